This is an optimization exercise on Yosys and OpenROAD, whose aim is small area, a short achievable clock period and few clock cycles per item, not a production implementation. At most, simulation tests tie the RTL to the original design; equivalence was not proved. The runs stand in the order in which they began. Some may have run side by side, so a run need not build on the results above it, and the first need not be the original design. Some runs may be left out. An edit can pass the tests and still lose a function that they never use. Function not checked in runs 2, 3 and 5 to 9: the RTL went through the layout flow alone.

File: flow/config.mk
export PLATFORM = sky130hd
export DESIGN_NAME = interface_omega_damping
export DESIGN_NICKNAME = interface_omega_damping
export VERILOG_FILES = /design/flow/design.v
export SDC_FILE = /design/flow/constraint.sdc
export NUM_CORES = 4
export LEC_CHECK = 0
export CAP_MARGIN = 20
export CORE_MARGIN = 2
export CORE_UTILIZATION = 40
export SETUP_SLACK_MARGIN = 0.4
export SLEW_MARGIN = 20
File: flow/constraint.sdc
create_clock -name core_clock -period 13.5 [get_ports {clk}]
set_input_delay 2.7000 -clock core_clock [delete_from_list [all_inputs] [get_ports {clk}]]
set_output_delay 2.7000 -clock core_clock [all_outputs]
set_load 0.01 [all_outputs]
File: flow/design.v
package iod_pkg;
  localparam int COUNT_WIDTH = 32;
  localparam logic [1:0] REG_LOWER = 2'd0;
  localparam logic [1:0] REG_UPPER = 2'd1;
  localparam logic [1:0] REG_GAIN  = 2'd2;
  localparam logic [1:0] REG_BETA  = 2'd3;
  localparam logic [16:0] LOWER_RESET = 17'd0;
  localparam logic [16:0] UPPER_RESET = 17'd65536;
  localparam logic [15:0] GAIN_RESET  = 16'd256;
  localparam logic [15:0] BETA_RESET  = 16'd5898;
endpackage
module iod_cbrt_step (
  input  logic [44:0] rem,
  input  logic [2:0]  grp,
  input  logic [21:0] y,
  input  logic [42:0] s,
  input  logic [37:0] u,
  input  logic [58:0] d,
  input  logic [15:0] beta,
  output logic [44:0] rem_n,
  output logic [21:0] y_n,
  output logic [42:0] s_n,
  output logic [37:0] u_n,
  output logic [58:0] d_n
);
  logic [47:0] cur;
  logic [47:0] b;
  logic [48:0] diff;
  logic        t;
  assign cur  = {rem, grp};
  assign b    = {2'b0, s, 3'b0} + {3'b0, s, 2'b0} + {24'b0, y, 2'b0} + {25'b0, y, 1'b0} + 48'd1;
  assign diff = {1'b0, cur} - {1'b0, b};
  assign t    = !diff[48];
  assign rem_n = t ? diff[44:0] : cur[44:0];
  assign y_n   = {y[20:0], t};
  assign s_n   = t ? ({s[40:0], 2'b0} + {y[20:0], 2'b0} + 43'd1) : {s[40:0], 2'b0};
  assign u_n   = t ? ({u[36:0], 1'b0} + {22'b0, beta}) : {u[36:0], 1'b0};
  assign d_n   = t ? ({d[56:0], 2'b0} + {19'b0, u, 2'b0} + {43'b0, beta}) : {d[56:0], 2'b0};
endmodule
module iod_div_step (
  input  logic [58:0] rem,
  input  logic [1:0]  bits,
  input  logic [58:0] d,
  input  logic [60:0] d3,
  output logic [58:0] rem_n,
  output logic [1:0]  digit
);
  logic [60:0] r;
  logic [61:0] r1;
  logic [61:0] r2;
  logic [61:0] r3;
  assign r  = {rem, bits};
  assign r1 = {1'b0, r} - {3'b0, d};
  assign r2 = {1'b0, r} - {2'b0, d, 1'b0};
  assign r3 = {1'b0, r} - {1'b0, d3};
  always_comb begin
    if (!r3[61]) begin
      digit = 2'd3;
      rem_n = r3[58:0];
    end else if (!r2[61]) begin
      digit = 2'd2;
      rem_n = r2[58:0];
    end else if (!r1[61]) begin
      digit = 2'd1;
      rem_n = r1[58:0];
    end else begin
      digit = 2'd0;
      rem_n = r[58:0];
    end
  end
endmodule
module interface_omega_damping (
  input  logic        clk,
  input  logic        rst,
  input  logic        cfg_we,
  input  logic [1:0]  cfg_index,
  input  logic [16:0] cfg_data,
  input  logic        in_valid,
  output logic        in_ready,
  input  logic        start_of_pass,
  input  logic [16:0] phase_fraction,
  input  logic [31:0] eddy_viscosity,
  input  logic [63:0] cell_volume,
  input  logic [63:0] omega_in,
  output logic        out_valid,
  input  logic        out_ready,
  output logic [63:0] omega_out,
  output logic        was_corrected,
  output logic        saturated,
  output logic [31:0] corrected_so_far,
  output logic [31:0] cells_so_far
);
  logic [16:0] lower_limit;
  logic [16:0] upper_limit;
  logic [15:0] damping_gain;
  logic [15:0] beta_star;
  logic [18:0] g6;     
  logic [20:0] g18;    
  always_ff @(posedge clk) begin
    if (rst) begin
      lower_limit  <= iod_pkg::LOWER_RESET;
      upper_limit  <= iod_pkg::UPPER_RESET;
      damping_gain <= iod_pkg::GAIN_RESET;
      beta_star    <= iod_pkg::BETA_RESET;
    end else if (cfg_we) begin
      case (cfg_index)
        iod_pkg::REG_LOWER: lower_limit  <= cfg_data;
        iod_pkg::REG_UPPER: upper_limit  <= cfg_data;
        iod_pkg::REG_GAIN:  damping_gain <= cfg_data[15:0];
        iod_pkg::REG_BETA:  beta_star    <= cfg_data[15:0];
        default: ;
      endcase
    end
  end
  always_ff @(posedge clk) begin
    g6  <= {1'b0, damping_gain, 2'b0} + {2'b0, damping_gain, 1'b0};
    g18 <= {1'b0, damping_gain, 4'b0} + {4'b0, damping_gain, 1'b0};
  end
  logic        c_v;
  logic        c_corr;
  logic        c_sop;
  logic        c_done;
  logic [4:0]  c_gleft;    
  logic [4:0]  c_mleft;    
  logic [65:0] c_src;      
  logic [44:0] c_rem;
  logic [21:0] c_y;
  logic [42:0] c_s;
  logic [37:0] c_u;
  logic [58:0] c_d;
  logic [51:0] c_p;        
  logic        h_v;
  logic        h_sop;
  logic [63:0] h_omega;
  logic        d_busy;
  logic        d_sop;
  logic [5:0]  d_left;     
  logic [58:0] d_rem;
  logic [63:0] d_q;
  logic [58:0] d_d;
  logic [60:0] d_d3;
  logic in_window;
  logic accept;
  logic d_free;
  logic take_h;
  logic take_c;
  logic to_h;
  logic to_c;
  logic c_v_next;
  assign in_window = (phase_fraction > lower_limit) && (phase_fraction < upper_limit);
  assign accept    = in_valid && in_ready;
  assign d_free    = !d_busy && (!out_valid || out_ready);
  assign take_h    = d_free && h_v;
  assign take_c    = d_free && !h_v && c_v && (!c_corr || c_done);
  assign to_h      = accept && !in_window && (!h_v || take_h);
  assign to_c      = accept && !to_h;
  assign c_v_next  = to_c || (c_v && !take_c);
  always_ff @(posedge clk) begin
    if (rst) begin
      in_ready <= 1'b1;
    end else begin
      in_ready <= !c_v_next;
    end
  end
  logic [44:0] cs_rem;
  logic [21:0] cs_y;
  logic [42:0] cs_s;
  logic [37:0] cs_u;
  logic [58:0] cs_d;
  logic        skip_g;
  logic [4:0]  gleft_n;
  logic [4:0]  mleft_n;
  logic [20:0] m_mult;
  logic [21:0] m_sum;
  iod_cbrt_step u_cbrt_step (
    .rem   (c_rem),
    .grp   (c_src[65:63]),
    .y     (c_y),
    .s     (c_s),
    .u     (c_u),
    .d     (c_d),
    .beta  (beta_star),
    .rem_n (cs_rem),
    .y_n   (cs_y),
    .s_n   (cs_s),
    .u_n   (cs_u),
    .d_n   (cs_d)
  );
  assign skip_g  = (c_y == 22'd0) && (c_src[65:54] == 12'd0) && (c_gleft[4:2] != 3'd0);
  assign gleft_n = (c_gleft == 5'd0) ? 5'd0 : skip_g ? c_gleft - 5'd4 : c_gleft - 5'd1;
  assign mleft_n = (c_mleft == 5'd0) ? 5'd0 : c_mleft - 5'd1;
  always_comb begin
    case (c_p[1:0])
      2'd0:    m_mult = 21'd0;
      2'd1:    m_mult = {2'b0, g6};
      2'd2:    m_mult = {1'b0, g6, 1'b0};
      default: m_mult = g18;
    endcase
  end
  assign m_sum = {2'b0, c_p[51:32]} + {1'b0, m_mult};
  always_ff @(posedge clk) begin
    if (rst) begin
      c_v <= 1'b0;
    end else begin
      c_v <= c_v_next;
    end
  end
  always_ff @(posedge clk) begin
    if (to_c) begin
      c_corr  <= in_window;
      c_sop   <= start_of_pass;
      c_done  <= 1'b0;
      c_gleft <= 5'd22;
      c_src   <= {2'b00, in_window ? cell_volume : omega_in};
      c_rem   <= '0;
      c_y     <= '0;
      c_s     <= '0;
      c_u     <= '0;
      c_d     <= '0;
      c_p     <= {20'd0, eddy_viscosity};
      c_mleft <= 5'd16;
    end else if (c_v && c_corr && !c_done) begin
      c_gleft <= gleft_n;
      c_mleft <= mleft_n;
      c_done  <= (gleft_n == 5'd0) && (mleft_n == 5'd0);
      if (c_gleft != 5'd0) begin
        if (skip_g) begin
          c_src <= {c_src[53:0], 12'd0};
        end else begin
          c_src <= {c_src[62:0], 3'd0};
          c_rem <= cs_rem;
          c_y   <= cs_y;
          c_s   <= cs_s;
          c_u   <= cs_u;
          c_d   <= cs_d;
        end
      end
      if (c_mleft != 5'd0) begin
        c_p <= {m_sum, c_p[31:2]};
      end
    end
  end
  always_ff @(posedge clk) begin
    if (rst) begin
      h_v <= 1'b0;
    end else begin
      h_v <= to_h || (h_v && !take_h);
    end
  end
  always_ff @(posedge clk) begin
    if (to_h) begin
      h_sop   <= start_of_pass;
      h_omega <= omega_in;
    end
  end
  logic        c_ovf;
  logic [58:0] ds_rem;
  logic [1:0]  ds_digit;
  logic [66:0] r8;
  logic        skip_q;
  logic [5:0]  dleft_n;
  logic        finish;
  assign c_ovf = (c_d[58:29] == 30'd0) && (c_p[50:22] >= c_d[28:0]);
  iod_div_step u_div_step (
    .rem   (d_rem),
    .bits  (d_q[63:62]),
    .d     (d_d),
    .d3    (d_d3),
    .rem_n (ds_rem),
    .digit (ds_digit)
  );
  assign r8      = {d_rem, d_q[63:56]};
  assign skip_q  = (r8 < {8'd0, d_d}) && (d_left[5:2] != 4'd0);
  assign dleft_n = skip_q ? d_left - 6'd4 : d_left - 6'd1;
  assign finish  = d_busy && (dleft_n == 6'd0);
  always_ff @(posedge clk) begin
    if (rst) begin
      d_busy    <= 1'b0;
      out_valid <= 1'b0;
    end else begin
      if (out_valid && out_ready) begin
        out_valid <= 1'b0;
      end
      if (take_h) begin
        out_valid <= 1'b1;
      end else if (take_c) begin
        if (!c_corr || c_ovf) begin
          out_valid <= 1'b1;
        end else begin
          d_busy <= 1'b1;
        end
      end else if (finish) begin
        d_busy    <= 1'b0;
        out_valid <= 1'b1;
      end
    end
  end
  always_ff @(posedge clk) begin
    if (take_h) begin
      d_q           <= h_omega;
      was_corrected <= 1'b0;
      saturated     <= 1'b0;
    end else if (take_c) begin
      was_corrected <= c_corr;
      saturated     <= c_corr && c_ovf;
      d_sop         <= c_sop;
      if (!c_corr) begin
        d_q <= c_src[63:0];
      end else if (c_ovf) begin
        d_q <= '1;
      end else begin
        d_q    <= {c_p[21:0], 42'd0};
        d_rem  <= {30'd0, c_p[50:22]};
        d_d    <= c_d;
        d_d3   <= {2'b0, c_d} + {1'b0, c_d, 1'b0};
        d_left <= 6'd32;
      end
    end else if (d_busy) begin
      d_left <= dleft_n;
      if (skip_q) begin
        d_rem <= r8[58:0];
        d_q   <= {d_q[55:0], 8'd0};
      end else begin
        d_rem <= ds_rem;
        d_q   <= {d_q[61:0], ds_digit};
      end
    end
  end
  assign omega_out = d_q;
  logic        emit;
  logic        emit_sop;
  logic        emit_corr;
  logic [31:0] tc_base;
  logic [31:0] cc_base;
  always_comb begin
    emit      = 1'b0;
    emit_sop  = 1'b0;
    emit_corr = 1'b0;
    if (take_h) begin
      emit     = 1'b1;
      emit_sop = h_sop;
    end else if (take_c && (!c_corr || c_ovf)) begin
      emit      = 1'b1;
      emit_sop  = c_sop;
      emit_corr = c_corr;
    end else if (finish) begin
      emit      = 1'b1;
      emit_sop  = d_sop;
      emit_corr = 1'b1;
    end
  end
  assign tc_base = emit_sop ? 32'd0 : cells_so_far;
  assign cc_base = emit_sop ? 32'd0 : corrected_so_far;
  always_ff @(posedge clk) begin
    if (rst) begin
      cells_so_far     <= '0;
      corrected_so_far <= '0;
    end else if (emit) begin
      cells_so_far     <= (&tc_base) ? tc_base : tc_base + 32'd1;
      corrected_so_far <= (emit_corr && !(&cc_base)) ? cc_base + 32'd1 : cc_base;
    end
  end
endmodule
File: flow/run.sh
#!/bin/bash
# synth_recipe.tcl (not shown) runs the flow's synth.tcl, then flattens the netlist and writes it again
# the make line also repeats each setting of config.mk as NAME=value (left out here)
make -C /OpenROAD-flow-scripts/flow DESIGN_CONFIG=/design/flow/config.mk WORK_HOME=/design/flow/orfs CLKGATE_MAP_FILE= SYNTH_SCRIPT=/design/flow/synth_recipe.tcl finish
==> impl_metrics.prom, run 1 <==
# TYPE chip_impl_metric gauge
chip_impl_metric{name="synth_top_area_share",unit="%"} 19.24
chip_impl_info{name="clockRootBuffer",value="clkbuf_16"} 1
chip_impl_metric{name="synth_edf_count",unit=""} 412
chip_impl_metric{name="dp_hpwl",unit="um"} 160900
chip_impl_metric{name="timing.critical_path.fanout_max",unit=""} 75
chip_impl_metric{name="yosys.area_share.xor_xnor",unit="%"} 6.877
chip_impl_metric{name="syn_avg_cell_area",unit="um^2"} 8.252
chip_impl_metric{name="synth_adder_area_share",unit="%"} 13.87
chip_impl_metric{name="num-fill-cells",unit=""} 15710
chip_impl_info{name="outcome",value="finished clean"} 1
chip_impl_info{name="synth_comb_area_leader",value="compound AO/OA/AOI/OAI gates"} 1
chip_impl_metric{name="cts_buffer_depth",unit=""} 3
chip_impl_metric{name="number_of_flip_flops_and_latches_in_the_synthesized_netlist",unit=""} 823
chip_impl_metric{name="timing.critical_path.arrival",unit="ns"} 9.95
chip_impl_metric{name="design.die.area",unit="um^2"} 164000
chip_impl_metric{name="slew_headroom",unit="%"} 22.92
chip_impl_metric{name="grtUsageTotal",unit="%"} 25.51
chip_impl_metric{name="clkLatencyLatePin",unit="ns"} 0.76
chip_impl_metric{name="cts_num_sinks",unit=""} 823
chip_impl_metric{name="area_fraction_in_compound_gates_after_synthesis",unit="%"} 23.65
chip_impl_metric{name="finClkSkew",unit="ns"} 0.05250
chip_impl_metric{name="cts_htree_levels",unit=""} 3
chip_impl_info{name="synth_flop_cell",value="edfxtp_1"} 1
chip_impl_metric{name="dp_worst_setup_slack",unit="ns"} 4.242
chip_impl_info{name="critical-path-slowest-cell",value="buf_4"} 1
chip_impl_metric{name="worst_path_largest_cell_delay",unit="ns"} 0.74
chip_impl_metric{name="detailedRoute.firstIterationViolations",unit=""} 5122
chip_impl_metric{name="clk_transition_reported_paths",unit="ns"} 0.06
chip_impl_metric{name="finalCritPeriodShare",unit="%"} 69.06
chip_impl_metric{name="syn2layout_area_growth",unit="%"} 13.97
chip_impl_metric{name="place.port_buffers",unit=""} 333
chip_impl_metric{name="post_synth_mux_area_share",unit="%"} 1.585
chip_impl_metric{name="hold_viol",unit=""} 0
chip_impl_metric{name="core",unit="um^2"} 160200
chip_impl_metric{name="met2_wirelength",unit="um"} 97580
chip_impl_metric{name="synthesis.nets",unit=""} 8682
chip_impl_metric{name="gr-total-overflow",unit=""} 0
chip_impl_metric{name="simple_gate_share_of_the_synthesized_area",unit="%"} 17.37
chip_impl_metric{name="maxCapViolations",unit=""} 0
chip_impl_metric{name="grt_antenna_before_repair",unit=""} 27
chip_impl_metric{name="synth-async-reset-ratio",unit="%"} 0
chip_impl_metric{name="worst_margin_pin_slew",unit="ns"} 1.156
chip_impl_metric{name="first_global_vias",unit=""} 56350
chip_impl_info{name="critPathCaptureType",value="register"} 1
chip_impl_metric{name="final_layout_size_suffix_gt1_share",unit="%"} 3.900
chip_impl_metric{name="crit_required",unit="ns"} 14.13
chip_impl_metric{name="cts_repair_resize_count",unit=""} 0
chip_impl_metric{name="synth_warnings",unit=""} 2
chip_impl_metric{name="floorplan.initialDensity",unit="%"} 40.15
chip_impl_info{name="synthDominantAreaCellType",value="edfxtp_1"} 1
chip_impl_metric{name="place_congestion",unit=""} 0.9341
chip_impl_metric{name="die_width",unit="um"} 405.0
chip_impl_metric{name="post_cts.repair.setup_buffers",unit=""} 0
chip_impl_metric{name="fin_setup_tns",unit="ns"} 0
chip_impl_metric{name="min_cycle_time_layout",unit="ns"} 9.322
chip_impl_metric{name="synthesis.instances",unit=""} 7794
chip_impl_metric{name="drt_pre_antenna_iters",unit=""} 7
chip_impl_metric{name="total_cts_buffers",unit=""} 99
chip_impl_metric{name="design.portCount",unit=""} 334
chip_impl_info{name="rsz_0062_raised_after_global_routing",value="no"} 1
chip_impl_metric{name="holdBufCountCts",unit=""} 0
chip_impl_metric{name="synth.yosys.seq_area_share",unit="%"} 32.03
chip_impl_info{name="startpoint_class_of_the_critical_path",value="register"} 1
chip_impl_metric{name="syn_area",unit="um^2"} 64320
chip_impl_metric{name="dr_total_vias",unit=""} 59070
chip_impl_metric{name="route.met3.wl",unit="um"} 14080
chip_impl_info{name="timing.hold.worst.class",value="reg2reg"} 1
chip_impl_metric{name="die_height",unit="um"} 405.0
chip_impl_info{name="worst_path_most_repeated_cell",value="a21oi_1"} 1
chip_impl_info{name="route.top_layer_used",value="met4"} 1
chip_impl_info{name="synth.area.top_cells",value="edfxtp_1 (19%), dfxtp_1 (13%), ha_1 (12%), a21oi_1 (6.2%), nand2_1 (5.7%)"} 1
chip_impl_metric{name="first_pass_grt_wire_length",unit="um"} 330800
chip_impl_metric{name="maximum_number_of_pins_on_one_net_before_global_route_repair",unit=""} 183
chip_impl_metric{name="drt-wirelength-per-cell",unit="um"} 20.94
chip_impl_metric{name="antenna_left",unit=""} 0
chip_impl_metric{name="postRouteWirelength",unit="um"} 213800
chip_impl_metric{name="post-route-worst-setup-slack",unit="ns"} 4.178
chip_impl_metric{name="timing.final.max_slew_violations",unit=""} 0
chip_impl_metric{name="fmax",unit="GHz"} 0.1073
chip_impl_metric{name="synth_cell_types",unit=""} 96
chip_impl_metric{name="final_net_count",unit=""} 8827
chip_impl_metric{name="avgViaCountPerCell",unit=""} 5.786
chip_impl_metric{name="num_rows",unit=""} 147
chip_impl_info{name="tritoncts_clock_tree",value="built"} 1
chip_impl_info{name="crit_type",value="reg2reg"} 1
chip_impl_metric{name="drc",unit=""} 0
chip_impl_metric{name="wl_met1",unit="um"} 94890
chip_impl_metric{name="setup_violations",unit=""} 0
==> through the flow <==
| stage | std cells | utilization [%] | hold WS (ns) | instance area [um^2] |
|---|---|---|---|---|
| 4_1_cts | 10190 | 45.71 | 0.4104 | 73230 |
| 5_1_grt | 10210 | 45.75 | 0.4188 | 73300 |
| 3_3_place_gp | 9998 | 43.49 | 0.3996 | 69670 |
| 2_1_floorplan | 7794 | - | 0.3720 | 64320 |
| 3_5_place_dp | 9998 | 43.49 | 0.4011 | 69680 |
| 6_report | 10210 | 45.75 | 0.4038 | 73300 |
==> critical path: cells and delay by family (launching register included) <==
family	cells	cell delay (ns)
xor+xnor	3	0.32
compound gates	17	3.86
fa+ha+maj	5	1.80
buf+inv	2	0.78
simple gates	9	1.92
flops	1	0.38
==> Yosys cell counts, types with 13 or more instances <==
master     number
a211o_1        21
a211oi_1      246
a21boi_0       23
a21o_1        245
a21oi_1       792
a221oi_1       15
a22o_1         21
a22oi_1        13
a311oi_1       16
a31oi_1       139
and2_1         37
and3_1         69
buf_1          23
clkbuf_1      310
dfxtp_1       411
edfxtp_1      412
fa_1           45
ha_1          641
inv_1         441
mux2_2         18
mux2i_1        79
nand2_1       973
nand2b_1       71
nand3_1       169
nand4_1        94
nor2_1        639
nor2b_1       110
nor3_1        145
nor4_1         50
o2111ai_1      14
o211a_1        13
o211ai_1       77
o21a_1         79
o21ai_0       439
o21ai_1        38
o21bai_1       60
o22ai_1        17
o31ai_1        26
or2_2          16
or3_1          40
or4_1          13
xnor2_1       319
xor2_1        186
==> path summary, 6_finish.rpt <==
check,end,slack (ns),depth (start not counted),from
worst max-delay path,c_d[56],4.18,36,c_s[3]
worst max register to register,c_d[56],4.18,36,c_s[3]
worst min register to register,g6[1],0.40,0,damping_gain[0]
worst min-delay path,g6[1],0.40,0,damping_gain[0]
==> per-layer routing <==
metal	track usage, %	up-vias
met4	8.975	0
li1	-	28580
met3	3.442	363
met5	0	-
met1	34.70	28130
met2	41.35	2000
==> kinds of logic after synthesis <==
logic type               Yosys count
AND/OR/NAND/NOR                 2473
AO/OA/AOI/OAI                   2421
flip-flops                       823
buffers and inverters            787
adder cells (fa/ha/maj)          686
XOR/XNOR                         505
multiplexers                      99
==> sequential cells by signal (all words and copies together), names as in the netlist, 38 cells and up <==
name     flops
c_src       66
d_q         64
h_omega     64
d_d3        60
d_d         59
d_rem       59
c_d         58
c_p         52
c_rem       45
c_s         41
c_u         38
==> cell usage in the layout, fill, tap and decap left out, types with 58 or more instances in the layout <==
cell             instances
a211oi_1               245
nand4_1                 94
o21bai_1                58
nor3_1                 144
a31oi_1                139
ha_1                   641
o211ai_1                77
nor2_1                 636
clkbuf_16              100
nand2_1                968
clkdlybuf4s50_1        332
xnor2_1                319
nor2b_1                110
and3_1                  69
a21o_1                 245
nand3_1                169
nand2b_1                70
xor2_1                 186
inv_1                  438
a21oi_1                791
edfxtp_1               412
mux2i_1                 79
dfxtp_1                411
o21a_1                  78
o21ai_0                438
==> cell type report <==
class	count	area, um^2	area share, %
Tap cell	2160	2703	3.687
Antenna cell	24	60.06	0.08194
Multi-Input combinational cell	6184	40930	55.84
Timing Repair Buffer	389	3780	5.157
Sequential cell	823	20600	28.10
Clock buffer	132	2733	3.728
Clock inverter	55	820.8	1.120
Inverter	442	1672	2.281
Testbench counts, summed over its fixed seeds: cycles 19,019, items 1,200.
Power of run 1 is not shown: the default activity estimate is doubtful for this run.
==> inputs of run 2 (changes only) <==
--- a/flow/design.v
+++ b/flow/design.v
@@ -13,27 +13,29 @@
   input  logic [44:0] rem,
   input  logic [2:0]  grp,
   input  logic [21:0] y,
-  input  logic [42:0] s,
+  input  logic [45:0] b,
   input  logic [37:0] u,
   input  logic [58:0] d,
   input  logic [15:0] beta,
   output logic [44:0] rem_n,
   output logic [21:0] y_n,
-  output logic [42:0] s_n,
+  output logic [45:0] b_n,
   output logic [37:0] u_n,
   output logic [58:0] d_n
 );
   logic [47:0] cur;
-  logic [47:0] b;
   logic [48:0] diff;
   logic        t;
+  logic [45:0] b0;
+  logic [45:0] b1;
   assign cur  = {rem, grp};
-  assign b    = {2'b0, s, 3'b0} + {3'b0, s, 2'b0} + {24'b0, y, 2'b0} + {25'b0, y, 1'b0} + 48'd1;
-  assign diff = {1'b0, cur} - {1'b0, b};
+  assign diff = {1'b0, cur} - {3'b0, b};
   assign t    = !diff[48];
+  assign b0 = {b[43:0], 2'b0} - ({21'b0, y[20:0], 3'b0} + {22'b0, y[20:0], 2'b0} + 46'd3);
+  assign b1 = {b[43:0], 2'b0} + ({20'b0, y[20:0], 5'b0} + {22'b0, y[20:0], 2'b0} + 46'd15);
   assign rem_n = t ? diff[44:0] : cur[44:0];
   assign y_n   = {y[20:0], t};
-  assign s_n   = t ? ({s[40:0], 2'b0} + {y[20:0], 2'b0} + 43'd1) : {s[40:0], 2'b0};
+  assign b_n   = t ? b1 : b0;
   assign u_n   = t ? ({u[36:0], 1'b0} + {22'b0, beta}) : {u[36:0], 1'b0};
   assign d_n   = t ? ({d[56:0], 2'b0} + {19'b0, u, 2'b0} + {43'b0, beta}) : {d[56:0], 2'b0};
 endmodule
@@ -125,7 +127,7 @@
   logic [65:0] c_src;      
   logic [44:0] c_rem;
   logic [21:0] c_y;
-  logic [42:0] c_s;
+  logic [45:0] c_b;
   logic [37:0] c_u;
   logic [58:0] c_d;
   logic [51:0] c_p;        
@@ -164,7 +166,7 @@
   end
   logic [44:0] cs_rem;
   logic [21:0] cs_y;
-  logic [42:0] cs_s;
+  logic [45:0] cs_b;
   logic [37:0] cs_u;
   logic [58:0] cs_d;
   logic        skip_g;
@@ -176,13 +178,13 @@
     .rem   (c_rem),
     .grp   (c_src[65:63]),
     .y     (c_y),
-    .s     (c_s),
+    .b     (c_b),
     .u     (c_u),
     .d     (c_d),
     .beta  (beta_star),
     .rem_n (cs_rem),
     .y_n   (cs_y),
-    .s_n   (cs_s),
+    .b_n   (cs_b),
     .u_n   (cs_u),
     .d_n   (cs_d)
   );
@@ -214,7 +216,7 @@
       c_src   <= {2'b00, in_window ? cell_volume : omega_in};
       c_rem   <= '0;
       c_y     <= '0;
-      c_s     <= '0;
+      c_b     <= 46'd1;
       c_u     <= '0;
       c_d     <= '0;
       c_p     <= {20'd0, eddy_viscosity};
@@ -230,7 +232,7 @@
           c_src <= {c_src[62:0], 3'd0};
           c_rem <= cs_rem;
           c_y   <= cs_y;
-          c_s   <= cs_s;
+          c_b   <= cs_b;
           c_u   <= cs_u;
           c_d   <= cs_d;
         end
@@ -270,9 +272,9 @@
     .digit (ds_digit)
   );
   assign r8      = {d_rem, d_q[63:56]};
-  assign skip_q  = (r8 < {8'd0, d_d}) && (d_left[5:2] != 4'd0);
+  assign skip_q  = (r8 < {8'd0, d_d}) && (d_left > 6'd4);
   assign dleft_n = skip_q ? d_left - 6'd4 : d_left - 6'd1;
-  assign finish  = d_busy && (dleft_n == 6'd0);
+  assign finish  = d_busy && (d_left == 6'd1);
   always_ff @(posedge clk) begin
     if (rst) begin
       d_busy    <= 1'b0;
==> impl_metrics.prom, run 2 <==
# TYPE chip_impl_metric gauge
chip_impl_info{name="outcome",value="finished clean"} 1
chip_impl_metric{name="clk_transition_reported_paths",unit="ns"} 0.06
chip_impl_metric{name="crit_required",unit="ns"} 14.10
chip_impl_metric{name="place.port_buffers",unit=""} 333
chip_impl_metric{name="fmax",unit="GHz"} 0.1353
chip_impl_metric{name="cts_repair_resize_count",unit=""} 0
chip_impl_metric{name="floorplan.initialDensity",unit="%"} 40.38
chip_impl_metric{name="cts_buffer_depth",unit=""} 3
chip_impl_metric{name="synthesis.nets",unit=""} 8565
chip_impl_metric{name="synth_top_area_share",unit="%"} 19.28
chip_impl_metric{name="r2r_cells",unit=""} 25
chip_impl_metric{name="cp.depth",unit=""} 17
chip_impl_info{name="layout_common_cells",value="nand2_1 (892), ha_1 (695), a21oi_1 (656), nor2_1 (636), inv_1 (475)"} 1
chip_impl_info{name="critical-path-slowest-cell",value="a31oi_1"} 1
chip_impl_metric{name="timing.critical_path.arrival",unit="ns"} 7.99
chip_impl_metric{name="place_congestion",unit=""} 0.9425
chip_impl_metric{name="cts_htree_levels",unit=""} 3
chip_impl_metric{name="max_ffs_per_register",unit=""} 66
chip_impl_metric{name="final_core_util",unit="%"} 45.84
chip_impl_metric{name="design.portCount",unit=""} 334
chip_impl_info{name="crit_start",value="out_ready"} 1
chip_impl_info{name="regToRegStartpoint",value="c_y[1]"} 1
chip_impl_metric{name="die_width",unit="um"} 404.5
chip_impl_info{name="synthDominantAreaCellType",value="edfxtp_1"} 1
chip_impl_metric{name="reg2reg_setup_slack",unit="ns"} 6.62
chip_impl_info{name="rsz_0062_raised_after_global_routing",value="no"} 1
chip_impl_info{name="largest_register_by_flop_count",value="c_src"} 1
chip_impl_metric{name="synth_edf_count",unit=""} 412
chip_impl_metric{name="design.die.area",unit="um^2"} 163700
chip_impl_info{name="critical_path.top_delay_family",value="simple AND/OR/NAND/NOR gates"} 1
chip_impl_info{name="synth_flop_cell",value="dfxtp_1"} 1
chip_impl_metric{name="core",unit="um^2"} 158900
chip_impl_metric{name="grt_antenna_before_repair",unit=""} 24
chip_impl_metric{name="worst_margin_pin_slew",unit="ns"} 1.097
chip_impl_info{name="startpoint_class_of_the_critical_path",value="primary input"} 1
chip_impl_metric{name="final_layout_size_suffix_gt1_share",unit="%"} 4.415
chip_impl_metric{name="synth_cell_types",unit=""} 92
chip_impl_info{name="tritoncts_clock_tree",value="built"} 1
chip_impl_info{name="crit_type",value="in2reg"} 1
chip_impl_metric{name="dp_worst_setup_slack",unit="ns"} 5.489
chip_impl_info{name="post_synth_most_frequent_cells",value="nand2_1 (898), ha_1 (695), a21oi_1 (656)"} 1
chip_impl_info{name="clockRootBuffer",value="clkbuf_16"} 1
chip_impl_metric{name="holdBufCountCts",unit=""} 0
chip_impl_metric{name="finalCritPeriodShare",unit="%"} 54.73
chip_impl_metric{name="detailedRoute.firstIterationViolations",unit=""} 5315
chip_impl_metric{name="clkLatencyLatePin",unit="ns"} 0.75
chip_impl_metric{name="drc",unit=""} 0
chip_impl_metric{name="syn_avg_cell_area",unit="um^2"} 8.397
chip_impl_metric{name="dr_total_vias",unit=""} 57580
chip_impl_metric{name="synth_warnings",unit=""} 2
chip_impl_metric{name="avgViaCountPerCell",unit=""} 5.771
chip_impl_info{name="r2r_end",value="c_b[42]"} 1
chip_impl_metric{name="antenna_left",unit=""} 0
chip_impl_metric{name="cts_num_sinks",unit=""} 825
chip_impl_info{name="mostFrequentLayoutCell",value="nand2_1"} 1
chip_impl_metric{name="dp_hpwl",unit="um"} 156600
chip_impl_metric{name="total_cts_buffers",unit=""} 94
chip_impl_metric{name="setup_violations",unit=""} 0
chip_impl_metric{name="syn2layout_area_growth",unit="%"} 13.52
chip_impl_metric{name="maximum_number_of_pins_on_one_net_before_global_route_repair",unit=""} 94
chip_impl_info{name="synth.area.top_cells",value="edfxtp_1 (19%), ha_1 (14%), dfxtp_1 (13%), nand2_1 (5.3%), a21oi_1 (5.1%)"} 1
chip_impl_metric{name="final_net_count",unit=""} 8727
chip_impl_metric{name="drt_pre_antenna_iters",unit=""} 6
chip_impl_info{name="timing.hold.worst.class",value="reg2reg"} 1
chip_impl_metric{name="first_pass_grt_wire_length",unit="um"} 319900
chip_impl_info{name="layout_top_registers",value="c_src (66), d_q (64), h_omega (64)"} 1
chip_impl_metric{name="worst_path_largest_cell_delay",unit="ns"} 0.77
chip_impl_metric{name="die_height",unit="um"} 404.5
chip_impl_metric{name="maxCapViolations",unit=""} 0
chip_impl_metric{name="syn_area",unit="um^2"} 64170
chip_impl_metric{name="synth.yosys.seq_area_share",unit="%"} 32.16
chip_impl_metric{name="hold_viol",unit=""} 0
chip_impl_metric{name="grtUsageTotal",unit="%"} 24.61
chip_impl_metric{name="drt-wirelength-per-cell",unit="um"} 20.74
chip_impl_metric{name="postRouteWirelength",unit="um"} 206900
chip_impl_metric{name="synthesis.instances",unit=""} 7642
chip_impl_info{name="yosys.cell_count.top_type",value="nand2_1"} 1
chip_impl_metric{name="slew_headroom",unit="%"} 26.85
chip_impl_metric{name="post_cts.repair.setup_buffers",unit=""} 0
chip_impl_metric{name="num_rows",unit=""} 146
chip_impl_metric{name="synth-async-reset-ratio",unit="%"} 0
chip_impl_metric{name="gr-total-overflow",unit=""} 0
chip_impl_metric{name="timing.final.max_slew_violations",unit=""} 0
chip_impl_metric{name="min_cycle_time_layout",unit="ns"} 7.389
chip_impl_metric{name="first_global_vias",unit=""} 55070
chip_impl_info{name="worstSetupEndpoint",value="corrected_so_far[4]"} 1
chip_impl_metric{name="fin_setup_tns",unit="ns"} 0
chip_impl_info{name="worstPathCellList",value="clkdlybuf4s50_1 > nand2b_1 > nor2b_1 > nand3b_1 > or2_4 > inv_2 > nand3_1 > nor3_1 > a211oi_2 > and3_1 > ha_1 > nand3_1 > nor3_1 > a31oi_1 > nand2_1 > or4_1 > a21oi_1"} 1
chip_impl_info{name="critPathCaptureType",value="register"} 1
chip_impl_metric{name="number_of_flip_flops_and_latches_in_the_synthesized_netlist",unit=""} 825
chip_impl_metric{name="timing.critical_path.fanout_max",unit=""} 26
chip_impl_metric{name="finClkSkew",unit="ns"} 0.07153
chip_impl_metric{name="worst_path_buffer_plus_inverter_count",unit=""} 2
chip_impl_metric{name="post-route-worst-setup-slack",unit="ns"} 6.111
## run 2: cell types whose count changed in the layout (fill, tap and decap cells not counted), moves of 37 or more
cell,before,now
a21o_1,245,298
a221oi_1,15,53
nand2_1,968,892
mux2i_1,79,33
inv_1,438,475
a21oi_1,791,656
o21ai_0,438,367
ha_1,641,695
## run 2: cell type report
cell class	instances	area (um^2)
tap	2072	2592
clock buffer	111	2487
antenna	23	57.56
fill	15400	86080
inverter	478	1802
sequential	825	20640
clock inverter	63	845.8
timing repair buffer	392	3774
multi-input combinational	6013	40650
## run 2: cells by family (layout without fill, tap and decap cells)
family | after synthesis | count (layout) | share of synthesized area [%]
AND/OR/NAND/NOR | 2415 | 2415 | 17.22
multiplexers | 88 | 88 | 1.480
flip-flops | 825 | 825 | 32.16
XOR/XNOR | 496 | 496 | 6.769
AO/OA/AOI/OAI | 2293 | 2293 | 23.27
buffers and inverters | 804 | 1044 | 4.736
adder cells (fa/ha/maj) | 721 | 721 | 14.36
other | 0 | 23 | 0
## run 2: worst min path at each step
stage | start | end | cells past startpoint
2_1_floorplan | damping_gain[0] | g6[1] | 0
3_3_place_gp | damping_gain[0] | g6[1] | 0
3_5_place_dp | damping_gain[0] | g6[1] | 0
4_1_cts | damping_gain[0] | g6[1] | 0
5_1_grt | damping_gain[0] | g6[1] | 0
6_report | damping_gain[0] | g6[1] | 0
## run 2: metal layers
metal	track usage, %	wire length [um]	up-vias
met4	7.757	5278	0
li1	-	-	28080
met2	39.32	93520	1823
met1	34.56	94840	27400
met5	0	0	-
met3	2.890	13240	278
## run 2: metrics by stage
step	instance area (um^2)	hold slack, ns	cells
4_1_cts	72790	0.4048	9954
3_3_place_gp	69450	0.3932	9779
6_report	72850	0.4008	9977
2_1_floorplan	64170	0.3720	7642
5_1_grt	72850	0.4220	9977
3_5_place_dp	69460	0.3967	9780
Power of run 2 is not shown: the default activity estimate is doubtful for this run.
==> inputs of run 3 (changes only) <==
--- a/flow/design.v
+++ b/flow/design.v
@@ -26,18 +26,33 @@
   logic [47:0] cur;
   logic [48:0] diff;
   logic        t;
-  logic [45:0] b0;
-  logic [45:0] b1;
+  logic [45:0] p0, q0, p1, q1;
+  logic [45:0] x0s, x0c, x1s, x1c;
+  logic [45:0] h0, h1;
+  logic [58:0] da, db, dc, ds, dcy;
   assign cur  = {rem, grp};
   assign diff = {1'b0, cur} - {3'b0, b};
   assign t    = !diff[48];
-  assign b0 = {b[43:0], 2'b0} - ({21'b0, y[20:0], 3'b0} + {22'b0, y[20:0], 2'b0} + 46'd3);
-  assign b1 = {b[43:0], 2'b0} + ({20'b0, y[20:0], 5'b0} + {22'b0, y[20:0], 2'b0} + 46'd15);
+  assign p0  = ~{23'b0, y, 1'b0};
+  assign q0  = ~{24'b0, y};
+  assign x0s = b ^ p0 ^ q0;
+  assign x0c = {(b[44:0] & p0[44:0]) | (b[44:0] & q0[44:0]) | (p0[44:0] & q0[44:0]), 1'b1};
+  assign p1  = {21'b0, y, 3'b011};
+  assign q1  = {24'b0, y};
+  assign x1s = b ^ p1 ^ q1;
+  assign x1c = {(b[44:0] & p1[44:0]) | (b[44:0] & q1[44:0]) | (p1[44:0] & q1[44:0]), 1'b0};
+  assign h0  = x0s + x0c;
+  assign h1  = x1s + x1c;
+  assign da  = {d[56:0], 2'b0};
+  assign db  = {19'b0, u, 2'b0};
+  assign dc  = {43'b0, beta};
+  assign ds  = da ^ db ^ dc;
+  assign dcy = {(da[57:0] & db[57:0]) | (da[57:0] & dc[57:0]) | (db[57:0] & dc[57:0]), 1'b0};
   assign rem_n = t ? diff[44:0] : cur[44:0];
   assign y_n   = {y[20:0], t};
-  assign b_n   = t ? b1 : b0;
+  assign b_n   = t ? {h1[43:0], 2'b11} : {h0[43:0], 2'b01};
   assign u_n   = t ? ({u[36:0], 1'b0} + {22'b0, beta}) : {u[36:0], 1'b0};
-  assign d_n   = t ? ({d[56:0], 2'b0} + {19'b0, u, 2'b0} + {43'b0, beta}) : {d[56:0], 2'b0};
+  assign d_n   = t ? (ds + dcy) : da;
 endmodule
 module iod_div_step (
   input  logic [58:0] rem,
@@ -146,22 +161,44 @@
   logic d_free;
   logic take_h;
   logic take_c;
+  logic h_free;
   logic to_h;
   logic to_c;
+  logic c_fin;
+  logic c_step;
+  logic c_ovf;
+  logic finish;
+  logic emit;
+  logic emit_sop;
+  logic emit_corr;
   logic c_v_next;
+  logic c_fin_next;
+  logic h_v_next;
+  logic d_busy_next;
+  logic out_valid_next;
+  logic [4:0] gleft_n;
+  logic [4:0] mleft_n;
   assign in_window = (phase_fraction > lower_limit) && (phase_fraction < upper_limit);
   assign accept    = in_valid && in_ready;
+  assign c_fin     = !c_corr || c_done;
+  assign c_step    = c_v && c_corr && !c_done;
   assign d_free    = !d_busy && (!out_valid || out_ready);
   assign take_h    = d_free && h_v;
-  assign take_c    = d_free && !h_v && c_v && (!c_corr || c_done);
-  assign to_h      = accept && !in_window && (!h_v || take_h);
+  assign take_c    = d_free && !h_v && c_v && c_fin;
+  assign h_free    = !h_v || take_h;
+  assign to_h      = accept && !in_window && h_free;
   assign to_c      = accept && !to_h;
-  assign c_v_next  = to_c || (c_v && !take_c);
+  assign c_v_next       = to_c || (c_v && !take_c);
+  assign c_fin_next     = to_c ? !in_window
+                               : (c_fin || ((gleft_n == 5'd0) && (mleft_n == 5'd0)));
+  assign h_v_next       = to_h || (h_v && !take_h);
+  assign d_busy_next    = (d_busy && !finish) || (take_c && c_corr && !c_ovf);
+  assign out_valid_next = (out_valid && !out_ready) || emit;
   always_ff @(posedge clk) begin
     if (rst) begin
       in_ready <= 1'b1;
     end else begin
-      in_ready <= !c_v_next;
+      in_ready <= !c_v_next || (c_fin_next && !h_v_next && !d_busy_next && !out_valid_next);
     end
   end
   logic [44:0] cs_rem;
@@ -170,8 +207,6 @@
   logic [37:0] cs_u;
   logic [58:0] cs_d;
   logic        skip_g;
-  logic [4:0]  gleft_n;
-  logic [4:0]  mleft_n;
   logic [20:0] m_mult;
   logic [21:0] m_sum;
   iod_cbrt_step u_cbrt_step (
@@ -208,11 +243,12 @@
     end
   end
   always_ff @(posedge clk) begin
-    if (to_c) begin
+    if (in_ready) begin
       c_corr  <= in_window;
       c_sop   <= start_of_pass;
       c_done  <= 1'b0;
       c_gleft <= 5'd22;
+      c_mleft <= 5'd16;
       c_src   <= {2'b00, in_window ? cell_volume : omega_in};
       c_rem   <= '0;
       c_y     <= '0;
@@ -220,8 +256,7 @@
       c_u     <= '0;
       c_d     <= '0;
       c_p     <= {20'd0, eddy_viscosity};
-      c_mleft <= 5'd16;
-    end else if (c_v && c_corr && !c_done) begin
+    end else if (c_step) begin
       c_gleft <= gleft_n;
       c_mleft <= mleft_n;
       c_done  <= (gleft_n == 5'd0) && (mleft_n == 5'd0);
@@ -246,22 +281,20 @@
     if (rst) begin
       h_v <= 1'b0;
     end else begin
-      h_v <= to_h || (h_v && !take_h);
+      h_v <= h_v_next;
     end
   end
   always_ff @(posedge clk) begin
-    if (to_h) begin
+    if (h_free) begin
       h_sop   <= start_of_pass;
       h_omega <= omega_in;
     end
   end
-  logic        c_ovf;
   logic [58:0] ds_rem;
   logic [1:0]  ds_digit;
   logic [66:0] r8;
   logic        skip_q;
   logic [5:0]  dleft_n;
-  logic        finish;
   assign c_ovf = (c_d[58:29] == 30'd0) && (c_p[50:22] >= c_d[28:0]);
   iod_div_step u_div_step (
     .rem   (d_rem),
@@ -280,60 +313,42 @@
       d_busy    <= 1'b0;
       out_valid <= 1'b0;
     end else begin
-      if (out_valid && out_ready) begin
-        out_valid <= 1'b0;
-      end
-      if (take_h) begin
-        out_valid <= 1'b1;
-      end else if (take_c) begin
-        if (!c_corr || c_ovf) begin
-          out_valid <= 1'b1;
-        end else begin
-          d_busy <= 1'b1;
-        end
-      end else if (finish) begin
-        d_busy    <= 1'b0;
-        out_valid <= 1'b1;
-      end
+      d_busy    <= d_busy_next;
+      out_valid <= out_valid_next;
     end
   end
   always_ff @(posedge clk) begin
-    if (take_h) begin
-      d_q           <= h_omega;
-      was_corrected <= 1'b0;
-      saturated     <= 1'b0;
-    end else if (take_c) begin
-      was_corrected <= c_corr;
-      saturated     <= c_corr && c_ovf;
-      d_sop         <= c_sop;
-      if (!c_corr) begin
+    if (!d_busy) begin
+      d_rem  <= {30'd0, c_p[50:22]};
+      d_d    <= c_d;
+      d_d3   <= {2'b0, c_d} + {1'b0, c_d, 1'b0};
+      d_left <= 6'd32;
+      d_sop  <= c_sop;
+    end else begin
+      d_left <= dleft_n;
+      d_rem  <= skip_q ? r8[58:0] : ds_rem;
+    end
+  end
+  always_ff @(posedge clk) begin
+    if (d_busy) begin
+      d_q <= skip_q ? {d_q[55:0], 8'd0} : {d_q[61:0], ds_digit};
+    end else if (d_free) begin
+      was_corrected <= !h_v && c_corr;
+      saturated     <= !h_v && c_corr && c_ovf;
+      if (h_v) begin
+        d_q <= h_omega;
+      end else if (!c_corr) begin
         d_q <= c_src[63:0];
       end else if (c_ovf) begin
         d_q <= '1;
       end else begin
-        d_q    <= {c_p[21:0], 42'd0};
-        d_rem  <= {30'd0, c_p[50:22]};
-        d_d    <= c_d;
-        d_d3   <= {2'b0, c_d} + {1'b0, c_d, 1'b0};
-        d_left <= 6'd32;
-      end
-    end else if (d_busy) begin
-      d_left <= dleft_n;
-      if (skip_q) begin
-        d_rem <= r8[58:0];
-        d_q   <= {d_q[55:0], 8'd0};
-      end else begin
-        d_rem <= ds_rem;
-        d_q   <= {d_q[61:0], ds_digit};
+        d_q <= {c_p[21:0], 42'd0};
       end
     end
   end
   assign omega_out = d_q;
-  logic        emit;
-  logic        emit_sop;
-  logic        emit_corr;
-  logic [31:0] tc_base;
-  logic [31:0] cc_base;
+  logic [31:0] tc_inc;
+  logic [31:0] cc_inc;
   always_comb begin
     emit      = 1'b0;
     emit_sop  = 1'b0;
@@ -351,15 +366,15 @@
       emit_corr = 1'b1;
     end
   end
-  assign tc_base = emit_sop ? 32'd0 : cells_so_far;
-  assign cc_base = emit_sop ? 32'd0 : corrected_so_far;
+  assign tc_inc = (&cells_so_far) ? cells_so_far : cells_so_far + 32'd1;
+  assign cc_inc = (&corrected_so_far) ? corrected_so_far : corrected_so_far + 32'd1;
   always_ff @(posedge clk) begin
     if (rst) begin
       cells_so_far     <= '0;
       corrected_so_far <= '0;
     end else if (emit) begin
-      cells_so_far     <= (&tc_base) ? tc_base : tc_base + 32'd1;
-      corrected_so_far <= (emit_corr && !(&cc_base)) ? cc_base + 32'd1 : cc_base;
+      cells_so_far     <= emit_sop ? 32'd1 : tc_inc;
+      corrected_so_far <= emit_sop ? {31'd0, emit_corr} : (emit_corr ? cc_inc : corrected_so_far);
     end
   end
 endmodule
==> impl_metrics.prom, run 3 <==
# TYPE chip_impl_metric gauge
chip_impl_info{name="r2r_end",value="d_rem[48]"} 1
chip_impl_metric{name="synth_cell_types",unit=""} 91
chip_impl_metric{name="area_fraction_in_compound_gates_after_synthesis",unit="%"} 23.90
chip_impl_metric{name="antenna_left",unit=""} 0
chip_impl_metric{name="timing.critical_path.fanout_max",unit=""} 43
chip_impl_metric{name="hold_viol",unit=""} 0
chip_impl_metric{name="multi_input_comb_area",unit="um^2"} 40560
chip_impl_metric{name="cts_buffer_depth",unit=""} 3
chip_impl_metric{name="reg2reg_setup_slack",unit="ns"} 7.37
chip_impl_metric{name="first_global_vias",unit=""} 54800
chip_impl_info{name="largest_register_by_flop_count",value="c_src"} 1
chip_impl_metric{name="r2r_cells",unit=""} 13
chip_impl_metric{name="grtUsageTotal",unit="%"} 25.18
chip_impl_info{name="mostFrequentLayoutCell",value="a21oi_1"} 1
chip_impl_metric{name="place.port_buffers",unit=""} 333
chip_impl_metric{name="synth_adder_area_share",unit="%"} 13.96
chip_impl_metric{name="setup_violations",unit=""} 0
chip_impl_metric{name="hold_path_stages",unit=""} 0
chip_impl_info{name="tritoncts_clock_tree",value="built"} 1
chip_impl_info{name="critPathCaptureType",value="register"} 1
chip_impl_metric{name="cts_num_sinks",unit=""} 825
chip_impl_metric{name="synthesis.nets",unit=""} 8485
chip_impl_info{name="synth_comb_area_leader",value="compound AO/OA/AOI/OAI gates"} 1
chip_impl_metric{name="total_cts_buffers",unit=""} 99
chip_impl_metric{name="avgViaCountPerCell",unit=""} 5.832
chip_impl_metric{name="core",unit="um^2"} 158200
chip_impl_metric{name="syn_area",unit="um^2"} 63660
chip_impl_metric{name="syn2layout_area_growth",unit="%"} 13.51
chip_impl_metric{name="timing.critical_path.arrival",unit="ns"} 6.85
chip_impl_metric{name="simple_gate_share_of_the_synthesized_area",unit="%"} 16.38
chip_impl_metric{name="worst_margin_pin_slew",unit="ns"} 1.170
chip_impl_metric{name="clk_transition_reported_paths",unit="ns"} 0.06
chip_impl_info{name="hold_path_startpoint",value="damping_gain[0]"} 1
chip_impl_metric{name="ff_latch_area",unit="um^2"} 20020
chip_impl_metric{name="gr-total-overflow",unit=""} 0
chip_impl_metric{name="finClkSkew",unit="ns"} 0.06774
chip_impl_info{name="layout_common_cells",value="a21oi_1 (802), nand2_1 (799), ha_1 (611), nor2_1 (555), inv_1 (480)"} 1
chip_impl_metric{name="min_cycle_time_layout",unit="ns"} 6.403
chip_impl_metric{name="number_of_flip_flops_and_latches_in_the_synthesized_netlist",unit=""} 825
chip_impl_info{name="synth_flop_cell",value="dfxtp_1"} 1
chip_impl_metric{name="synth_warnings",unit=""} 2
chip_impl_info{name="rsz_0062_raised_after_global_routing",value="no"} 1
chip_impl_metric{name="post_cts.repair.setup_buffers",unit=""} 0
chip_impl_metric{name="slew_headroom",unit="%"} 21.69
chip_impl_metric{name="fmax",unit="GHz"} 0.1562
chip_impl_metric{name="drt_pre_antenna_iters",unit=""} 6
chip_impl_metric{name="drc",unit=""} 0
chip_impl_metric{name="timing.final.max_slew_violations",unit=""} 0
chip_impl_info{name="layout_top_registers",value="c_src (66), d_q (64), h_omega (64)"} 1
chip_impl_metric{name="synth-async-reset-ratio",unit="%"} 0
chip_impl_metric{name="synth_edf_count",unit=""} 349
chip_impl_metric{name="clkLatencyLatePin",unit="ns"} 0.74
chip_impl_metric{name="syn_avg_cell_area",unit="um^2"} 8.365
chip_impl_metric{name="final_core_util",unit="%"} 45.68
chip_impl_info{name="crit_type",value="in2reg"} 1
chip_impl_metric{name="dp_hpwl",unit="um"} 161400
chip_impl_info{name="startpoint_class_of_the_critical_path",value="primary input"} 1
chip_impl_metric{name="dr_total_vias",unit=""} 57770
chip_impl_metric{name="fin_setup_tns",unit="ns"} 0
chip_impl_metric{name="grt_antenna_before_repair",unit=""} 9
chip_impl_info{name="regToRegStartpoint",value="d_q[63]"} 1
chip_impl_info{name="min_delay_worst_endpoint",value="g6[1]"} 1
chip_impl_metric{name="floorplan.initialDensity",unit="%"} 40.24
chip_impl_metric{name="finalCritPeriodShare",unit="%"} 47.43
chip_impl_info{name="crit_start",value="phase_fraction[1]"} 1
chip_impl_info{name="yosys.cell_count.top_type",value="a21oi_1"} 1
chip_impl_metric{name="design.die.area",unit="um^2"} 162400
chip_impl_metric{name="detailedRoute.firstIterationViolations",unit=""} 5391
chip_impl_info{name="outcome",value="finished clean"} 1
chip_impl_metric{name="holdBufCountCts",unit=""} 0
chip_impl_metric{name="place_congestion",unit=""} 0.9656
chip_impl_metric{name="yosys.area_share.xor_xnor",unit="%"} 6.053
chip_impl_info{name="timing.hold.worst.class",value="reg2reg"} 1
chip_impl_metric{name="die_width",unit="um"} 402.9
chip_impl_metric{name="postRouteWirelength",unit="um"} 212000
chip_impl_metric{name="synth.yosys.seq_area_share",unit="%"} 31.43
chip_impl_metric{name="synthesis.instances",unit=""} 7610
chip_impl_info{name="synthDominantAreaCellType",value="edfxtp_1"} 1
chip_impl_metric{name="post_synth_mux_area_share",unit="%"} 3.213
chip_impl_metric{name="max_ffs_per_register",unit=""} 66
chip_impl_metric{name="num-fill-cells",unit=""} 15570
chip_impl_metric{name="cts_htree_levels",unit=""} 3
chip_impl_metric{name="synth_top_area_share",unit="%"} 16.46
chip_impl_metric{name="maximum_number_of_pins_on_one_net_before_global_route_repair",unit=""} 191
chip_impl_info{name="post_synth_most_frequent_cells",value="a21oi_1 (804), nand2_1 (801), ha_1 (611)"} 1
chip_impl_metric{name="final_net_count",unit=""} 8611
chip_impl_metric{name="design.portCount",unit=""} 334
chip_impl_metric{name="first_pass_grt_wire_length",unit="um"} 325100
chip_impl_metric{name="cts_repair_resize_count",unit=""} 0
chip_impl_metric{name="die_height",unit="um"} 402.9
chip_impl_metric{name="num_rows",unit=""} 146
chip_impl_info{name="clockRootBuffer",value="clkbuf_16"} 1
chip_impl_metric{name="final_layout_size_suffix_gt1_share",unit="%"} 4.744
chip_impl_metric{name="drt-wirelength-per-cell",unit="um"} 21.40
chip_impl_info{name="synth.area.top_cells",value="edfxtp_1 (16%), dfxtp_1 (15%), ha_1 (12%), a21oi_1 (6.3%), nand2_1 (4.7%)"} 1
chip_impl_metric{name="maxCapViolations",unit=""} 0
chip_impl_metric{name="crit_required",unit="ns"} 13.95
[run 3: cell count changes in the layout (fill, tap and decap cells not counted), moves of 63 or more]
| cell | delta |
|---|---|
| a31oi_1 | -74 |
| nor2b_1 | -80 |
| mux2i_1 | +114 |
| nor2_1 | -81 |
| a21oi_1 | +146 |
| nand2_1 | -93 |
| edfxtp_1 | -63 |
| ha_1 | -84 |
[run 3: kinds of logic (layout without fill, tap and decap cells)]
group / Yosys count / in the layout
other: 0 / 12
and+or+nand+nor: 2247 / 2247
adders and majority gates: 673 / 673
buffers and inverters: 856 / 1067
muxes: 198 / 198
AOI/OAI and AO/OA: 2371 / 2371
xor gates and xnor gates: 440 / 440
DFF: 825 / 825
[run 3: worst max path at each step]
stage	cells after the start	endpoint	slack, ns
3_5_place_dp	16	c_src[13]	6.39
2_1_floorplan	5	c_src[0]	7.53
3_3_place_gp	16	c_src[21]	6.37
4_1_cts	16	c_src[60]	7.15
5_1_grt	16	c_src[15]	6.88
6_report	16	c_src[23]	7.10
[run 3: routing by layer]
layer	share of wire, %	wire length, um	track usage [%]	vias up
met1	46	98100	35.90	27470
li1	-	-	-	28040
met5	0	0	0	-
met4	3.1	6637	8.075	0
met2	44	93560	39.33	1929
met3	6.5	13690	3.244	331
[run 3: worst max-delay path: stages]
cell	delay, ns
clkdlybuf4s50_1	0.45
ha_1	0.32
nor2b_1	0.13
o21a_1	0.16
o21ai_0	0.14
nand2b_1	0.09
a21oi_1	0.18
nor2_1	0.06
a211oi_1	0.26
o21ai_0	0.13
a221o_1	0.40
o311ai_4	0.07
buf_4	0.49
buf_4	0.74
mux2i_1	0.28
a21oi_1	0.09
[run 3: layout make-up]
| class | count | area share, % |
|---|---|---|
| Multi-Input combinational cell | 5929 | 56.14 |
| Sequential cell | 825 | 27.71 |
| Timing Repair Buffer | 397 | 5.292 |
| Clock buffer | 123 | 3.680 |
| Tap cell | 2072 | 3.588 |
| Inverter | 484 | 2.523 |
| Clock inverter | 63 | 1.034 |
| Antenna cell | 12 | 0.04156 |
[run 3: stage by stage]
stage | hold WS [ns] | area [um^2] | cells | worst slack [ns]
2_1_floorplan | 0.3720 | 63660 | 7610 | 7.528
3_3_place_gp | 0.4022 | 68820 | 9706 | 6.373
3_5_place_dp | 0.4108 | 68820 | 9706 | 6.388
4_1_cts | 0.4194 | 72220 | 9892 | 7.150
5_1_grt | 0.4316 | 72250 | 9902 | 6.877
6_report | 0.4208 | 72260 | 9905 | 7.097
Power of run 3 is not shown: the default activity estimate is doubtful for this run.
==> inputs of run 4 (changes only) <==
--- a/flow/design.v
+++ b/flow/design.v
@@ -140,6 +140,7 @@
   logic [4:0]  c_gleft;    
   logic [4:0]  c_mleft;    
   logic [65:0] c_src;      
+  logic [63:0] c_om;       
   logic [44:0] c_rem;
   logic [21:0] c_y;
   logic [45:0] c_b;
@@ -249,7 +250,8 @@
       c_done  <= 1'b0;
       c_gleft <= 5'd22;
       c_mleft <= 5'd16;
-      c_src   <= {2'b00, in_window ? cell_volume : omega_in};
+      c_src   <= {2'b00, cell_volume};
+      c_om    <= omega_in;
       c_rem   <= '0;
       c_y     <= '0;
       c_b     <= 46'd1;
@@ -338,7 +340,7 @@
       if (h_v) begin
         d_q <= h_omega;
       end else if (!c_corr) begin
-        d_q <= c_src[63:0];
+        d_q <= c_om;
       end else if (c_ovf) begin
         d_q <= '1;
       end else begin
@@ -349,23 +351,11 @@
   assign omega_out = d_q;
   logic [31:0] tc_inc;
   logic [31:0] cc_inc;
-  always_comb begin
-    emit      = 1'b0;
-    emit_sop  = 1'b0;
-    emit_corr = 1'b0;
-    if (take_h) begin
-      emit     = 1'b1;
-      emit_sop = h_sop;
-    end else if (take_c && (!c_corr || c_ovf)) begin
-      emit      = 1'b1;
-      emit_sop  = c_sop;
-      emit_corr = c_corr;
-    end else if (finish) begin
-      emit      = 1'b1;
-      emit_sop  = d_sop;
-      emit_corr = 1'b1;
-    end
-  end
+  logic emit_ready;
+  assign emit_ready = !d_busy && (h_v || (c_v && c_fin && (!c_corr || c_ovf)));
+  assign emit       = finish || ((!out_valid || out_ready) && emit_ready);
+  assign emit_sop   = d_busy ? d_sop : h_v ? h_sop : c_sop;
+  assign emit_corr  = d_busy || (!h_v && c_corr);
   assign tc_inc = (&cells_so_far) ? cells_so_far : cells_so_far + 32'd1;
   assign cc_inc = (&corrected_so_far) ? corrected_so_far : corrected_so_far + 32'd1;
   always_ff @(posedge clk) begin
==> impl_metrics.prom, run 4 <==
# TYPE chip_impl_metric gauge
chip_impl_metric{name="setup_violations",unit=""} 0
chip_impl_metric{name="first_global_vias",unit=""} 54520
chip_impl_metric{name="syn2layout_area_growth",unit="%"} 13.48
chip_impl_info{name="outcome",value="finished clean"} 1
chip_impl_metric{name="worst_path_largest_cell_delay",unit="ns"} 0.90
chip_impl_metric{name="post_cts.repair.setup_buffers",unit=""} 0
chip_impl_metric{name="fmax",unit="GHz"} 0.1882
chip_impl_metric{name="final_layout_size_suffix_gt1_share",unit="%"} 4.509
chip_impl_metric{name="holdBufCountCts",unit=""} 0
chip_impl_metric{name="grtUsageTotal",unit="%"} 23.93
chip_impl_metric{name="core",unit="um^2"} 160800
chip_impl_metric{name="worst_margin_pin_slew",unit="ns"} 1.261
chip_impl_metric{name="maximum_number_of_pins_on_one_net_before_global_route_repair",unit=""} 136
chip_impl_metric{name="clkLatencyLatePin",unit="ns"} 0.74
chip_impl_metric{name="design.portCount",unit=""} 334
chip_impl_info{name="layout_common_cells",value="nand2_1 (845), a21oi_1 (724), nor2_1 (615), ha_1 (611), dfxtp_1 (473)"} 1
chip_impl_info{name="synth.area.top_cells",value="edfxtp_1 (19%), dfxtp_1 (15%), ha_1 (12%), a21oi_1 (5.6%), nand2_1 (4.9%)"} 1
chip_impl_metric{name="antenna_left",unit=""} 0
chip_impl_metric{name="slew_headroom",unit="%"} 15.28
chip_impl_metric{name="instances_no_fill",unit=""} 9996
chip_impl_info{name="critPathCaptureType",value="register"} 1
chip_impl_metric{name="synth.yosys.seq_area_share",unit="%"} 33.80
chip_impl_metric{name="cts_repair_resize_count",unit=""} 0
chip_impl_metric{name="design.die.area",unit="um^2"} 165400
chip_impl_metric{name="floorplan.initialDensity",unit="%"} 40.36
chip_impl_metric{name="final_net_count",unit=""} 8620
chip_impl_metric{name="maxCapViolations",unit=""} 0
chip_impl_metric{name="dr_total_vias",unit=""} 57040
chip_impl_metric{name="place.port_buffers",unit=""} 333
chip_impl_metric{name="finClkSkew",unit="ns"} 0.04331
chip_impl_metric{name="finalCritPeriodShare",unit="%"} 39.36
chip_impl_metric{name="number_of_flip_flops_and_latches_in_the_synthesized_netlist",unit=""} 889
chip_impl_metric{name="clk_transition_reported_paths",unit="ns"} 0.06
chip_impl_metric{name="num-fill-cells",unit=""} 15690
chip_impl_metric{name="hold_path_stages",unit=""} 0
chip_impl_metric{name="timing.critical_path.arrival",unit="ns"} 5.89
chip_impl_info{name="clockRootBuffer",value="clkbuf_16"} 1
chip_impl_metric{name="worst_path_buffer_plus_inverter_count",unit=""} 2
chip_impl_metric{name="total_placed_cells_including_tap_cells",unit=""} 9802
chip_impl_info{name="crit_type",value="reg2reg"} 1
chip_impl_metric{name="die_width",unit="um"} 406.8
chip_impl_metric{name="synthesis.instances",unit=""} 7628
chip_impl_metric{name="synth_cell_types",unit=""} 96
chip_impl_info{name="regToRegStartpoint",value="c_b[9]"} 1
chip_impl_metric{name="synth-async-reset-ratio",unit="%"} 0
chip_impl_info{name="critical_path.top_delay_family",value="compound AO/OA/AOI/OAI gates"} 1
chip_impl_metric{name="drt_pre_antenna_iters",unit=""} 6
chip_impl_metric{name="syn_avg_cell_area",unit="um^2"} 8.506
chip_impl_metric{name="drc",unit=""} 0
chip_impl_info{name="synth_flop_cell",value="dfxtp_1"} 1
chip_impl_metric{name="dp_hpwl",unit="um"} 154200
chip_impl_metric{name="num_rows",unit=""} 147
chip_impl_metric{name="timing.critical_path.fanout_max",unit=""} 95
chip_impl_metric{name="drt-wirelength-per-cell",unit="um"} 20.41
chip_impl_info{name="worst_path_most_repeated_cell",value="a21o_1"} 1
chip_impl_metric{name="cts_htree_levels",unit=""} 3
chip_impl_info{name="rsz_0062_raised_after_global_routing",value="no"} 1
chip_impl_metric{name="synth_warnings",unit=""} 2
chip_impl_metric{name="postRouteWirelength",unit="um"} 204000
chip_impl_info{name="hold_path_startpoint",value="damping_gain[0]"} 1
chip_impl_metric{name="fin_setup_tns",unit="ns"} 0
chip_impl_info{name="timing.hold.worst.class",value="reg2reg"} 1
chip_impl_info{name="synthDominantAreaCellType",value="edfxtp_1"} 1
chip_impl_metric{name="min_cycle_time_layout",unit="ns"} 5.313
chip_impl_metric{name="die_height",unit="um"} 406.8
chip_impl_metric{name="synthesis.nets",unit=""} 8503
chip_impl_info{name="tritoncts_clock_tree",value="built"} 1
chip_impl_metric{name="place_congestion",unit=""} 0.9550
chip_impl_metric{name="total_cts_buffers",unit=""} 100
chip_impl_metric{name="timing.final.max_slew_violations",unit=""} 0
chip_impl_info{name="yosys.cell_count.top_type",value="nand2_1"} 1
chip_impl_info{name="r2r_end",value="c_d[57]"} 1
chip_impl_metric{name="hold_viol",unit=""} 0
chip_impl_metric{name="r2r_cells",unit=""} 15
chip_impl_info{name="min_delay_worst_endpoint",value="g6[1]"} 1
chip_impl_metric{name="first_pass_grt_wire_length",unit="um"} 314900
chip_impl_metric{name="gr-total-overflow",unit=""} 0
chip_impl_info{name="startpoint_class_of_the_critical_path",value="register"} 1
chip_impl_metric{name="cts_buffer_depth",unit=""} 3
chip_impl_metric{name="synth_top_area_share",unit="%"} 19.11
chip_impl_info{name="largest_register_by_flop_count",value="c_src"} 1
chip_impl_metric{name="crit_required",unit="ns"} 14.07
chip_impl_info{name="critical-path-slowest-cell",value="and2_4"} 1
chip_impl_metric{name="reg2reg_setup_slack",unit="ns"} 8.19
chip_impl_metric{name="final_core_util",unit="%"} 45.80
chip_impl_metric{name="syn_area",unit="um^2"} 64880
chip_impl_metric{name="max_ffs_per_register",unit=""} 66
chip_impl_metric{name="grt_antenna_before_repair",unit=""} 8
chip_impl_info{name="worstPathCellList",value="inv_1 > ha_1 > a21o_1 > a21o_1 > a2111oi_0 > o21ai_1 > a221oi_2 > o32a_1 > and2_4 > buf_4 > a211oi_2 > and4_1 > nand3_1 > xnor2_1 > a211oi_1"} 1
chip_impl_metric{name="avgViaCountPerCell",unit=""} 5.706
chip_impl_info{name="mostFrequentLayoutCell",value="nand2_1"} 1
chip_impl_metric{name="cts_num_sinks",unit=""} 889
chip_impl_metric{name="synth_edf_count",unit=""} 413
chip_impl_metric{name="detailedRoute.firstIterationViolations",unit=""} 4691
chip_impl_info{name="post_synth_most_frequent_cells",value="nand2_1 (849), a21oi_1 (724), nor2_1 (618)"} 1
==> run 4: stage by stage <==
step,area (um^2),hold slack [ns],worst slack [ns]
after floorplan,64880,0.3720,8.188
after global placement,70000,0.4104,7.765
after detailed placement,70020,0.4053,7.676
after CTS,73560,0.4227,8.201
after global routing,73630,0.4308,7.618
final,73630,0.4217,8.187
==> run 4: cell families (layout without fill, tap and decap cells) <==
family | count (synthesis) | count (layout) | share of synthesized area [%]
AOI/OAI and AO/OA | 2344 | 2344 | 23.01
buffers and inverters | 810 | 1010 | 4.767
xor gates and xnor gates | 480 | 480 | 6.479
adders and majority gates | 673 | 673 | 13.70
DFF | 889 | 889 | 33.80
and+or+nand+nor | 2320 | 2320 | 16.44
other | 0 | 8 | 0
muxes | 112 | 112 | 1.817
==> run 4: final cells by class <==
class                           count  area (um^2)  share of cell area [%]
Sequential cell                   889        21940                   29.80
Clock inverter                     62        815.8                   1.108
Antenna cell                        8        20.02                 0.02719
Inverter                          436         1642                   2.229
Clock buffer                      123         2723                   3.698
Tap cell                         2160         2703                   3.670
Multi-Input combinational cell   5929        40000                   54.32
Timing Repair Buffer              389         3789                   5.145
==> run 4: how the worst max path moves through the flow <==
stage                       from       end  slack, ns  cells past startpoint
6_report                  c_b[9]   c_d[57]       8.19                     15
5_1_grt                   c_b[9]   c_d[57]       7.62                     15
4_1_cts                   c_y[0]   c_d[57]       8.20                     15
3_5_place_dp   phase_fraction[1]  in_ready       7.68                     13
3_3_place_gp   phase_fraction[1]  in_ready       7.76                     13
2_1_floorplan          out_ready  in_ready       8.19                      5
==> run 4: per-layer routing <==
metal,routed length [um],share of wire [%],vias up,GRT usage (%)
met5,0,0,-,0
met3,10710,5.2,285,2.631
li1,-,-,27930,-
met2,93790,46,1555,38.78
met1,93310,46,27280,33.13
met4,6210,3.0,0,7.940
Testbench counts for the RTL of run 4, summed over its fixed seeds: cycles 18,910, items 1,200.
Power of run 4 is not shown: the default activity estimate is doubtful for this run.
==> inputs of run 5 (changes only) <==
--- a/flow/design.v
+++ b/flow/design.v
@@ -17,6 +17,8 @@
   input  logic [37:0] u,
   input  logic [58:0] d,
   input  logic [15:0] beta,
+  input  logic        tu,
+  output logic        t_n,
   output logic [44:0] rem_n,
   output logic [21:0] y_n,
   output logic [45:0] b_n,
@@ -51,8 +53,9 @@
   assign rem_n = t ? diff[44:0] : cur[44:0];
   assign y_n   = {y[20:0], t};
   assign b_n   = t ? {h1[43:0], 2'b11} : {h0[43:0], 2'b01};
-  assign u_n   = t ? ({u[36:0], 1'b0} + {22'b0, beta}) : {u[36:0], 1'b0};
-  assign d_n   = t ? (ds + dcy) : da;
+  assign t_n   = t;
+  assign u_n   = tu ? ({u[36:0], 1'b0} + {22'b0, beta}) : {u[36:0], 1'b0};
+  assign d_n   = tu ? (ds + dcy) : da;
 endmodule
 module iod_div_step (
   input  logic [58:0] rem,
@@ -144,6 +147,8 @@
   logic [44:0] c_rem;
   logic [21:0] c_y;
   logic [45:0] c_b;
+  logic        c_t;        
+  logic        c_lag;
   logic [37:0] c_u;
   logic [58:0] c_d;
   logic [51:0] c_p;        
@@ -191,7 +196,7 @@
   assign to_c      = accept && !to_h;
   assign c_v_next       = to_c || (c_v && !take_c);
   assign c_fin_next     = to_c ? !in_window
-                               : (c_fin || ((gleft_n == 5'd0) && (mleft_n == 5'd0)));
+                               : (c_fin || c_done_n);
   assign h_v_next       = to_h || (h_v && !take_h);
   assign d_busy_next    = (d_busy && !finish) || (take_c && c_corr && !c_ovf);
   assign out_valid_next = (out_valid && !out_ready) || emit;
@@ -205,6 +210,9 @@
   logic [44:0] cs_rem;
   logic [21:0] cs_y;
   logic [45:0] cs_b;
+  logic        cs_t;
+  logic        c_nstep;
+  logic        c_done_n;
   logic [37:0] cs_u;
   logic [58:0] cs_d;
   logic        skip_g;
@@ -218,6 +226,8 @@
     .u     (c_u),
     .d     (c_d),
     .beta  (beta_star),
+    .tu    (c_t),
+    .t_n   (cs_t),
     .rem_n (cs_rem),
     .y_n   (cs_y),
     .b_n   (cs_b),
@@ -227,6 +237,8 @@
   assign skip_g  = (c_y == 22'd0) && (c_src[65:54] == 12'd0) && (c_gleft[4:2] != 3'd0);
   assign gleft_n = (c_gleft == 5'd0) ? 5'd0 : skip_g ? c_gleft - 5'd4 : c_gleft - 5'd1;
   assign mleft_n = (c_mleft == 5'd0) ? 5'd0 : c_mleft - 5'd1;
+  assign c_nstep  = (c_gleft != 5'd0) && !skip_g;
+  assign c_done_n = (gleft_n == 5'd0) && (mleft_n == 5'd0) && !c_nstep;
   always_comb begin
     case (c_p[1:0])
       2'd0:    m_mult = 21'd0;
@@ -255,13 +267,20 @@
       c_rem   <= '0;
       c_y     <= '0;
       c_b     <= 46'd1;
+      c_lag   <= 1'b0;
+      c_t     <= 1'b0;
       c_u     <= '0;
       c_d     <= '0;
       c_p     <= {20'd0, eddy_viscosity};
     end else if (c_step) begin
       c_gleft <= gleft_n;
       c_mleft <= mleft_n;
-      c_done  <= (gleft_n == 5'd0) && (mleft_n == 5'd0);
+      c_done  <= c_done_n;
+      c_lag   <= c_nstep;
+      if (c_lag) begin
+        c_u <= cs_u;
+        c_d <= cs_d;
+      end
       if (c_gleft != 5'd0) begin
         if (skip_g) begin
           c_src <= {c_src[53:0], 12'd0};
@@ -270,8 +289,7 @@
           c_rem <= cs_rem;
           c_y   <= cs_y;
           c_b   <= cs_b;
-          c_u   <= cs_u;
-          c_d   <= cs_d;
+          c_t   <= cs_t;
         end
       end
       if (c_mleft != 5'd0) begin
--- a/flow/config.mk
+++ b/flow/config.mk
@@ -7,6 +7,8 @@
 export LEC_CHECK = 0
 export CAP_MARGIN = 20
 export CORE_MARGIN = 2
-export CORE_UTILIZATION = 40
+export CORE_UTILIZATION = 60
+export CTS_BUF_LIST = sky130_fd_sc_hd__clkbuf_8
+export CTS_CLUSTER_SIZE = 40
 export SETUP_SLACK_MARGIN = 0.4
 export SLEW_MARGIN = 20
==> impl_metrics.prom, run 5 <==
# TYPE chip_impl_metric gauge
chip_impl_info{name="outcome",value="finished clean"} 1
chip_impl_metric{name="timing.final.max_slew_violations",unit=""} 0
chip_impl_metric{name="synth_adder_area_share",unit="%"} 13.72
chip_impl_metric{name="drc",unit=""} 0
chip_impl_metric{name="synth.yosys.seq_area_share",unit="%"} 33.89
chip_impl_metric{name="antenna_left",unit=""} 0
chip_impl_info{name="tritoncts_clock_tree",value="built"} 1
chip_impl_metric{name="synthesis.nets",unit=""} 8386
chip_impl_metric{name="worst_path_largest_cell_delay",unit="ns"} 0.87
chip_impl_info{name="layout_common_cells",value="a21oi_1 (780), nand2_1 (723), nor2_1 (630), ha_1 (611), inv_1 (497)"} 1
chip_impl_metric{name="syn2layout_area_growth",unit="%"} 11.23
chip_impl_metric{name="setup_violations",unit=""} 0
chip_impl_metric{name="number_of_flip_flops_and_latches_in_the_synthesized_netlist",unit=""} 890
chip_impl_metric{name="cts_num_sinks",unit=""} 890
chip_impl_metric{name="simple_gate_share_of_the_synthesized_area",unit="%"} 15.31
chip_impl_metric{name="instances_no_fill",unit=""} 9236
chip_impl_metric{name="synth_edf_count",unit=""} 413
chip_impl_metric{name="num-fill-cells",unit=""} 8922
chip_impl_metric{name="synthesis.instances",unit=""} 7511
chip_impl_metric{name="postRouteWirelength",unit="um"} 191200
chip_impl_metric{name="place_congestion",unit=""} 0.9957
chip_impl_info{name="largest_register_by_flop_count",value="c_src"} 1
chip_impl_info{name="timing.hold.worst.class",value="reg2reg"} 1
chip_impl_metric{name="cts_repair_resize_count",unit=""} 0
chip_impl_metric{name="synth_top_area_share",unit="%"} 19.15
chip_impl_metric{name="first_global_vias",unit=""} 54540
chip_impl_metric{name="slew_headroom",unit="%"} 24.05
chip_impl_info{name="crit_type",value="in2reg"} 1
chip_impl_metric{name="worst_margin_pin_slew",unit="ns"} 1.139
chip_impl_metric{name="maxCapViolations",unit=""} 0
chip_impl_metric{name="avgViaCountPerCell",unit=""} 6.216
chip_impl_metric{name="hold_viol",unit=""} 0
chip_impl_metric{name="dr_total_vias",unit=""} 57410
chip_impl_info{name="critical_path.top_delay_family",value="compound AO/OA/AOI/OAI gates"} 1
chip_impl_info{name="mostFrequentLayoutCell",value="a21oi_1"} 1
chip_impl_metric{name="post_synth_mux_area_share",unit="%"} 3.112
chip_impl_metric{name="design.portCount",unit=""} 334
chip_impl_metric{name="crit_required",unit="ns"} 14.20
chip_impl_info{name="synth_flop_cell",value="dfxtp_1"} 1
chip_impl_metric{name="synth_warnings",unit=""} 2
chip_impl_info{name="r2r_end",value="d_rem[46]"} 1
chip_impl_info{name="post_synth_most_frequent_cells",value="a21oi_1 (780), nand2_1 (725), nor2_1 (631)"} 1
chip_impl_metric{name="detailedRoute.firstIterationViolations",unit=""} 5529
chip_impl_info{name="critical-path-slowest-cell",value="a21oi_1"} 1
chip_impl_metric{name="drt-wirelength-per-cell",unit="um"} 20.71
chip_impl_info{name="worstPathCellList",value="clkdlybuf4s50_1 > ha_1 > a21o_1 > a21o_1 > a21o_1 > a21o_1 > a211oi_1 > o21a_1 > o21ai_0 > a21oi_1 > o211ai_1 > a21oi_1 > nand2_1"} 1
chip_impl_info{name="clockRootBuffer",value="clkbuf_8"} 1
chip_impl_metric{name="cts_buffer_depth",unit=""} 3
chip_impl_metric{name="total_placed_cells_including_tap_cells",unit=""} 8944
chip_impl_metric{name="worst_path_buffer_plus_inverter_count",unit=""} 1
chip_impl_metric{name="design.die.area",unit="um^2"} 110600
chip_impl_metric{name="place.port_buffers",unit=""} 333
chip_impl_metric{name="holdBufCountCts",unit=""} 0
chip_impl_metric{name="total_cts_buffers",unit=""} 154
chip_impl_metric{name="gr-total-overflow",unit=""} 0
chip_impl_info{name="hold_path_startpoint",value="damping_gain[0]"} 1
chip_impl_info{name="yosys.cell_count.top_type",value="a21oi_1"} 1
chip_impl_info{name="rsz_0062_raised_after_global_routing",value="no"} 1
chip_impl_metric{name="maximum_number_of_pins_on_one_net_before_global_route_repair",unit=""} 173
chip_impl_metric{name="timing.critical_path.fanout_max",unit=""} 3
chip_impl_metric{name="final_net_count",unit=""} 8576
chip_impl_metric{name="cts_htree_levels",unit=""} 4
chip_impl_metric{name="die_width",unit="um"} 332.6
chip_impl_metric{name="num_rows",unit=""} 120
chip_impl_metric{name="finalCritPeriodShare",unit="%"} 39.73
chip_impl_metric{name="fmax",unit="GHz"} 0.1865
chip_impl_metric{name="synth_cell_types",unit=""} 104
chip_impl_info{name="regToRegStartpoint",value="d_rem[10]"} 1
chip_impl_metric{name="cp.depth",unit=""} 13
chip_impl_metric{name="dp_hpwl",unit="um"} 144000
chip_impl_metric{name="reg2reg_setup_slack",unit="ns"} 8.37
chip_impl_metric{name="drt_pre_antenna_iters",unit=""} 6
chip_impl_metric{name="clk_transition_reported_paths",unit="ns"} 0.06
chip_impl_metric{name="yosys.area_share.xor_xnor",unit="%"} 6.395
chip_impl_metric{name="hold_path_stages",unit=""} 0
chip_impl_metric{name="die_height",unit="um"} 332.6
chip_impl_metric{name="fin_setup_tns",unit="ns"} 0
chip_impl_metric{name="final_area",unit="um^2"} 72050
chip_impl_metric{name="max_ffs_per_register",unit=""} 66
chip_impl_info{name="synth_comb_area_leader",value="compound AO/OA/AOI/OAI gates"} 1
chip_impl_metric{name="min_cycle_time_layout",unit="ns"} 5.363
chip_impl_metric{name="syn_avg_cell_area",unit="um^2"} 8.624
chip_impl_metric{name="syn_area",unit="um^2"} 64780
chip_impl_metric{name="grt_antenna_before_repair",unit=""} 13
chip_impl_metric{name="r2r_cells",unit=""} 13
chip_impl_info{name="startpoint_class_of_the_critical_path",value="primary input"} 1
chip_impl_metric{name="synth-async-reset-ratio",unit="%"} 0
chip_impl_info{name="worst_path_most_repeated_cell",value="a21o_1"} 1
chip_impl_metric{name="final_layout_size_suffix_gt1_share",unit="%"} 5.051
chip_impl_metric{name="floorplan.initialDensity",unit="%"} 60.51
chip_impl_info{name="min_delay_worst_endpoint",value="g6[1]"} 1
chip_impl_metric{name="place_area",unit="um^2"} 69010
chip_impl_metric{name="post_cts.repair.setup_buffers",unit=""} 0
chip_impl_info{name="synth.area.top_cells",value="edfxtp_1 (19%), dfxtp_1 (15%), ha_1 (12%), a21oi_1 (6.0%), nand2_1 (4.2%)"} 1
chip_impl_metric{name="finClkSkew",unit="ns"} 0.05672
chip_impl_metric{name="core",unit="um^2"} 107100
chip_impl_metric{name="grtUsageTotal",unit="%"} 33.51
chip_impl_metric{name="timing.critical_path.arrival",unit="ns"} 6.06
chip_impl_info{name="synthDominantAreaCellType",value="edfxtp_1"} 1
chip_impl_metric{name="clkLatencyLatePin",unit="ns"} 0.85
chip_impl_metric{name="area_fraction_in_compound_gates_after_synthesis",unit="%"} 22.84
chip_impl_metric{name="first_pass_grt_wire_length",unit="um"} 298900
chip_impl_info{name="critPathCaptureType",value="register"} 1
[run 5: cell types whose count changed after synthesis, sizes merged, moves of 14 or more]
cell | before | now
nand2 | 849 | 726
a31oi | 125 | 55
nor2b | 59 | 79
mux2i | 66 | 144
a21oi | 724 | 781
nand2b | 114 | 66
a221oi | 23 | 37
[run 5: layout make-up]
cell class / instances / area, um^2 / share of cell area (%)
Tap cell: 1403 / 1755 / 2.436
Clock buffer: 172 / 2367 / 3.285
Timing Repair Buffer: 391 / 3775 / 5.239
Sequential cell: 890 / 21970 / 30.49
Clock inverter: 104 / 611.8 / 0.8491
Multi-Input combinational cell: 5817 / 39870 / 55.33
Inverter: 447 / 1683 / 2.336
Antenna cell: 12 / 30.03 / 0.04168
[run 5: layer usage]
metal / track usage, % / routed length (um) / vias to the layer above
met3: 6.302 / 15090 / 321
met4: 11.56 / 6439 / 4
li1: - / - / 27730
met2: 52.48 / 84580 / 2132
met5: 0 / 27 / -
met1: 46.39 / 85110 / 27230
[run 5: logic make-up after synthesis]
family	count (synthesis)
simple gates	2151
compound gates	2325
xor+xnor	473
flops	890
buf+inv	804
mux	195
fa+ha+maj	673
[run 5: worst max path at each step]
stage / startpoint / to / slack [ns]
after floorplan: out_ready / c_v / 8.62
after global placement: phase_fraction[1] / in_ready / 7.41
after detailed placement: phase_fraction[1] / in_ready / 7.38
after CTS: d_q[63] / d_rem[0] / 8.22
after global routing: phase_fraction[1] / in_ready / 8.06
final: phase_fraction[1] / in_ready / 8.14
[run 5: worst reg2reg max path: stages, from the launching register on]
cell and delay [ns]:
dfxtp_1 0.61, ha_1 0.38, and4_1 0.26, and4_1 0.20, a31oi_1 0.37, a211oi_1 0.27
nor4_1 0.64, o21ai_1 0.20, nand2_1 0.17, o21a_1 0.17, buf_4 0.38, nand2_1 0.71
a211oi_1 0.55, a221o_1 0.17
[run 5: per-stage QoR]
step | setup slack, ns | utilization, % | hold WS [ns]
2_1_floorplan | 8.615 | - | 0.3720
3_3_place_gp | 7.414 | 64.46 | 0.4079
3_5_place_dp | 7.378 | 64.46 | 0.4023
4_1_cts | 8.215 | 67.25 | 0.4151
5_1_grt | 8.058 | 67.30 | 0.4244
6_report | 8.137 | 67.31 | 0.4095
Power of run 5 is not shown: the default activity estimate is doubtful for this run.
==> inputs of run 6 (changes only) <==
--- a/flow/design.v
+++ b/flow/design.v
@@ -17,8 +17,6 @@
   input  logic [37:0] u,
   input  logic [58:0] d,
   input  logic [15:0] beta,
-  input  logic        tu,
-  output logic        t_n,
   output logic [44:0] rem_n,
   output logic [21:0] y_n,
   output logic [45:0] b_n,
@@ -53,9 +51,8 @@
   assign rem_n = t ? diff[44:0] : cur[44:0];
   assign y_n   = {y[20:0], t};
   assign b_n   = t ? {h1[43:0], 2'b11} : {h0[43:0], 2'b01};
-  assign t_n   = t;
-  assign u_n   = tu ? ({u[36:0], 1'b0} + {22'b0, beta}) : {u[36:0], 1'b0};
-  assign d_n   = tu ? (ds + dcy) : da;
+  assign u_n   = t ? ({u[36:0], 1'b0} + {22'b0, beta}) : {u[36:0], 1'b0};
+  assign d_n   = t ? (ds + dcy) : da;
 endmodule
 module iod_div_step (
   input  logic [58:0] rem,
@@ -147,14 +144,15 @@
   logic [44:0] c_rem;
   logic [21:0] c_y;
   logic [45:0] c_b;
-  logic        c_t;        
-  logic        c_lag;
   logic [37:0] c_u;
   logic [58:0] c_d;
   logic [51:0] c_p;        
-  logic        h_v;
+  logic        h_v;        
   logic        h_sop;
   logic [63:0] h_omega;
+  logic        h1_v;       
+  logic        h1_sop;
+  logic [63:0] h1_omega;
   logic        d_busy;
   logic        d_sop;
   logic [5:0]  d_left;     
@@ -180,6 +178,7 @@
   logic c_v_next;
   logic c_fin_next;
   logic h_v_next;
+  logic h1_v_next;
   logic d_busy_next;
   logic out_valid_next;
   logic [4:0] gleft_n;
@@ -191,13 +190,14 @@
   assign d_free    = !d_busy && (!out_valid || out_ready);
   assign take_h    = d_free && h_v;
   assign take_c    = d_free && !h_v && c_v && c_fin;
-  assign h_free    = !h_v || take_h;
+  assign h_free    = !h1_v || take_h;
   assign to_h      = accept && !in_window && h_free;
   assign to_c      = accept && !to_h;
   assign c_v_next       = to_c || (c_v && !take_c);
   assign c_fin_next     = to_c ? !in_window
-                               : (c_fin || c_done_n);
-  assign h_v_next       = to_h || (h_v && !take_h);
+                               : (c_fin || ((gleft_n == 5'd0) && (mleft_n == 5'd0)));
+  assign h_v_next       = to_h || h1_v || (h_v && !take_h);
+  assign h1_v_next      = h1_v ? (to_h || !take_h) : (to_h && h_v && !take_h);
   assign d_busy_next    = (d_busy && !finish) || (take_c && c_corr && !c_ovf);
   assign out_valid_next = (out_valid && !out_ready) || emit;
   always_ff @(posedge clk) begin
@@ -210,9 +210,6 @@
   logic [44:0] cs_rem;
   logic [21:0] cs_y;
   logic [45:0] cs_b;
-  logic        cs_t;
-  logic        c_nstep;
-  logic        c_done_n;
   logic [37:0] cs_u;
   logic [58:0] cs_d;
   logic        skip_g;
@@ -226,8 +223,6 @@
     .u     (c_u),
     .d     (c_d),
     .beta  (beta_star),
-    .tu    (c_t),
-    .t_n   (cs_t),
     .rem_n (cs_rem),
     .y_n   (cs_y),
     .b_n   (cs_b),
@@ -237,8 +232,6 @@
   assign skip_g  = (c_y == 22'd0) && (c_src[65:54] == 12'd0) && (c_gleft[4:2] != 3'd0);
   assign gleft_n = (c_gleft == 5'd0) ? 5'd0 : skip_g ? c_gleft - 5'd4 : c_gleft - 5'd1;
   assign mleft_n = (c_mleft == 5'd0) ? 5'd0 : c_mleft - 5'd1;
-  assign c_nstep  = (c_gleft != 5'd0) && !skip_g;
-  assign c_done_n = (gleft_n == 5'd0) && (mleft_n == 5'd0) && !c_nstep;
   always_comb begin
     case (c_p[1:0])
       2'd0:    m_mult = 21'd0;
@@ -267,20 +260,13 @@
       c_rem   <= '0;
       c_y     <= '0;
       c_b     <= 46'd1;
-      c_lag   <= 1'b0;
-      c_t     <= 1'b0;
       c_u     <= '0;
       c_d     <= '0;
       c_p     <= {20'd0, eddy_viscosity};
     end else if (c_step) begin
       c_gleft <= gleft_n;
       c_mleft <= mleft_n;
-      c_done  <= c_done_n;
-      c_lag   <= c_nstep;
-      if (c_lag) begin
-        c_u <= cs_u;
-        c_d <= cs_d;
-      end
+      c_done  <= (gleft_n == 5'd0) && (mleft_n == 5'd0);
       if (c_gleft != 5'd0) begin
         if (skip_g) begin
           c_src <= {c_src[53:0], 12'd0};
@@ -289,7 +275,8 @@
           c_rem <= cs_rem;
           c_y   <= cs_y;
           c_b   <= cs_b;
-          c_t   <= cs_t;
+          c_u   <= cs_u;
+          c_d   <= cs_d;
         end
       end
       if (c_mleft != 5'd0) begin
@@ -299,16 +286,25 @@
   end
   always_ff @(posedge clk) begin
     if (rst) begin
-      h_v <= 1'b0;
+      h_v  <= 1'b0;
+      h1_v <= 1'b0;
     end else begin
-      h_v <= h_v_next;
+      h_v  <= h_v_next;
+      h1_v <= h1_v_next;
     end
   end
   always_ff @(posedge clk) begin
-    if (h_free) begin
+    if (take_h && h1_v) begin
+      h_sop   <= h1_sop;
+      h_omega <= h1_omega;
+    end else if (!h_v || take_h) begin
       h_sop   <= start_of_pass;
       h_omega <= omega_in;
     end
+    if (!h1_v || take_h) begin
+      h1_sop   <= start_of_pass;
+      h1_omega <= omega_in;
+    end
   end
   logic [58:0] ds_rem;
   logic [1:0]  ds_digit;
--- a/flow/config.mk
+++ b/flow/config.mk
@@ -7,8 +7,6 @@
 export LEC_CHECK = 0
 export CAP_MARGIN = 20
 export CORE_MARGIN = 2
-export CORE_UTILIZATION = 60
-export CTS_BUF_LIST = sky130_fd_sc_hd__clkbuf_8
-export CTS_CLUSTER_SIZE = 40
+export CORE_UTILIZATION = 40
 export SETUP_SLACK_MARGIN = 0.4
 export SLEW_MARGIN = 20
==> impl_metrics.prom, run 6 <==
# TYPE chip_impl_metric gauge
chip_impl_info{name="outcome",value="finished clean"} 1
chip_impl_info{name="synthDominantAreaCellType",value="edfxtp_1"} 1
chip_impl_metric{name="synth-async-reset-ratio",unit="%"} 0
chip_impl_info{name="timing.hold.worst.class",value="reg2reg"} 1
chip_impl_metric{name="drt-wirelength-per-cell",unit="um"} 20.87
chip_impl_metric{name="drt_pre_antenna_iters",unit=""} 6
chip_impl_metric{name="floorplan.initialDensity",unit="%"} 40.24
chip_impl_metric{name="fmax",unit="GHz"} 0.1825
chip_impl_metric{name="final_layout_size_suffix_gt1_share",unit="%"} 5.717
chip_impl_metric{name="maxCapViolations",unit=""} 0
chip_impl_metric{name="antenna_left",unit=""} 0
chip_impl_info{name="synth_flop_cell",value="edfxtp_1"} 1
chip_impl_metric{name="dr_total_vias",unit=""} 58420
chip_impl_info{name="clockRootBuffer",value="clkbuf_16"} 1
chip_impl_metric{name="grtUsageTotal",unit="%"} 23.76
chip_impl_metric{name="number_of_flip_flops_and_latches_in_the_synthesized_netlist",unit=""} 955
chip_impl_metric{name="dp_hpwl",unit="um"} 160300
chip_impl_metric{name="setup_violations",unit=""} 0
chip_impl_info{name="critPathCaptureType",value="register"} 1
chip_impl_info{name="rsz_0062_raised_after_global_routing",value="no"} 1
chip_impl_metric{name="hold_viol",unit=""} 0
chip_impl_metric{name="fin_setup_tns",unit="ns"} 0
chip_impl_metric{name="max_ffs_per_register",unit=""} 66
chip_impl_metric{name="clkLatencyLatePin",unit="ns"} 0.77
chip_impl_info{name="mostFrequentLayoutCell",value="nand2_1"} 1
chip_impl_metric{name="synthesis.nets",unit=""} 8597
chip_impl_metric{name="synth_top_area_share",unit="%"} 21.10
chip_impl_metric{name="cts_num_sinks",unit=""} 955
chip_impl_metric{name="holdBufCountCts",unit=""} 0
chip_impl_metric{name="first_pass_grt_wire_length",unit="um"} 327800
chip_impl_metric{name="worst_margin_pin_slew",unit="ns"} 1.104
chip_impl_metric{name="total_cts_buffers",unit=""} 105
chip_impl_metric{name="syn_area",unit="um^2"} 68040
chip_impl_metric{name="detailedRoute.firstIterationViolations",unit=""} 4912
chip_impl_metric{name="slew_headroom",unit="%"} 25.59
chip_impl_metric{name="crit_required",unit="ns"} 14.11
chip_impl_metric{name="post_cts.repair.setup_buffers",unit=""} 0
chip_impl_metric{name="first_global_vias",unit=""} 55760
chip_impl_metric{name="drc",unit=""} 0
chip_impl_metric{name="cts_htree_levels",unit=""} 3
chip_impl_metric{name="synth_edf_count",unit=""} 478
chip_impl_metric{name="place_congestion",unit=""} 0.9465
chip_impl_info{name="largest_register_by_flop_count",value="c_src"} 1
chip_impl_metric{name="cts_buffer_depth",unit=""} 3
chip_impl_metric{name="synth.yosys.seq_area_share",unit="%"} 35.13
chip_impl_metric{name="clk_transition_reported_paths",unit="ns"} 0.07
chip_impl_metric{name="num_rows",unit=""} 151
chip_impl_metric{name="min_cycle_time_layout",unit="ns"} 5.480
chip_impl_metric{name="reg2reg_setup_slack",unit="ns"} 8.40
chip_impl_metric{name="maximum_number_of_pins_on_one_net_before_global_route_repair",unit=""} 226
chip_impl_metric{name="gr-total-overflow",unit=""} 0
chip_impl_metric{name="final_net_count",unit=""} 8725
chip_impl_metric{name="cts_repair_resize_count",unit=""} 0
chip_impl_info{name="layout_common_cells",value="nand2_1 (818), a21oi_1 (691), ha_1 (611), nor2_1 (503), edfxtp_1 (478)"} 1
chip_impl_metric{name="syn_avg_cell_area",unit="um^2"} 8.811
chip_impl_metric{name="postRouteWirelength",unit="um"} 212200
chip_impl_metric{name="design.die.area",unit="um^2"} 173400
chip_impl_metric{name="synthesis.instances",unit=""} 7722
chip_impl_metric{name="avgViaCountPerCell",unit=""} 5.744
chip_impl_metric{name="timing.critical_path.fanout_max",unit=""} 50
chip_impl_metric{name="die_width",unit="um"} 416.4
chip_impl_metric{name="timing.final.max_slew_violations",unit=""} 0
chip_impl_metric{name="synth_warnings",unit=""} 2
chip_impl_info{name="tritoncts_clock_tree",value="built"} 1
chip_impl_metric{name="finalCritPeriodShare",unit="%"} 40.60
chip_impl_metric{name="finClkSkew",unit="ns"} 0.05347
chip_impl_metric{name="synth_cell_types",unit=""} 113
chip_impl_metric{name="timing.critical_path.arrival",unit="ns"} 6.09
chip_impl_info{name="yosys.cell_count.top_type",value="nand2_1"} 1
chip_impl_metric{name="design.portCount",unit=""} 334
chip_impl_info{name="crit_type",value="in2reg"} 1
chip_impl_info{name="post_synth_most_frequent_cells",value="nand2_1 (824), a21oi_1 (692), ha_1 (611)"} 1
chip_impl_metric{name="die_height",unit="um"} 416.4
chip_impl_info{name="synth.area.top_cells",value="edfxtp_1 (21%), dfxtp_1 (14%), ha_1 (11%), a21oi_1 (5.1%), nand2_1 (4.5%)"} 1
chip_impl_info{name="startpoint_class_of_the_critical_path",value="primary input"} 1
chip_impl_metric{name="place.port_buffers",unit=""} 333
chip_impl_metric{name="syn2layout_area_growth",unit="%"} 13.18
chip_impl_metric{name="core",unit="um^2"} 169100
chip_impl_metric{name="grt_antenna_before_repair",unit=""} 11
## run 6: cell count changes after synthesis, sizes merged, moves of 36 or more
cell	previous run	this run
a21oi	781	695
a31oi	55	91
nand2	726	826
edfxtp	413	478
mux2	51	113
a211oi	282	223
nor2	631	513
## run 6: kinds of logic after synthesis
group	synth area share, %
AO/OA/AOI/OAI	22.35
AND/OR/NAND/NOR	15.31
flip-flops	35.13
buffers and inverters	4.715
adder cells (fa/ha/maj)	13.06
XOR/XNOR	5.883
multiplexers	3.553
## run 6: worst paths after layout
kind                            to  cells after the start             from
setup / recovery  cells_so_far[29]                     11        out_ready
hold / removal               g6[1]                      0  damping_gain[0]
setup reg to reg         d_rem[53]                     17          d_q[63]
hold reg to reg              g6[1]                      0  damping_gain[0]
## run 6: cell type report
class	instances	area, um^2
flip-flops and latches	955	23910
clock buffers	124	2751
diodes	11	27.53
inverters	454	1712
well taps	2218	2775
fillers	16180	92090
multi-input cells	5937	41070
clock inverters	74	905.9
repair buffers	397	3846
## run 6: layer usage
metal  global-route usage, %  vias up  routed length, um
met5                       0        -                 11
met4                   7.174        2               6152
met3                   2.285      274              10800
met2                   38.37     1620              96720
met1                   33.51    28030              98530
li1                        -    28490                  -
## run 6: critical path: stages
cell,delay (ns)
clkdlybuf4s50_1,0.42
nand2b_1,0.21
nand2_1,0.17
inv_1,0.17
a22oi_1,0.89
nand2_1,0.21
a21oi_4,0.16
buf_4,0.48
or3_1,0.42
or4_1,0.17
a21oi_1,0.06
## run 6: through the flow
stage	cell area (um^2)	cells	hold slack (ns)	utilization [%]	setup slack, ns
finish	77010	10170	0.4231	45.54	8.020
global placement	73280	9960	0.4130	43.33	7.326
detailed placement	73290	9960	0.4178	43.35	7.256
global route	77000	10170	0.4285	45.54	7.893
CTS	76950	10160	0.4259	45.51	8.046
floorplan	68040	7722	0.3720	-	8.464
Power of run 6 is not shown: the default activity estimate is doubtful for this run.
==> inputs of run 7 (changes only) <==
--- a/flow/design.v
+++ b/flow/design.v
@@ -17,6 +17,8 @@
   input  logic [37:0] u,
   input  logic [58:0] d,
   input  logic [15:0] beta,
+  input  logic        tu,
+  output logic        t_n,
   output logic [44:0] rem_n,
   output logic [21:0] y_n,
   output logic [45:0] b_n,
@@ -51,8 +53,9 @@
   assign rem_n = t ? diff[44:0] : cur[44:0];
   assign y_n   = {y[20:0], t};
   assign b_n   = t ? {h1[43:0], 2'b11} : {h0[43:0], 2'b01};
-  assign u_n   = t ? ({u[36:0], 1'b0} + {22'b0, beta}) : {u[36:0], 1'b0};
-  assign d_n   = t ? (ds + dcy) : da;
+  assign t_n   = t;
+  assign u_n   = tu ? ({u[36:0], 1'b0} + {22'b0, beta}) : {u[36:0], 1'b0};
+  assign d_n   = tu ? (ds + dcy) : da;
 endmodule
 module iod_div_step (
   input  logic [58:0] rem,
@@ -144,6 +147,8 @@
   logic [44:0] c_rem;
   logic [21:0] c_y;
   logic [45:0] c_b;
+  logic        c_t;        
+  logic        c_lag;
   logic [37:0] c_u;
   logic [58:0] c_d;
   logic [51:0] c_p;        
@@ -195,7 +200,7 @@
   assign to_c      = accept && !to_h;
   assign c_v_next       = to_c || (c_v && !take_c);
   assign c_fin_next     = to_c ? !in_window
-                               : (c_fin || ((gleft_n == 5'd0) && (mleft_n == 5'd0)));
+                               : (c_fin || c_done_n);
   assign h_v_next       = to_h || h1_v || (h_v && !take_h);
   assign h1_v_next      = h1_v ? (to_h || !take_h) : (to_h && h_v && !take_h);
   assign d_busy_next    = (d_busy && !finish) || (take_c && c_corr && !c_ovf);
@@ -210,6 +215,9 @@
   logic [44:0] cs_rem;
   logic [21:0] cs_y;
   logic [45:0] cs_b;
+  logic        cs_t;
+  logic        c_nstep;
+  logic        c_done_n;
   logic [37:0] cs_u;
   logic [58:0] cs_d;
   logic        skip_g;
@@ -223,6 +231,8 @@
     .u     (c_u),
     .d     (c_d),
     .beta  (beta_star),
+    .tu    (c_t),
+    .t_n   (cs_t),
     .rem_n (cs_rem),
     .y_n   (cs_y),
     .b_n   (cs_b),
@@ -232,6 +242,8 @@
   assign skip_g  = (c_y == 22'd0) && (c_src[65:54] == 12'd0) && (c_gleft[4:2] != 3'd0);
   assign gleft_n = (c_gleft == 5'd0) ? 5'd0 : skip_g ? c_gleft - 5'd4 : c_gleft - 5'd1;
   assign mleft_n = (c_mleft == 5'd0) ? 5'd0 : c_mleft - 5'd1;
+  assign c_nstep  = (c_gleft != 5'd0) && !skip_g;
+  assign c_done_n = (gleft_n == 5'd0) && (mleft_n == 5'd0) && !c_nstep;
   always_comb begin
     case (c_p[1:0])
       2'd0:    m_mult = 21'd0;
@@ -260,13 +272,20 @@
       c_rem   <= '0;
       c_y     <= '0;
       c_b     <= 46'd1;
+      c_lag   <= 1'b0;
+      c_t     <= 1'b0;
       c_u     <= '0;
       c_d     <= '0;
       c_p     <= {20'd0, eddy_viscosity};
     end else if (c_step) begin
       c_gleft <= gleft_n;
       c_mleft <= mleft_n;
-      c_done  <= (gleft_n == 5'd0) && (mleft_n == 5'd0);
+      c_done  <= c_done_n;
+      c_lag   <= c_nstep;
+      if (c_lag) begin
+        c_u <= cs_u;
+        c_d <= cs_d;
+      end
       if (c_gleft != 5'd0) begin
         if (skip_g) begin
           c_src <= {c_src[53:0], 12'd0};
@@ -275,8 +294,7 @@
           c_rem <= cs_rem;
           c_y   <= cs_y;
           c_b   <= cs_b;
-          c_u   <= cs_u;
-          c_d   <= cs_d;
+          c_t   <= cs_t;
         end
       end
       if (c_mleft != 5'd0) begin
==> impl_metrics.prom, run 7 <==
# TYPE chip_impl_metric gauge
chip_impl_info{name="outcome",value="finished clean"} 1
chip_impl_info{name="tritoncts_clock_tree",value="built"} 1
chip_impl_metric{name="finalCritPeriodShare",unit="%"} 44.51
chip_impl_metric{name="hold_path_stages",unit=""} 0
chip_impl_metric{name="worst_margin_pin_slew",unit="ns"} 1.105
chip_impl_info{name="synth.area.top_cells",value="edfxtp_1 (21%), dfxtp_1 (14%), ha_1 (11%), a21oi_1 (5.4%), nand2_1 (4.5%)"} 1
chip_impl_metric{name="syn2layout_area_growth",unit="%"} 13.85
chip_impl_metric{name="max_ffs_per_register",unit=""} 66
chip_impl_metric{name="grt_antenna_before_repair",unit=""} 9
chip_impl_info{name="synthDominantAreaCellType",value="edfxtp_1"} 1
chip_impl_metric{name="cts_num_sinks",unit=""} 956
chip_impl_metric{name="setup_violations",unit=""} 0
chip_impl_metric{name="maxCapViolations",unit=""} 0
chip_impl_metric{name="post_cts.repair.setup_buffers",unit=""} 0
chip_impl_metric{name="synth_edf_count",unit=""} 478
chip_impl_metric{name="synthesis.instances",unit=""} 7651
chip_impl_metric{name="crit_required",unit="ns"} 14.13
chip_impl_metric{name="place.port_buffers",unit=""} 333
chip_impl_metric{name="antenna_left",unit=""} 0
chip_impl_info{name="critPathCaptureType",value="register"} 1
chip_impl_info{name="crit_type",value="reg2reg"} 1
chip_impl_metric{name="synth_cell_types",unit=""} 98
chip_impl_metric{name="final_layout_size_suffix_gt1_share",unit="%"} 5.917
chip_impl_metric{name="grtUsageTotal",unit="%"} 24.47
chip_impl_info{name="yosys.cell_count.top_type",value="nand2_1"} 1
chip_impl_metric{name="detailedRoute.firstIterationViolations",unit=""} 4828
chip_impl_metric{name="synth_warnings",unit=""} 2
chip_impl_metric{name="drt-wirelength-per-cell",unit="um"} 21.55
chip_impl_info{name="post_synth_most_frequent_cells",value="nand2_1 (806), a21oi_1 (723), ha_1 (611)"} 1
chip_impl_info{name="critical-path-slowest-cell",value="a2111oi_0"} 1
chip_impl_metric{name="place_congestion",unit=""} 0.9853
chip_impl_metric{name="synth-async-reset-ratio",unit="%"} 0
chip_impl_info{name="worstPathCellList",value="inv_1 > ha_1 > fa_1 > nand2b_1 > a21oi_1 > o41ai_2 > o21ai_1 > nand4_1 > a2111oi_0 > o211ai_1 > a21oi_1 > or2_2 > buf_4 > nor2_2 > a221oi_1 > o2bb2ai_1"} 1
chip_impl_info{name="layout_common_cells",value="nand2_1 (803), a21oi_1 (723), ha_1 (611), nor2_1 (559), edfxtp_1 (478)"} 1
chip_impl_metric{name="synth.yosys.seq_area_share",unit="%"} 35.53
chip_impl_metric{name="dr_total_vias",unit=""} 59020
chip_impl_metric{name="worst_path_largest_cell_delay",unit="ns"} 1.07
chip_impl_info{name="worst_path_most_repeated_cell",value="a21oi_1"} 1
chip_impl_info{name="rsz_0062_raised_after_global_routing",value="no"} 1
chip_impl_metric{name="drt_pre_antenna_iters",unit=""} 6
chip_impl_metric{name="clkLatencyLatePin",unit="ns"} 0.78
chip_impl_metric{name="num_rows",unit=""} 150
chip_impl_metric{name="slew_headroom",unit="%"} 24.44
chip_impl_metric{name="floorplan.initialDensity",unit="%"} 40.26
chip_impl_metric{name="postRouteWirelength",unit="um"} 218000
chip_impl_metric{name="syn_avg_cell_area",unit="um^2"} 8.800
chip_impl_metric{name="design.portCount",unit=""} 334
chip_impl_metric{name="final_net_count",unit=""} 8683
chip_impl_metric{name="r2r_cells",unit=""} 16
chip_impl_metric{name="cts_buffer_depth",unit=""} 3
chip_impl_metric{name="cts_repair_resize_count",unit=""} 0
chip_impl_info{name="synth_flop_cell",value="edfxtp_1"} 1
chip_impl_metric{name="drc",unit=""} 0
chip_impl_metric{name="holdBufCountCts",unit=""} 0
chip_impl_metric{name="die_width",unit="um"} 414.3
chip_impl_metric{name="dp_hpwl",unit="um"} 161500
chip_impl_metric{name="timing.final.max_slew_violations",unit=""} 0
chip_impl_metric{name="first_global_vias",unit=""} 56520
chip_impl_metric{name="gr-total-overflow",unit=""} 0
chip_impl_metric{name="syn_area",unit="um^2"} 67330
chip_impl_metric{name="synthesis.nets",unit=""} 8526
chip_impl_info{name="largest_register_by_flop_count",value="c_src"} 1
chip_impl_metric{name="avgViaCountPerCell",unit=""} 5.834
chip_impl_metric{name="clk_transition_reported_paths",unit="ns"} 0.07
chip_impl_metric{name="cts_htree_levels",unit=""} 3
chip_impl_metric{name="finClkSkew",unit="ns"} 0.05289
chip_impl_info{name="startpoint_class_of_the_critical_path",value="register"} 1
chip_impl_metric{name="total_cts_buffers",unit=""} 113
chip_impl_metric{name="maximum_number_of_pins_on_one_net_before_global_route_repair",unit=""} 190
chip_impl_metric{name="fmax",unit="GHz"} 0.1664
chip_impl_metric{name="first_pass_grt_wire_length",unit="um"} 335600
chip_impl_metric{name="timing.critical_path.fanout_max",unit=""} 56
chip_impl_info{name="timing.hold.worst.class",value="reg2reg"} 1
chip_impl_metric{name="die_height",unit="um"} 414.3
chip_impl_metric{name="fin_setup_tns",unit="ns"} 0
chip_impl_metric{name="synth_top_area_share",unit="%"} 21.32
chip_impl_metric{name="design.die.area",unit="um^2"} 171600
chip_impl_metric{name="timing.critical_path.arrival",unit="ns"} 6.64
chip_impl_metric{name="number_of_flip_flops_and_latches_in_the_synthesized_netlist",unit=""} 956
chip_impl_metric{name="hold_viol",unit=""} 0
chip_impl_info{name="mostFrequentLayoutCell",value="nand2_1"} 1
chip_impl_metric{name="min_cycle_time_layout",unit="ns"} 6.009
chip_impl_metric{name="core",unit="um^2"} 167200
chip_impl_info{name="clockRootBuffer",value="clkbuf_16"} 1
run 7: cell types whose count changed after synthesis, sizes merged, moves of 21 or more:
cell	previous run	this run
a21oi	695	723
a32oi	4	26
nand2b	93	65
nand3	168	138
nand4	100	121
mux2i	114	87
nor2b	93	66
o311ai	43	13
nor2	513	564
buf	78	46
a21o	295	269
o21bai	69	41
run 7: per-stage QoR:
step	util, %	cell area, um^2	hold slack (ns)	worst slack (ns)	std cells
2_1_floorplan	-	67330	0.3720	5.056	7651
3_3_place_gp	43.49	72720	0.4306	7.148	9895
3_5_place_dp	43.50	72740	0.4330	7.510	9897
4_1_cts	45.83	76640	0.4417	7.746	10110
5_1_grt	45.84	76650	0.4501	7.320	10120
6_report	45.84	76660	0.4302	7.491	10120
run 7: layout make-up:
cell class | count | area, um^2
diodes | 4 | 10.01
multi-input cells | 5878 | 40480
fillers | 16160 | 90570
repair buffers | 402 | 3859
well taps | 2204 | 2758
clock inverters | 68 | 795.8
clock buffers | 148 | 3100
flip-flops and latches | 956 | 23940
inverters | 457 | 1722
run 7: worst paths after layout:
check	start	end	slack, ns
setup / recovery	d_q[63]	d_rem[25]	7.49
hold / removal	damping_gain[0]	g6[1]	0.43
setup reg to reg	d_q[63]	d_rem[25]	7.49
hold reg to reg	damping_gain[0]	g6[1]	0.43
run 7: per-layer routing:
metal	vias to the layer above	GRT usage, %	share of wire (%)
met5	-	0	0.011
met4	4	8.710	3.6
met3	363	3.308	6.0
met2	1864	38.51	44
met1	28460	34.27	46
li1	28330	-	-
run 7: worst max-delay path: cells and delay by family, from the launching register on:
kind	cells	cell delay [ns]
buffers and inverters	2	0.69
DFF	1	0.49
and+or+nand+nor	4	1.06
AOI/OAI and AO/OA	8	2.89
adders and majority gates	2	0.66
run 7: cells by family after synthesis:
| group | Yosys count | synth area share [%] |
|---|---|---|
| AO/OA/AOI/OAI | 2354 | 22.56 |
| AND/OR/NAND/NOR | 2190 | 14.91 |
| XOR/XNOR | 460 | 5.984 |
| adder cells (fa/ha/maj) | 673 | 13.20 |
| buffers and inverters | 817 | 4.618 |
| flip-flops | 956 | 35.53 |
| multiplexers | 201 | 3.200 |
Power of run 7 is not shown: the default activity estimate is doubtful for this run.
==> inputs of run 8 (changes only) <==
--- a/flow/design.v
+++ b/flow/design.v
@@ -17,8 +17,6 @@
   input  logic [37:0] u,
   input  logic [58:0] d,
   input  logic [15:0] beta,
-  input  logic        tu,
-  output logic        t_n,
   output logic [44:0] rem_n,
   output logic [21:0] y_n,
   output logic [45:0] b_n,
@@ -53,9 +51,8 @@
   assign rem_n = t ? diff[44:0] : cur[44:0];
   assign y_n   = {y[20:0], t};
   assign b_n   = t ? {h1[43:0], 2'b11} : {h0[43:0], 2'b01};
-  assign t_n   = t;
-  assign u_n   = tu ? ({u[36:0], 1'b0} + {22'b0, beta}) : {u[36:0], 1'b0};
-  assign d_n   = tu ? (ds + dcy) : da;
+  assign u_n   = t ? ({u[36:0], 1'b0} + {22'b0, beta}) : {u[36:0], 1'b0};
+  assign d_n   = t ? (ds + dcy) : da;
 endmodule
 module iod_div_step (
   input  logic [58:0] rem,
@@ -147,8 +144,6 @@
   logic [44:0] c_rem;
   logic [21:0] c_y;
   logic [45:0] c_b;
-  logic        c_t;        
-  logic        c_lag;
   logic [37:0] c_u;
   logic [58:0] c_d;
   logic [51:0] c_p;        
@@ -200,7 +195,7 @@
   assign to_c      = accept && !to_h;
   assign c_v_next       = to_c || (c_v && !take_c);
   assign c_fin_next     = to_c ? !in_window
-                               : (c_fin || c_done_n);
+                               : (c_fin || ((gleft_n == 5'd0) && (mleft_n == 5'd0)));
   assign h_v_next       = to_h || h1_v || (h_v && !take_h);
   assign h1_v_next      = h1_v ? (to_h || !take_h) : (to_h && h_v && !take_h);
   assign d_busy_next    = (d_busy && !finish) || (take_c && c_corr && !c_ovf);
@@ -215,9 +210,6 @@
   logic [44:0] cs_rem;
   logic [21:0] cs_y;
   logic [45:0] cs_b;
-  logic        cs_t;
-  logic        c_nstep;
-  logic        c_done_n;
   logic [37:0] cs_u;
   logic [58:0] cs_d;
   logic        skip_g;
@@ -231,8 +223,6 @@
     .u     (c_u),
     .d     (c_d),
     .beta  (beta_star),
-    .tu    (c_t),
-    .t_n   (cs_t),
     .rem_n (cs_rem),
     .y_n   (cs_y),
     .b_n   (cs_b),
@@ -242,8 +232,6 @@
   assign skip_g  = (c_y == 22'd0) && (c_src[65:54] == 12'd0) && (c_gleft[4:2] != 3'd0);
   assign gleft_n = (c_gleft == 5'd0) ? 5'd0 : skip_g ? c_gleft - 5'd4 : c_gleft - 5'd1;
   assign mleft_n = (c_mleft == 5'd0) ? 5'd0 : c_mleft - 5'd1;
-  assign c_nstep  = (c_gleft != 5'd0) && !skip_g;
-  assign c_done_n = (gleft_n == 5'd0) && (mleft_n == 5'd0) && !c_nstep;
   always_comb begin
     case (c_p[1:0])
       2'd0:    m_mult = 21'd0;
@@ -272,20 +260,13 @@
       c_rem   <= '0;
       c_y     <= '0;
       c_b     <= 46'd1;
-      c_lag   <= 1'b0;
-      c_t     <= 1'b0;
       c_u     <= '0;
       c_d     <= '0;
       c_p     <= {20'd0, eddy_viscosity};
     end else if (c_step) begin
       c_gleft <= gleft_n;
       c_mleft <= mleft_n;
-      c_done  <= c_done_n;
-      c_lag   <= c_nstep;
-      if (c_lag) begin
-        c_u <= cs_u;
-        c_d <= cs_d;
-      end
+      c_done  <= (gleft_n == 5'd0) && (mleft_n == 5'd0);
       if (c_gleft != 5'd0) begin
         if (skip_g) begin
           c_src <= {c_src[53:0], 12'd0};
@@ -294,7 +275,8 @@
           c_rem <= cs_rem;
           c_y   <= cs_y;
           c_b   <= cs_b;
-          c_t   <= cs_t;
+          c_u   <= cs_u;
+          c_d   <= cs_d;
         end
       end
       if (c_mleft != 5'd0) begin
@@ -330,6 +312,10 @@
   logic        skip_q;
   logic [5:0]  dleft_n;
   assign c_ovf = (c_d[58:29] == 30'd0) && (c_p[50:22] >= c_d[28:0]);
+  logic c_z8;
+  logic c_z16;
+  assign c_z8  = (c_d[58:45] != 14'd0) || (c_p[50:6] < c_d[44:0]);
+  assign c_z16 = ({c_p[50:0], 10'd0} < {2'd0, c_d});
   iod_div_step u_div_step (
     .rem   (d_rem),
     .bits  (d_q[63:62]),
@@ -353,10 +339,10 @@
   end
   always_ff @(posedge clk) begin
     if (!d_busy) begin
-      d_rem  <= {30'd0, c_p[50:22]};
+      d_rem  <= c_z16 ? {c_p[48:0], 10'd0} : c_z8 ? {14'd0, c_p[50:6]} : {30'd0, c_p[50:22]};
       d_d    <= c_d;
       d_d3   <= {2'b0, c_d} + {1'b0, c_d, 1'b0};
-      d_left <= 6'd32;
+      d_left <= c_z16 ? 6'd16 : c_z8 ? 6'd24 : 6'd32;
       d_sop  <= c_sop;
     end else begin
       d_left <= dleft_n;
@@ -376,7 +362,7 @@
       end else if (c_ovf) begin
         d_q <= '1;
       end else begin
-        d_q <= {c_p[21:0], 42'd0};
+        d_q <= c_z16 ? 64'd0 : c_z8 ? {c_p[5:0], 58'd0} : {c_p[21:0], 42'd0};
       end
     end
   end
==> impl_metrics.prom, run 8 <==
# TYPE chip_impl_metric gauge
chip_impl_info{name="synth_flop_cell",value="edfxtp_1"} 1
chip_impl_info{name="layout_common_cells",value="nand2_1 (803), a21oi_1 (790), ha_1 (708), nor2_1 (576), edfxtp_1 (480)"} 1
chip_impl_metric{name="fmax",unit="GHz"} 0.1769
chip_impl_info{name="critPathCaptureType",value="register"} 1
chip_impl_metric{name="syn_avg_cell_area",unit="um^2"} 8.822
chip_impl_metric{name="synth_cell_types",unit=""} 100
chip_impl_metric{name="first_pass_grt_wire_length",unit="um"} 353100
chip_impl_metric{name="maxCapViolations",unit=""} 0
chip_impl_metric{name="number_of_flip_flops_and_latches_in_the_synthesized_netlist",unit=""} 955
chip_impl_metric{name="clkLatencyLatePin",unit="ns"} 0.74
chip_impl_info{name="worstPathCellList",value="clkdlybuf4s50_1 > ha_1 > a21o_1 > a21o_1 > a21o_1 > a21o_1 > a21o_1 > a21o_1 > a21o_1 > a211o_1 > a211oi_1 > o21bai_1 > a211o_1"} 1
chip_impl_metric{name="drc",unit=""} 0
chip_impl_metric{name="design.portCount",unit=""} 334
chip_impl_metric{name="timing.final.max_slew_violations",unit=""} 0
chip_impl_info{name="outcome",value="finished clean"} 1
chip_impl_metric{name="drt_pre_antenna_iters",unit=""} 6
chip_impl_metric{name="synth.yosys.seq_area_share",unit="%"} 34.22
chip_impl_metric{name="met2_wirelength",unit="um"} 102500
chip_impl_metric{name="gr-total-overflow",unit=""} 0
chip_impl_info{name="startpoint_class_of_the_critical_path",value="primary input"} 1
chip_impl_metric{name="worst_path_largest_cell_delay",unit="ns"} 0.74
chip_impl_metric{name="cts_num_sinks",unit=""} 955
chip_impl_info{name="regToRegStartpoint",value="d_rem[32]"} 1
chip_impl_metric{name="wl_met1",unit="um"} 106300
chip_impl_metric{name="num-fill-cells",unit=""} 17030
chip_impl_metric{name="core",unit="um^2"} 173800
chip_impl_metric{name="hold_path_stages",unit=""} 2
chip_impl_metric{name="die_width",unit="um"} 422.0
chip_impl_metric{name="route.met3.wl",unit="um"} 15240
chip_impl_metric{name="die_height",unit="um"} 422.0
chip_impl_metric{name="avgViaCountPerCell",unit=""} 5.814
chip_impl_metric{name="hold_viol",unit=""} 0
chip_impl_metric{name="post_cts.repair.setup_buffers",unit=""} 0
chip_impl_metric{name="first_global_vias",unit=""} 58170
chip_impl_metric{name="synthesis.instances",unit=""} 7924
chip_impl_info{name="mostFrequentLayoutCell",value="nand2_1"} 1
chip_impl_metric{name="final_net_count",unit=""} 9060
chip_impl_metric{name="place_congestion",unit=""} 0.9527
chip_impl_metric{name="ff_latch_area",unit="um^2"} 23930
chip_impl_metric{name="timing.critical_path.arrival",unit="ns"} 6.26
chip_impl_metric{name="fin_setup_tns",unit="ns"} 0
chip_impl_metric{name="cts_repair_resize_count",unit=""} 0
chip_impl_metric{name="synth_edf_count",unit=""} 480
chip_impl_info{name="route.top_layer_used",value="met5"} 1
chip_impl_metric{name="synth-async-reset-ratio",unit="%"} 0
chip_impl_metric{name="drt-wirelength-per-cell",unit="um"} 22.05
chip_impl_metric{name="synthesis.nets",unit=""} 8896
chip_impl_metric{name="setup_violations",unit=""} 0
chip_impl_info{name="synthDominantAreaCellType",value="edfxtp_1"} 1
chip_impl_metric{name="place.port_buffers",unit=""} 333
chip_impl_metric{name="cp.depth",unit=""} 13
chip_impl_info{name="worst_path_most_repeated_cell",value="a21o_1"} 1
chip_impl_metric{name="maximum_number_of_pins_on_one_net_before_global_route_repair",unit=""} 99
chip_impl_metric{name="worst_margin_pin_slew",unit="ns"} 1.142
chip_impl_metric{name="worst_path_buffer_plus_inverter_count",unit=""} 1
chip_impl_metric{name="holdBufCountCts",unit=""} 0
chip_impl_metric{name="min_cycle_time_layout",unit="ns"} 5.653
chip_impl_info{name="yosys.cell_count.top_type",value="nand2_1"} 1
chip_impl_metric{name="floorplan.initialDensity",unit="%"} 40.21
chip_impl_metric{name="grt_antenna_before_repair",unit=""} 9
chip_impl_metric{name="final_core_util",unit="%"} 45.60
chip_impl_metric{name="r2r_cells",unit=""} 15
chip_impl_info{name="clockRootBuffer",value="clkbuf_16"} 1
chip_impl_info{name="largest_register_by_flop_count",value="c_src"} 1
chip_impl_metric{name="dp_hpwl",unit="um"} 172600
chip_impl_metric{name="clk_transition_reported_paths",unit="ns"} 0.07
chip_impl_info{name="post_synth_most_frequent_cells",value="nand2_1 (807), a21oi_1 (790), ha_1 (708)"} 1
chip_impl_metric{name="finalCritPeriodShare",unit="%"} 41.87
chip_impl_metric{name="postRouteWirelength",unit="um"} 231800
chip_impl_info{name="critical_path.top_delay_family",value="compound AO/OA/AOI/OAI gates"} 1
chip_impl_info{name="hold_path_startpoint",value="upper_limit[8]"} 1
chip_impl_metric{name="grtUsageTotal",unit="%"} 25.13
chip_impl_metric{name="max_ffs_per_register",unit=""} 66
chip_impl_metric{name="finClkSkew",unit="ns"} 0.04171
chip_impl_metric{name="synth_warnings",unit=""} 2
chip_impl_metric{name="detailedRoute.firstIterationViolations",unit=""} 5816
chip_impl_metric{name="final_layout_size_suffix_gt1_share",unit="%"} 5.735
chip_impl_info{name="crit_start",value="phase_fraction[1]"} 1
chip_impl_metric{name="syn2layout_area_growth",unit="%"} 13.39
chip_impl_metric{name="antenna_left",unit=""} 0
chip_impl_info{name="rsz_0062_raised_after_global_routing",value="no"} 1
chip_impl_info{name="timing.hold.worst.class",value="reg2reg"} 1
chip_impl_info{name="tritoncts_clock_tree",value="built"} 1
chip_impl_metric{name="num_rows",unit=""} 153
chip_impl_info{name="crit_type",value="in2reg"} 1
chip_impl_metric{name="total_cts_buffers",unit=""} 108
chip_impl_metric{name="dr_total_vias",unit=""} 61130
chip_impl_metric{name="cts_htree_levels",unit=""} 3
chip_impl_metric{name="design.die.area",unit="um^2"} 178100
chip_impl_metric{name="synth_top_area_share",unit="%"} 20.62
chip_impl_metric{name="crit_required",unit="ns"} 14.11
chip_impl_metric{name="multi_input_comb_area",unit="um^2"} 43120
chip_impl_metric{name="timing.critical_path.fanout_max",unit=""} 3
chip_impl_metric{name="slew_headroom",unit="%"} 23.87
chip_impl_metric{name="syn_area",unit="um^2"} 69900
chip_impl_info{name="synth.area.top_cells",value="edfxtp_1 (21%), dfxtp_1 (14%), ha_1 (13%), a21oi_1 (5.7%), nand2_1 (4.3%)"} 1
chip_impl_info{name="critical-path-slowest-cell",value="a211oi_1"} 1
chip_impl_metric{name="cts_buffer_depth",unit=""} 3
-- run 8: cell types whose count changed in the layout (fill, tap and decap cells not counted), moves of 26 or more --
cell,delta
a21o_1,+42
inv_1,-26
a21oi_1,+67
mux2i_1,+57
o21ai_1,-54
a31oi_1,-44
ha_1,+97
a211oi_1,+61
o21ai_0,+36
-- run 8: worst paths after layout --
path	end	slack, ns
min reg2reg	upper_limit[8]	0.46
max reg2reg	d_rem[57]	8.04
min	upper_limit[8]	0.46
max	in_ready	7.85
-- run 8: area by class of cell --
class | count | share of cell area [%]
Tap cell | 2325 | 3.670
Inverter | 429 | 2.038
Sequential cell | 955 | 30.20
Clock buffer | 138 | 3.771
Antenna cell | 11 | 0.03473
Multi-Input combinational cell | 6184 | 54.41
Clock inverter | 62 | 0.9503
Timing Repair Buffer | 410 | 4.928
-- run 8: metrics by stage --
stage / hold WS (ns) / cells / setup slack (ns) / area [um^2]
3_5_place_dp: 0.4467 / 10300 / 7.031 / 75480
6_report: 0.4576 / 10510 / 7.847 / 79260
2_1_floorplan: 0.3720 / 7924 / 5.205 / 69900
3_3_place_gp: 0.4416 / 10300 / 7.001 / 75470
4_1_cts: 0.4556 / 10500 / 7.776 / 79230
5_1_grt: 0.4770 / 10510 / 7.612 / 79240
-- run 8: routing by layer --
metal | vias up | global-route usage [%]
met3 | 377 | 3.914
met5 | - | 0
met2 | 1986 | 39.09
li1 | 29480 | -
met1 | 29290 | 35.55
met4 | 2 | 8.089
-- run 8: cell families (layout without fill, tap and decap cells) --
| logic type | Yosys count | count (layout) | share of synthesized area (%) |
|---|---|---|---|
| DFF | 955 | 955 | 34.22 |
| buffers and inverters | 785 | 1039 | 4.308 |
| xor gates and xnor gates | 453 | 453 | 5.676 |
| adders and majority gates | 770 | 770 | 14.45 |
| and+or+nand+nor | 2237 | 2237 | 14.70 |
| muxes | 270 | 270 | 4.092 |
| other | 0 | 11 | 0 |
| AOI/OAI and AO/OA | 2454 | 2454 | 22.55 |
-- run 8: worst min-delay path, stage by stage, from the launching register on --
cell	delay (ns)
dfxtp_1	0.31
nand2_1	0.05
a21oi_1	0.05
Power of run 8 is not shown: the default activity estimate is doubtful for this run.
==> inputs of run 9 (changes only) <==
--- a/flow/design.v
+++ b/flow/design.v
@@ -308,13 +308,15 @@
   end
   logic [58:0] ds_rem;
   logic [1:0]  ds_digit;
-  logic [66:0] r8;
-  logic        skip_q;
   logic [5:0]  dleft_n;
   assign c_ovf = (c_d[58:29] == 30'd0) && (c_p[50:22] >= c_d[28:0]);
   logic c_z8;
   logic c_z16;
+  logic c_z4;
+  logic c_z12;
+  assign c_z4  = (c_d[58:37] != 22'd0) || (c_p[50:14] < c_d[36:0]);
   assign c_z8  = (c_d[58:45] != 14'd0) || (c_p[50:6] < c_d[44:0]);
+  assign c_z12 = (c_d[58:53] != 6'd0) || ({c_p[50:0], 2'd0} < c_d[52:0]);
   assign c_z16 = ({c_p[50:0], 10'd0} < {2'd0, c_d});
   iod_div_step u_div_step (
     .rem   (d_rem),
@@ -324,9 +326,7 @@
     .rem_n (ds_rem),
     .digit (ds_digit)
   );
-  assign r8      = {d_rem, d_q[63:56]};
-  assign skip_q  = (r8 < {8'd0, d_d}) && (d_left > 6'd4);
-  assign dleft_n = skip_q ? d_left - 6'd4 : d_left - 6'd1;
+  assign dleft_n = d_left - 6'd1;
   assign finish  = d_busy && (d_left == 6'd1);
   always_ff @(posedge clk) begin
     if (rst) begin
@@ -339,19 +339,20 @@
   end
   always_ff @(posedge clk) begin
     if (!d_busy) begin
-      d_rem  <= c_z16 ? {c_p[48:0], 10'd0} : c_z8 ? {14'd0, c_p[50:6]} : {30'd0, c_p[50:22]};
+      d_rem  <= c_z16 ? {c_p[48:0], 10'd0} : c_z12 ? {6'd0, c_p[50:0], 2'd0} :
+                c_z8 ? {14'd0, c_p[50:6]} : c_z4 ? {22'd0, c_p[50:14]} : {30'd0, c_p[50:22]};
       d_d    <= c_d;
       d_d3   <= {2'b0, c_d} + {1'b0, c_d, 1'b0};
-      d_left <= c_z16 ? 6'd16 : c_z8 ? 6'd24 : 6'd32;
+      d_left <= c_z16 ? 6'd16 : c_z12 ? 6'd20 : c_z8 ? 6'd24 : c_z4 ? 6'd28 : 6'd32;
       d_sop  <= c_sop;
     end else begin
       d_left <= dleft_n;
-      d_rem  <= skip_q ? r8[58:0] : ds_rem;
+      d_rem  <= ds_rem;
     end
   end
   always_ff @(posedge clk) begin
     if (d_busy) begin
-      d_q <= skip_q ? {d_q[55:0], 8'd0} : {d_q[61:0], ds_digit};
+      d_q <= {d_q[61:0], ds_digit};
     end else if (d_free) begin
       was_corrected <= !h_v && c_corr;
       saturated     <= !h_v && c_corr && c_ovf;
@@ -362,7 +363,8 @@
       end else if (c_ovf) begin
         d_q <= '1;
       end else begin
-        d_q <= c_z16 ? 64'd0 : c_z8 ? {c_p[5:0], 58'd0} : {c_p[21:0], 42'd0};
+        d_q <= c_z16 ? 64'd0 : c_z12 ? 64'd0 : c_z8 ? {c_p[5:0], 58'd0} :
+               c_z4 ? {c_p[13:0], 50'd0} : {c_p[21:0], 42'd0};
       end
     end
   end
==> impl_metrics.prom, run 9 <==
# TYPE chip_impl_metric gauge
chip_impl_metric{name="finClkSkew",unit="ns"} 0.06797
chip_impl_info{name="rsz_0062_raised_after_global_routing",value="no"} 1
chip_impl_metric{name="drc",unit=""} 0
chip_impl_metric{name="synth.yosys.seq_area_share",unit="%"} 33.52
chip_impl_metric{name="synth_edf_count",unit=""} 478
chip_impl_metric{name="timing.critical_path.arrival",unit="ns"} 6.14
chip_impl_metric{name="grt_antenna_before_repair",unit=""} 18
chip_impl_metric{name="total_cts_buffers",unit=""} 112
chip_impl_metric{name="design.die.area",unit="um^2"} 181600
chip_impl_metric{name="final_area",unit="um^2"} 80760
chip_impl_info{name="synthDominantAreaCellType",value="edfxtp_1"} 1
chip_impl_metric{name="cts_htree_levels",unit=""} 3
chip_impl_metric{name="dr_total_vias",unit=""} 63780
chip_impl_info{name="startpoint_class_of_the_critical_path",value="primary input"} 1
chip_impl_metric{name="syn_avg_cell_area",unit="um^2"} 8.769
chip_impl_metric{name="core",unit="um^2"} 176700
chip_impl_metric{name="fin_setup_tns",unit="ns"} 0
chip_impl_info{name="timing.hold.worst.class",value="reg2reg"} 1
chip_impl_info{name="tritoncts_clock_tree",value="built"} 1
chip_impl_metric{name="crit_required",unit="ns"} 14.19
chip_impl_metric{name="antenna_left",unit=""} 0
chip_impl_metric{name="syn2layout_area_growth",unit="%"} 13.26
chip_impl_metric{name="min_cycle_time_layout",unit="ns"} 5.446
chip_impl_metric{name="die_height",unit="um"} 426.2
chip_impl_metric{name="clkLatencyLatePin",unit="ns"} 0.77
chip_impl_metric{name="synth_top_area_share",unit="%"} 20.13
chip_impl_metric{name="synth-async-reset-ratio",unit="%"} 0
chip_impl_metric{name="holdBufCountCts",unit=""} 0
chip_impl_metric{name="num_rows",unit=""} 154
chip_impl_info{name="critical-path-slowest-cell",value="and2_0"} 1
chip_impl_metric{name="avgViaCountPerCell",unit=""} 5.936
chip_impl_info{name="outcome",value="finished clean"} 1
chip_impl_metric{name="floorplan.initialDensity",unit="%"} 40.35
chip_impl_info{name="crit_type",value="in2reg"} 1
chip_impl_metric{name="timing.final.max_slew_violations",unit=""} 0
chip_impl_metric{name="drt-wirelength-per-cell",unit="um"} 22.56
chip_impl_metric{name="synthesis.nets",unit=""} 9129
chip_impl_info{name="synth_flop_cell",value="edfxtp_1"} 1
chip_impl_metric{name="hold_viol",unit=""} 0
chip_impl_metric{name="cts_repair_resize_count",unit=""} 0
chip_impl_metric{name="place.port_buffers",unit=""} 333
chip_impl_metric{name="cts_buffer_depth",unit=""} 3
chip_impl_metric{name="synth_cell_types",unit=""} 116
chip_impl_metric{name="final_layout_size_suffix_gt1_share",unit="%"} 6.030
chip_impl_metric{name="maximum_number_of_pins_on_one_net_before_global_route_repair",unit=""} 199
chip_impl_metric{name="timing.critical_path.fanout_max",unit=""} 18
chip_impl_metric{name="first_pass_grt_wire_length",unit="um"} 364000
chip_impl_metric{name="syn_area",unit="um^2"} 71300
chip_impl_metric{name="place_area",unit="um^2"} 76920
chip_impl_metric{name="maxCapViolations",unit=""} 0
chip_impl_metric{name="synth_warnings",unit=""} 2
chip_impl_metric{name="finalCritPeriodShare",unit="%"} 40.34
chip_impl_metric{name="dp_hpwl",unit="um"} 178900
chip_impl_metric{name="fmax",unit="GHz"} 0.1836
chip_impl_metric{name="worst_path_largest_cell_delay",unit="ns"} 0.74
chip_impl_metric{name="die_width",unit="um"} 426.2
chip_impl_metric{name="slew_headroom",unit="%"} 26.98
chip_impl_metric{name="max_ffs_per_register",unit=""} 66
chip_impl_metric{name="design.portCount",unit=""} 334
chip_impl_metric{name="grtUsageTotal",unit="%"} 25.58
chip_impl_info{name="critPathCaptureType",value="register"} 1
chip_impl_metric{name="detailedRoute.firstIterationViolations",unit=""} 5753
chip_impl_metric{name="final_net_count",unit=""} 9293
chip_impl_metric{name="first_global_vias",unit=""} 60100
chip_impl_info{name="layout_common_cells",value="nand2_1 (862), a21oi_1 (770), ha_1 (734), nor2_1 (504), o21ai_0 (479)"} 1
chip_impl_metric{name="worst_margin_pin_slew",unit="ns"} 1.095
chip_impl_metric{name="worst_path_buffer_plus_inverter_count",unit=""} 3
chip_impl_info{name="clockRootBuffer",value="clkbuf_16"} 1
chip_impl_info{name="post_synth_most_frequent_cells",value="nand2_1 (868), a21oi_1 (773), ha_1 (734)"} 1
chip_impl_info{name="yosys.cell_count.top_type",value="nand2_1"} 1
chip_impl_metric{name="post_cts.repair.setup_buffers",unit=""} 0
chip_impl_metric{name="postRouteWirelength",unit="um"} 242400
chip_impl_info{name="worstPathCellList",value="clkdlybuf4s50_1 > nor2b_1 > inv_1 > nand2_1 > inv_1 > nand2_1 > and2_1 > and2_0 > o21ai_0 > a21oi_1"} 1
chip_impl_metric{name="clk_transition_reported_paths",unit="ns"} 0.06
chip_impl_info{name="mostFrequentLayoutCell",value="nand2_1"} 1
chip_impl_info{name="critical_path.top_delay_family",value="simple AND/OR/NAND/NOR gates"} 1
chip_impl_metric{name="drt_pre_antenna_iters",unit=""} 7
chip_impl_info{name="largest_register_by_flop_count",value="c_src"} 1
chip_impl_metric{name="gr-total-overflow",unit=""} 0
chip_impl_metric{name="cts_num_sinks",unit=""} 955
chip_impl_metric{name="synthesis.instances",unit=""} 8131
chip_impl_metric{name="setup_violations",unit=""} 0
chip_impl_info{name="synth.area.top_cells",value="edfxtp_1 (20%), dfxtp_1 (13%), ha_1 (13%), a21oi_1 (5.4%), nand2_1 (4.6%)"} 1
chip_impl_metric{name="place_congestion",unit=""} 0.9460
chip_impl_metric{name="number_of_flip_flops_and_latches_in_the_synthesized_netlist",unit=""} 955
run 9: changes by cell type after synthesis, moves of 35 or more:
cell,delta
a31oi_1,+35
o311ai_0,+36
nor2_1,-70
inv_1,+39
nand2_1,+61
mux2i_1,-62
o21ai_0,+40
a211oi_1,-90
o21a_1,+39
run 9: cell families after synthesis:
| kind of cell | Yosys count | synth area share (%) |
|---|---|---|
| buffers and inverters | 837 | 4.519 |
| adder cells (fa/ha/maj) | 797 | 14.64 |
| AND/OR/NAND/NOR | 2295 | 15.13 |
| XOR/XNOR | 398 | 4.889 |
| AO/OA/AOI/OAI | 2653 | 24.35 |
| multiplexers | 196 | 2.952 |
| flip-flops | 955 | 33.52 |
run 9: worst paths after layout:
check | from | endpoint | slack [ns] | depth (start not counted)
worst min register to register | lower_limit[1] | lower_limit[1] | 0.45 | 2
worst max register to register | d_q[63] | d_rem[23] | 8.25 | 15
worst min-delay path | lower_limit[1] | lower_limit[1] | 0.45 | 2
worst max-delay path | out_ready | cells_so_far[12] | 8.05 | 10
run 9: per-layer routing:
layer,vias to the layer above,GRT usage (%),wire [um]
met4,8,8.445,8289
met5,-,0,49
met1,30660,36.27,110800
met2,2187,40.16,108600
li1,30450,-,-
met3,479,3.216,14640
run 9: layout make-up:
cell class	instances	area (um^2)
sequential	955	23910
clock buffer	148	3059
tap	2340	2928
multi-input combinational	6339	44310
timing repair buffer	419	3999
inverter	468	1764
antenna	13	32.53
clock inverter	63	747.0
fill	17080	95940
run 9: worst register-to-register path: cells and delay by family (launching register included):
kind	cells	cell delay, ns
buffers and inverters	2	0.48
adder cells (fa/ha/maj)	2	0.64
flip-flops	1	0.44
AND/OR/NAND/NOR	4	1.33
AO/OA/AOI/OAI	7	2.24
run 9: per-stage QoR:
step	hold slack (ns)	setup WS, ns	std cells	utilization (%)
3_5_place_dp	0.4463	7.317	10520	43.53
5_1_grt	0.4761	7.825	10740	45.70
3_3_place_gp	0.4440	7.472	10520	43.53
2_1_floorplan	0.3720	5.376	8131	-
6_report	0.4542	8.054	10750	45.70
4_1_cts	0.4543	8.127	10730	45.69
Power of run 9 is not shown: the default activity estimate is doubtful for this run.
==> inputs of run 10 (changes only) <==
--- a/flow/design.v
+++ b/flow/design.v
@@ -191,20 +191,51 @@
   assign take_h    = d_free && h_v;
   assign take_c    = d_free && !h_v && c_v && c_fin;
   assign h_free    = !h1_v || take_h;
-  assign to_h      = accept && !in_window && h_free;
-  assign to_c      = accept && !to_h;
-  assign c_v_next       = to_c || (c_v && !take_c);
-  assign c_fin_next     = to_c ? !in_window
-                               : (c_fin || ((gleft_n == 5'd0) && (mleft_n == 5'd0)));
-  assign h_v_next       = to_h || h1_v || (h_v && !take_h);
-  assign h1_v_next      = h1_v ? (to_h || !take_h) : (to_h && h_v && !take_h);
+  logic to_h_p;
+  logic to_c_p;
+  logic c_cont_v;
+  logic c_cont_fin;
+  logic c_v_next_p;
+  logic c_v_next_k;
+  logic c_fin_next_p;
+  logic c_fin_next_k;
+  logic h_v_next_p;
+  logic h_v_next_k;
+  logic h1_v_next_p;
+  logic h1_v_next_k;
+  logic in_ready_p;
+  logic in_ready_k;
+  logic h_keep;
+  logic h1_keep;
+  assign to_h_p     = accept && h_free;
+  assign to_c_p     = accept && !h_free;
+  assign c_cont_v   = c_v && !take_c;
+  assign c_cont_fin = c_fin || ((gleft_n == 5'd0) && (mleft_n == 5'd0));
+  assign h_keep     = h1_v || (h_v && !take_h);
+  assign h1_keep    = h1_v && !take_h;
+  assign c_v_next_p   = to_c_p || c_cont_v;
+  assign c_v_next_k   = accept || c_cont_v;
+  assign c_fin_next_p = to_c_p || c_cont_fin;
+  assign c_fin_next_k = !accept && c_cont_fin;
+  assign h_v_next_p   = to_h_p || h_keep;
+  assign h_v_next_k   = h_keep;
+  assign h1_v_next_p  = h1_keep || (to_h_p && h_keep);
+  assign h1_v_next_k  = h1_keep;
+  assign to_h      = in_window ? 1'b0 : to_h_p;
+  assign to_c      = in_window ? accept : to_c_p;
+  assign c_v_next  = in_window ? c_v_next_k : c_v_next_p;
+  assign c_fin_next = in_window ? c_fin_next_k : c_fin_next_p;
+  assign h_v_next  = in_window ? h_v_next_k : h_v_next_p;
+  assign h1_v_next = in_window ? h1_v_next_k : h1_v_next_p;
   assign d_busy_next    = (d_busy && !finish) || (take_c && c_corr && !c_ovf);
   assign out_valid_next = (out_valid && !out_ready) || emit;
+  assign in_ready_p = !c_v_next_p || (c_fin_next_p && !h_v_next_p && !d_busy_next && !out_valid_next);
+  assign in_ready_k = !c_v_next_k || (c_fin_next_k && !h_v_next_k && !d_busy_next && !out_valid_next);
   always_ff @(posedge clk) begin
     if (rst) begin
       in_ready <= 1'b1;
     end else begin
-      in_ready <= !c_v_next || (c_fin_next && !h_v_next && !d_busy_next && !out_valid_next);
+      in_ready <= in_window ? in_ready_k : in_ready_p;
     end
   end
   logic [44:0] cs_rem;
@@ -308,16 +339,20 @@
   end
   logic [58:0] ds_rem;
   logic [1:0]  ds_digit;
+  logic [66:0] r8;
+  logic        skip_q;
   logic [5:0]  dleft_n;
   assign c_ovf = (c_d[58:29] == 30'd0) && (c_p[50:22] >= c_d[28:0]);
   logic c_z8;
   logic c_z16;
-  logic c_z4;
-  logic c_z12;
-  assign c_z4  = (c_d[58:37] != 22'd0) || (c_p[50:14] < c_d[36:0]);
-  assign c_z8  = (c_d[58:45] != 14'd0) || (c_p[50:6] < c_d[44:0]);
-  assign c_z12 = (c_d[58:53] != 6'd0) || ({c_p[50:0], 2'd0} < c_d[52:0]);
-  assign c_z16 = ({c_p[50:0], 10'd0} < {2'd0, c_d});
+  logic [60:0] d_lb;
+  assign d_lb = (c_step && (c_gleft != 5'd0) && !skip_g) ? {c_d, 2'b0} : {2'b0, c_d};
+  logic [51:0] p_nx;
+  assign p_nx = (c_mleft != 5'd0) ? {m_sum, c_p[31:2]} : c_p;
+  always_ff @(posedge clk) begin
+    c_z8  <= (c_mleft[4:1] == 4'd0) && ((d_lb[60:45] != 16'd0) || (p_nx[50:6] < d_lb[44:0]));
+    c_z16 <= (c_mleft[4:1] == 4'd0) && ({p_nx[50:0], 10'd0} < d_lb);
+  end
   iod_div_step u_div_step (
     .rem   (d_rem),
     .bits  (d_q[63:62]),
@@ -326,7 +361,9 @@
     .rem_n (ds_rem),
     .digit (ds_digit)
   );
-  assign dleft_n = d_left - 6'd1;
+  assign r8      = {d_rem, d_q[63:56]};
+  assign skip_q  = (r8 < {8'd0, d_d}) && (d_left > 6'd4);
+  assign dleft_n = skip_q ? d_left - 6'd4 : d_left - 6'd1;
   assign finish  = d_busy && (d_left == 6'd1);
   always_ff @(posedge clk) begin
     if (rst) begin
@@ -339,20 +376,19 @@
   end
   always_ff @(posedge clk) begin
     if (!d_busy) begin
-      d_rem  <= c_z16 ? {c_p[48:0], 10'd0} : c_z12 ? {6'd0, c_p[50:0], 2'd0} :
-                c_z8 ? {14'd0, c_p[50:6]} : c_z4 ? {22'd0, c_p[50:14]} : {30'd0, c_p[50:22]};
+      d_rem  <= c_z16 ? {c_p[48:0], 10'd0} : c_z8 ? {14'd0, c_p[50:6]} : {30'd0, c_p[50:22]};
       d_d    <= c_d;
       d_d3   <= {2'b0, c_d} + {1'b0, c_d, 1'b0};
-      d_left <= c_z16 ? 6'd16 : c_z12 ? 6'd20 : c_z8 ? 6'd24 : c_z4 ? 6'd28 : 6'd32;
+      d_left <= c_z16 ? 6'd16 : c_z8 ? 6'd24 : 6'd32;
       d_sop  <= c_sop;
     end else begin
       d_left <= dleft_n;
-      d_rem  <= ds_rem;
+      d_rem  <= skip_q ? r8[58:0] : ds_rem;
     end
   end
   always_ff @(posedge clk) begin
     if (d_busy) begin
-      d_q <= {d_q[61:0], ds_digit};
+      d_q <= skip_q ? {d_q[55:0], 8'd0} : {d_q[61:0], ds_digit};
     end else if (d_free) begin
       was_corrected <= !h_v && c_corr;
       saturated     <= !h_v && c_corr && c_ovf;
@@ -363,8 +399,7 @@
       end else if (c_ovf) begin
         d_q <= '1;
       end else begin
-        d_q <= c_z16 ? 64'd0 : c_z12 ? 64'd0 : c_z8 ? {c_p[5:0], 58'd0} :
-               c_z4 ? {c_p[13:0], 50'd0} : {c_p[21:0], 42'd0};
+        d_q <= c_z16 ? 64'd0 : c_z8 ? {c_p[5:0], 58'd0} : {c_p[21:0], 42'd0};
       end
     end
   end
==> impl_metrics.prom, run 10 <==
# TYPE chip_impl_metric gauge
chip_impl_info{name="crit_type",value="reg2reg"} 1
chip_impl_info{name="layout_common_cells",value="nand2_1 (924), a21oi_1 (808), ha_1 (706), nor2_1 (652), edfxtp_1 (480)"} 1
chip_impl_metric{name="setup_violations",unit=""} 0
chip_impl_metric{name="cts_repair_resize_count",unit=""} 0
chip_impl_metric{name="place.port_buffers",unit=""} 333
chip_impl_metric{name="die_height",unit="um"} 426.5
chip_impl_info{name="global_route_layer_with_the_greatest_usage",value="met2"} 1
chip_impl_metric{name="antenna_left",unit=""} 0
chip_impl_metric{name="synth.yosys.seq_area_share",unit="%"} 33.56
chip_impl_metric{name="slew_headroom",unit="%"} 22.73
chip_impl_metric{name="core",unit="um^2"} 177800
chip_impl_info{name="critical-path-slowest-cell",value="nand3_1"} 1
chip_impl_metric{name="final_net_count",unit=""} 9354
chip_impl_metric{name="crit_required",unit="ns"} 14.21
chip_impl_metric{name="detailedRoute.firstIterationViolations",unit=""} 5757
chip_impl_metric{name="first_pass_grt_wire_length",unit="um"} 374100
chip_impl_info{name="synth_comb_area_leader",value="compound AO/OA/AOI/OAI gates"} 1
chip_impl_info{name="outcome",value="finished clean"} 1
chip_impl_metric{name="dr_total_vias",unit=""} 63150
chip_impl_metric{name="post_cts.repair.setup_buffers",unit=""} 0
chip_impl_metric{name="worst_path_largest_cell_delay",unit="ns"} 0.65
chip_impl_metric{name="syn_area",unit="um^2"} 71400
chip_impl_metric{name="syn_avg_cell_area",unit="um^2"} 8.632
chip_impl_info{name="tritoncts_clock_tree",value="built"} 1
chip_impl_metric{name="synth_top_area_share",unit="%"} 20.19
chip_impl_metric{name="worst_margin_pin_slew",unit="ns"} 1.159
chip_impl_metric{name="grtUsageTotal",unit="%"} 26.66
chip_impl_metric{name="cts_htree_levels",unit=""} 3
chip_impl_metric{name="timing.critical_path.arrival",unit="ns"} 7.21
chip_impl_info{name="rsz_0062_raised_after_global_routing",value="no"} 1
chip_impl_metric{name="fmax",unit="GHz"} 0.1538
chip_impl_info{name="timing.hold.worst.class",value="reg2reg"} 1
chip_impl_metric{name="synthesis.instances",unit=""} 8271
chip_impl_metric{name="maximum_number_of_pins_on_one_net_before_global_route_repair",unit=""} 113
chip_impl_info{name="yosys.cell_count.top_type",value="nand2_1"} 1
chip_impl_info{name="worst_path_most_repeated_cell",value="ha_1"} 1
chip_impl_metric{name="maxCapViolations",unit=""} 0
chip_impl_metric{name="clk_transition_reported_paths",unit="ns"} 0.07
chip_impl_metric{name="finalCritPeriodShare",unit="%"} 48.15
chip_impl_info{name="critPathCaptureType",value="register"} 1
chip_impl_metric{name="simple_gate_share_of_the_synthesized_area",unit="%"} 15.79
chip_impl_info{name="post_synth_most_frequent_cells",value="nand2_1 (931), a21oi_1 (808), ha_1 (706)"} 1
chip_impl_metric{name="drt-wirelength-per-cell",unit="um"} 23.00
chip_impl_metric{name="drt_pre_antenna_iters",unit=""} 9
chip_impl_metric{name="cts_buffer_depth",unit=""} 3
chip_impl_metric{name="final_layout_size_suffix_gt1_share",unit="%"} 5.299
chip_impl_metric{name="gr-total-overflow",unit=""} 0
chip_impl_metric{name="avgViaCountPerCell",unit=""} 5.825
chip_impl_metric{name="synth_edf_count",unit=""} 480
chip_impl_metric{name="num_rows",unit=""} 155
chip_impl_metric{name="grt_use_met2",unit="%"} 43.05
chip_impl_metric{name="synth_adder_area_share",unit="%"} 14.11
chip_impl_metric{name="yosys.area_share.xor_xnor",unit="%"} 5.557
chip_impl_metric{name="synth-async-reset-ratio",unit="%"} 0
chip_impl_info{name="worstPathCellList",value="inv_1 > ha_1 > ha_1 > nor4_1 > and4_1 > nand3_1 > nand2_4 > buf_4 > buf_4 > nand2_1 > a21boi_0 > ha_1 > nor2b_1 > o21ai_0 > a21oi_1 > o31a_1 > o211ai_1 > a21oi_1 > o221a_2 > o2111ai_1 > a21o_1"} 1
chip_impl_metric{name="timing.final.max_slew_violations",unit=""} 0
chip_impl_info{name="synth.area.top_cells",value="edfxtp_1 (20%), dfxtp_1 (13%), ha_1 (12%), a21oi_1 (5.7%), nand2_1 (4.9%)"} 1
chip_impl_metric{name="grt_antenna_before_repair",unit=""} 12
chip_impl_metric{name="clkLatencyLatePin",unit="ns"} 0.77
chip_impl_metric{name="first_global_vias",unit=""} 60210
chip_impl_metric{name="grtUsageMet1",unit="%"} 35.66
chip_impl_metric{name="postRouteWirelength",unit="um"} 249400
chip_impl_metric{name="post_synth_mux_area_share",unit="%"} 4.197
chip_impl_metric{name="grt_util_met3",unit="%"} 2.411
chip_impl_metric{name="min_cycle_time_layout",unit="ns"} 6.500
chip_impl_metric{name="finClkSkew",unit="ns"} 0.04591
chip_impl_metric{name="area_fraction_in_compound_gates_after_synthesis",unit="%"} 22.24
chip_impl_metric{name="synth_cell_types",unit=""} 99
chip_impl_metric{name="die_width",unit="um"} 426.5
chip_impl_metric{name="dp_hpwl",unit="um"} 190700
chip_impl_metric{name="design.portCount",unit=""} 334
chip_impl_info{name="clockRootBuffer",value="clkbuf_16"} 1
chip_impl_metric{name="cts_num_sinks",unit=""} 957
chip_impl_metric{name="hold_viol",unit=""} 0
chip_impl_metric{name="fin_setup_tns",unit="ns"} 0
chip_impl_metric{name="total_cts_buffers",unit=""} 105
chip_impl_metric{name="syn2layout_area_growth",unit="%"} 12.66
chip_impl_info{name="largest_register_by_flop_count",value="c_src"} 1
chip_impl_metric{name="synth_warnings",unit=""} 2
chip_impl_metric{name="number_of_flip_flops_and_latches_in_the_synthesized_netlist",unit=""} 957
chip_impl_metric{name="design.die.area",unit="um^2"} 181900
chip_impl_metric{name="num-fill-cells",unit=""} 17280
chip_impl_info{name="startpoint_class_of_the_critical_path",value="register"} 1
chip_impl_metric{name="timing.critical_path.fanout_max",unit=""} 57
chip_impl_info{name="mostFrequentLayoutCell",value="nand2_1"} 1
chip_impl_info{name="synth_flop_cell",value="edfxtp_1"} 1
chip_impl_metric{name="synthesis.nets",unit=""} 9241
chip_impl_info{name="synthDominantAreaCellType",value="edfxtp_1"} 1
chip_impl_metric{name="drc",unit=""} 0
chip_impl_metric{name="place_congestion",unit=""} 1.000
chip_impl_metric{name="floorplan.initialDensity",unit="%"} 40.15
chip_impl_metric{name="max_ffs_per_register",unit=""} 66
chip_impl_metric{name="holdBufCountCts",unit=""} 0
run 10: changes by cell type in the layout (fill, tap and decap cells not counted), sizes merged, moves of 37 or more:
| cell | previous run | this run |
|---|---|---|
| a21oi | 774 | 811 |
| a22oi | 49 | 7 |
| mux2i | 82 | 161 |
| nand2 | 868 | 931 |
| nor2 | 511 | 657 |
| o311ai | 55 | 7 |
| xor2 | 133 | 177 |
run 10: area by class of cell:
cell class,instances,area [um^2],area share [%]
multi-input combinational,6471,44350,55.13
antenna,12,30.03,0.03733
clock buffer,131,2826,3.514
inverter,448,1689,2.100
timing repair buffer,401,3859,4.797
tap,2355,2947,3.663
sequential,957,23970,29.80
clock inverter,66,763.2,0.9489
run 10: critical path: cells and delay by family, from the launching register on:
kind / cells / cell delay, ns
and+or+nand+nor: 6 / 2.13
adders and majority gates: 3 / 0.79
DFF: 1 / 0.45
buffers and inverters: 3 / 1.19
AOI/OAI and AO/OA: 9 / 1.82
run 10: cell families after synthesis:
kind of cell	count (synthesis)
flops	957
compound gates	2496
buf+inv	843
xor+xnor	453
fa+ha+maj	768
mux	284
simple gates	2470
run 10: stage by stage:
stage | util, % | cells | hold WS [ns] | cell area [um^2] | worst slack, ns
floorplan | - | 8271 | 0.3720 | 71400 | 5.254
global placement | 43.17 | 10630 | 0.4286 | 76770 | 7.086
detailed placement | 43.19 | 10630 | 0.4288 | 76810 | 6.951
CTS | 45.21 | 10830 | 0.4368 | 80400 | 6.930
global route | 45.23 | 10840 | 0.4456 | 80430 | 6.475
finish | 45.23 | 10840 | 0.4316 | 80440 | 7.000
run 10: worst paths after layout:
kind	slack [ns]	from	cells after the start	end
setup reg to reg	7.00	c_gleft[2]	21	c_z16
setup / recovery	7.00	c_gleft[2]	21	c_z16
hold / removal	0.43	damping_gain[0]	0	g6[1]
hold reg to reg	0.43	damping_gain[0]	0	g6[1]
run 10: metal layers:
metal,vias up,wire [um]
met3,402,13670
met5,-,0
met4,0,13370
li1,30410,-
met2,2084,113700
met1,30250,108600
Testbench counts for the RTL of run 10, summed over its fixed seeds: cycles 16,475, items 1,200.
Power of run 10 is not shown: the default activity estimate is doubtful for this run.
==> inputs of run 11 (changes only) <==
--- a/flow/design.v
+++ b/flow/design.v
@@ -109,7 +109,6 @@
 );
   logic [16:0] lower_limit;
   logic [16:0] upper_limit;
-  logic [15:0] damping_gain;
   logic [15:0] beta_star;
   logic [18:0] g6;     
   logic [20:0] g18;    
@@ -117,22 +116,22 @@
     if (rst) begin
       lower_limit  <= iod_pkg::LOWER_RESET;
       upper_limit  <= iod_pkg::UPPER_RESET;
-      damping_gain <= iod_pkg::GAIN_RESET;
+      g6           <= 19'(iod_pkg::GAIN_RESET) * 19'd6;
+      g18          <= 21'(iod_pkg::GAIN_RESET) * 21'd18;
       beta_star    <= iod_pkg::BETA_RESET;
     end else if (cfg_we) begin
       case (cfg_index)
         iod_pkg::REG_LOWER: lower_limit  <= cfg_data;
         iod_pkg::REG_UPPER: upper_limit  <= cfg_data;
-        iod_pkg::REG_GAIN:  damping_gain <= cfg_data[15:0];
+        iod_pkg::REG_GAIN: begin
+          g6  <= {1'b0, cfg_data[15:0], 2'b0} + {2'b0, cfg_data[15:0], 1'b0};
+          g18 <= {1'b0, cfg_data[15:0], 4'b0} + {4'b0, cfg_data[15:0], 1'b0};
+        end
         iod_pkg::REG_BETA:  beta_star    <= cfg_data[15:0];
         default: ;
       endcase
     end
   end
-  always_ff @(posedge clk) begin
-    g6  <= {1'b0, damping_gain, 2'b0} + {2'b0, damping_gain, 1'b0};
-    g18 <= {1'b0, damping_gain, 4'b0} + {4'b0, damping_gain, 1'b0};
-  end
   logic        c_v;
   logic        c_corr;
   logic        c_sop;
--- a/flow/config.mk
+++ b/flow/config.mk
@@ -7,6 +7,6 @@
 export LEC_CHECK = 0
 export CAP_MARGIN = 20
 export CORE_MARGIN = 2
-export CORE_UTILIZATION = 40
+export CORE_UTILIZATION = 60
 export SETUP_SLACK_MARGIN = 0.4
 export SLEW_MARGIN = 20
==> impl_metrics.prom, run 11 <==
# TYPE chip_impl_metric gauge
chip_impl_metric{name="grt_antenna_before_repair",unit=""} 18
chip_impl_metric{name="maxCapViolations",unit=""} 0
chip_impl_info{name="layout_common_cells",value="a21oi_1 (897), nand2_1 (868), ha_1 (705), nor2_1 (649), o21ai_0 (518)"} 1
chip_impl_metric{name="synth.yosys.seq_area_share",unit="%"} 33.29
chip_impl_metric{name="timing.final.max_slew_violations",unit=""} 0
chip_impl_metric{name="num_rows",unit=""} 126
chip_impl_metric{name="clkLatencyLatePin",unit="ns"} 0.75
chip_impl_info{name="crit_start",value="c_y[10]"} 1
chip_impl_metric{name="clk_transition_reported_paths",unit="ns"} 0.06
chip_impl_metric{name="cts_num_sinks",unit=""} 941
chip_impl_metric{name="synth_edf_count",unit=""} 480
chip_impl_metric{name="first_global_vias",unit=""} 59940
chip_impl_metric{name="fin_setup_tns",unit="ns"} 0
chip_impl_metric{name="synth-async-reset-ratio",unit="%"} 0
chip_impl_metric{name="cts_buffer_depth",unit=""} 3
chip_impl_info{name="post_synth_most_frequent_cells",value="a21oi_1 (899), nand2_1 (872), ha_1 (705)"} 1
chip_impl_info{name="crit_type",value="reg2reg"} 1
chip_impl_info{name="largest_register_by_flop_count",value="c_src"} 1
chip_impl_metric{name="hold_viol",unit=""} 0
chip_impl_info{name="hold_path_startpoint",value="upper_limit[6]"} 1
chip_impl_metric{name="post_synth_mux_area_share",unit="%"} 3.830
chip_impl_metric{name="gr-total-overflow",unit=""} 0
chip_impl_metric{name="area_fraction_in_compound_gates_after_synthesis",unit="%"} 23.07
chip_impl_metric{name="dp_hpwl",unit="um"} 172100
chip_impl_metric{name="cts_repair_resize_count",unit=""} 0
chip_impl_metric{name="die_width",unit="um"} 348.1
chip_impl_metric{name="grtUsageTotal",unit="%"} 36.54
chip_impl_metric{name="simple_gate_share_of_the_synthesized_area",unit="%"} 15.34
chip_impl_metric{name="final_net_count",unit=""} 9332
chip_impl_metric{name="drt-wirelength-per-cell",unit="um"} 22.84
chip_impl_info{name="synthDominantAreaCellType",value="edfxtp_1"} 1
chip_impl_metric{name="place_congestion",unit=""} 1.009
chip_impl_metric{name="drt_pre_antenna_iters",unit=""} 13
chip_impl_info{name="mostFrequentLayoutCell",value="a21oi_1"} 1
chip_impl_metric{name="number_of_flip_flops_and_latches_in_the_synthesized_netlist",unit=""} 941
chip_impl_info{name="regToRegStartpoint",value="c_y[10]"} 1
chip_impl_metric{name="maximum_number_of_pins_on_one_net_before_global_route_repair",unit=""} 166
chip_impl_metric{name="die_height",unit="um"} 348.1
chip_impl_info{name="outcome",value="finished clean"} 1
chip_impl_metric{name="total_cts_buffers",unit=""} 105
chip_impl_metric{name="max_ffs_per_register",unit=""} 66
chip_impl_metric{name="finalCritPeriodShare",unit="%"} 46.41
chip_impl_metric{name="min_cycle_time_layout",unit="ns"} 6.266
chip_impl_metric{name="crit_required",unit="ns"} 14.16
chip_impl_metric{name="syn_area",unit="um^2"} 71020
chip_impl_metric{name="design.portCount",unit=""} 334
chip_impl_info{name="synth_comb_area_leader",value="compound AO/OA/AOI/OAI gates"} 1
chip_impl_info{name="timing.hold.worst.class",value="reg2reg"} 1
chip_impl_metric{name="core",unit="um^2"} 117800
chip_impl_metric{name="first_pass_grt_wire_length",unit="um"} 347900
chip_impl_info{name="critPathCaptureType",value="register"} 1
chip_impl_metric{name="drc",unit=""} 0
chip_impl_metric{name="finClkSkew",unit="ns"} 0.03361
chip_impl_metric{name="final_layout_size_suffix_gt1_share",unit="%"} 5.074
chip_impl_metric{name="synthesis.instances",unit=""} 8270
chip_impl_metric{name="design.die.area",unit="um^2"} 121100
chip_impl_metric{name="floorplan.initialDensity",unit="%"} 60.31
chip_impl_metric{name="timing.critical_path.arrival",unit="ns"} 6.93
chip_impl_metric{name="holdBufCountCts",unit=""} 0
chip_impl_metric{name="synth_adder_area_share",unit="%"} 14.17
chip_impl_metric{name="detailedRoute.firstIterationViolations",unit=""} 6796
chip_impl_metric{name="yosys.area_share.xor_xnor",unit="%"} 5.857
chip_impl_metric{name="postRouteWirelength",unit="um"} 228500
chip_impl_metric{name="place.port_buffers",unit=""} 333
chip_impl_metric{name="slew_headroom",unit="%"} 21.76
chip_impl_info{name="startpoint_class_of_the_critical_path",value="register"} 1
chip_impl_metric{name="avgViaCountPerCell",unit=""} 6.422
chip_impl_metric{name="num-fill-cells",unit=""} 9744
chip_impl_info{name="rsz_0062_raised_after_global_routing",value="no"} 1
chip_impl_info{name="tritoncts_clock_tree",value="built"} 1
chip_impl_info{name="synth.area.top_cells",value="edfxtp_1 (20%), dfxtp_1 (13%), ha_1 (12%), a21oi_1 (6.3%), nand2_1 (4.6%)"} 1
chip_impl_metric{name="cts_htree_levels",unit=""} 3
chip_impl_metric{name="synth_top_area_share",unit="%"} 20.29
chip_impl_metric{name="dr_total_vias",unit=""} 64240
chip_impl_metric{name="setup_violations",unit=""} 0
chip_impl_metric{name="syn_avg_cell_area",unit="um^2"} 8.588
chip_impl_metric{name="worst_margin_pin_slew",unit="ns"} 1.157
chip_impl_metric{name="synthesis.nets",unit=""} 9239
chip_impl_info{name="clockRootBuffer",value="clkbuf_16"} 1
chip_impl_metric{name="antenna_left",unit=""} 0
chip_impl_metric{name="post_cts.repair.setup_buffers",unit=""} 0
chip_impl_metric{name="timing.critical_path.fanout_max",unit=""} 51
chip_impl_info{name="synth_flop_cell",value="edfxtp_1"} 1
chip_impl_metric{name="fmax",unit="GHz"} 0.1596
chip_impl_info{name="yosys.cell_count.top_type",value="a21oi_1"} 1
chip_impl_metric{name="synth_warnings",unit=""} 2
chip_impl_metric{name="synth_cell_types",unit=""} 89
chip_impl_metric{name="syn2layout_area_growth",unit="%"} 11.24
-- run 11: cell count changes after synthesis, moves of 22 or more --
cell	before	now
o21ai_0	473	520
xor2_1	177	213
mux2i_1	161	139
o221ai_1	29	4
buf_2	51	17
a21boi_0	65	16
a21oi_1	808	899
nand2_1	931	872
clkbuf_1	312	372
inv_1	448	419
-- run 11: final timing paths --
kind | to | slack (ns) | depth (start not counted)
setup reg to reg | c_z16 | 7.23 | 19
hold reg to reg | upper_limit[6] | 0.45 | 2
setup / recovery | c_z16 | 7.23 | 19
hold / removal | upper_limit[6] | 0.45 | 2
-- run 11: routing by layer --
metal | track usage, % | share of wire, % | up-vias
li1 | - | - | 30520
met1 | 49.80 | 42 | 30360
met2 | 57.87 | 45 | 2829
met3 | 6.091 | 8.8 | 526
met4 | 14.71 | 4.4 | 10
met5 | 0 | 0.081 | -
-- run 11: area by class of cell --
cell class,instances,area (um^2),area share [%]
repair buffers,399,3859,4.884
inverters,422,1592,2.014
flip-flops and latches,941,23660,29.94
clock inverters,56,703.2,0.8900
well taps,1536,1922,2.432
multi-input cells,6494,44380,56.16
diodes,12,30.03,0.03801
clock buffers,143,2874,3.637
-- run 11: stage by stage --
stage	instances	hold slack [ns]	util, %	setup WS, ns	instance area (um^2)
final	10000	0.4534	67.09	7.234	79010
after CTS	9989	0.4552	67.03	7.378	78940
after floorplan	8270	0.4284	-	5.303	71020
after detailed placement	9790	0.4470	63.99	7.132	75360
after global routing	10000	0.4700	67.09	6.916	79010
after global placement	9790	0.4403	63.99	7.091	75360
-- run 11: worst max-delay path, cell delays in order (launching register included) --
cell and delay (ns):
dfxtp_1 0.37, or4_1 0.54, nor3_1 0.66, nand3_1 0.92, nand2_4 0.78, buf_4 0.58
nand2_1 0.16, a21boi_0 0.21, ha_1 0.39, nor2b_1 0.13, o21ai_0 0.16, nand2b_1 0.07
a21oi_1 0.14, nor2b_1 0.05, o21ai_0 0.15, nand2b_1 0.07, a21oi_1 0.15, o41ai_1 0.09
a221oi_1 0.31, o31a_1 0.18
-- run 11: logic make-up after synthesis --
logic type,after synthesis
xor+xnor,475
fa+ha+maj,767
mux,257
simple gates,2385
compound gates,2610
flops,941
buf+inv,835
Testbench counts for the RTL of run 11, summed over its fixed seeds: cycles 16,475, items 1,200.
Power of run 11 is not shown: the default activity estimate is doubtful for this run.
==> inputs of run 12 (changes only) <==
--- a/flow/design.v
+++ b/flow/design.v
@@ -345,7 +345,7 @@
   logic c_z8;
   logic c_z16;
   logic [60:0] d_lb;
-  assign d_lb = (c_step && (c_gleft != 5'd0) && !skip_g) ? {c_d, 2'b0} : {2'b0, c_d};
+  assign d_lb = {2'b0, c_d};
   logic [51:0] p_nx;
   assign p_nx = (c_mleft != 5'd0) ? {m_sum, c_p[31:2]} : c_p;
   always_ff @(posedge clk) begin
==> flow/flow/run.sh (new file) <==
#!/bin/bash
set -euo pipefail
export BUFFER_PORTS_ARGS="-buffer_cell sky130_fd_sc_hd__buf_2"
bash standard.sh > standard.log 2>&1
==> flow/standard.sh (new file) <==
#!/bin/bash
# synth_recipe.tcl (not shown) runs the flow's synth.tcl, then flattens the netlist and writes it again
# the make line also repeats each setting of config.mk as NAME=value (left out here)
make -C /OpenROAD-flow-scripts/flow DESIGN_CONFIG=/design/flow/config.mk WORK_HOME=/design/flow/orfs CLKGATE_MAP_FILE= SYNTH_SCRIPT=/design/flow/synth_recipe.tcl "${@:-finish}"
removed: flow/run.sh
==> impl_metrics.prom, run 12 <==
# TYPE chip_impl_metric gauge
chip_impl_metric{name="dr_total_vias",unit=""} 63770
chip_impl_metric{name="finalCritPeriodShare",unit="%"} 43.40
chip_impl_metric{name="holdBufCountCts",unit=""} 0
chip_impl_info{name="rsz_0062_raised_after_global_routing",value="no"} 1
chip_impl_info{name="route.top_layer_used",value="met5"} 1
chip_impl_metric{name="postRouteWirelength",unit="um"} 229900
chip_impl_metric{name="syn2layout_area_growth",unit="%"} 9.228
chip_impl_metric{name="reg2reg_setup_slack",unit="ns"} 7.64
chip_impl_metric{name="synth_warnings",unit=""} 2
chip_impl_metric{name="design.portCount",unit=""} 334
chip_impl_metric{name="grtUsageTotal",unit="%"} 36.74
chip_impl_metric{name="final_layout_size_suffix_gt1_share",unit="%"} 9.481
chip_impl_info{name="clockRootBuffer",value="clkbuf_16"} 1
chip_impl_metric{name="synth.yosys.seq_area_share",unit="%"} 33.47
chip_impl_metric{name="hold_path_stages",unit=""} 2
chip_impl_metric{name="multi_input_comb_area",unit="um^2"} 44000
chip_impl_metric{name="synthesis.instances",unit=""} 8213
chip_impl_info{name="synth_comb_area_leader",value="compound AO/OA/AOI/OAI gates"} 1
chip_impl_info{name="synth.area.top_cells",value="edfxtp_1 (20%), dfxtp_1 (13%), ha_1 (13%), nand2_1 (5.3%), a21oi_1 (4.9%)"} 1
chip_impl_metric{name="ff_latch_area",unit="um^2"} 23660
chip_impl_metric{name="route.met3.wl",unit="um"} 23230
chip_impl_info{name="mostFrequentLayoutCell",value="nand2_1"} 1
chip_impl_metric{name="gr-total-overflow",unit=""} 0
chip_impl_info{name="yosys.cell_count.top_type",value="nand2_1"} 1
chip_impl_metric{name="crit_required",unit="ns"} 14.14
chip_impl_metric{name="place_congestion",unit=""} 0.9974
chip_impl_metric{name="syn_area",unit="um^2"} 70640
chip_impl_metric{name="first_global_vias",unit=""} 59220
chip_impl_metric{name="synth_top_area_share",unit="%"} 20.40
chip_impl_metric{name="synth_cell_types",unit=""} 92
chip_impl_metric{name="finClkSkew",unit="ns"} 0.04622
chip_impl_metric{name="grt_antenna_before_repair",unit=""} 30
chip_impl_metric{name="synth-async-reset-ratio",unit="%"} 0
chip_impl_metric{name="num_rows",unit=""} 125
chip_impl_metric{name="synthesis.nets",unit=""} 9184
chip_impl_info{name="crit_type",value="reg2reg"} 1
chip_impl_metric{name="timing.final.max_slew_violations",unit=""} 0
chip_impl_metric{name="place_area",unit="um^2"} 73390
chip_impl_metric{name="simple_gate_share_of_the_synthesized_area",unit="%"} 15.95
chip_impl_metric{name="synth_adder_area_share",unit="%"} 14.28
chip_impl_metric{name="cts_repair_resize_count",unit=""} 0
chip_impl_metric{name="num-fill-cells",unit=""} 9787
chip_impl_metric{name="place.port_buffers",unit=""} 333
chip_impl_metric{name="design.die.area",unit="um^2"} 120500
chip_impl_info{name="critPathCaptureType",value="register"} 1
chip_impl_info{name="synth_flop_cell",value="edfxtp_1"} 1
chip_impl_metric{name="number_of_flip_flops_and_latches_in_the_synthesized_netlist",unit=""} 941
chip_impl_metric{name="max_ffs_per_register",unit=""} 66
chip_impl_info{name="hold_path_startpoint",value="lower_limit[12]"} 1
chip_impl_metric{name="detailedRoute.firstIterationViolations",unit=""} 7113
chip_impl_metric{name="die_height",unit="um"} 347.1
chip_impl_metric{name="slew_headroom",unit="%"} 27.94
chip_impl_metric{name="r2r_cells",unit=""} 24
chip_impl_info{name="timing.hold.worst.class",value="reg2reg"} 1
chip_impl_metric{name="timing.critical_path.arrival",unit="ns"} 6.50
chip_impl_metric{name="wl_met1",unit="um"} 95270
chip_impl_metric{name="antenna_left",unit=""} 0
chip_impl_metric{name="syn_avg_cell_area",unit="um^2"} 8.601
chip_impl_metric{name="final_net_count",unit=""} 9295
chip_impl_metric{name="post_cts.repair.setup_buffers",unit=""} 0
chip_impl_metric{name="core",unit="um^2"} 116500
chip_impl_info{name="layout_common_cells",value="nand2_1 (990), ha_1 (707), a21oi_1 (696), nor2_1 (621), o21ai_0 (513)"} 1
chip_impl_metric{name="yosys.area_share.xor_xnor",unit="%"} 5.964
chip_impl_metric{name="cts_htree_levels",unit=""} 3
chip_impl_metric{name="fmax",unit="GHz"} 0.1707
chip_impl_metric{name="worst_margin_pin_slew",unit="ns"} 1.081
chip_impl_metric{name="drt-wirelength-per-cell",unit="um"} 23.08
chip_impl_metric{name="area_fraction_in_compound_gates_after_synthesis",unit="%"} 22.35
chip_impl_metric{name="setup_violations",unit=""} 0
chip_impl_metric{name="met2_wirelength",unit="um"} 100400
chip_impl_metric{name="maxCapViolations",unit=""} 0
chip_impl_metric{name="maximum_number_of_pins_on_one_net_before_global_route_repair",unit=""} 205
chip_impl_metric{name="die_width",unit="um"} 347.1
chip_impl_info{name="synthDominantAreaCellType",value="edfxtp_1"} 1
chip_impl_info{name="outcome",value="finished clean"} 1
chip_impl_metric{name="synth_edf_count",unit=""} 480
chip_impl_metric{name="floorplan.initialDensity",unit="%"} 60.63
chip_impl_metric{name="fin_setup_tns",unit="ns"} 0
chip_impl_metric{name="min_cycle_time_layout",unit="ns"} 5.859
chip_impl_info{name="min_delay_worst_endpoint",value="lower_limit[12]"} 1
chip_impl_metric{name="drc",unit=""} 0
chip_impl_metric{name="timing.critical_path.fanout_max",unit=""} 25
chip_impl_metric{name="dp_hpwl",unit="um"} 170300
chip_impl_info{name="tritoncts_clock_tree",value="built"} 1
chip_impl_metric{name="first_pass_grt_wire_length",unit="um"} 346800
chip_impl_info{name="startpoint_class_of_the_critical_path",value="register"} 1
chip_impl_metric{name="drt_pre_antenna_iters",unit=""} 6
chip_impl_metric{name="total_cts_buffers",unit=""} 105
chip_impl_info{name="post_synth_most_frequent_cells",value="nand2_1 (993), ha_1 (707), a21oi_1 (698)"} 1
chip_impl_metric{name="avgViaCountPerCell",unit=""} 6.400
chip_impl_metric{name="clk_transition_reported_paths",unit="ns"} 0.06
chip_impl_info{name="regToRegStartpoint",value="c_p[0]"} 1
chip_impl_metric{name="clkLatencyLatePin",unit="ns"} 0.72
chip_impl_metric{name="post_synth_mux_area_share",unit="%"} 3.491
chip_impl_metric{name="final_area",unit="um^2"} 77160
chip_impl_metric{name="cts_num_sinks",unit=""} 941
chip_impl_info{name="largest_register_by_flop_count",value="c_src"} 1
chip_impl_metric{name="hold_viol",unit=""} 0
chip_impl_metric{name="cts_buffer_depth",unit=""} 3
chip_impl_info{name="r2r_end",value="c_z16"} 1
## run 12: changes by cell type after synthesis, sizes merged, moves of 22 or more
cell / before / now
nor3: 143 / 167
a21oi: 901 / 698
xor2: 213 / 190
o211ai: 141 / 93
a31oi: 59 / 138
nand2: 872 / 994
a211oi: 213 / 245
mux2i: 139 / 108
nor2b: 76 / 54
xnor2: 262 / 291
a21o: 278 / 307
nor2: 655 / 628
clkbuf: 372 / 338
## run 12: cell families after synthesis
| group | after synthesis |
|---|---|
| AOI/OAI and AO/OA | 2480 |
| xor gates and xnor gates | 481 |
| adders and majority gates | 769 |
| buffers and inverters | 831 |
| DFF | 941 |
| muxes | 231 |
| and+or+nand+nor | 2480 |
## run 12: final cells by class
cell class / instances / share of cell area [%]
Timing Repair Buffer: 402 / 2.883
Multi-Input combinational cell: 6441 / 57.02
Sequential cell: 941 / 30.66
Antenna cell: 23 / 0.07459
Clock buffer: 135 / 3.819
Tap cell: 1524 / 2.471
Clock inverter: 65 / 0.9600
Inverter: 433 / 2.113
## run 12: worst max-delay path by stage
stage,to,depth (start not counted),slack (ns),startpoint
final,c_z16,24,7.64,c_p[0]
after global routing,c_z16,24,7.29,c_p[0]
after CTS,c_z16,24,7.70,c_p[0]
after detailed placement,g18[18],16,7.63,cfg_data[3]
after global placement,g18[18],16,7.73,cfg_data[3]
after floorplan,c_src[0],4,7.45,c_corr
## run 12: through the flow
step | cells | util [%] | hold slack (ns) | setup slack (ns)
final | 9964 | 66.22 | 0.4551 | 7.641
after detailed placement | 9740 | 62.99 | 0.4468 | 7.627
after global routing | 9952 | 66.20 | 0.4695 | 7.290
after floorplan | 8213 | - | 0.4280 | 7.451
after CTS | 9940 | 66.15 | 0.4557 | 7.696
after global placement | 9740 | 62.99 | 0.4407 | 7.728
## run 12: metal layers
layer | track usage [%] | up-vias
met4 | 16.20 | 14
met5 | 0 | -
met1 | 50.31 | 30150
met2 | 56.13 | 2900
met3 | 7.506 | 509
li1 | - | 30200
## run 12: worst max-delay path: stages (launching register included)
cell and delay [ns]:
edfxtp_1 0.78, nor2b_1 0.92, a22o_1 0.30, inv_1 0.06, fa_1 0.43, nor2b_1 0.13, o21a_1 0.13, o21ai_0 0.10
a21oi_1 0.23, o21a_1 0.15, o21a_1 0.15, nor2_1 0.06, xnor2_1 0.15, o21ai_0 0.37, ha_1 0.34, a21o_1 0.17
a21oi_1 0.13, o21ai_0 0.10, a21o_1 0.18, a21oi_1 0.13, o21ai_0 0.10, a21o_1 0.18, a211oi_1 0.22, o21ai_0 0.14
nor3_1 0.13
Testbench counts for the RTL of run 12, summed over its fixed seeds: cycles 16,518, items 1,200.
Power of run 12 is not shown: the default activity estimate is doubtful for this run.
==> inputs of run 13 (changes only) <==
==> flow/design.v: back to that of run 4 <==
--- a/flow/config.mk
+++ b/flow/config.mk
@@ -7,6 +7,6 @@
 export LEC_CHECK = 0
 export CAP_MARGIN = 20
 export CORE_MARGIN = 2
-export CORE_UTILIZATION = 60
+export CORE_UTILIZATION = 40
 export SETUP_SLACK_MARGIN = 0.4
 export SLEW_MARGIN = 20
==> impl_metrics.prom, run 13 <==
# TYPE chip_impl_metric gauge
chip_impl_metric{name="clkLatencyLatePin",unit="ns"} 0.74
chip_impl_metric{name="first_pass_grt_wire_length",unit="um"} 312100
chip_impl_info{name="layout_common_cells",value="nand2_1 (845), a21oi_1 (724), nor2_1 (615), ha_1 (611), dfxtp_1 (473)"} 1
chip_impl_metric{name="core",unit="um^2"} 160800
chip_impl_metric{name="synthesis.instances",unit=""} 7628
chip_impl_info{name="yosys.cell_count.top_type",value="nand2_1"} 1
chip_impl_metric{name="max_ffs_per_register",unit=""} 66
chip_impl_info{name="outcome",value="finished clean"} 1
chip_impl_metric{name="total_cts_buffers",unit=""} 99
chip_impl_metric{name="timing.final.max_slew_violations",unit=""} 0
chip_impl_info{name="timing.hold.worst.class",value="reg2reg"} 1
chip_impl_metric{name="finClkSkew",unit="ns"} 0.04220
chip_impl_metric{name="min_cycle_time_layout",unit="ns"} 5.716
chip_impl_info{name="synth_flop_cell",value="dfxtp_1"} 1
chip_impl_metric{name="avgViaCountPerCell",unit=""} 5.648
chip_impl_metric{name="syn_area",unit="um^2"} 64880
chip_impl_metric{name="detailedRoute.firstIterationViolations",unit=""} 4381
chip_impl_info{name="synthDominantAreaCellType",value="edfxtp_1"} 1
chip_impl_metric{name="worst_path_largest_cell_delay",unit="ns"} 0.84
chip_impl_metric{name="multi_input_comb_area",unit="um^2"} 39980
chip_impl_metric{name="place_congestion",unit=""} 0.9582
chip_impl_metric{name="synthesis.nets",unit=""} 8503
chip_impl_metric{name="final_layout_size_suffix_gt1_share",unit="%"} 8.588
chip_impl_metric{name="cts_num_sinks",unit=""} 889
chip_impl_metric{name="fin_setup_tns",unit="ns"} 0
chip_impl_info{name="worstPathCellList",value="inv_1 > ha_1 > fa_1 > nand2b_1 > a21oi_1 > o21ai_1 > a2111oi_1 > or2_1 > a211o_1 > nor3_1 > o31ai_4 > nor2_1 > nor2_1 > a21oi_1 > o221ai_1"} 1
chip_impl_info{name="critical-path-slowest-cell",value="a2111oi_1"} 1
chip_impl_metric{name="drt_pre_antenna_iters",unit=""} 5
chip_impl_metric{name="synth-async-reset-ratio",unit="%"} 0
chip_impl_metric{name="finalCritPeriodShare",unit="%"} 42.34
chip_impl_metric{name="setup_violations",unit=""} 0
chip_impl_info{name="mostFrequentLayoutCell",value="nand2_1"} 1
chip_impl_metric{name="maximum_number_of_pins_on_one_net_before_global_route_repair",unit=""} 206
chip_impl_metric{name="grtUsageTotal",unit="%"} 23.73
chip_impl_info{name="clockRootBuffer",value="clkbuf_16"} 1
chip_impl_metric{name="crit_required",unit="ns"} 14.05
chip_impl_info{name="post_synth_most_frequent_cells",value="nand2_1 (849), a21oi_1 (724), nor2_1 (618)"} 1
chip_impl_metric{name="clk_transition_reported_paths",unit="ns"} 0.06
chip_impl_metric{name="syn2layout_area_growth",unit="%"} 10.59
chip_impl_metric{name="die_height",unit="um"} 406.8
chip_impl_metric{name="worst_margin_pin_slew",unit="ns"} 1.177
chip_impl_metric{name="cts_buffer_depth",unit=""} 3
chip_impl_info{name="synth.area.top_cells",value="edfxtp_1 (19%), dfxtp_1 (15%), ha_1 (12%), a21oi_1 (5.6%), nand2_1 (4.9%)"} 1
chip_impl_metric{name="design.portCount",unit=""} 334
chip_impl_metric{name="synth_top_area_share",unit="%"} 19.11
chip_impl_metric{name="num-fill-cells",unit=""} 16020
chip_impl_metric{name="drt-wirelength-per-cell",unit="um"} 20.17
chip_impl_metric{name="dr_total_vias",unit=""} 56460
chip_impl_metric{name="number_of_flip_flops_and_latches_in_the_synthesized_netlist",unit=""} 889
chip_impl_metric{name="first_global_vias",unit=""} 54400
chip_impl_metric{name="gr-total-overflow",unit=""} 0
chip_impl_metric{name="worst_path_buffer_plus_inverter_count",unit=""} 1
chip_impl_info{name="rsz_0062_raised_after_global_routing",value="no"} 1
chip_impl_metric{name="timing.critical_path.arrival",unit="ns"} 6.26
chip_impl_metric{name="post_cts.repair.setup_buffers",unit=""} 0
chip_impl_metric{name="holdBufCountCts",unit=""} 0
chip_impl_metric{name="synth_edf_count",unit=""} 413
chip_impl_metric{name="slew_headroom",unit="%"} 21.45
chip_impl_metric{name="hold_viol",unit=""} 0
chip_impl_metric{name="final_net_count",unit=""} 8615
chip_impl_info{name="startpoint_class_of_the_critical_path",value="register"} 1
chip_impl_metric{name="cts_htree_levels",unit=""} 3
chip_impl_metric{name="drc",unit=""} 0
chip_impl_metric{name="grt_antenna_before_repair",unit=""} 18
chip_impl_metric{name="cts_repair_resize_count",unit=""} 0
chip_impl_metric{name="synth.yosys.seq_area_share",unit="%"} 33.80
chip_impl_info{name="crit_type",value="reg2reg"} 1
chip_impl_metric{name="design.die.area",unit="um^2"} 165400
chip_impl_info{name="tritoncts_clock_tree",value="built"} 1
chip_impl_info{name="critPathCaptureType",value="register"} 1
chip_impl_metric{name="place.port_buffers",unit=""} 333
chip_impl_metric{name="timing.critical_path.fanout_max",unit=""} 21
chip_impl_metric{name="floorplan.initialDensity",unit="%"} 40.36
chip_impl_metric{name="fmax",unit="GHz"} 0.1750
chip_impl_info{name="largest_register_by_flop_count",value="c_src"} 1
chip_impl_info{name="critical_path.top_delay_family",value="compound AO/OA/AOI/OAI gates"} 1
chip_impl_metric{name="synth_warnings",unit=""} 2
chip_impl_metric{name="num_rows",unit=""} 147
chip_impl_metric{name="ff_latch_area",unit="um^2"} 21940
chip_impl_metric{name="syn_avg_cell_area",unit="um^2"} 8.506
chip_impl_metric{name="synth_cell_types",unit=""} 96
chip_impl_metric{name="dp_hpwl",unit="um"} 151900
chip_impl_metric{name="die_width",unit="um"} 406.8
chip_impl_metric{name="antenna_left",unit=""} 0
chip_impl_metric{name="postRouteWirelength",unit="um"} 201600
chip_impl_metric{name="maxCapViolations",unit=""} 0
-- run 13: final cells by class --
cell class | instances | area share (%)
clock buffer | 120 | 3.665
tap | 2160 | 3.766
antenna | 12 | 0.04185
timing repair buffer | 385 | 2.901
sequential | 889 | 30.58
clock inverter | 66 | 1.037
multi-input combinational | 5929 | 55.72
inverter | 436 | 2.288
-- run 13: path summary, 6_finish.rpt --
kind | from | endpoint | slack, ns | cells past startpoint
worst max-delay path | d_q[63] | d_rem[0] | 7.78 | 15
worst min-delay path | damping_gain[0] | g6[1] | 0.42 | 0
worst max register to register | d_q[63] | d_rem[0] | 7.78 | 15
worst min register to register | damping_gain[0] | g6[1] | 0.42 | 0
-- run 13: metrics by stage --
step	setup WS, ns	hold slack [ns]	std cells	instance area [um^2]	util, %
after floorplan	8.188	0.3720	7628	64880	-
after global placement	7.916	0.4011	9798	68330	42.51
after detailed placement	7.744	0.4004	9799	68340	42.51
after CTS	7.692	0.4172	9985	71720	44.61
after global routing	7.509	0.4472	9996	71760	44.64
final	7.784	0.4161	9997	71760	44.64
-- run 13: kinds of logic after synthesis --
logic type	Yosys count	synth area share, %
compound gates	2344	23.01
xor+xnor	480	6.479
fa+ha+maj	673	13.70
buf+inv	810	4.767
flops	889	33.80
mux	112	1.817
simple gates	2320	16.44
-- run 13: layer usage --
layer  share of wire [%]  global-route usage (%)
met4                 3.1                   8.018
met2                  46                   38.32
met1                  45                   32.65
met3                 5.4                   3.011
met5               0.011                       0
Testbench counts for the RTL of run 13, summed over its fixed seeds: cycles 18,910, items 1,200.
Power of run 13 is not shown: the default activity estimate is doubtful for this run.
==> inputs of run 14 (changes only) <==
--- a/flow/design.v
+++ b/flow/design.v
@@ -109,7 +109,6 @@
 );
   logic [16:0] lower_limit;
   logic [16:0] upper_limit;
-  logic [15:0] damping_gain;
   logic [15:0] beta_star;
   logic [18:0] g6;     
   logic [20:0] g18;    
@@ -117,22 +116,22 @@
     if (rst) begin
       lower_limit  <= iod_pkg::LOWER_RESET;
       upper_limit  <= iod_pkg::UPPER_RESET;
-      damping_gain <= iod_pkg::GAIN_RESET;
+      g6           <= 19'(iod_pkg::GAIN_RESET) * 19'd6;
+      g18          <= 21'(iod_pkg::GAIN_RESET) * 21'd18;
       beta_star    <= iod_pkg::BETA_RESET;
     end else if (cfg_we) begin
       case (cfg_index)
         iod_pkg::REG_LOWER: lower_limit  <= cfg_data;
         iod_pkg::REG_UPPER: upper_limit  <= cfg_data;
-        iod_pkg::REG_GAIN:  damping_gain <= cfg_data[15:0];
+        iod_pkg::REG_GAIN: begin
+          g6  <= {1'b0, cfg_data[15:0], 2'b0} + {2'b0, cfg_data[15:0], 1'b0};
+          g18 <= {1'b0, cfg_data[15:0], 4'b0} + {4'b0, cfg_data[15:0], 1'b0};
+        end
         iod_pkg::REG_BETA:  beta_star    <= cfg_data[15:0];
         default: ;
       endcase
     end
   end
-  always_ff @(posedge clk) begin
-    g6  <= {1'b0, damping_gain, 2'b0} + {2'b0, damping_gain, 1'b0};
-    g18 <= {1'b0, damping_gain, 4'b0} + {4'b0, damping_gain, 1'b0};
-  end
   logic        c_v;
   logic        c_corr;
   logic        c_sop;
@@ -147,9 +146,12 @@
   logic [37:0] c_u;
   logic [58:0] c_d;
   logic [51:0] c_p;        
-  logic        h_v;
+  logic        h_v;        
   logic        h_sop;
   logic [63:0] h_omega;
+  logic        h1_v;       
+  logic        h1_sop;
+  logic [63:0] h1_omega;
   logic        d_busy;
   logic        d_sop;
   logic [5:0]  d_left;     
@@ -175,6 +177,7 @@
   logic c_v_next;
   logic c_fin_next;
   logic h_v_next;
+  logic h1_v_next;
   logic d_busy_next;
   logic out_valid_next;
   logic [4:0] gleft_n;
@@ -186,13 +189,14 @@
   assign d_free    = !d_busy && (!out_valid || out_ready);
   assign take_h    = d_free && h_v;
   assign take_c    = d_free && !h_v && c_v && c_fin;
-  assign h_free    = !h_v || take_h;
+  assign h_free    = !h1_v || take_h;
   assign to_h      = accept && !in_window && h_free;
   assign to_c      = accept && !to_h;
   assign c_v_next       = to_c || (c_v && !take_c);
   assign c_fin_next     = to_c ? !in_window
                                : (c_fin || ((gleft_n == 5'd0) && (mleft_n == 5'd0)));
-  assign h_v_next       = to_h || (h_v && !take_h);
+  assign h_v_next       = to_h || h1_v || (h_v && !take_h);
+  assign h1_v_next      = h1_v ? (to_h || !take_h) : (to_h && h_v && !take_h);
   assign d_busy_next    = (d_busy && !finish) || (take_c && c_corr && !c_ovf);
   assign out_valid_next = (out_valid && !out_ready) || emit;
   always_ff @(posedge clk) begin
@@ -281,23 +285,38 @@
   end
   always_ff @(posedge clk) begin
     if (rst) begin
-      h_v <= 1'b0;
+      h_v  <= 1'b0;
+      h1_v <= 1'b0;
     end else begin
-      h_v <= h_v_next;
+      h_v  <= h_v_next;
+      h1_v <= h1_v_next;
     end
   end
   always_ff @(posedge clk) begin
-    if (h_free) begin
+    if (take_h && h1_v) begin
+      h_sop   <= h1_sop;
+      h_omega <= h1_omega;
+    end else if (!h_v || take_h) begin
       h_sop   <= start_of_pass;
       h_omega <= omega_in;
     end
+    if (!h1_v || take_h) begin
+      h1_sop   <= start_of_pass;
+      h1_omega <= omega_in;
+    end
   end
   logic [58:0] ds_rem;
   logic [1:0]  ds_digit;
-  logic [66:0] r8;
-  logic        skip_q;
   logic [5:0]  dleft_n;
   assign c_ovf = (c_d[58:29] == 30'd0) && (c_p[50:22] >= c_d[28:0]);
+  logic c_z8;
+  logic c_z16;
+  logic c_z4;
+  logic c_z12;
+  assign c_z4  = (c_d[58:37] != 22'd0) || (c_p[50:14] < c_d[36:0]);
+  assign c_z8  = (c_d[58:45] != 14'd0) || (c_p[50:6] < c_d[44:0]);
+  assign c_z12 = (c_d[58:53] != 6'd0) || ({c_p[50:0], 2'd0} < c_d[52:0]);
+  assign c_z16 = ({c_p[50:0], 10'd0} < {2'd0, c_d});
   iod_div_step u_div_step (
     .rem   (d_rem),
     .bits  (d_q[63:62]),
@@ -306,9 +325,7 @@
     .rem_n (ds_rem),
     .digit (ds_digit)
   );
-  assign r8      = {d_rem, d_q[63:56]};
-  assign skip_q  = (r8 < {8'd0, d_d}) && (d_left > 6'd4);
-  assign dleft_n = skip_q ? d_left - 6'd4 : d_left - 6'd1;
+  assign dleft_n = d_left - 6'd1;
   assign finish  = d_busy && (d_left == 6'd1);
   always_ff @(posedge clk) begin
     if (rst) begin
@@ -321,19 +338,20 @@
   end
   always_ff @(posedge clk) begin
     if (!d_busy) begin
-      d_rem  <= {30'd0, c_p[50:22]};
+      d_rem  <= c_z16 ? {c_p[48:0], 10'd0} : c_z12 ? {6'd0, c_p[50:0], 2'd0} :
+                c_z8 ? {14'd0, c_p[50:6]} : c_z4 ? {22'd0, c_p[50:14]} : {30'd0, c_p[50:22]};
       d_d    <= c_d;
       d_d3   <= {2'b0, c_d} + {1'b0, c_d, 1'b0};
-      d_left <= 6'd32;
+      d_left <= c_z16 ? 6'd16 : c_z12 ? 6'd20 : c_z8 ? 6'd24 : c_z4 ? 6'd28 : 6'd32;
       d_sop  <= c_sop;
     end else begin
       d_left <= dleft_n;
-      d_rem  <= skip_q ? r8[58:0] : ds_rem;
+      d_rem  <= ds_rem;
     end
   end
   always_ff @(posedge clk) begin
     if (d_busy) begin
-      d_q <= skip_q ? {d_q[55:0], 8'd0} : {d_q[61:0], ds_digit};
+      d_q <= {d_q[61:0], ds_digit};
     end else if (d_free) begin
       was_corrected <= !h_v && c_corr;
       saturated     <= !h_v && c_corr && c_ovf;
@@ -344,7 +362,8 @@
       end else if (c_ovf) begin
         d_q <= '1;
       end else begin
-        d_q <= {c_p[21:0], 42'd0};
+        d_q <= c_z16 ? 64'd0 : c_z12 ? 64'd0 : c_z8 ? {c_p[5:0], 58'd0} :
+               c_z4 ? {c_p[13:0], 50'd0} : {c_p[21:0], 42'd0};
       end
     end
   end
==> impl_metrics.prom, run 14 <==
# TYPE chip_impl_metric gauge
chip_impl_metric{name="detailedRoute.firstIterationViolations",unit=""} 6142
chip_impl_metric{name="max_ffs_per_register",unit=""} 66
chip_impl_metric{name="die_width",unit="um"} 424.0
chip_impl_metric{name="cts_repair_resize_count",unit=""} 0
chip_impl_info{name="mostFrequentLayoutCell",value="nand2_1"} 1
chip_impl_metric{name="place.port_buffers",unit=""} 333
chip_impl_metric{name="ff_latch_area",unit="um^2"} 23600
chip_impl_metric{name="syn_avg_cell_area",unit="um^2"} 8.770
chip_impl_metric{name="drt-wirelength-per-cell",unit="um"} 21.58
chip_impl_info{name="synth_flop_cell",value="edfxtp_1"} 1
chip_impl_metric{name="synth_top_area_share",unit="%"} 20.34
chip_impl_metric{name="min_cycle_time_layout",unit="ns"} 5.454
chip_impl_metric{name="postRouteWirelength",unit="um"} 229600
chip_impl_info{name="post_synth_most_frequent_cells",value="nand2_1 (803), ha_1 (734), a21oi_1 (699)"} 1
chip_impl_metric{name="dr_total_vias",unit=""} 62480
chip_impl_info{name="critical-path-slowest-cell",value="or4_1"} 1
chip_impl_metric{name="synth_cell_types",unit=""} 102
chip_impl_metric{name="dp_worst_setup_slack",unit="ns"} 7.576
chip_impl_metric{name="synth_edf_count",unit=""} 478
chip_impl_metric{name="multi_input_comb_area",unit="um^2"} 44010
chip_impl_metric{name="finalCritPeriodShare",unit="%"} 40.40
chip_impl_metric{name="synth.yosys.seq_area_share",unit="%"} 33.42
chip_impl_metric{name="cts_buffer_depth",unit=""} 3
chip_impl_metric{name="grtUsageTotal",unit="%"} 24.41
chip_impl_metric{name="setup_violations",unit=""} 0
chip_impl_metric{name="timing.critical_path.fanout_max",unit=""} 43
chip_impl_metric{name="final_layout_size_suffix_gt1_share",unit="%"} 9.534
chip_impl_metric{name="fmax",unit="GHz"} 0.1833
chip_impl_metric{name="maximum_number_of_pins_on_one_net_before_global_route_repair",unit=""} 187
chip_impl_metric{name="grt_antenna_before_repair",unit=""} 28
chip_impl_metric{name="first_global_vias",unit=""} 58740
chip_impl_metric{name="syn2layout_area_growth",unit="%"} 11.05
chip_impl_metric{name="worst_path_largest_cell_delay",unit="ns"} 0.76
chip_impl_info{name="crit_type",value="reg2reg"} 1
chip_impl_metric{name="first_pass_grt_wire_length",unit="um"} 348500
chip_impl_metric{name="synth-async-reset-ratio",unit="%"} 0
chip_impl_metric{name="synthesis.instances",unit=""} 8047
chip_impl_metric{name="clkLatencyLatePin",unit="ns"} 0.79
chip_impl_info{name="startpoint_class_of_the_critical_path",value="register"} 1
chip_impl_info{name="clockRootBuffer",value="clkbuf_16"} 1
chip_impl_info{name="worstPathCellList",value="inv_1 > ha_1 > nor2b_1 > o21a_1 > o21a_1 > o21ai_1 > a211oi_1 > o21ai_1 > a2111oi_1 > nor2_4 > buf_4 > o21a_1 > buf_4 > or4_1 > or3_1 > a21oi_1"} 1
chip_impl_info{name="outcome",value="finished clean"} 1
chip_impl_metric{name="synth_warnings",unit=""} 2
chip_impl_metric{name="core",unit="um^2"} 175700
chip_impl_metric{name="maxCapViolations",unit=""} 0
chip_impl_metric{name="drc",unit=""} 0
chip_impl_metric{name="post_cts.repair.setup_buffers",unit=""} 0
chip_impl_info{name="rsz_0062_raised_after_global_routing",value="no"} 1
chip_impl_metric{name="syn_area",unit="um^2"} 70570
chip_impl_info{name="synth.area.top_cells",value="edfxtp_1 (20%), dfxtp_1 (13%), ha_1 (13%), a21oi_1 (5.0%), nand2_1 (4.3%)"} 1
chip_impl_metric{name="crit_required",unit="ns"} 14.18
chip_impl_info{name="largest_register_by_flop_count",value="c_src"} 1
chip_impl_metric{name="post-route-worst-setup-slack",unit="ns"} 8.046
chip_impl_metric{name="cts_num_sinks",unit=""} 939
chip_impl_metric{name="worst_margin_pin_slew",unit="ns"} 1.260
chip_impl_info{name="critPathCaptureType",value="register"} 1
chip_impl_metric{name="hold_viol",unit=""} 0
chip_impl_metric{name="antenna_left",unit=""} 0
chip_impl_metric{name="timing.final.max_slew_violations",unit=""} 0
chip_impl_metric{name="gr-total-overflow",unit=""} 0
chip_impl_metric{name="final_net_count",unit=""} 9189
chip_impl_metric{name="clk_transition_reported_paths",unit="ns"} 0.06
chip_impl_metric{name="die_height",unit="um"} 424.0
chip_impl_metric{name="slew_headroom",unit="%"} 15.91
chip_impl_metric{name="fin_setup_tns",unit="ns"} 0
chip_impl_metric{name="drt_pre_antenna_iters",unit=""} 8
chip_impl_info{name="layout_common_cells",value="nand2_1 (800), ha_1 (734), a21oi_1 (699), nor2_1 (606), edfxtp_1 (478)"} 1
chip_impl_metric{name="design.portCount",unit=""} 334
chip_impl_info{name="timing.hold.worst.class",value="reg2reg"} 1
chip_impl_metric{name="place_congestion",unit=""} 0.9442
chip_impl_metric{name="dp_hpwl",unit="um"} 168200
chip_impl_metric{name="avgViaCountPerCell",unit=""} 5.874
chip_impl_metric{name="number_of_flip_flops_and_latches_in_the_synthesized_netlist",unit=""} 939
chip_impl_metric{name="design.die.area",unit="um^2"} 179800
chip_impl_metric{name="cts_htree_levels",unit=""} 3
chip_impl_metric{name="total_cts_buffers",unit=""} 109
chip_impl_info{name="tritoncts_clock_tree",value="built"} 1
chip_impl_metric{name="holdBufCountCts",unit=""} 0
chip_impl_info{name="worst_path_most_repeated_cell",value="o21a_1"} 1
chip_impl_metric{name="floorplan.initialDensity",unit="%"} 40.16
chip_impl_metric{name="finClkSkew",unit="ns"} 0.07121
chip_impl_metric{name="num_rows",unit=""} 154
chip_impl_metric{name="synthesis.nets",unit=""} 9045
chip_impl_metric{name="timing.critical_path.arrival",unit="ns"} 6.13
chip_impl_info{name="synthDominantAreaCellType",value="edfxtp_1"} 1
chip_impl_info{name="yosys.cell_count.top_type",value="nand2_1"} 1
chip_impl_metric{name="num-fill-cells",unit=""} 17100
==> run 14: changes by cell type after synthesis, sizes merged, moves of 47 or more <==
cell / previous run / this run
mux2: 46 / 113
edfxtp: 413 / 478
nand2b: 114 / 67
ha: 611 / 734
a211oi: 294 / 244
a31oi: 125 / 57
o21a: 59 / 113
==> run 14: final timing paths <==
| check | cells past startpoint | endpoint | slack, ns | startpoint |
|---|---|---|---|---|
| hold / removal | 2 | g18[11] | 0.45 | g18[11] |
| setup / recovery | 16 | corrected_so_far[13] | 8.05 | c_d[1] |
| setup reg to reg | 16 | corrected_so_far[13] | 8.05 | c_d[1] |
| hold reg to reg | 2 | g18[11] | 0.45 | g18[11] |
==> run 14: layout make-up <==
class                   instances  area share (%)
multi-input cells            6283           56.16
flip-flops and latches        939           30.11
clock buffers                 135           3.745
well taps                    2340           3.736
repair buffers                416           2.962
inverters                     442           2.127
clock inverters                71           1.121
diodes                         12         0.03832
==> run 14: metal layers <==
layer | vias up | track usage, % | part of all wire, %
met5 | - | 0 | 0.044
met4 | 16 | 8.351 | 3.6
met3 | 477 | 3.014 | 6.2
met2 | 2089 | 38.69 | 45
met1 | 29910 | 34.20 | 45
li1 | 29990 | - | -
==> run 14: worst max-delay path, delay by kind of cell, from the launching register on <==
kind                       cells  cell delay, ns
AOI/OAI and AO/OA              8            1.95
and+or+nand+nor                4            1.36
buffers and inverters          3            0.96
adders and majority gates      1            0.39
DFF                            1            0.66
==> run 14: logic make-up (layout without fill, tap and decap cells) <==
family | Yosys count | count (layout) | synth area share, %
AOI/OAI and AO/OA | 2517 | 2517 | 23.39
xor gates and xnor gates | 455 | 455 | 5.647
adders and majority gates | 797 | 797 | 14.79
buffers and inverters | 825 | 1064 | 4.466
DFF | 939 | 939 | 33.42
muxes | 208 | 208 | 3.150
other | 0 | 12 | 0
and+or+nand+nor | 2306 | 2306 | 15.15
==> run 14: metrics by stage <==
step           area, um^2  std cells  hold slack [ns]  utilization (%)
2_1_floorplan       70570       8047           0.4274                -
3_3_place_gp        74490      10420           0.4396            42.39
3_5_place_dp        74500      10420           0.4460            42.40
4_1_cts             78310      10630           0.4523            44.57
5_1_grt             78360      10640           0.4736            44.59
6_report            78370      10640           0.4506            44.60
Testbench counts for the RTL of run 14, summed over its fixed seeds: cycles 16,465, items 1,200.
Power of run 14 is not shown: the default activity estimate is doubtful for this run.
==> inputs of run 15 (changes only) <==
--- a/flow/design.v
+++ b/flow/design.v
@@ -252,9 +252,17 @@
       c_corr  <= in_window;
       c_sop   <= start_of_pass;
       c_done  <= 1'b0;
-      c_gleft <= 5'd22;
+      if (cell_volume[63:42] == 22'd0) begin
+        c_gleft <= 5'd14;
+        c_src   <= {cell_volume[41:0], 24'd0};
+      end else if (cell_volume[63:54] == 10'd0) begin
+        c_gleft <= 5'd18;
+        c_src   <= {cell_volume[53:0], 12'd0};
+      end else begin
+        c_gleft <= 5'd22;
+        c_src   <= {2'b00, cell_volume};
+      end
       c_mleft <= 5'd16;
-      c_src   <= {2'b00, cell_volume};
       c_om    <= omega_in;
       c_rem   <= '0;
       c_y     <= '0;
--- a/flow/config.mk
+++ b/flow/config.mk
@@ -7,6 +7,6 @@
 export LEC_CHECK = 0
 export CAP_MARGIN = 20
 export CORE_MARGIN = 2
-export CORE_UTILIZATION = 40
+export CORE_UTILIZATION = 60
 export SETUP_SLACK_MARGIN = 0.4
 export SLEW_MARGIN = 20
==> impl_metrics.prom, run 15 <==
# TYPE chip_impl_metric gauge
chip_impl_metric{name="dp_hpwl",unit="um"} 171100
chip_impl_info{name="rsz_0062_raised_after_global_routing",value="no"} 1
chip_impl_metric{name="number_of_flip_flops_and_latches_in_the_synthesized_netlist",unit=""} 939
chip_impl_metric{name="syn_area",unit="um^2"} 71210
chip_impl_metric{name="core",unit="um^2"} 117900
chip_impl_metric{name="cts_buffer_depth",unit=""} 3
chip_impl_metric{name="synthesis.nets",unit=""} 9238
chip_impl_metric{name="cts_htree_levels",unit=""} 3
chip_impl_metric{name="design.die.area",unit="um^2"} 121500
chip_impl_metric{name="gr-total-overflow",unit=""} 0
chip_impl_metric{name="total_placed_cells_including_tap_cells",unit=""} 9799
chip_impl_metric{name="drt-wirelength-per-cell",unit="um"} 23.13
chip_impl_metric{name="syn2layout_area_growth",unit="%"} 9.488
chip_impl_metric{name="grt_antenna_before_repair",unit=""} 44
chip_impl_metric{name="crit_required",unit="ns"} 14.08
chip_impl_metric{name="syn_avg_cell_area",unit="um^2"} 8.642
chip_impl_info{name="startpoint_class_of_the_critical_path",value="register"} 1
chip_impl_metric{name="first_pass_grt_wire_length",unit="um"} 353500
chip_impl_metric{name="fmax",unit="GHz"} 0.1792
chip_impl_metric{name="setup_violations",unit=""} 0
chip_impl_info{name="critPathCaptureType",value="register"} 1
chip_impl_info{name="crit_type",value="reg2reg"} 1
chip_impl_info{name="critical-path-slowest-cell",value="edfxtp_1"} 1
chip_impl_metric{name="design.portCount",unit=""} 334
chip_impl_metric{name="timing.critical_path.arrival",unit="ns"} 6.16
chip_impl_metric{name="cts_num_sinks",unit=""} 939
chip_impl_metric{name="num_rows",unit=""} 126
chip_impl_info{name="synth_flop_cell",value="edfxtp_1"} 1
chip_impl_metric{name="fin_setup_tns",unit="ns"} 0
chip_impl_metric{name="synth_edf_count",unit=""} 485
chip_impl_metric{name="postRouteWirelength",unit="um"} 231800
chip_impl_metric{name="ff_latch_area",unit="um^2"} 23660
chip_impl_metric{name="instances_no_fill",unit=""} 10030
chip_impl_metric{name="clkLatencyLatePin",unit="ns"} 0.77
chip_impl_metric{name="timing.critical_path.fanout_max",unit=""} 73
chip_impl_metric{name="place.port_buffers",unit=""} 333
chip_impl_metric{name="holdBufCountCts",unit=""} 0
chip_impl_metric{name="worst_path_largest_cell_delay",unit="ns"} 0.73
chip_impl_metric{name="finClkSkew",unit="ns"} 0.07683
chip_impl_metric{name="synthesis.instances",unit=""} 8240
chip_impl_metric{name="max_ffs_per_register",unit=""} 66
chip_impl_metric{name="first_global_vias",unit=""} 61420
chip_impl_metric{name="final_net_count",unit=""} 9370
chip_impl_info{name="post_synth_most_frequent_cells",value="nand2_1 (866), a21oi_1 (774), ha_1 (734)"} 1
chip_impl_metric{name="die_height",unit="um"} 348.5
chip_impl_metric{name="timing.final.max_slew_violations",unit=""} 0
chip_impl_metric{name="synth_cell_types",unit=""} 101
chip_impl_metric{name="cts_repair_resize_count",unit=""} 0
chip_impl_metric{name="synth_warnings",unit=""} 2
chip_impl_metric{name="post_cts.repair.setup_buffers",unit=""} 0
chip_impl_info{name="mostFrequentLayoutCell",value="nand2_1"} 1
chip_impl_metric{name="maxCapViolations",unit=""} 0
chip_impl_info{name="tritoncts_clock_tree",value="built"} 1
chip_impl_metric{name="multi_input_comb_area",unit="um^2"} 44440
chip_impl_info{name="synth.area.top_cells",value="edfxtp_1 (20%), ha_1 (13%), dfxtp_1 (13%), a21oi_1 (5.4%), nand2_1 (4.6%)"} 1
chip_impl_metric{name="maximum_number_of_pins_on_one_net_before_global_route_repair",unit=""} 183
chip_impl_metric{name="finalCritPeriodShare",unit="%"} 41.33
chip_impl_metric{name="die_width",unit="um"} 348.5
chip_impl_metric{name="min_cycle_time_layout",unit="ns"} 5.579
chip_impl_metric{name="num-fill-cells",unit=""} 9975
chip_impl_metric{name="hold_viol",unit=""} 0
chip_impl_info{name="synthDominantAreaCellType",value="edfxtp_1"} 1
chip_impl_info{name="timing.hold.worst.class",value="reg2reg"} 1
chip_impl_metric{name="place_area",unit="um^2"} 74190
chip_impl_metric{name="synth_top_area_share",unit="%"} 20.45
chip_impl_metric{name="drc",unit=""} 0
chip_impl_metric{name="floorplan.initialDensity",unit="%"} 60.39
chip_impl_metric{name="antenna_left",unit=""} 0
chip_impl_metric{name="drt_pre_antenna_iters",unit=""} 12
chip_impl_metric{name="avgViaCountPerCell",unit=""} 6.474
chip_impl_metric{name="clk_transition_reported_paths",unit="ns"} 0.06
chip_impl_metric{name="dr_total_vias",unit=""} 64900
chip_impl_metric{name="worst_margin_pin_slew",unit="ns"} 1.199
chip_impl_info{name="outcome",value="finished clean"} 1
chip_impl_info{name="clockRootBuffer",value="clkbuf_16"} 1
chip_impl_info{name="yosys.cell_count.top_type",value="nand2_1"} 1
chip_impl_metric{name="place_congestion",unit=""} 1.031
chip_impl_info{name="worstPathCellList",value="inv_1 > ha_1 > fa_1 > nand2b_1 > a21oi_1 > a211oi_2 > o211ai_2 > a221o_1 > a311oi_4 > o31a_4 > o21ba_4 > o21ai_4 > buf_4 > a211oi_1 > a21oi_1 > o21ai_0"} 1
chip_impl_info{name="worst_path_most_repeated_cell",value="a21oi_1"} 1
chip_impl_info{name="layout_common_cells",value="nand2_1 (864), a21oi_1 (772), ha_1 (734), nor2_1 (605), edfxtp_1 (485)"} 1
chip_impl_metric{name="synth.yosys.seq_area_share",unit="%"} 33.22
chip_impl_metric{name="final_layout_size_suffix_gt1_share",unit="%"} 9.525
chip_impl_metric{name="detailedRoute.firstIterationViolations",unit=""} 6750
chip_impl_metric{name="slew_headroom",unit="%"} 19.32
chip_impl_metric{name="grtUsageTotal",unit="%"} 36.97
chip_impl_metric{name="total_cts_buffers",unit=""} 106
chip_impl_metric{name="final_area",unit="um^2"} 77960
chip_impl_info{name="largest_register_by_flop_count",value="c_src"} 1
chip_impl_metric{name="synth-async-reset-ratio",unit="%"} 0
-- run 15: kinds of logic after synthesis --
logic type / count (synthesis) / synth area share, %
AO/OA/AOI/OAI: 2557 / 23.41
XOR/XNOR: 477 / 5.867
adder cells (fa/ha/maj): 797 / 14.65
buffers and inverters: 865 / 4.649
flip-flops: 939 / 33.22
multiplexers: 159 / 2.427
AND/OR/NAND/NOR: 2446 / 15.78
-- run 15: final timing paths --
kind / slack [ns] / cells after the start / startpoint / to
setup / recovery: 7.92 / 16 / d_q[63] / d_rem[12]
hold / removal: 0.46 / 2 / lower_limit[6] / lower_limit[6]
setup reg to reg: 7.92 / 16 / d_q[63] / d_rem[12]
hold reg to reg: 0.46 / 2 / lower_limit[6] / lower_limit[6]
-- run 15: layer usage --
layer	GRT usage [%]	part of all wire (%)	vias up
li1	-	-	30570
met1	48.10	41	30880
met2	59.54	46	2774
met3	6.603	8.6	644
met4	17.84	5.2	36
met5	0	0.10	-
-- run 15: stage by stage --
| stage | utilization, % | setup slack, ns | hold WS [ns] |
|---|---|---|---|
| after CTS | 66.03 | 7.981 | 0.4560 |
| after global placement | 62.88 | 7.716 | 0.4411 |
| after floorplan | - | 8.005 | 0.4250 |
| after global routing | 66.10 | 7.681 | 0.4805 |
| final | 66.11 | 7.921 | 0.4555 |
| after detailed placement | 62.91 | 7.634 | 0.4444 |
-- run 15: worst max-delay path, delay by kind of cell (launching register included) --
family,cells,cell delay [ns]
flip-flops,1,0.73
buffers and inverters,2,0.90
AND/OR/NAND/NOR,1,0.20
adder cells (fa/ha/maj),2,0.70
AO/OA/AOI/OAI,11,2.75
-- run 15: final cells by class --
class,count,area share [%]
clock inverters,65,1.009
clock buffers,133,3.701
inverters,462,2.231
well taps,1536,2.465
diodes,27,0.08666
repair buffers,427,3.150
flip-flops and latches,939,30.35
multi-input cells,6436,57.01
Testbench counts for the RTL of run 15, summed over its fixed seeds: cycles 16,327, items 1,200.
Power of run 15 is not shown: the default activity estimate is doubtful for this run.

afterwards: timing with drivers on the ports:
The results above use ideal ports. As a check the final layouts listed here were re-extracted and re-timed, cells and wires unchanged. Step 1: set_driving_cell puts a clkbuf_16 on clk and a buf_2 on each other input, an assumption about the parent block. Step 2 moves the port delays by t, midway between the first and last clock arrival at a register: inputs arrive t later, outputs are due t later. That takes back most of the time a late clock gives input paths. a / b / c = ideal / step 1 / step 2; a / b = the first two.
run | t (ns) | setup slack, ns | worst hold slack (ns) | worst setup path at the end | worst register clock-pin slew, ns
run 1 | 0.807 | 4.178 / 4.178 / 4.178 | 0.404 / 0.404 / 0.404 | register to register | 0.07 / 0.07
run 2 | 0.782 | 6.111 / 6.156 / 5.374 | 0.401 / 0.401 / 0.401 | input to register | 0.07 / 0.07
run 3 | 0.783 | 7.097 / 7.155 / 6.372 | 0.421 / 0.421 / 0.421 | input to register | 0.07 / 0.07
run 4 | 0.792 | 8.187 / 8.187 / 7.698 | 0.422 / 0.422 / 0.422 | input to register | 0.07 / 0.07
run 5 | 0.904 | 8.137 / 8.192 / 7.288 | 0.409 / 0.409 / 0.409 | input to register | 0.08 / 0.08
run 6 | 0.822 | 8.020 / 7.982 / 7.160 | 0.423 / 0.423 / 0.423 | input to register | 0.07 / 0.07
run 7 | 0.834 | 7.491 / 7.491 / 7.434 | 0.430 / 0.430 / 0.430 | input to register | 0.07 / 0.07
run 8 | 0.795 | 7.847 / 7.907 / 7.112 | 0.458 / 0.458 / 0.458 | input to register | 0.07 / 0.07
run 9 | 0.824 | 8.054 / 8.116 / 7.293 | 0.454 / 0.454 / 0.454 | input to register | 0.07 / 0.07
run 10 | 0.825 | 7.000 / 7.000 / 7.000 | 0.432 / 0.432 / 0.432 | register to register | 0.07 / 0.07
run 11 | 0.806 | 7.234 / 7.234 / 7.046 | 0.453 / 0.453 / 0.453 | input to register | 0.07 / 0.07
run 12 | 0.776 | 7.641 / 7.641 / 7.524 | 0.455 / 0.455 / 0.455 | input to register | 0.07 / 0.07
run 13 | 0.790 | 7.784 / 7.784 / 7.784 | 0.416 / 0.416 / 0.416 | register to register | 0.07 / 0.07
run 14 | 0.829 | 8.046 / 8.046 / 7.535 | 0.451 / 0.451 / 0.451 | input to register | 0.08 / 0.08
run 15 | 0.817 | 7.921 / 7.921 / 7.566 | 0.455 / 0.455 / 0.455 | input to register | 0.07 / 0.07
After both steps every run listed still meets setup and hold. The setup slack of run 6, which loses most, moves by -0.038 ns with the drivers and by -0.860 ns with both steps.
